This design comes from an exercise in tuning for small area and a short achievable clock period on the open sky130 flow, not from production work.
Only simulation tests tie the RTL to the original design; equivalence was not proved.
Order is by start time. A run may have started before the one above it ended, and the first run may already hold edits.
The series may have gaps, and a smaller design here may also do less where the tests do not look.
No activity file was given, so power comes from the tool's default toggle rates.

### flow/run.sh
#!/bin/bash
# synth_recipe.tcl (not shown) runs the flow's synth.tcl, then flattens the netlist and writes it again
# the make line also repeats each setting of config.mk as NAME=value (left out here)
make -C /OpenROAD-flow-scripts/flow DESIGN_CONFIG=/design/flow/config.mk WORK_HOME=/design/flow/orfs CLKGATE_MAP_FILE= SYNTH_SCRIPT=/design/flow/synth_recipe.tcl finish
### flow/config.mk
export PLATFORM = sky130hd
export DESIGN_NAME = cmd_track_top
export DESIGN_NICKNAME = cmd_track_top
export VERILOG_FILES = /design/flow/design.v
export SDC_FILE = /design/flow/constraint.sdc
export NUM_CORES = 4
export LEC_CHECK = 0
export CAP_MARGIN = 20
export CORE_MARGIN = 2
export CORE_UTILIZATION = 40
export SLEW_MARGIN = 20
### flow/constraint.sdc
create_clock -name core_clock -period 11.5 [get_ports {clk}]
set_input_delay 2.3000 -clock core_clock [delete_from_list [all_inputs] [get_ports {clk}]]
set_output_delay 2.3000 -clock core_clock [all_outputs]
set_load 0.01 [all_outputs]
### flow/design.v
`timescale 1ns/1ps
package cmd_track_pkg;
   typedef struct packed
   {
      logic [8-1:0] tag;
   } cmd_issue_t;
   typedef struct packed
   {
      logic [$clog2(16)-1:0] slot;
   } cmd_cpl_t;
   typedef struct packed
   {
      logic [$clog2(16)-1:0] slot;
      logic [8-1:0]  tag;
      logic [16-1:0]   age;
   } cmd_timeout_t;
   typedef struct packed
   {
      logic                   we;
      logic [2-1:0] addr;
      logic [16-1:0]   wdata;
   } cmd_reg_req_t;
   typedef struct packed
   {
      logic                 en;
      logic [16-1:0] thresh;
   } cmd_cfg_t;
endpackage
`timescale 1ns/1ps
module nvme_cmp #(
   parameter max = 0,
   parameter count = 2,
   parameter width = 1,
   parameter id_width = 1
)
(
   input  logic [count*width-1:0]    data,
   input  logic [count*id_width-1:0] id,
   output logic [width-1:0]          dout,
   output logic [id_width-1:0]       dout_id
);
generate
   if (count > 2)
   begin : g_split
      localparam int half = count / 2;
      logic [width-1:0]    lo_val;
      logic [width-1:0]    hi_val;
      logic [id_width-1:0] lo_id;
      logic [id_width-1:0] hi_id;
      nvme_cmp #(.max(max), .count(half), .width(width), .id_width(id_width)) cmp_lo (
         .data    (data[half*width-1:0]),
         .id      (id[half*id_width-1:0]),
         .dout    (lo_val),
         .dout_id (lo_id)
      );
      nvme_cmp #(.max(max), .count(half), .width(width), .id_width(id_width)) cmp_hi (
         .data    (data[count*width-1:half*width]),
         .id      (id[count*id_width-1:half*id_width]),
         .dout    (hi_val),
         .dout_id (hi_id)
      );
      nvme_cmp #(.max(max), .count(2), .width(width), .id_width(id_width)) cmp_join (
         .data    ({hi_val, lo_val}),
         .id      ({hi_id, lo_id}),
         .dout    (dout),
         .dout_id (dout_id)
      );
   end
   else
   begin : g_pair
      logic [width-1:0] val0;
      logic [width-1:0] val1;
      logic             keep_lo;
      assign val0 = data[width-1:0];
      assign val1 = data[2*width-1:width];
      assign keep_lo = max ? (val0 >= val1) : (val0 <= val1);
      assign dout = keep_lo ? val0 : val1;
      assign dout_id = keep_lo ? id[id_width-1:0] : id[2*id_width-1:id_width];
   end
endgenerate
endmodule
`timescale 1ns/1ps
module cmd_track_cfg (
   input  logic                         clk,
   input  logic                         rst_n,
   input  cmd_track_pkg::cmd_reg_req_t  reg_req,
   input  logic [2-1:0]       reg_addr_rd,
   output logic [16-1:0]         reg_rdata,
   output cmd_track_pkg::cmd_cfg_t      cfg,
   input  logic                         to_fire
);
logic                 en_q;
logic [16-1:0] thresh_q;
logic [16-1:0] count_q;
logic                 wr_ctrl;
logic                 wr_thresh;
assign wr_ctrl = reg_req.we && (reg_req.addr == 2'd0);
assign wr_thresh = reg_req.we && (reg_req.addr == 2'd1);
always_ff @(posedge clk)
begin
   if (!rst_n)
   begin
      en_q <= 1'b0;
      thresh_q <= '0;
      count_q <= '0;
   end
   else
   begin
      if (wr_ctrl)
      begin
         en_q <= reg_req.wdata[0];
      end
      if (wr_thresh)
      begin
         thresh_q <= reg_req.wdata;
      end
      if (to_fire && (count_q != '1))
      begin
         count_q <= count_q + 1'b1;
      end
   end
end
always_comb
begin
   case (reg_addr_rd)
      2'd0:   reg_rdata = {{(16-1){1'b0}}, en_q};
      2'd1: reg_rdata = thresh_q;
      2'd2:  reg_rdata = count_q;
      default:         reg_rdata = '0;
   endcase
end
assign cfg.en = en_q;
assign cfg.thresh = thresh_q;
endmodule
`timescale 1ns/1ps
module cmd_slot_table (
   input  logic                          clk,
   input  logic                          rst_n,
   input  logic [16-1:0]          now,
   input  cmd_track_pkg::cmd_issue_t     issue,
   input  logic                          issue_valid,
   output logic                          issue_ready,
   output logic [$clog2(16)-1:0]        issue_slot,
   input  cmd_track_pkg::cmd_cpl_t       cpl,
   input  logic                          cpl_valid,
   output logic                          oldest_valid,
   output cmd_track_pkg::cmd_timeout_t   oldest,
   input  logic                          retire,
   input  logic [$clog2(16)-1:0]        retire_slot
);
logic [16-1:0]               busy_q;
logic [8-1:0]               tag_q [16];
logic [16-1:0]                stamp_q [16];
logic [16*$clog2(16)-1:0]   slot_ids;
logic [16*16-1:0]     age_vec;
logic                                free_min;
logic [16-1:0]                max_age;
logic [$clog2(16)-1:0]              max_slot;
logic                                issue_fire;
always_comb
begin
   for (int i = 0; i < 16; i++)
   begin
      slot_ids[i*$clog2(16) +: $clog2(16)] = i[$clog2(16)-1:0];
      age_vec[i*16 +: 16] = busy_q[i] ? (now - stamp_q[i]) : '0;
   end
end
nvme_cmp #(
   .max      (0),
   .count    (16),
   .width    (1),
   .id_width ($clog2(16))
) cmp_free (
   .data    (busy_q),
   .id      (slot_ids),
   .dout    (free_min),
   .dout_id (issue_slot)
);
nvme_cmp #(
   .max      (1),
   .count    (16),
   .width    (16),
   .id_width ($clog2(16))
) cmp_old (
   .data    (age_vec),
   .id      (slot_ids),
   .dout    (max_age),
   .dout_id (max_slot)
);
assign issue_ready = ~free_min;
assign issue_fire = issue_valid & issue_ready;
assign oldest_valid = |busy_q;
assign oldest.slot = max_slot;
assign oldest.tag = tag_q[max_slot];
assign oldest.age = max_age;
always_ff @(posedge clk)
begin
   if (!rst_n)
   begin
      busy_q <= '0;
   end
   else
   begin
      if (cpl_valid)
      begin
         busy_q[cpl.slot] <= 1'b0;
      end
      if (retire)
      begin
         busy_q[retire_slot] <= 1'b0;
      end
      if (issue_fire)
      begin
         busy_q[issue_slot] <= 1'b1;
      end
   end
end
always_ff @(posedge clk)
begin
   if (issue_fire)
   begin
      tag_q[issue_slot] <= issue.tag;
      stamp_q[issue_slot] <= now;
   end
end
endmodule
`timescale 1ns/1ps
module cmd_timeout_mon (
   input  logic                          clk,
   input  logic                          rst_n,
   input  cmd_track_pkg::cmd_cfg_t       cfg,
   output logic [16-1:0]          now,
   input  logic                          oldest_valid,
   input  cmd_track_pkg::cmd_timeout_t   oldest,
   input  cmd_track_pkg::cmd_cpl_t       cpl,
   input  logic                          cpl_valid,
   output logic                          retire,
   output logic [$clog2(16)-1:0]        retire_slot,
   output cmd_track_pkg::cmd_timeout_t   to,
   output logic                          to_valid,
   input  logic                          to_ready
);
logic [16-1:0]          now_q;
logic                          rec_valid_q;
cmd_track_pkg::cmd_timeout_t   rec_q;
logic                          to_valid_q;
cmd_track_pkg::cmd_timeout_t   to_q;
logic                          drop_new;
logic                          cpl_hit_rec;
logic                          fire;
assign drop_new = (cpl_valid && (cpl.slot == oldest.slot)) ||
                  (fire && (rec_q.slot == oldest.slot));
assign cpl_hit_rec = cpl_valid && (cpl.slot == rec_q.slot);
assign fire = cfg.en && rec_valid_q && (rec_q.age >= cfg.thresh) &&
              !to_valid_q && !cpl_hit_rec;
assign retire = fire;
assign retire_slot = rec_q.slot;
assign now = now_q;
assign to = to_q;
assign to_valid = to_valid_q;
always_ff @(posedge clk)
begin
   if (!rst_n)
   begin
      now_q <= '0;
      rec_valid_q <= 1'b0;
      to_valid_q <= 1'b0;
   end
   else
   begin
      now_q <= now_q + 1'b1;
      rec_valid_q <= oldest_valid && !drop_new;
      if (fire)
      begin
         to_valid_q <= 1'b1;
      end
      else if (to_ready)
      begin
         to_valid_q <= 1'b0;
      end
   end
end
always_ff @(posedge clk)
begin
   rec_q <= oldest;
   if (fire)
   begin
      to_q <= rec_q;
   end
end
endmodule
`timescale 1ns/1ps
module cmd_track_top (
   input  logic                          clk,
   input  logic                          rst_n,
   input  logic [8-1:0]         issue_tag,
   input  logic                          issue_valid,
   output logic                          issue_ready,
   output logic [$clog2(16)-1:0]        issue_slot,
   input  logic [$clog2(16)-1:0]        cpl_slot,
   input  logic                          cpl_valid,
   output logic [$clog2(16)-1:0]        to_slot,
   output logic [8-1:0]         to_tag,
   output logic [16-1:0]          to_age,
   output logic                          to_valid,
   input  logic                          to_ready,
   input  logic                          reg_we,
   input  logic [2-1:0]        reg_addr,
   input  logic [16-1:0]          reg_wdata,
   input  logic [2-1:0]        reg_addr_rd,
   output logic [16-1:0]          reg_rdata
);
cmd_track_pkg::cmd_issue_t     issue;
cmd_track_pkg::cmd_cpl_t       cpl;
cmd_track_pkg::cmd_timeout_t   to;
cmd_track_pkg::cmd_reg_req_t   reg_req;
assign issue.tag = issue_tag;
assign cpl.slot = cpl_slot;
assign to_slot = to.slot;
assign to_tag = to.tag;
assign to_age = to.age;
assign reg_req.we = reg_we;
assign reg_req.addr = reg_addr;
assign reg_req.wdata = reg_wdata;
logic [16-1:0]          now;
logic                          oldest_valid;
cmd_track_pkg::cmd_timeout_t   oldest;
logic                          retire;
logic [$clog2(16)-1:0]        retire_slot;
cmd_track_pkg::cmd_cfg_t       cfg;
logic                          to_fire;
assign to_fire = to_valid & to_ready;
cmd_slot_table u_table (
   .clk          (clk),
   .rst_n        (rst_n),
   .now          (now),
   .issue        (issue),
   .issue_valid  (issue_valid),
   .issue_ready  (issue_ready),
   .issue_slot   (issue_slot),
   .cpl          (cpl),
   .cpl_valid    (cpl_valid),
   .oldest_valid (oldest_valid),
   .oldest       (oldest),
   .retire       (retire),
   .retire_slot  (retire_slot)
);
cmd_timeout_mon u_mon (
   .clk          (clk),
   .rst_n        (rst_n),
   .cfg          (cfg),
   .now          (now),
   .oldest_valid (oldest_valid),
   .oldest       (oldest),
   .cpl          (cpl),
   .cpl_valid    (cpl_valid),
   .retire       (retire),
   .retire_slot  (retire_slot),
   .to           (to),
   .to_valid     (to_valid),
   .to_ready     (to_ready)
);
cmd_track_cfg u_cfg (
   .clk          (clk),
   .rst_n        (rst_n),
   .reg_req      (reg_req),
   .reg_addr_rd  (reg_addr_rd),
   .reg_rdata    (reg_rdata),
   .cfg          (cfg),
   .to_fire      (to_fire)
);
endmodule
==> results.toml, run 1 <==
[worst_setup_path]
path_max_fanout = 12
slowest_delay_ps = 540
critPathLaunchType = "register"
required_ps = 12050
crit_slowest_cell = "or4_1"
path_common_cell = "ha_1"
arrival_ps = 11490
cp-end-kind = "register"
reg2regPathDepth = 50
crit_type = "register to register"

[floorplanning]
dieArea_um2 = 99500
die_y_um = 316
coreArea_um2 = 96400
io-pin-count = 88
rows = 114
start_util_pct = 40.3
dieWidth_um = 316

[pwr]
power.switching_w = 0.00420
swShare_pct = 43.3
design_power_total_w = 0.00969
leakage_nw = 18.9
p_int_w = 0.00549
power.density_nw_per_um2 = 218
seq_power_share_pct = 22.4
max-vdd-ir-drop_mv = 0.347
clock_power_share_pct = 20.2
p_comb_share_pct = 57.4

[sta]
fin_crit_sh_pct = 95.1
slew_headroom_pct = 37.0
clock_skew_ps = 27.8
clock.fmax_ghz = 0.0914
layout_min_cycle_time_ps = 10940
tns_ps = 0
setup_viol = 0
setup_ws_ps = 559
worstMarginPinSlew_ps = 938
finalMaxSlewViolations = 0
hold_viol = 0

[grt]
overflow = 0
grt_start_max_net_pins = 68
grt_pass1_wl_um = 179000
grtUsageTotal_pct = 23.4
antenna_found_initial = 3
grt_pass1_vias = 30200

[route]
wl_per_cell_um = 21.0
drc = 0
drt_iter0_markers = 2354
drt-total-wl_um = 118000
detail_route.first_pass.iterations = 6
via_per_inst = 5.56
antenna_left = 0
num_vias = 31300

[hold_path]
min_path_cells = 0
hold_class = "register to register"

[yosys]
synth_top_area_cell = "edfxtp_1"
ys_top_cells_by_count = "ha_1, edfxtp_1, inv_1"
netlist_top_cells_area = "edfxtp_1, ha_1, dfxtp_1"
synth_ff_type = "edfxtp_1"
yosysWarnings = 3
synth_fp_nets = 4684
ys_types = 91
synth_top_area_share_pct = 31.9
ys_ff_latch = 507
synth_seq_area_share_pct = 36.8
yosysMostFrequentCell = "ha_1"
synth-edff-count = 412
synthArstFlopShare_pct = 0
syn-cell-area_um2 = 38800
syn_area_per_cell_um2 = 9.42
syn-instance-count = 4119

[layout]
register_area_um2 = 14300
syn_to_final_growth_pct = 14.3
final_util_pct = 46.0
antenna_cells = 0
multi_input_area_um2 = 22900
fin_nets = 4872
final_layout_size_suffix_gt1_share_pct = 9.36
final.fill_count = 9369
final_cell_count_no_fill = 5633

[placement]
dp_hpwl_um = 89400
place_ws_ps = 191
placed_cells = 5511
gp_congestion = 0.974
io_buffers = 87

[cts]
cts_buffers = 58
postCtsHoldBufs = 0
clk_pin_slew_worst_paths_ps = 70
clock-sinks = 507
insertion_delay_ps = 680
cts_max_path_buffers = 3
cts-root-buf = "clkbuf_16"
cts_tree = "built"
htreeDepth = 2

[run_status]
outcome = "no timing/DRC/antenna violations"

[flow_run]
drv_cap = 0
## power by group through the flow
stage                     Clock [W]  Combinational [W]  Sequential (W)
after floorplan                   0            0.00352         0.00217
after global placement            0            0.00519         0.00220
after detailed placement          0            0.00519         0.00220
after CTS                   0.00201            0.00522         0.00216
after global routing        0.00207            0.00596         0.00217
final                       0.00196            0.00556         0.00217
## layer usage
metal | vias up | global-route usage (%) | part of all wire (%)
met5 | - | 0 | 0.023
met4 | 4 | 8.93 | 4.0
met3 | 201 | 3.33 | 5.8
met2 | 799 | 38.9 | 46
met1 | 15000 | 30.9 | 45
li1 | 15300 | - | -
## state kept, by name, indices dropped and copies added, names as in the netlist, 16 cells and up
register / flops
u_table.stamp_q: 256
u_mon.rec_q: 28
u_cfg.count_q: 16
u_mon.now_q: 16
u_cfg.thresh_q: 16
u_table.busy_q: 16
u_mon.to_q: 28
u_table.tag_q: 128
## stage by stage
step           hold WS [ps]  instance area (um^2)
4_1_cts                 402                 44100
2_1_floorplan           386                 38800
6_report                409                 44400
3_3_place_gp            400                 42100
3_5_place_dp            391                 42100
5_1_grt                 398                 44400
## critical path: cells and delay by family, from the launching register on
kind | cells | cell delay [ps]
AO/OA/AOI/OAI | 21 | 4510
AND/OR/NAND/NOR | 14 | 2350
adder cells (fa/ha/maj) | 6 | 1900
buffers and inverters | 7 | 1200
multiplexers | 2 | 540
flip-flops | 1 | 330
## final cells by class
class                      instances  area share (%)
tap                             1276            3.60
multi-input combinational       3117            51.6
clock buffer                      69            3.52
sequential                       507            32.2
timing repair buffer             231            4.72
inverter                         392            3.33
clock inverter                    41           0.996
## cells by family after synthesis
group	share of synthesized area, %
and+or+nand+nor	15.6
buffers and inverters	4.86
xor gates and xnor gates	4.90
muxes	3.13
adders and majority gates	17.3
DFF	36.8
AOI/OAI and AO/OA	17.4
## worst paths after layout
kind	startpoint	endpoint	slack [ps]
hold / removal	u_mon.rec_q[20]	u_mon.to_q[20]	410
setup / recovery	u_mon.now_q[0]	u_mon.rec_q[16]	560
hold reg to reg	u_mon.rec_q[20]	u_mon.to_q[20]	410
setup reg to reg	u_mon.now_q[0]	u_mon.rec_q[16]	560
## layout by cell type (no fill, tap or decap), types with 103 or more instances in the layout
master,Yosys,layout
nand2_1,369,367
xnor2_1,156,156
o21ai_0,208,198
ha_1,511,511
edfxtp_1,412,412
a21o_1,106,106
buf_4,0,129
a21oi_1,242,235
inv_1,385,383
nand3_1,104,103
nor2_1,250,235
## timing repair
item | in CTS | in global routing
endpoints found under the setup margin | 0 | 14
resized for setup | 0 | 51
hold endpoints to repair | 0 | 0
setup buffers | 0 | 10
==> inputs of run 2 (changes only) <==
==> flow/design.v (replaced) <==
`timescale 1ns/1ps
package cmd_track_pkg;
   typedef struct packed
   {
      logic [8-1:0] tag;
   } cmd_issue_t;
   typedef struct packed
   {
      logic [$clog2(16)-1:0] slot;
   } cmd_cpl_t;
   typedef struct packed
   {
      logic [$clog2(16)-1:0] slot;
      logic [8-1:0]  tag;
      logic [16-1:0]   age;
   } cmd_timeout_t;
   typedef struct packed
   {
      logic                   we;
      logic [2-1:0] addr;
      logic [16-1:0]   wdata;
   } cmd_reg_req_t;
   typedef struct packed
   {
      logic                 en;
      logic [16-1:0] thresh;
   } cmd_cfg_t;
endpackage
`timescale 1ns/1ps
module cmd_track_cfg (
   input  logic                         clk,
   input  logic                         rst_n,
   input  cmd_track_pkg::cmd_reg_req_t  reg_req,
   input  logic [2-1:0]       reg_addr_rd,
   output logic [16-1:0]         reg_rdata,
   output cmd_track_pkg::cmd_cfg_t      cfg,
   input  logic                         to_fire
);
logic                 en_q;
logic [16-1:0] thresh_q;
logic [16-1:0] count_q;
logic                 wr_ctrl;
logic                 wr_thresh;
assign wr_ctrl = reg_req.we && (reg_req.addr == 2'd0);
assign wr_thresh = reg_req.we && (reg_req.addr == 2'd1);
always_ff @(posedge clk)
begin
   if (!rst_n)
   begin
      en_q <= 1'b0;
      thresh_q <= '0;
      count_q <= '0;
   end
   else
   begin
      if (wr_ctrl)
      begin
         en_q <= reg_req.wdata[0];
      end
      if (wr_thresh)
      begin
         thresh_q <= reg_req.wdata;
      end
      if (to_fire && (count_q != '1))
      begin
         count_q <= count_q + 1'b1;
      end
   end
end
always_comb
begin
   case (reg_addr_rd)
      2'd0:   reg_rdata = {{(16-1){1'b0}}, en_q};
      2'd1: reg_rdata = thresh_q;
      2'd2:  reg_rdata = count_q;
      default:         reg_rdata = '0;
   endcase
end
assign cfg.en = en_q;
assign cfg.thresh = thresh_q;
endmodule
`timescale 1ns/1ps
module cmd_track_top (
   input  logic                          clk,
   input  logic                          rst_n,
   input  logic [8-1:0]         issue_tag,
   input  logic                          issue_valid,
   output logic                          issue_ready,
   output logic [$clog2(16)-1:0]        issue_slot,
   input  logic [$clog2(16)-1:0]        cpl_slot,
   input  logic                          cpl_valid,
   output logic [$clog2(16)-1:0]        to_slot,
   output logic [8-1:0]         to_tag,
   output logic [16-1:0]          to_age,
   output logic                          to_valid,
   input  logic                          to_ready,
   input  logic                          reg_we,
   input  logic [2-1:0]        reg_addr,
   input  logic [16-1:0]          reg_wdata,
   input  logic [2-1:0]        reg_addr_rd,
   output logic [16-1:0]          reg_rdata
);
localparam int N  = 16;
localparam int SW = $clog2(16);
localparam int TW = 8;
localparam int AW = 16;
cmd_track_pkg::cmd_reg_req_t   reg_req;
cmd_track_pkg::cmd_cfg_t       cfg;
assign reg_req.we = reg_we;
assign reg_req.addr = reg_addr;
assign reg_req.wdata = reg_wdata;
logic [AW-1:0]  now_q;
logic [N-1:0]   busy_q;
logic [TW-1:0]  tag_q   [N];
logic [AW-1:0]  stamp_q [N];
logic [N*N-1:0] ord_q;
logic           rec_valid_q;
logic [AW-1:0]  rec_age_q;
logic           to_valid_q;
logic [SW-1:0]  to_slot_q;
logic [TW-1:0]  to_tag_q;
logic [AW-1:0]  to_age_q;
logic [N-1:0]   free_oh;
logic [N-1:0]   old_oh;
logic [N-1:0]   cpl_oh;
logic [N-1:0]   clr;
logic [SW-1:0]  old_slot;
logic [TW-1:0]  old_tag;
logic [AW-1:0]  old_stamp;
logic           any_busy;
logic           cpl_hit;
logic           fire;
logic           to_fire;
always_comb
begin
   for (int i = 0; i < N; i++)
   begin
      free_oh[i] = ~busy_q[i];
      for (int j = 0; j < i; j++)
      begin
         free_oh[i] = free_oh[i] & busy_q[j];
      end
   end
end
always_comb
begin
   for (int i = 0; i < N; i++)
   begin
      old_oh[i] = busy_q[i];
      for (int j = 0; j < N; j++)
      begin
         if (j < i)
            old_oh[i] = old_oh[i] & (~busy_q[j] | ~ord_q[j*N+i]);
         else if (j > i)
            old_oh[i] = old_oh[i] & (~busy_q[j] | ord_q[i*N+j]);
      end
   end
end
always_comb
begin
   issue_slot = '0;
   old_slot = '0;
   old_tag = '0;
   old_stamp = '0;
   for (int i = 0; i < N; i++)
   begin
      issue_slot = issue_slot | (free_oh[i] ? i[SW-1:0] : '0);
      old_slot = old_slot | (old_oh[i] ? i[SW-1:0] : '0);
      old_tag = old_tag | (old_oh[i] ? tag_q[i] : '0);
      old_stamp = old_stamp | (old_oh[i] ? stamp_q[i] : '0);
   end
end
assign issue_ready = ~&busy_q;
assign any_busy = |busy_q;
always_comb
begin
   for (int i = 0; i < N; i++)
   begin
      cpl_oh[i] = cpl_valid && (cpl_slot == i[SW-1:0]);
   end
end
assign cpl_hit = |(cpl_oh & old_oh);
assign fire = cfg.en && rec_valid_q && (rec_age_q >= cfg.thresh) &&
              !to_valid_q && !cpl_hit;
assign clr = cpl_oh | (fire ? old_oh : '0);
assign to_fire = to_valid_q & to_ready;
always_ff @(posedge clk)
begin
   if (!rst_n)
   begin
      now_q <= '0;
      busy_q <= '0;
      rec_valid_q <= 1'b0;
      to_valid_q <= 1'b0;
   end
   else
   begin
      now_q <= now_q + 1'b1;
      busy_q <= (busy_q & ~clr) | (issue_valid ? free_oh : '0);
      rec_valid_q <= any_busy && !cpl_hit && !fire;
      if (fire)
      begin
         to_valid_q <= 1'b1;
      end
      else if (to_ready)
      begin
         to_valid_q <= 1'b0;
      end
   end
end
always_ff @(posedge clk)
begin
   rec_age_q <= now_q - old_stamp;
   if (fire)
   begin
      to_slot_q <= old_slot;
      to_tag_q <= old_tag;
      to_age_q <= rec_age_q;
   end
end
for (genvar i = 0; i < N; i++)
begin : g_slot
   always_ff @(posedge clk)
   begin
      if (free_oh[i])
      begin
         tag_q[i] <= issue_tag;
         stamp_q[i] <= now_q;
      end
   end
   for (genvar j = i + 1; j < N; j++)
   begin : g_ord
      always_ff @(posedge clk)
      begin
         if (free_oh[j])
            ord_q[i*N+j] <= 1'b1;
         else if (free_oh[i])
            ord_q[i*N+j] <= 1'b0;
      end
   end
end
assign to_valid = to_valid_q;
assign to_slot = to_slot_q;
assign to_tag = to_tag_q;
assign to_age = to_age_q;
cmd_track_cfg u_cfg (
   .clk          (clk),
   .rst_n        (rst_n),
   .reg_req      (reg_req),
   .reg_addr_rd  (reg_addr_rd),
   .reg_rdata    (reg_rdata),
   .cfg          (cfg),
   .to_fire      (to_fire)
);
endmodule
==> run 2 against run 1 <==
  * Synthesized cell count is 54% lower
  * Total power is 43% lower
  * Largest power group is now registers
  * Still clean
  * Highest routed layer is now met4
  * Hold slack better by 22 ps
==> results.toml, run 2 <==
[run_status]
outcome = "no timing/DRC/antenna violations"

[layout]
largest_reg_flops = 256
final_cell_mix = "edfxtp_1, nand2_1, dfxtp_1"
reg_top3 = "stamp_q (256), tag_q (128), ord_q (120)"
syn_to_final_growth_pct = 16.4
antenna_cells = 0
final_common_cell = "edfxtp_1"
fin_nets = 2049
final_util_pct = 46.8
top_register = "stamp_q"
final_layout_size_suffix_gt1_share_pct = 8.64

[pwr]
max-vdd-ir-drop_mv = 0.147
clock_power_share_pct = 38.5
power.density_nw_per_um2 = 195
swShare_pct = 26.5
p_int_w = 0.00403
p_comb_share_pct = 15.4
seq_power_share_pct = 46.0
leakage_nw = 10.5
power.switching_w = 0.00145

[yosys]
synth_top_area_cell = "edfxtp_1"
syn-instance-count = 1884
synth_ff_type = "edfxtp_1"
synth_top_area_share_pct = 51.3
ys_types = 72
yosysWarnings = 4
syn_area_per_cell_um2 = 12.8
ys_ff_latch = 615
synth_seq_area_share_pct = 68.1
synth_fp_nets = 1956
netlist_top_cells_area = "edfxtp_1, dfxtp_1, a22oi_1"
synth-edff-count = 412
synthArstFlopShare_pct = 0
yosysMostFrequentCell = "edfxtp_1"
syn-cell-area_um2 = 24100
ys_top_cells_by_count = "edfxtp_1, nand2_1, dfxtp_1"

[placement]
io_buffers = 87
dp_hpwl_um = 42000
gp_congestion = 0.937

[sta]
layout_min_cycle_time_ps = 6810
rsz0062_at_grt = "false"
worstMarginPinSlew_ps = 1130
setup_viol = 0
fin_crit_sh_pct = 59.2
finalMaxSlewViolations = 0
tns_ps = 0
slew_headroom_pct = 24.7
clock_skew_ps = 26.4
hold_ws_ps = 430
hold_viol = 0
clock.fmax_ghz = 0.147

[cts]
cts_max_path_buffers = 3
cts_buffers = 67
clk_pin_slew_worst_paths_ps = 50
htreeDepth = 3
postCtsHoldBufs = 0
insertion_delay_ps = 600
cts_resized = 0
clock-sinks = 615
cts-root-buf = "clkbuf_16"
cts_tree = "built"
post_cts_buffers = 0

[floorplanning]
dieWidth_um = 250
io-pin-count = 88
start_util_pct = 40.2
dieArea_um2 = 62300
coreArea_um2 = 60000
die_y_um = 250
rows = 90

[grt]
grt_pass1_vias = 16200
grt_pass1_wl_um = 109000
grtUsageTotal_pct = 23.7
grt_start_max_net_pins = 70
antenna_found_initial = 0
overflow = 0

[worst_setup_path]
path_max_fanout = 15
path_buf_inv = 2
crit_slowest_cell = "nor2b_1"
cp-end-kind = "primary output"
path_common_cell = "clkdlybuf4s50_1"
arrival_ps = 4510
slowest_delay_ps = 850
crit_type = "primary input to primary output"
cp_top_family = "buffers and inverters"
critPathLaunchType = "primary input"
required_ps = 9200
cp_cell_sequence = "clkdlybuf4s50_1 -> nor2b_1 -> a22o_1 -> clkdlybuf4s50_1"

[hold_path]
hold_class = "register to register"

[route]
antenna_left = 0
drc = 0
drt-total-wl_um = 74900
wl_per_cell_um = 26.7
drt_iter0_markers = 1931
via_per_inst = 6.01
detail_route.first_pass.iterations = 8
num_vias = 16900

[flow_run]
drv_cap = 0
[run 2: logic make-up after synthesis]
| kind of cell | count (synthesis) | share of synthesized area [%] |
|---|---|---|
| AND/OR/NAND/NOR | 542 | 10.9 |
| AO/OA/AOI/OAI | 471 | 14.5 |
| adder cells (fa/ha/maj) | 34 | 1.79 |
| XOR/XNOR | 41 | 1.49 |
| flip-flops | 615 | 68.1 |
| multiplexers | 5 | 0.207 |
| buffers and inverters | 176 | 2.94 |
[run 2: layout make-up]
cell class	instances	area, um^2
Clock buffer	90	1870
Clock inverter	27	274
Fill cell	5297	31900
Timing Repair Buffer	132	1200
Sequential cell	615	16400
Tap cell	782	978
Multi-Input combinational cell	1093	7070
Inverter	68	255
[run 2: worst paths after layout]
check        depth (start not counted)  slack (ps)             to            from
max reg2reg                         21        5910  rec_age_q[14]       busy_q[0]
max                                  4        4690  reg_rdata[14]  reg_addr_rd[1]
min                                  0         430    to_age_q[0]    rec_age_q[0]
min reg2reg                          0         430    to_age_q[0]    rec_age_q[0]
[run 2: metrics by stage]
stage | cell area [um^2] | worst slack (ps) | total power [W] | std cells
after floorplan | 24100 | 6080 | 0.00309 | 1884
after global placement | 25900 | 4760 | 0.00339 | 2690
after detailed placement | 25900 | 4680 | 0.00340 | 2690
after CTS | 28100 | 4660 | 0.00550 | 2807
after global routing | 28100 | 4580 | 0.00568 | 2807
final | 28100 | 4690 | 0.00548 | 2807
[run 2: worst register-to-register path, stage by stage, from the launching register on]
cell	delay (ps)
dfxtp_1	290
buf_4	220
a22o_1	240
a221oi_1	360
nand4_1	310
nor2_4	540
buf_4	480
a221oi_1	170
and3_1	190
nand4_1	90
ha_1	250
inv_1	90
fa_1	440
a21o_1	190
a21oi_1	210
o21bai_1	120
a31o_2	280
a2111oi_0	390
o21bai_1	170
a21o_1	200
a21oi_1	160
xnor2_1	130
[run 2: power by group through the flow]
stage	sequential [W]	combinational (W)	clock (W)
2_1_floorplan	0.00254	0.000552	0
3_3_place_gp	0.00257	0.000826	0
3_5_place_dp	0.00257	0.000833	0
4_1_cts	0.00252	0.000840	0.00214
5_1_grt	0.00253	0.000916	0.00223
6_report	0.00252	0.000847	0.00211
[run 2: routing by layer]
metal	routed length (um)	track usage, %	vias to the layer above
li1	-	-	7346
met5	0	0	-
met3	6820	4.82	184
met2	33100	36.1	950
met4	2610	9.12	0
met1	32300	33.3	8389
==> inputs of run 3 (changes only) <==
--- a/flow/config.mk
+++ b/flow/config.mk
@@ -10,2 +10,3 @@
 export CORE_UTILIZATION = 40
+export SETUP_SLACK_MARGIN = 5
 export SLEW_MARGIN = 20
==> run 3 against run 2 <==
  * Worst setup slack improved by 480 ps
  * Still clean on timing, DRC and antenna
  * Die area unchanged
  * Largest power group unchanged
  * Clock-buffer cell count unchanged
  * Clock skew increased by 0.67 ps
  * Largest cell class unchanged
==> results.toml, run 3 <==
[grt]
grt_pass1_wl_um = 109000
top_usage_layer = "met2"
antenna_found_initial = 0
grtUsageTotal_pct = 23.7
overflow = 0
grt_pass1_vias = 16100
grt_use_met3_pct = 4.85
grt.met2_usage_pct = 36.2
grt_use_met1_pct = 33.3
grt_start_max_net_pins = 70

[layout]
reg_top3 = "stamp_q (256), tag_q (128), ord_q (120)"
fin_nets = 2051
final_common_cell = "edfxtp_1"
largest_reg_flops = 256
top_register = "stamp_q"
syn_to_final_growth_pct = 16.6
final_layout_size_suffix_gt1_share_pct = 8.88
final_cell_mix = "edfxtp_1, nand2_1, dfxtp_1"
antenna_cells = 0

[sta]
finalMaxSlewViolations = 0
hold_ws_ps = 429
setup_ws_ps = 5170
hold_viol = 0
clock_skew_ps = 27.0
fin_crit_sh_pct = 55.1
tns_ps = 0
clock.fmax_ghz = 0.158
worstMarginPinSlew_ps = 924
setup_viol = 0
rsz0062_at_grt = "false"
layout_min_cycle_time_ps = 6330
slew_headroom_pct = 38.2

[yosys]
ys_types = 72
ys_top_cells_by_count = "edfxtp_1, nand2_1, dfxtp_1"
synth_ff_type = "edfxtp_1"
synth_top_area_share_pct = 51.3
synth-edff-count = 412
synth_fp_nets = 1956
synthArstFlopShare_pct = 0
syn-instance-count = 1884
yosysMostFrequentCell = "edfxtp_1"
synth_top_area_cell = "edfxtp_1"
ys_ff_latch = 615
syn-cell-area_um2 = 24100
yosysWarnings = 4
netlist_top_cells_area = "edfxtp_1, dfxtp_1, a22oi_1"
synth_seq_area_share_pct = 68.1
syn_area_per_cell_um2 = 12.8

[route]
via_per_inst = 6.03
num_vias = 16900
antenna_left = 0
drc = 0
detail_route.first_pass.iterations = 6
drt-total-wl_um = 75000
wl_per_cell_um = 26.7
drt_iter0_markers = 2030

[placement]
io_buffers = 87
dp_hpwl_um = 42000
gp_congestion = 0.937
place_ws_ps = 4680

[cts]
postCtsHoldBufs = 0
insertion_delay_ps = 600
cts_tree = "built"
cts-root-buf = "clkbuf_16"
clk_pin_slew_worst_paths_ps = 50
cts_buffers = 67
clock-sinks = 615
cts_max_path_buffers = 3
htreeDepth = 3

[worst_setup_path]
slowest_delay_ps = 570
cp-end-kind = "primary output"
path_common_cell = "clkdlybuf4s50_1"
rr_endpoint = "rec_age_q[14]"
path_buf_inv = 2
reg2regPathDepth = 21
crit_start = "reg_addr_rd[1]"
required_ps = 9200
critPathLaunchType = "primary input"
r2r-start = "busy_q[0]"
path_max_fanout = 15
cp_top_family = "buffers and inverters"
crit_type = "primary input to primary output"
reg2reg_slack_ps = 5900
crit_cells = 4
cp-endpoint = "reg_rdata[14]"
crit_slowest_cell = "clkdlybuf4s50_1"
arrival_ps = 4030
cp_cell_sequence = "clkdlybuf4s50_1 -> nor2b_4 -> a22o_1 -> clkdlybuf4s50_1"

[floorplanning]
rows = 90
die_y_um = 250
start_util_pct = 40.2
dieWidth_um = 250
coreArea_um2 = 60000
io-pin-count = 88
dieArea_um2 = 62300

[pwr]
seq_power_share_pct = 46.0
power.switching_w = 0.00145
power.density_nw_per_um2 = 195
leakage_nw = 10.5
design_power_total_w = 0.00548
p_int_w = 0.00403
max-vdd-ir-drop_mv = 0.148
p_comb_share_pct = 15.4
swShare_pct = 26.5
clock_power_share_pct = 38.5

[hold_path]
min_path_cells = 0
hold_class = "register to register"

[flow_run]
drv_cap = 0

[run_status]
outcome = "no timing/DRC/antenna violations"
==> run 3: cell count changes in the layout (fill, tap and decap cells not counted) <==
cell and delta:
nor2b_1 -2, nor2b_4 +2, or4_1 -1, buf_4 +1
buf_6 +1, or4_4 +1
==> run 3: routing by layer <==
metal	routed length, um	up-vias	part of all wire [%]
met5	0	-	0
met4	2510	0	3.4
met3	7230	183	9.6
met2	33300	973	44
met1	31900	8440	43
li1	-	7344	-
==> run 3: worst min path at each step <==
| stage | from | endpoint | slack (ps) |
|---|---|---|---|
| after floorplan | rec_age_q[0] | to_age_q[0] | 410 |
| after global placement | rec_age_q[0] | to_age_q[0] | 420 |
| after detailed placement | rec_age_q[0] | to_age_q[0] | 420 |
| after CTS | rec_age_q[0] | to_age_q[0] | 430 |
| after global routing | rec_age_q[0] | to_age_q[0] | 450 |
| final | rec_age_q[0] | to_age_q[0] | 430 |
==> run 3: cell families after synthesis <==
family | Yosys count | share of synthesized area [%]
AO/OA/AOI/OAI | 471 | 14.5
adder cells (fa/ha/maj) | 34 | 1.79
AND/OR/NAND/NOR | 542 | 10.9
XOR/XNOR | 41 | 1.49
multiplexers | 5 | 0.207
buffers and inverters | 176 | 2.94
flip-flops | 615 | 68.1
==> run 3: area by class of cell <==
class	count	area [um^2]
fillers	5298	31900
flip-flops and latches	615	16400
multi-input cells	1093	7090
clock buffers	90	1870
repair buffers	134	1220
well taps	782	978
clock inverters	27	274
inverters	68	255
==> run 3: what timing repair did <==
item / in CTS / in global routing
endpoints found under the setup margin: 17 / 2
gates resized for setup: 5 / 1
setup buffers: 0 / 2
==> run 3: power by group through the flow <==
stage	clock (W)	sequential [W]	combinational [W]
after global routing	0.00223	0.00253	0.000917
final	0.00211	0.00252	0.000846
after floorplan	0	0.00254	0.000552
after CTS	0.00214	0.00252	0.000841
after global placement	0	0.00257	0.000826
after detailed placement	0	0.00257	0.000833
==> run 3: through the flow <==
step | util (%) | instances | instance area (um^2)
global route | 46.9 | 2809 | 28100
detailed placement | 43.2 | 2690 | 25900
floorplan | - | 1884 | 24100
finish | 46.9 | 2809 | 28100
CTS | 46.8 | 2807 | 28100
global placement | 43.2 | 2690 | 25900
==> inputs of run 4 (changes only) <==
--- a/flow/config.mk
+++ b/flow/config.mk
@@ -9,3 +9,3 @@
 export CORE_MARGIN = 2
-export CORE_UTILIZATION = 40
+export CORE_UTILIZATION = 65
 export SETUP_SLACK_MARGIN = 5
==> run 4 against run 3 <==
  * Non-clock buffer count rose by 2
  * Combinational power rose by 2%
  * Still clean
  * Synthesized cell count stayed put
  * Via count up 0.91%
  * First-iteration DRC count is 4.1% lower
  * Worst setup slack gained 31 ps
  * Synthesized area did not move
  * Flip-flop and latch count unchanged
  * Clock skew is 10 ps lower
==> results.toml, run 4 <==
[hold_path]
min_path_cells = 0
hold_class = "register to register"
hold_end = "to_age_q[0]"
hold_start = "rec_age_q[0]"

[pwr]
power.density_nw_per_um2 = 193
p_int_w = 0.00386
p_comb_share_pct = 16.3
swShare_pct = 27.1
seq_power_share_pct = 47.7
clock_power_share_pct = 36.0
max-vdd-ir-drop_mv = 0.193
power.switching_w = 0.00144
leakage_nw = 10.4
design_power_total_w = 0.00530

[route]
drt-total-wl_um = 70300
drc = 0
detail_route.first_pass.iterations = 5
antenna_left = 0
num_vias = 17100
wl_per_cell_um = 28.3
via_per_inst = 6.87
drt_iter0_markers = 1946

[sta]
worstMarginPinSlew_ps = 947
hold_viol = 0
rsz0062_at_grt = "false"
slew_headroom_pct = 36.7
layout_min_cycle_time_ps = 6300
clock.fmax_ghz = 0.159
fin_crit_sh_pct = 54.8
clock_skew_ps = 16.7
tns_ps = 0
hold_ws_ps = 436
setup_viol = 0
finalMaxSlewViolations = 0

[cts]
insertion_delay_ps = 630
cts_max_path_buffers = 3
cts-root-buf = "clkbuf_16"
htreeDepth = 2
clk_pin_slew_worst_paths_ps = 60
postCtsHoldBufs = 0
cts_tree = "built"
cts_buffers = 59
clock-sinks = 615

[yosys]
synth-edff-count = 412
yosysMostFrequentCell = "edfxtp_1"
syn-cell-area_um2 = 24100
synthArstFlopShare_pct = 0
ys_top_cells_by_count = "edfxtp_1, nand2_1, dfxtp_1"
synth_ff_type = "edfxtp_1"
netlist_top_cells_area = "edfxtp_1, dfxtp_1, a22oi_1"
yosysWarnings = 4
syn_area_per_cell_um2 = 12.8
syn-instance-count = 1884
synth_seq_area_share_pct = 68.1
ys_ff_latch = 615
synth_top_area_cell = "edfxtp_1"
ys_types = 72
synth_top_area_share_pct = 51.3
synth_fp_nets = 1956

[placement]
dp_hpwl_um = 39900
io_buffers = 87
gp_congestion = 0.984

[worst_setup_path]
critPathLaunchType = "primary input"
reg2regPathDepth = 18
r2r-start = "busy_q[14]"
path_max_fanout = 15
cp-end-kind = "primary output"
required_ps = 9200
crit_type = "primary input to primary output"
arrival_ps = 4000
reg2reg_slack_ps = 5920
rr_endpoint = "rec_age_q[14]"

[floorplanning]
coreArea_um2 = 36600
rows = 70
dieArea_um2 = 38700
start_util_pct = 65.9
die_y_um = 197
dieWidth_um = 197
io-pin-count = 88

[grt]
grt_pass1_wl_um = 104000
grt_pass1_vias = 16600
antenna_found_initial = 0
grtUsageTotal_pct = 36.7
overflow = 0
grt_start_max_net_pins = 70

[layout]
final_layout_size_suffix_gt1_share_pct = 8.47
final_common_cell = "edfxtp_1"
syn_to_final_growth_pct = 14.1
largest_reg_flops = 256
reg_top3 = "stamp_q (256), tag_q (128), ord_q (120)"
final_cell_mix = "edfxtp_1, nand2_1, dfxtp_1"
antenna_cells = 0
fin_nets = 2045
top_register = "stamp_q"

[flow_run]
drv_cap = 0

[run_status]
outcome = "no timing/DRC/antenna violations"
-- run 4: cell counts after synthesis --
No cell type changed its count.
-- run 4: power by group through the flow --
stage / combinational [W] / sequential, W / clock (W)
6_report: 0.000861 / 0.00253 / 0.00191
5_1_grt: 0.000923 / 0.00253 / 0.00200
4_1_cts: 0.000845 / 0.00253 / 0.00191
3_5_place_dp: 0.000833 / 0.00257 / 0
3_3_place_gp: 0.000816 / 0.00257 / 0
2_1_floorplan: 0.000552 / 0.00254 / 0
-- run 4: what timing repair did --
item,4_1_cts,5_1_grt
resized for setup,3,11
endpoints found under the setup margin,18,17
pin swaps,0,1
setup buffers,0,1
-- run 4: area by class of cell --
type                    count  area, um^2
clock buffers              79        1590
clock inverters            28         312
fillers                  2392        9080
inverters                  68         255
multi-input cells        1093        7090
flip-flops and latches    615       16400
well taps                 468         586
repair buffers            136        1250
-- run 4: through the flow --
stage | area (um^2) | cells | setup slack (ps) | util, %
after floorplan | 24100 | 1884 | 6080 | -
after global placement | 25600 | 2379 | 4810 | 69.8
after detailed placement | 25600 | 2379 | 4770 | 69.8
after CTS | 27500 | 2486 | 4830 | 75.1
after global routing | 27500 | 2487 | 5080 | 75.2
final | 27500 | 2487 | 5200 | 75.2
-- run 4: cells by family after synthesis --
group                    count (synthesis)  synth area share, %
buffers and inverters                  176                 2.94
flip-flops                             615                 68.1
XOR/XNOR                                41                 1.49
AO/OA/AOI/OAI                          471                 14.5
multiplexers                             5                0.207
adder cells (fa/ha/maj)                 34                 1.79
AND/OR/NAND/NOR                        542                 10.9
-- run 4: worst max-delay path by stage --
| stage | slack, ps | cells past startpoint | startpoint | end |
|---|---|---|---|---|
| after floorplan | 6080 | 4 | reg_addr_rd[0] | reg_rdata[10] |
| after global placement | 4810 | 5 | reg_addr_rd[0] | reg_rdata[0] |
| final | 5200 | 4 | reg_addr_rd[1] | reg_rdata[12] |
| after CTS | 4830 | 9 | busy_q[0] | issue_slot[2] |
| after global routing | 5080 | 5 | reg_addr_rd[0] | reg_rdata[0] |
| after detailed placement | 4770 | 4 | reg_addr_rd[0] | reg_rdata[5] |
-- run 4: layer usage --
| metal | global-route usage, % | vias to the layer above | part of all wire [%] |
|---|---|---|---|
| li1 | - | 7319 | - |
| met1 | 50.1 | 8362 | 38 |
| met2 | 57.3 | 1160 | 45 |
| met3 | 6.96 | 254 | 11 |
| met4 | 18.3 | 0 | 5.0 |
| met5 | 0 | - | 0 |
-- run 4: worst max-delay path, cell delays in order --
cell and delay, ps:
clkdlybuf4s50_1 570, nor2b_4 380, a22o_1 200, clkdlybuf4s50_1 550
==> inputs of run 5 (changes only) <==
==> flow/flow/run.sh (new file) <==
#!/bin/bash
# The standard layout, with plain buffers (buf_2) on the ports instead of the
# delay cells buffer_ports picks by default; each tool's log stays under orfs/logs
set -euo pipefail
export BUFFER_PORTS_ARGS="-buffer_cell sky130_fd_sc_hd__buf_2"
bash standard.sh > standard_flow.log 2>&1
==> flow/standard.sh (new file) <==
#!/bin/bash
# synth_recipe.tcl (not shown) runs the flow's synth.tcl, then flattens the netlist and writes it again
# the make line also repeats each setting of config.mk as NAME=value (left out here)
make -C /OpenROAD-flow-scripts/flow DESIGN_CONFIG=/design/flow/config.mk WORK_HOME=/design/flow/orfs CLKGATE_MAP_FILE= SYNTH_SCRIPT=/design/flow/synth_recipe.tcl "${@:-finish}"
removed: flow/run.sh
==> run 5 against run 4 <==
  * Still clean
  * Flip-flop and latch count unchanged
  * Sequential share of layout area rose by 1.0 points
  * Sequential power about the same
  * Clock power barely moved
  * Final cell count rose by 0.28%
  * Routed wire length decreased by 0.41%
  * Synthesized area did not move
  * Critical endpoint is now issue_slot[0]
==> results.toml, run 5 <==
[worst_setup_path]
crit_type = "register to primary output"
required_ps = 9200
cp-end-kind = "primary output"
critPathLaunchType = "register"
reg2reg_slack_ps = 6080
arrival_ps = 3900
path_max_fanout = 26

[cts]
cts_resized = 0
clk_pin_slew_worst_paths_ps = 60
htreeDepth = 2
cts_tree = "built"
post_cts_buffers = 0
postCtsHoldBufs = 0
cts_max_path_buffers = 3
insertion_delay_ps = 650
cts_buffers = 59
clock-sinks = 615
cts-root-buf = "clkbuf_16"

[placement]
dp_hpwl_um = 39000
placed_cell_area_um2 = 25200
io_buffers = 87
gp_congestion = 0.985

[yosys]
ys_top_cells_by_count = "edfxtp_1, nand2_1, dfxtp_1"
synth_top_area_cell = "edfxtp_1"
synth-edff-count = 412
syn_area_per_cell_um2 = 12.8
netlist_top_cells_area = "edfxtp_1, dfxtp_1, a22oi_1"
ys_types = 72
yosysWarnings = 4
yosysMostFrequentCell = "edfxtp_1"
synth_ff_type = "edfxtp_1"
syn-cell-area_um2 = 24100
synth_fp_nets = 1956
ys_ff_latch = 615
syn-instance-count = 1884
synthArstFlopShare_pct = 0
synth_seq_area_share_pct = 68.1
synth_top_area_share_pct = 51.3

[floorplanning]
dieWidth_um = 197
dieArea_um2 = 38700
rows = 70
coreArea_um2 = 36600
die_y_um = 197
io-pin-count = 88
start_util_pct = 65.9

[sta]
clock.fmax_ghz = 0.161
hold_ws_ps = 438
clock_skew_ps = 33.9
rsz0062_at_grt = "false"
worstMarginPinSlew_ps = 1060
setup_viol = 0
tns_ps = 0
fin_crit_sh_pct = 53.9
slew_headroom_pct = 29.5
hold_viol = 0
finalMaxSlewViolations = 0
layout_min_cycle_time_ps = 6200

[run_status]
outcome = "no timing/DRC/antenna violations"

[layout]
top_register = "stamp_q"
final_layout_size_suffix_gt1_share_pct = 12.9
reg_top3 = "stamp_q (256), tag_q (128), ord_q (120)"
register_area_um2 = 16400
multi_input_area_um2 = 7070
final_common_cell = "edfxtp_1"
final_cell_mix = "edfxtp_1, nand2_1, dfxtp_1"
largest_reg_flops = 256
final_util_pct = 74.0
fin_nets = 2045
syn_to_final_growth_pct = 12.2
stdcell_area_um2 = 27100
final.fill_count = 2421

[hold_path]
hold_class = "register to register"

[pwr]
design_power_total_w = 0.00528
max-vdd-ir-drop_mv = 0.181
leakage_nw = 10.4
power.density_nw_per_um2 = 195

[route]
drt_iter0_markers = 2009
wl_per_cell_um = 28.1
detail_route.first_pass.iterations = 5
num_vias = 17000
drt-total-wl_um = 70000
antenna_left = 0
drc = 0
via_per_inst = 6.81

[grt]
grt_start_max_net_pins = 70
antenna_found_initial = 1
grt_pass1_wl_um = 102000
overflow = 0
grt_pass1_vias = 16300
grtUsageTotal_pct = 36.3

[flow_run]
drv_cap = 0
## run 5: final timing paths
check	from	endpoint	depth (start not counted)
max	busy_q[0]	issue_slot[0]	10
min	rec_age_q[0]	to_age_q[0]	0
max reg2reg	busy_q[8]	rec_age_q[14]	20
min reg2reg	rec_age_q[0]	to_age_q[0]	0
## run 5: layout make-up
class,count,area share (%)
Clock buffer,81,6.13
Sequential cell,615,60.7
Antenna cell,3,0.0277
Timing Repair Buffer,136,2.97
Inverter,68,0.943
Tap cell,468,2.16
Clock inverter,30,0.947
Multi-Input combinational cell,1093,26.1
## run 5: through the flow
| stage | worst slack [ps] | instances |
|---|---|---|
| 2_1_floorplan | 6080 | 1884 |
| 3_3_place_gp | 5680 | 2380 |
| 3_5_place_dp | 5590 | 2380 |
| 4_1_cts | 5340 | 2491 |
| 5_1_grt | 5140 | 2491 |
| 6_report | 5300 | 2494 |
## run 5: cell families after synthesis
family,synth area share [%]
multiplexers,0.207
adder cells (fa/ha/maj),1.79
XOR/XNOR,1.49
flip-flops,68.1
AO/OA/AOI/OAI,14.5
buffers and inverters,2.94
AND/OR/NAND/NOR,10.9
## run 5: critical path, cell delays in order (launching register included)
cell and delay [ps]:
dfxtp_1 300, buf_4 320, nand4_1 340, nor2_1 330, nand3_1 240, or3_1 760, inv_1 140, buf_4 440
nor3_1 140, nand4_1 110, buf_2 130
## run 5: power breakdown
part	switching (W)	internal, W	leakage [nW]
clock	0.000834	0.00106	0.938
combinational	0.000542	0.000308	3.83
sequential	0.0000724	0.00246	5.64
total	0.00145	0.00383	10.4
## run 5: layer usage
metal | part of all wire (%) | track usage (%) | vias up
met5 | 0 | 0 | -
li1 | - | - | 7335
met1 | 39 | 49.4 | 8294
met3 | 11 | 6.66 | 212
met2 | 46 | 57.1 | 1147
met4 | 4.7 | 17.4 | 0
==> inputs of run 6 (changes only) <==
==> flow/run.sh (new file) <==
#!/bin/bash
# synth_recipe.tcl (not shown) runs the flow's synth.tcl, then flattens the netlist and writes it again
# the make line also repeats each setting of config.mk as NAME=value (left out here)
make -C /OpenROAD-flow-scripts/flow DESIGN_CONFIG=/design/flow/config.mk WORK_HOME=/design/flow/orfs CLKGATE_MAP_FILE= SYNTH_SCRIPT=/design/flow/synth_recipe.tcl finish
--- a/flow/config.mk
+++ b/flow/config.mk
@@ -10,2 +10,3 @@
 export CORE_UTILIZATION = 65
+export CTS_BUF_LIST = sky130_fd_sc_hd__clkbuf_4 sky130_fd_sc_hd__clkbuf_8
 export SETUP_SLACK_MARGIN = 5
removed: flow/flow/run.sh
removed: flow/standard.sh
==> run 6 against run 5 <==
  * Non-clock buffer count down 1
  * Maximum frequency down 3.6%
  * Synthesized cell count unchanged
  * Worst setup slack worse by 230 ps
  * Sequential power about the same
  * First-iteration DRC count down 0.70%
  * Total power up 2.4%
  * Via count up 0.32%
  * Global-route usage up 0.62 points
  * Clock skew up 5.8 ps
  * Die area unchanged
  * Combinational power up 1%
  * Highest routed layer unchanged
  * Still clean on timing, DRC and antenna
==> results.toml, run 6 <==
[yosys]
synth-edff-count = 412
ys_top_cells_by_count = "edfxtp_1, nand2_1, dfxtp_1"
syn-instance-count = 1884
synthArstFlopShare_pct = 0
synth_fp_nets = 1956
syn_area_per_cell_um2 = 12.8
yosysWarnings = 4
synth_top_area_share_pct = 51.3
ys_types = 72
synth_top_area_cell = "edfxtp_1"
yosysMostFrequentCell = "edfxtp_1"
netlist_top_cells_area = "edfxtp_1, dfxtp_1, a22oi_1"
synth_seq_area_share_pct = 68.1
ys_ff_latch = 615
syn-cell-area_um2 = 24100
synth_ff_type = "edfxtp_1"

[worst_setup_path]
critPathLaunchType = "register"
r2r-start = "busy_q[14]"
reg2reg_slack_ps = 5920
cp-end-kind = "primary output"
required_ps = 9200
crit_type = "register to primary output"
reg2regPathDepth = 17
path_max_fanout = 41
arrival_ps = 4130
rr_endpoint = "rec_age_q[15]"

[hold_path]
hold_end = "to_age_q[0]"
hold_start = "rec_age_q[0]"
min_path_cells = 0
hold_class = "register to register"

[placement]
dp_hpwl_um = 39900
placed_cell_area_um2 = 25600
place_ws_ps = 4770
io_buffers = 87
gp_congestion = 0.984

[sta]
layout_min_cycle_time_ps = 6430
slew_headroom_pct = 38.0
finalMaxSlewViolations = 0
fin_crit_sh_pct = 55.9
setup_ws_ps = 5070
rsz0062_at_grt = "true"
worstMarginPinSlew_ps = 927
hold_ws_ps = 437
clock_skew_ps = 39.7
tns_ps = 0
hold_viol = 0
clock.fmax_ghz = 0.155
setup_viol = 0

[run_status]
outcome = "no timing/DRC/antenna violations"

[floorplanning]
die_y_um = 197
dieWidth_um = 197
start_util_pct = 65.9
dieArea_um2 = 38700
rows = 70
io-pin-count = 88
coreArea_um2 = 36600

[route]
drt-total-wl_um = 70600
via_per_inst = 6.66
detail_route.first_pass.iterations = 6
wl_per_cell_um = 27.6
antenna_left = 0
drt_iter0_markers = 1995
drc = 0
num_vias = 17000

[layout]
stdcell_area_um2 = 27800
final_cell_mix = "edfxtp_1, nand2_1, dfxtp_1"
final_common_cell = "edfxtp_1"
reg_top3 = "stamp_q (256), tag_q (128), ord_q (120)"
fin_nets = 2079
top_register = "stamp_q"
largest_reg_flops = 256
final_layout_size_suffix_gt1_share_pct = 12.3
syn_to_final_growth_pct = 15.1

[cts]
clock-sinks = 615
insertion_delay_ps = 700
post_cts_buffers = 0
cts-root-buf = "clkbuf_8"
cts_tree = "built"
clk_pin_slew_worst_paths_ps = 60
htreeDepth = 3
postCtsHoldBufs = 0
cts_buffers = 94
cts_max_path_buffers = 3

[flow_run]
drv_cap = 0

[grt]
grt_pass1_vias = 16700
grt_start_max_net_pins = 70
grtUsageTotal_pct = 36.9
overflow = 0
antenna_found_initial = 1
grt_pass1_wl_um = 104000

[pwr]
leakage_nw = 10.6
power.density_nw_per_um2 = 195
max-vdd-ir-drop_mv = 0.180
==> run 6: repair_timing <==
action	4_1_cts	5_1_grt
gates resized for setup	5	10
gates cloned	0	0
setup endpoints to repair	19	17
pin swaps	0	0
==> run 6: stage by stage <==
| step | util, % | total power [W] | instances |
|---|---|---|---|
| finish | 75.9 | 0.00540 | 2558 |
| CTS | 75.8 | 0.00539 | 2555 |
| global route | 75.9 | 0.00558 | 2558 |
| floorplan | - | 0.00309 | 1884 |
| detailed placement | 69.8 | 0.00340 | 2379 |
| global placement | 69.8 | 0.00338 | 2379 |
==> run 6: cell type report <==
type / count / area [um^2]
Inverter: 68 / 255
Clock inverter: 31 / 369
Timing Repair Buffer: 135 / 1250
Antenna cell: 3 / 7.51
Multi-Input combinational cell: 1093 / 7090
Fill cell: 2441 / 8840
Clock buffer: 145 / 1780
Sequential cell: 615 / 16400
Tap cell: 468 / 586
==> run 6: worst max-delay path: stages, from the launching register on <==
cell	delay [ps]
dfxtp_1	310
buf_4	290
nand4_1	330
nor2_2	280
nand3_1	250
or4_1	720
nor3_4	210
buf_12	340
nor3_1	80
nand4_1	100
clkdlybuf4s50_1	540
==> run 6: logic make-up (layout without fill, tap and decap cells) <==
kind of cell    after synthesis  in the layout  share of synthesized area, %
mux                           5              5                         0.207
simple gates                542            542                          10.9
flops                       615            615                          68.1
other cells                   0              3                             0
compound gates              471            471                          14.5
fa+ha+maj                    34             34                          1.79
buf+inv                     176            379                          2.94
xor+xnor                     41             41                          1.49
==> run 6: worst max path at each step <==
stage                    end      startpoint  cells after the start  slack, ps
2_1_floorplan  reg_rdata[10]  reg_addr_rd[0]                      4       6080
3_3_place_gp    reg_rdata[0]  reg_addr_rd[0]                      5       4810
3_5_place_dp    reg_rdata[5]  reg_addr_rd[0]                      4       4770
4_1_cts        issue_slot[0]       busy_q[0]                     10       4920
5_1_grt        issue_slot[0]       busy_q[0]                     10       4920
6_report       issue_slot[0]       busy_q[0]                     10       5070
==> run 6: power by group <==
| part | leakage, nW | switching (W) | internal [W] |
|---|---|---|---|
| sequential | 5.64 | 0.0000666 | 0.00246 |
| clock | 1.13 | 0.000860 | 0.00115 |
| combinational | 3.80 | 0.000542 | 0.000319 |
| total | 10.6 | 0.00147 | 0.00393 |
==> run 6: routing by layer <==
metal  global-route usage (%)  part of all wire (%)
met4                     18.0                   4.2
met3                     8.28                    11
met1                     49.7                    38
met2                     57.4                    46
met5                        0                     0
==> inputs of run 7 (changes only) <==
--- a/flow/config.mk
+++ b/flow/config.mk
@@ -10,3 +10,4 @@
 export CORE_UTILIZATION = 65
-export CTS_BUF_LIST = sky130_fd_sc_hd__clkbuf_4 sky130_fd_sc_hd__clkbuf_8
+export CTS_CLUSTER_DIAMETER = 100
+export CTS_CLUSTER_SIZE = 30
 export SETUP_SLACK_MARGIN = 5
==> run 7 against run 6 <==
  * Still clean on timing, DRC and antenna
  * Sequential power hardly changed
  * Flip-flop and latch count stayed put
  * Core utilization fell by 4.0 points
  * Clock power is 48% lower
  * Critical path type unchanged
  * Largest power group unchanged
  * Highest routed layer unchanged
==> results.toml, run 7 <==
[run_status]
outcome = "no timing/DRC/antenna violations"

[sta]
rsz0062_at_grt = "true"
layout_min_cycle_time_ps = 6450
finalMaxSlewViolations = 0
fin_crit_sh_pct = 56.1
clock.fmax_ghz = 0.155
hold_viol = 0
setup_viol = 0
slew_headroom_pct = 39.4
tns_ps = 0
worstMarginPinSlew_ps = 907
clock_skew_ps = 23.2

[yosys]
synth_top_area_cell = "edfxtp_1"
ys_types = 72
ys_top_cells_by_count = "edfxtp_1, nand2_1, dfxtp_1"
muxShareOfSynthArea_pct = 0.207
synthSimpleGateAreaFrac_pct = 10.9
synth_top_area_share_pct = 51.3
syn-instance-count = 1884
synth-edff-count = 412
netlist_top_cells_area = "edfxtp_1, dfxtp_1, a22oi_1"
synth-adder-area-share_pct = 1.79
synth_compound_area_share_pct = 14.5
synth_seq_area_share_pct = 68.1
yosysMostFrequentCell = "edfxtp_1"
synth_comb_area_leader = "compound AO/OA/AOI/OAI gates"
yosysWarnings = 4
syn-cell-area_um2 = 24100
synthXorXnorAreaFrac_pct = 1.49
ys_ff_latch = 615
synthArstFlopShare_pct = 0
synth_ff_type = "edfxtp_1"
synth_fp_nets = 1956
syn_area_per_cell_um2 = 12.8

[cts]
cts-root-buf = "clkbuf_16"
htreeDepth = 1
clk_pin_slew_worst_paths_ps = 110
post_cts_buffers = 0
cts_buffers = 24
clock-sinks = 615
cts_tree = "built"
cts_max_path_buffers = 3
insertion_delay_ps = 610

[pwr]
p_int_w = 0.00318
leakage_nw = 9.78
power.switching_w = 0.00125
design_power_total_w = 0.00443
power.density_nw_per_um2 = 168
seq_power_share_pct = 56.9
p_comb_share_pct = 19.3
swShare_pct = 28.2
max-vdd-ir-drop_mv = 0.142
clock_power_share_pct = 23.8

[worst_setup_path]
reg2regPathDepth = 18
cp-end-kind = "primary output"
crit_type = "register to primary output"
required_ps = 9200
critPathLaunchType = "register"
arrival_ps = 4150
path_max_fanout = 41

[placement]
io_buffers = 87
gp_congestion = 0.984
dp_hpwl_um = 39900

[floorplanning]
dieWidth_um = 197
rows = 70
io-pin-count = 88
die_y_um = 197
start_util_pct = 65.9
dieArea_um2 = 38700
coreArea_um2 = 36600

[flow_run]
drv_cap = 0

[route]
antenna_left = 0
drt-total-wl_um = 68700
drc = 0
drt_iter0_markers = 1887
wl_per_cell_um = 28.3
via_per_inst = 6.89
detail_route.first_pass.iterations = 6
num_vias = 16700

[layout]
antenna_cells = 0
reg_top3 = "stamp_q (256), tag_q (128), ord_q (120)"
syn_to_final_growth_pct = 9.11
largest_reg_flops = 256
final_layout_size_suffix_gt1_share_pct = 5.89
top_register = "stamp_q"
final_cell_mix = "edfxtp_1, nand2_1, dfxtp_1"
fin_nets = 2009
final_common_cell = "edfxtp_1"

[grt]
grt_pass1_vias = 16000
antenna_found_initial = 0
overflow = 0
grtUsageTotal_pct = 35.6
grt_start_max_net_pins = 70
grt_pass1_wl_um = 101000

[hold_path]
min_path_cells = 0
hold_class = "register to register"
[run 7: cell types whose count changed in the layout (fill, tap and decap cells not counted), sizes merged]
cell	delta
clkinv	-17
bufinv	-7
diode	-3
clkbuf	-105
inv	-3
clkinvlp	-1
[run 7: path summary, 6_finish.rpt]
path	start	end	slack (ps)
hold / removal	rec_age_q[0]	to_age_q[0]	450
setup reg to reg	busy_q[14]	rec_age_q[14]	5930
hold reg to reg	rec_age_q[0]	to_age_q[0]	450
setup / recovery	busy_q[0]	issue_slot[0]	5050
[run 7: what timing repair did]
action                                 CTS  global route
hold buffers                             0             0
pin swaps                                0             0
endpoints found under the hold margin    0             0
setup endpoints to repair               18            17
resized for setup                        4            10
[run 7: area by class of cell]
class	instances	area (um^2)
multi-input cells	1093	7090
well taps	468	586
flip-flops and latches	615	16400
clock buffers	40	661
repair buffers	135	1250
clock inverters	3	47.5
inverters	68	255
fillers	2585	10300
[run 7: routing by layer]
| metal | up-vias | track usage (%) | wire length [um] |
|---|---|---|---|
| met3 | 197 | 6.30 | 7710 |
| met5 | - | 0 | 0 |
| li1 | 7202 | - | - |
| met1 | 8135 | 49.3 | 26300 |
| met4 | 0 | 14.9 | 3110 |
| met2 | 1148 | 56.4 | 31500 |
[run 7: kinds of logic after synthesis]
kind of cell | Yosys count
AOI/OAI and AO/OA | 471
xor gates and xnor gates | 41
adders and majority gates | 34
buffers and inverters | 176
DFF | 615
muxes | 5
and+or+nand+nor | 542
[run 7: per-stage QoR]
step	hold WS (ps)	std cells	util (%)	worst slack, ps	instance area (um^2)
after floorplan	408	1884	-	6080	24100
after global placement	412	2379	69.8	4810	25600
after detailed placement	420	2379	69.8	4770	25600
after CTS	448	2422	71.8	4970	26300
after global routing	456	2422	71.9	4930	26300
final	448	2422	71.9	5050	26300
[run 7: critical path, stage by stage (launching register included)]
cell	delay, ps
dfxtp_1	320
buf_4	290
nand4_1	330
nor2_1	340
nand3_1	260
or4_1	710
nor3_4	210
buf_12	340
nor3_1	80
nand4_1	100
clkdlybuf4s50_1	540
[run 7: power groups by stage]
stage,combinational [W],sequential [W],clock (W)
5_1_grt,0.000919,0.00253,0.00113
6_report,0.000855,0.00252,0.00105
3_5_place_dp,0.000833,0.00257,0
2_1_floorplan,0.000552,0.00254,0
4_1_cts,0.000840,0.00252,0.00106
3_3_place_gp,0.000816,0.00257,0
==> inputs of run 8 (changes only) <==
==> flow/flow/run.sh (new file) <==
#!/bin/bash
# The standard layout, with plain buffers (buf_2) on the ports instead of the
# delay cells buffer_ports picks by default, and timing repair aiming for
# 6.0 ns of setup slack; make's output goes to standard_flow.log, each tool's
# log stays under orfs/logs
set -euo pipefail
export BUFFER_PORTS_ARGS="-buffer_cell sky130_fd_sc_hd__buf_2"
bash standard.sh finish SETUP_SLACK_MARGIN=6.0 > standard_flow.log 2>&1
==> flow/standard.sh (new file) <==
#!/bin/bash
# synth_recipe.tcl (not shown) runs the flow's synth.tcl, then flattens the netlist and writes it again
# the make line also repeats each setting of config.mk as NAME=value (left out here)
make -C /OpenROAD-flow-scripts/flow DESIGN_CONFIG=/design/flow/config.mk WORK_HOME=/design/flow/orfs CLKGATE_MAP_FILE= SYNTH_SCRIPT=/design/flow/synth_recipe.tcl "${@:-finish}"
--- a/flow/config.mk
+++ b/flow/config.mk
@@ -10,5 +10,2 @@
 export CORE_UTILIZATION = 65
-export CTS_CLUSTER_DIAMETER = 100
-export CTS_CLUSTER_SIZE = 30
-export SETUP_SLACK_MARGIN = 5
 export SLEW_MARGIN = 20
removed: flow/run.sh
==> run 8 against run 7 <==
  * Sequential power about the same
  * Sequential share of layout area down 2.2 points
  * Global-route usage increased by 0.85 points
  * Worst setup slack improved by 1000 ps
  * Synthesized cell count stayed put
  * Hold slack got worse by 11 ps
  * Non-clock buffer count rose by 9
  * Combinational power increased by 0.5%
  * First-iteration DRC count rose by 9.8%
  * Routed wire length grew 2.3%
  * Core utilization grew 2.6 points
  * Flip-flop and latch count is the same
  * Critical path type unchanged
  * Largest power group unchanged
==> results.toml, run 8 <==
[run_status]
outcome = "no timing/DRC/antenna violations"

[yosys]
ys_types = 72
netlist_top_cells_area = "edfxtp_1, dfxtp_1, a22oi_1"
yosysMostFrequentCell = "edfxtp_1"
synth_seq_area_share_pct = 68.1
synthArstFlopShare_pct = 0
synth_fp_nets = 1956
syn-instance-count = 1884
syn_area_per_cell_um2 = 12.8
ys_top_cells_by_count = "edfxtp_1, nand2_1, dfxtp_1"
synth_ff_type = "edfxtp_1"
yosysWarnings = 4
synth_top_area_cell = "edfxtp_1"
syn-cell-area_um2 = 24100
ys_ff_latch = 615
synth-edff-count = 412
synth_top_area_share_pct = 51.3

[layout]
reg_top3 = "stamp_q (256), tag_q (128), ord_q (120)"
final_common_cell = "edfxtp_1"
final.fill_count = 2405
syn_to_final_growth_pct = 13.1
final_util_pct = 74.5
fin_nets = 2053
multi_input_area_um2 = 7120
largest_reg_flops = 256
final_cell_mix = "edfxtp_1, nand2_1, dfxtp_1"
top_register = "stamp_q"
register_area_um2 = 16400
final_layout_size_suffix_gt1_share_pct = 14.0

[floorplanning]
start_util_pct = 65.9
dieWidth_um = 197
dieArea_um2 = 38700
die_y_um = 197
rows = 70
io-pin-count = 88
coreArea_um2 = 36600

[route]
detail_route.first_pass.iterations = 6
wl_per_cell_um = 28.1
drt-total-wl_um = 70200
via_per_inst = 6.83
antenna_left = 0
num_vias = 17100
drc = 0
drt_iter0_markers = 2071

[sta]
setup_viol = 0
clock_skew_ps = 45.7
hold_viol = 0
tns_ps = 0
clock.fmax_ghz = 0.183
rsz0062_at_grt = "false"
setup_ws_ps = 6050
worstMarginPinSlew_ps = 904
fin_crit_sh_pct = 47.4
finalMaxSlewViolations = 0
hold_ws_ps = 437
layout_min_cycle_time_ps = 5450
slew_headroom_pct = 39.6

[cts]
cts-root-buf = "clkbuf_16"
htreeDepth = 2
insertion_delay_ps = 660
cts_buffers = 59
clock-sinks = 615
cts_tree = "built"
clk_pin_slew_worst_paths_ps = 60
cts_max_path_buffers = 3
postCtsHoldBufs = 0

[worst_setup_path]
cp_top_family = "simple AND/OR/NAND/NOR gates"
critPathLaunchType = "register"
path_max_fanout = 26
cp_cell_sequence = "buf_6 -> nand4_1 -> nor2_2 -> nand3_2 -> or4_4 -> or3_1 -> buf_2"
required_ps = 9200
slowest_delay_ps = 650
crit_type = "register to primary output"
path_buf_inv = 2
arrival_ps = 3150
reg2reg_slack_ps = 6300
crit_slowest_cell = "or4_4"
cp-end-kind = "primary output"

[placement]
io_buffers = 87
gp_congestion = 0.985
dp_hpwl_um = 39000
place_ws_ps = 5590

[grt]
grtUsageTotal_pct = 36.4
grt_start_max_net_pins = 70
grt_pass1_wl_um = 103000
antenna_found_initial = 1
overflow = 0
grt_pass1_vias = 16400

[pwr]
leakage_nw = 10.5
max-vdd-ir-drop_mv = 0.182
power.density_nw_per_um2 = 194

[flow_run]
drv_cap = 0

[hold_path]
hold_class = "register to register"
==> run 8: per-stage QoR <==
stage	instances	total power [W]	area [um^2]
6_report	2502	0.00529	27300
3_5_place_dp	2380	0.00340	25200
4_1_cts	2496	0.00527	27200
3_3_place_gp	2380	0.00338	25200
5_1_grt	2499	0.00545	27300
2_1_floorplan	1884	0.00309	24100
==> run 8: final timing paths <==
kind / depth (start not counted) / end / startpoint
max: 7 / issue_ready / busy_q[0]
min: 0 / to_age_q[0] / rec_age_q[0]
max reg2reg: 21 / rec_age_q[14] / busy_q[14]
min reg2reg: 0 / to_age_q[0] / rec_age_q[0]
==> run 8: kinds of logic (layout without fill, tap and decap cells) <==
group | Yosys count | count (layout) | synth area share [%]
fa+ha+maj | 34 | 34 | 1.79
flops | 615 | 615 | 68.1
xor+xnor | 41 | 41 | 1.49
compound gates | 471 | 471 | 14.5
buf+inv | 176 | 323 | 2.94
other cells | 0 | 3 | 0
mux | 5 | 5 | 0.207
simple gates | 542 | 542 | 10.9
==> run 8: cell type report <==
class	count	area share, %
antenna	3	0.0275
clock buffer	81	6.09
clock inverter	30	0.940
inverter	68	0.959
multi-input combinational	1093	26.1
sequential	615	60.3
tap	468	2.15
timing repair buffer	144	3.48
==> run 8: what timing repair did <==
| action | in CTS | in global routing |
|---|---|---|
| pin swaps | 4 | 0 |
| setup endpoints to repair | 20 | 7 |
| gates resized for setup | 23 | 18 |
| setup buffers | 5 | 3 |
==> run 8: power by group <==
group / total (W) / internal, W / switching, W
Combinational: 0.000859 / 0.000314 / 0.000545
Clock: 0.00189 / 0.00106 / 0.000832
Sequential: 0.00253 / 0.00246 / 0.0000728
Total: 0.00529 / 0.00384 / 0.00145
==> run 8: per-layer routing <==
metal  vias to the layer above  global-route usage (%)  wire (um)
met2                      1180                    57.1      31900
met5                         -                       0          0
li1                       7350                       -          -
met1                      8313                    49.9      26800
met3                       238                    6.55       8000
met4                         0                    17.5       3520
==> inputs of run 9 (changes only) <==
==> flow/flow/run.sh (replaced) <==
#!/bin/bash
# The standard layout, with plain buffers (buf_2) on the ports instead of the
# delay cells buffer_ports picks by default, and timing repair aiming for
# 6.4 ns of setup slack; make's output goes to standard_flow.log, each tool's
# log stays under orfs/logs
set -euo pipefail
export BUFFER_PORTS_ARGS="-buffer_cell sky130_fd_sc_hd__buf_2"
bash standard.sh finish SETUP_SLACK_MARGIN=6.4 > standard_flow.log 2>&1
==> run 9 against run 8 <==
  * Highest routed layer unchanged
  * Maximum frequency up 2.3%
  * Final cell count up 0.44%
  * Clock-buffer cell count down 4
  * Sequential share of layout area down 0.88 points
  * Sequential power about the same
  * Still clean on timing, DRC and antenna
  * Register-to-register slack worse by 40 ps
  * Clock power up 6%
  * Worst setup slack better by 120 ps
  * Clock skew down 26 ps
  * Total power up 2.7%
  * Synthesized area unchanged
  * Flip-flop and latch count unchanged
==> results.toml, run 9 <==
[run_status]
outcome = "no timing/DRC/antenna violations"

[yosys]
ys_ff_latch = 615
synth_ff_type = "edfxtp_1"
netlist_top_cells_area = "edfxtp_1, dfxtp_1, a22oi_1"
synthArstFlopShare_pct = 0
syn_area_per_cell_um2 = 12.8
syn-instance-count = 1884
synth_fp_nets = 1956
syn-cell-area_um2 = 24100
ys_types = 72
synth_top_area_share_pct = 51.3
yosysWarnings = 4
synth_top_area_cell = "edfxtp_1"
yosysMostFrequentCell = "edfxtp_1"
synth-edff-count = 412
ys_top_cells_by_count = "edfxtp_1, nand2_1, dfxtp_1"
synth_seq_area_share_pct = 68.1

[layout]
top_register = "stamp_q"
syn_to_final_growth_pct = 14.8
final_cell_mix = "edfxtp_1, nand2_1, dfxtp_1"
largest_reg_flops = 256
final_layout_size_suffix_gt1_share_pct = 15.1
stdcell_area_um2 = 27700
reg_top3 = "stamp_q (256), tag_q (128), ord_q (120)"
final_common_cell = "edfxtp_1"
fin_nets = 2064

[route]
drt-total-wl_um = 71300
drc = 0
wl_per_cell_um = 28.4
drt_iter0_markers = 2124
num_vias = 17200
antenna_left = 0
detail_route.first_pass.iterations = 6
via_per_inst = 6.85

[worst_setup_path]
cp-end-kind = "primary output"
cp-endpoint = "reg_rdata[7]"
rr_endpoint = "rec_age_q[14]"
path_max_fanout = 7
crit_type = "primary input to primary output"
arrival_ps = 3030
required_ps = 9200
critPathLaunchType = "primary input"
crit_start = "reg_addr_rd[1]"
r2r-start = "busy_q[7]"
reg2regPathDepth = 21
reg2reg_slack_ps = 6260

[sta]
clock_skew_ps = 19.5
tns_ps = 0
rsz0062_at_grt = "true"
finalMaxSlewViolations = 0
setup_viol = 0
layout_min_cycle_time_ps = 5330
slew_headroom_pct = 44.4
clock.fmax_ghz = 0.188
hold_viol = 0
worstMarginPinSlew_ps = 834
fin_crit_sh_pct = 46.3

[pwr]
power.density_nw_per_um2 = 196
max-vdd-ir-drop_mv = 0.181
leakage_nw = 10.6

[grt]
grt_start_max_net_pins = 70
antenna_found_initial = 2
overflow = 0
grtUsageTotal_pct = 37.0
grt_pass1_wl_um = 105000
grt_pass1_vias = 16700

[cts]
postCtsHoldBufs = 0
cts_max_path_buffers = 3
htreeDepth = 2
clk_pin_slew_worst_paths_ps = 60
cts_buffers = 59
clock-sinks = 615
cts_tree = "built"
cts-root-buf = "clkbuf_16"
insertion_delay_ps = 630

[floorplanning]
io-pin-count = 88
die_y_um = 197
dieArea_um2 = 38700
rows = 70
start_util_pct = 65.9
dieWidth_um = 197
coreArea_um2 = 36600

[placement]
placed_cell_area_um2 = 25200
io_buffers = 87
gp_congestion = 0.997
dp_hpwl_um = 39700

[flow_run]
drv_cap = 0

[hold_path]
hold_class = "register to register"
==> run 9: cells by family (layout without fill, tap and decap cells) <==
logic type / Yosys count / in the layout / share of synthesized area [%]
flip-flops: 615 / 615 / 68.1
multiplexers: 5 / 5 / 0.207
buffers and inverters: 176 / 333 / 2.94
AND/OR/NAND/NOR: 542 / 542 / 10.9
XOR/XNOR: 41 / 41 / 1.49
adder cells (fa/ha/maj): 34 / 34 / 1.79
AO/OA/AOI/OAI: 471 / 471 / 14.5
other: 0 / 4 / 0
==> run 9: worst min-delay path by stage <==
stage / startpoint / to / cells past startpoint
floorplan: rec_age_q[0] / to_age_q[0] / 0
finish: rec_age_q[0] / to_age_q[0] / 0
global placement: rec_age_q[0] / to_age_q[0] / 0
global route: rec_age_q[0] / to_age_q[0] / 0
detailed placement: rec_age_q[0] / to_age_q[0] / 0
CTS: rec_age_q[0] / to_age_q[0] / 0
==> run 9: power breakdown <==
part / total (W) / internal [W] / switching [W]
clock network: 0.00201 / 0.00117 / 0.000838
registers: 0.00253 / 0.00246 / 0.0000727
logic: 0.000886 / 0.000326 / 0.000560
total: 0.00543 / 0.00396 / 0.00147
==> run 9: layer usage <==
metal,part of all wire [%],GRT usage (%)
met5,0,0
met1,38,51.0
met4,4.3,16.5
met2,47,58.0
met3,11,7.20
==> run 9: area by class of cell <==
cell class / count / area (um^2)
repair buffers: 155 / 1190
multi-input cells: 1093 / 7150
clock buffers: 77 / 1650
clock inverters: 33 / 389
inverters: 68 / 279
fillers: 2363 / 8920
flip-flops and latches: 615 / 16400
diodes: 4 / 10.0
well taps: 468 / 586
==> run 9: worst max-delay path, stage by stage <==
cell	delay (ps)
buf_8	100
nor2b_4	140
clkbuf_16	150
a22o_1	200
buf_2	130
==> run 9: timing repair <==
item | 4_1_cts | 5_1_grt
cloned | 3 | 1
pin swaps | 19 | 2
gates resized for setup | 64 | 10
endpoints found under the setup margin | 23 | 24
setup buffers | 10 | 5
==> run 9: stage by stage <==
stage / hold slack [ps] / util [%] / setup slack, ps / power [W] / cells
2_1_floorplan: 408 / - / 6290 / 0.00309 / 1884
3_3_place_gp: 411 / 68.7 / 5600 / 0.00339 / 2380
3_5_place_dp: 414 / 68.7 / 5540 / 0.00341 / 2380
4_1_cts: 428 / 75.4 / 6170 / 0.00541 / 2503
5_1_grt: 435 / 75.6 / 6130 / 0.00558 / 2509
6_report: 428 / 75.6 / 6170 / 0.00543 / 2513
==> inputs of run 10 (changes only) <==
==> flow/flow/run.sh (replaced) <==
#!/bin/bash
# The standard layout, with plain buffers (buf_2) on the ports instead of the
# delay cells buffer_ports picks by default, and timing repair aiming for
# 6.0 ns of setup slack; make's output goes to standard_flow.log, each tool's
# log stays under orfs/logs
set -euo pipefail
export BUFFER_PORTS_ARGS="-buffer_cell sky130_fd_sc_hd__buf_2"
bash standard.sh finish SETUP_SLACK_MARGIN=6.0 > standard_flow.log 2>&1
--- a/flow/config.mk
+++ b/flow/config.mk
@@ -10,2 +10,4 @@
 export CORE_UTILIZATION = 65
+export CTS_CLUSTER_DIAMETER = 80
+export CTS_CLUSTER_SIZE = 25
 export SLEW_MARGIN = 20
==> run 10 against run 9 <==
  * Hold slack improved by 26 ps
  * Synthesized cell count unchanged
  * Total power shrank 15%
  * Design area down 5.0%
  * Synthesized area did not move
  * Combinational power down 4.2%
  * Global-route usage decreased by 1.4 points
==> results.toml, run 10 <==
[grt]
grt_pass1_vias = 16000
grt_start_max_net_pins = 70
antenna_found_initial = 1
grtUsageTotal_pct = 35.6
grt_pass1_wl_um = 101000
overflow = 0

[yosys]
netlist_top_cells_area = "edfxtp_1, dfxtp_1, a22oi_1"
syn_area_per_cell_um2 = 12.8
syn-instance-count = 1884
ys_top_cells_by_count = "edfxtp_1, nand2_1, dfxtp_1"
synth_top_area_share_pct = 51.3
synth_seq_area_share_pct = 68.1
yosysWarnings = 4
syn-cell-area_um2 = 24100
ys_types = 72
synthArstFlopShare_pct = 0
yosysMostFrequentCell = "edfxtp_1"
synth_top_area_cell = "edfxtp_1"
synth-edff-count = 412
synth_fp_nets = 1956
ys_ff_latch = 615
synth_ff_type = "edfxtp_1"

[layout]
largest_reg_flops = 256
final_util_pct = 71.8
reg_top3 = "stamp_q (256), tag_q (128), ord_q (120)"
final_layout_size_suffix_gt1_share_pct = 11.9
final.fill_count = 2503
top_register = "stamp_q"
syn_to_final_growth_pct = 9.01
final_common_cell = "edfxtp_1"
fin_nets = 2024
final_cell_mix = "edfxtp_1, nand2_1, dfxtp_1"

[cts]
cts_tree = "built"
htreeDepth = 1
postCtsHoldBufs = 0
cts_max_path_buffers = 3
clock-sinks = 615
insertion_delay_ps = 620
cts-root-buf = "clkbuf_16"
cts_buffers = 30
clk_pin_slew_worst_paths_ps = 100

[placement]
gp_congestion = 0.985
dp_hpwl_um = 39000
place_ws_ps = 5590
io_buffers = 87

[pwr]
power.density_nw_per_um2 = 175
leakage_nw = 9.99
max-vdd-ir-drop_mv = 0.153

[sta]
layout_min_cycle_time_ps = 5430
clock.fmax_ghz = 0.184
setup_ws_ps = 6070
hold_viol = 0
slew_headroom_pct = 39.9
worstMarginPinSlew_ps = 900
tns_ps = 0
hold_ws_ps = 454
rsz0062_at_grt = "false"
finalMaxSlewViolations = 0
setup_viol = 0
fin_crit_sh_pct = 47.2
clock_skew_ps = 26.3

[route]
drt_iter0_markers = 2026
drt-total-wl_um = 69200
num_vias = 16700
wl_per_cell_um = 28.3
drc = 0
via_per_inst = 6.83
detail_route.first_pass.iterations = 5
antenna_left = 0

[hold_path]
hold_start = "rec_age_q[3]"
hold_class = "register to register"

[worst_setup_path]
cp-end-kind = "primary output"
crit_slowest_cell = "or4_4"
required_ps = 9200
cp_top_family = "simple AND/OR/NAND/NOR gates"
r2r-start = "busy_q[11]"
critPathLaunchType = "register"
path_max_fanout = 26
arrival_ps = 3130
crit_type = "register to primary output"
crit_start = "busy_q[0]"
cp_cell_sequence = "buf_6 -> nand4_1 -> nor2_4 -> nand3_2 -> or4_4 -> or3_1 -> buf_2"
slowest_delay_ps = 640
path_buf_inv = 2

[floorplanning]
rows = 70
dieArea_um2 = 38700
start_util_pct = 65.9
dieWidth_um = 197
die_y_um = 197
coreArea_um2 = 36600
io-pin-count = 88

[flow_run]
drv_cap = 0

[run_status]
outcome = "no timing/DRC/antenna violations"
run 10: cell counts after synthesis:
No cell type changed its count.
run 10: power breakdown:
part           leakage [nW]  internal, W  switching (W)
clock                 0.443     0.000522       0.000689
combinational          3.90     0.000313       0.000536
sequential             5.65      0.00246      0.0000731
total                  9.99      0.00329        0.00130
run 10: kinds of logic after synthesis:
kind of cell    Yosys count  share of synthesized area, %
flops                   615                          68.1
compound gates          471                          14.5
xor+xnor                 41                          1.49
fa+ha+maj                34                          1.79
mux                       5                         0.207
simple gates            542                          10.9
buf+inv                 176                          2.94
run 10: area by class of cell:
| cell class | count | area, um^2 | share of cell area [%] |
|---|---|---|---|
| Tap cell | 468 | 586 | 2.23 |
| Inverter | 68 | 262 | 0.994 |
| Sequential cell | 615 | 16400 | 62.5 |
| Clock inverter | 7 | 86.3 | 0.328 |
| Multi-Input combinational cell | 1093 | 7120 | 27.1 |
| Antenna cell | 3 | 7.51 | 0.0285 |
| Timing Repair Buffer | 144 | 951 | 3.62 |
| Clock buffer | 47 | 846 | 3.22 |
run 10: routing by layer:
metal | GRT usage (%) | routed length, um
met1 | 49.8 | 26800
met2 | 57.0 | 32000
met3 | 5.89 | 7530
met4 | 13.5 | 2840
met5 | 0 | 0
run 10: through the flow:
step / power, W / instances / cell area, um^2
finish: 0.00459 / 2445 / 26300
global route: 0.00475 / 2442 / 26300
CTS: 0.00458 / 2439 / 26200
detailed placement: 0.00340 / 2380 / 25200
global placement: 0.00338 / 2380 / 25200
floorplan: 0.00309 / 1884 / 24100
run 10: worst paths after layout:
check	to	slack [ps]	cells after the start
worst max register to register	rec_age_q[14]	6370	21
worst min register to register	to_age_q[3]	450	0
worst min-delay path	to_age_q[3]	450	0
worst max-delay path	issue_ready	6070	7
run 10: worst register-to-register path: cells and delay by family (launching register included):
family | cells | cell delay [ps]
AO/OA/AOI/OAI | 12 | 2460
buffers and inverters | 3 | 810
adder cells (fa/ha/maj) | 2 | 600
AND/OR/NAND/NOR | 3 | 570
flip-flops | 1 | 500
XOR/XNOR | 1 | 130
run 10: timing repair:
item / 4_1_cts / 5_1_grt
setup endpoints to repair: 20 / 8
setup buffers: 5 / 3
pin swaps: 4 / 0
gates resized for setup: 23 / 17
==> inputs of run 11 (changes only) <==
--- a/flow/design.v
+++ b/flow/design.v
@@ -121,3 +121,2 @@
 logic [TW-1:0]  to_tag_q;
-logic [AW-1:0]  to_age_q;
 logic [N-1:0]   free_oh;
@@ -212,3 +211,6 @@
 begin
-   rec_age_q <= now_q - old_stamp;
+   if (!fire && !(to_valid_q && !to_ready))
+   begin
+      rec_age_q <= now_q - old_stamp;
+   end
    if (fire)
@@ -217,3 +219,2 @@
       to_tag_q <= old_tag;
-      to_age_q <= rec_age_q;
    end
@@ -244,3 +245,3 @@
 assign to_tag = to_tag_q;
-assign to_age = to_age_q;
+assign to_age = rec_age_q;
 cmd_track_cfg u_cfg (
==> run 11 against run 10 <==
  * Global-route usage is 0.31 points lower
  * Highest routed layer unchanged
  * Sequential share of layout area is 0.72 points lower
  * Synthesized cell count hardly changed
  * Maximum frequency is 0.62% lower
  * Still clean
==> results.toml, run 11 <==
[run_status]
outcome = "no timing/DRC/antenna violations"

[pwr]
power.density_nw_per_um2 = 164
max-vdd-ir-drop_mv = 0.199
leakage_nw = 9.69
design_power_total_w = 0.00427

[hold_path]
min_path_cells = 2
hold_start = "ord_q[29]"
hold_end = "ord_q[29]"
hold_class = "register to register"

[grt]
grt_start_max_net_pins = 51
grt_pass1_wl_um = 101000
grt_pass1_vias = 16000
antenna_found_initial = 0
grtUsageTotal_pct = 35.3
overflow = 0

[sta]
rsz0062_at_grt = "true"
clock_skew_ps = 20.8
setup_viol = 0
layout_min_cycle_time_ps = 5460
clock.fmax_ghz = 0.183
worstMarginPinSlew_ps = 1020
hold_viol = 0
slew_headroom_pct = 31.9
tns_ps = 0
fin_crit_sh_pct = 47.5
finalMaxSlewViolations = 0
setup_ws_ps = 6040

[worst_setup_path]
reg2regPathDepth = 17
crit_type = "register to primary output"
required_ps = 9200
path_max_fanout = 27
cp-end-kind = "primary output"
rr_endpoint = "rec_age_q[15]"
reg2reg_slack_ps = 6230
critPathLaunchType = "register"
arrival_ps = 3160
crit_start = "busy_q[7]"
r2r-start = "busy_q[12]"

[placement]
gp_congestion = 0.988
place_ws_ps = 5570
dp_hpwl_um = 39000
io_buffers = 87

[yosys]
netlist_top_cells_area = "edfxtp_1, dfxtp_1, nand2_1"
syn-instance-count = 1883
syn-cell-area_um2 = 24200
synth_ff_type = "edfxtp_1"
yosysWarnings = 4
ys_top_cells_by_count = "edfxtp_1, nand2_1, dfxtp_1"
synth_seq_area_share_pct = 66.7
ys_ff_latch = 599
synth-edff-count = 412
synth_top_area_share_pct = 51.2
synthArstFlopShare_pct = 0
syn_area_per_cell_um2 = 12.8
synth_top_area_cell = "edfxtp_1"
yosysMostFrequentCell = "edfxtp_1"
ys_types = 77
synth_fp_nets = 1955

[cts]
htreeDepth = 1
postCtsHoldBufs = 0
clock-sinks = 599
cts-root-buf = "clkbuf_16"
cts_max_path_buffers = 3
cts_tree = "built"
insertion_delay_ps = 620
clk_pin_slew_worst_paths_ps = 110
cts_buffers = 29

[floorplanning]
start_util_pct = 66.0
dieWidth_um = 197
coreArea_um2 = 36600
rows = 70
die_y_um = 197
io-pin-count = 88
dieArea_um2 = 38700

[route]
wl_per_cell_um = 28.0
via_per_inst = 6.89
drt_iter0_markers = 1913
antenna_left = 0
detail_route.first_pass.iterations = 5
drt-total-wl_um = 68300
num_vias = 16800
drc = 0

[layout]
reg_top3 = "stamp_q (256), tag_q (128), ord_q (120)"
final_layout_size_suffix_gt1_share_pct = 12.0
syn_to_final_growth_pct = 8.08
final_common_cell = "edfxtp_1"
register_area_um2 = 16100
fin_nets = 2021
final_cell_mix = "edfxtp_1, nand2_1, dfxtp_1"
top_register = "stamp_q"
final.fill_count = 2557
largest_reg_flops = 256
multi_input_area_um2 = 7420

[flow_run]
drv_cap = 0
run 11: cell count changes in the layout (fill, tap and decap cells not counted), sizes merged, moves of 17 or more:
| cell | previous run | this run |
|---|---|---|
| a22oi | 154 | 91 |
| nand2b | 13 | 62 |
| o21ai | 64 | 21 |
| o2111ai | 8 | 43 |
| a22o | 50 | 82 |
| nor2 | 41 | 68 |
| and2 | 29 | 5 |
| a221oi | 41 | 64 |
| nand2 | 288 | 305 |
run 11: worst max path at each step:
| stage | end | slack (ps) | cells after the start |
|---|---|---|---|
| 2_1_floorplan | reg_rdata[10] | 6080 | 4 |
| 3_3_place_gp | reg_rdata[0] | 5700 | 5 |
| 3_5_place_dp | issue_slot[0] | 5570 | 8 |
| 4_1_cts | issue_slot[0] | 5950 | 9 |
| 5_1_grt | issue_slot[0] | 5930 | 8 |
| 6_report | issue_slot[0] | 6040 | 8 |
run 11: report_power, final:
group	leakage (nW)	internal (W)	switching [W]
registers	5.35	0.00243	0.0000556
logic	3.92	0.000227	0.000393
clock network	0.423	0.000494	0.000669
total	9.69	0.00315	0.00112
run 11: per-stage QoR:
stage	hold WS, ps	cells	area [um^2]	util (%)
after global routing	473	2437	26100	71.3
final	456	2438	26100	71.3
after CTS	455	2430	26000	71.0
after global placement	441	2377	25100	68.5
after detailed placement	443	2377	25100	68.5
after floorplan	430	1883	24200	-
run 11: cell type report:
class                      count  area share, %
clock inverter                 6          0.297
timing repair buffer         140           3.39
tap                          468           2.24
clock buffer                  45           3.05
multi-input combinational   1123           28.4
antenna                        1        0.00959
sequential                   599           61.8
inverter                      56          0.805
run 11: layer usage:
metal	global-route usage (%)	part of all wire, %	routed length [um]
met5	0	0	0
met4	16.5	4.9	3350
met3	6.49	10	7010
met2	56.1	46	31700
met1	47.8	38	26200
run 11: repair_timing:
item / 4_1_cts / 5_1_grt
resized for setup: 20 / 6
pin swaps: 1 / 2
endpoints found under the setup margin: 19 / 10
setup buffers: 2 / 7
run 11: critical path, stage by stage, from the launching register on:
cell     delay, ps
dfxtp_2        680
nand2_1        220
nor3_4         240
nand4_1        280
or3_4          480
inv_1          120
buf_12         230
or4_1          160
buf_2          120
run 11: logic make-up (layout without fill, tap and decap cells):
logic type / Yosys count / after routing / share of synthesized area, %
AO/OA/AOI/OAI: 435 / 435 / 14.4
adder cells (fa/ha/maj): 34 / 34 / 1.79
buffers and inverters: 161 / 247 / 2.99
AND/OR/NAND/NOR: 611 / 611 / 12.5
flip-flops: 599 / 599 / 66.7
multiplexers: 4 / 4 / 0.166
other: 0 / 1 / 0
XOR/XNOR: 39 / 39 / 1.41
==> inputs of run 12 (changes only) <==
--- a/flow/design.v
+++ b/flow/design.v
@@ -121,2 +121,3 @@
 logic [TW-1:0]  to_tag_q;
+logic [AW-1:0]  to_age_q;
 logic [N-1:0]   free_oh;
@@ -211,6 +212,3 @@
 begin
-   if (!fire && !(to_valid_q && !to_ready))
-   begin
-      rec_age_q <= now_q - old_stamp;
-   end
+   rec_age_q <= now_q - old_stamp;
    if (fire)
@@ -219,2 +217,3 @@
       to_tag_q <= old_tag;
+      to_age_q <= rec_age_q;
    end
@@ -245,3 +244,3 @@
 assign to_tag = to_tag_q;
-assign to_age = rec_age_q;
+assign to_age = to_age_q;
 cmd_track_cfg u_cfg (
==> flow/flow/run.sh (replaced) <==
#!/bin/bash
# The standard layout, with plain buffers (buf_1) on the ports instead of the
# delay cells buffer_ports picks by default, and timing repair aiming for
# 6.0 ns of setup slack; make's output goes to standard_flow.log, each tool's
# log stays under orfs/logs
set -euo pipefail
export BUFFER_PORTS_ARGS="-buffer_cell sky130_fd_sc_hd__buf_1"
bash standard.sh finish SETUP_SLACK_MARGIN=6.0 > standard_flow.log 2>&1
==> run 12 against run 11 <==
  * Die area down 0.11%
  * Global-route usage up 0.26 points
  * Highest routed layer is now met5
  * Clock-buffer cell count unchanged
  * Clock power up 8%
  * Critical endpoint is now reg_rdata[0]
  * Flip-flop and latch count up 16
  * Synthesized area down 0.11%
==> results.toml, run 12 <==
[sta]
finalMaxSlewViolations = 0
hold_viol = 0
rsz0062_at_grt = "true"
clock_skew_ps = 19.4
clock.fmax_ghz = 0.184
setup_viol = 0
fin_crit_sh_pct = 47.2
setup_ws_ps = 6070
tns_ps = 0
slew_headroom_pct = 45.3
layout_min_cycle_time_ps = 5430
worstMarginPinSlew_ps = 821

[placement]
placed_cells = 2379
place_ws_ps = 5550
gp_congestion = 0.975
io_buffers = 87
placed_cell_area_um2 = 25000
dp_hpwl_um = 38600

[yosys]
syn-instance-count = 1884
yosysWarnings = 4
yosysMostFrequentCell = "edfxtp_1"
synthSimpleGateAreaFrac_pct = 10.9
synth_ff_type = "edfxtp_1"
ys_ff_latch = 615
synth_top_area_cell = "edfxtp_1"
synth_fp_nets = 1956
synth_seq_area_share_pct = 68.1
synthArstFlopShare_pct = 0
netlist_top_cells_area = "edfxtp_1, dfxtp_1, a22oi_1"
ys_top_cells_by_count = "edfxtp_1, nand2_1, dfxtp_1"
syn-cell-area_um2 = 24100
synth_comb_area_leader = "compound AO/OA/AOI/OAI gates"
ys_types = 72
syn_area_per_cell_um2 = 12.8
synthXorXnorAreaFrac_pct = 1.49
synth-adder-area-share_pct = 1.79
synth-edff-count = 412
muxShareOfSynthArea_pct = 0.207
synth_compound_area_share_pct = 14.5
synth_top_area_share_pct = 51.3

[route]
antenna_left = 0
drt-total-wl_um = 68400
drt_iter0_markers = 1880
wl_per_cell_um = 27.9
num_vias = 16600
detail_route.first_pass.iterations = 6
via_per_inst = 6.80
drc = 0

[hold_path]
min_path_cells = 0
hold_end = "to_age_q[1]"
hold_start = "rec_age_q[1]"
hold_class = "register to register"

[layout]
top_register = "stamp_q"
reg_top3 = "stamp_q (256), tag_q (128), ord_q (120)"
syn_to_final_growth_pct = 8.74
final_layout_size_suffix_gt1_share_pct = 7.73
antenna_cells = 0
stdcell_area_um2 = 26200
fin_nets = 2028
multi_input_area_um2 = 7130
final_cell_mix = "edfxtp_1, nand2_1, dfxtp_1"
final_common_cell = "edfxtp_1"
register_area_um2 = 16400
final.fill_count = 2566
final_cell_count_no_fill = 2448
largest_reg_flops = 256

[worst_setup_path]
slowest_delay_ps = 200
path_max_fanout = 16
reg2reg_slack_ps = 6170
rr_endpoint = "rec_age_q[14]"
required_ps = 9200
crit_slowest_cell = "nor2b_4"
crit_type = "primary input to primary output"
arrival_ps = 3130
cp-end-kind = "primary output"
reg2regPathDepth = 20
critPathLaunchType = "primary input"
r2r-start = "busy_q[13]"
cp_cell_sequence = "buf_1 -> nor2b_4 -> buf_12 -> nand2_1 -> o21ai_0 -> clkbuf_2"

[cts]
postCtsHoldBufs = 0
cts-root-buf = "clkbuf_16"
clock-sinks = 615
cts_buffers = 31
cts_tree = "built"
cts_max_path_buffers = 3
htreeDepth = 1
insertion_delay_ps = 630
clk_pin_slew_worst_paths_ps = 100

[floorplanning]
die_y_um = 197
dieWidth_um = 197
io-pin-count = 88
rows = 70
dieArea_um2 = 38700
coreArea_um2 = 36600
start_util_pct = 65.9

[grt]
grt_pass1_wl_um = 101000
antenna_found_initial = 1
grt_start_max_net_pins = 70
grt_pass1_vias = 15800
overflow = 0
grtUsageTotal_pct = 35.6

[pwr]
leakage_nw = 9.77
power.density_nw_per_um2 = 176
max-vdd-ir-drop_mv = 0.192

[flow_run]
drv_cap = 0

[run_status]
outcome = "no timing/DRC/antenna violations"
[run 12: worst max-delay path by stage]
stage | end | cells past startpoint | slack [ps] | startpoint
6_report | reg_rdata[0] | 6 | 6070 | reg_addr_rd[0]
5_1_grt | rec_age_q[14] | 20 | 5940 | busy_q[14]
4_1_cts | issue_ready | 7 | 6030 | busy_q[0]
3_5_place_dp | reg_rdata[13] | 4 | 5550 | reg_addr_rd[1]
3_3_place_gp | reg_rdata[9] | 4 | 5610 | reg_addr_rd[1]
2_1_floorplan | reg_rdata[10] | 4 | 6080 | reg_addr_rd[0]
[run 12: kinds of logic (layout without fill, tap and decap cells)]
group / count (synthesis) / in the layout
adders and majority gates: 34 / 34
buffers and inverters: 176 / 272
AOI/OAI and AO/OA: 471 / 471
DFF: 615 / 615
muxes: 5 / 5
and+or+nand+nor: 542 / 542
xor gates and xnor gates: 41 / 41
[run 12: repair_timing]
| action | 4_1_cts | 5_1_grt |
|---|---|---|
| setup buffers | 7 | 5 |
| pin swaps | 4 | 2 |
| setup endpoints to repair | 20 | 16 |
| cloned | 0 | 0 |
| resized for setup | 21 | 14 |
[run 12: where the power goes]
part / switching (W) / internal, W
Sequential: 0.0000662 / 0.00246
Combinational: 0.000539 / 0.000311
Clock: 0.000705 / 0.000544
Total: 0.00131 / 0.00331
[run 12: cell type report]
class                           count  share of cell area (%)
Sequential cell                   615                    62.7
Clock inverter                     12                   0.520
Tap cell                          468                    2.23
Timing Repair Buffer              147                    3.28
Multi-Input combinational cell   1093                    27.2
Inverter                           68                   0.987
Clock buffer                       45                    3.16
[run 12: through the flow]
stage          power, W  util, %  hold slack (ps)
2_1_floorplan   0.00309        -              408
3_3_place_gp    0.00337     68.4              412
3_5_place_dp    0.00339     68.4              413
4_1_cts         0.00461     71.4              434
5_1_grt         0.00478     71.7              448
6_report        0.00462     71.7              432
[run 12: layer usage]
| metal | up-vias | routed length [um] | track usage, % |
|---|---|---|---|
| met5 | - | 13 | 0 |
| met4 | 2 | 2580 | 13.1 |
| met3 | 162 | 7590 | 5.94 |
| met2 | 1053 | 31200 | 55.8 |
| met1 | 8162 | 27100 | 50.8 |
| li1 | 7266 | - | - |
[run 12: worst max-delay path, delay by kind of cell]
family          cells  cell delay (ps)
simple gates        2              250
buf+inv             3              480
compound gates      1               90
==> inputs of run 13 (changes only) <==
==> flow/flow/run.sh (replaced) <==
#!/bin/bash
# The standard layout, with plain buffers (buf_1) on the ports instead of the
# delay cells buffer_ports picks by default, and timing repair aiming for
# 6.4 ns of setup slack; make's output goes to standard_flow.log, each tool's
# log stays under orfs/logs
set -euo pipefail
export BUFFER_PORTS_ARGS="-buffer_cell sky130_fd_sc_hd__buf_1"
bash standard.sh finish SETUP_SLACK_MARGIN=6.4 > standard_flow.log 2>&1
==> run 13 against run 12 <==
  * Still clean
  * Register-to-register slack improved by 280 ps
  * Core utilization rose by 1.6 points
  * Maximum frequency up 1.7%
  * First-iteration DRC count rose by 19%
  * Die area stayed put
  * Sequential power is essentially flat
  * Sequential share of layout area is 1.3 points lower
  * Total power grew 0.12%
  * Non-clock buffer count increased by 23
  * Global-route usage grew 1.2 points
  * Design area up 2.2%
==> results.toml, run 13 <==
[layout]
syn_to_final_growth_pct = 11.1
top_register = "stamp_q"
final.fill_count = 2495
fin_nets = 2051
final_util_pct = 73.2
largest_reg_flops = 256
final_cell_mix = "edfxtp_1, nand2_1, dfxtp_1"
final_layout_size_suffix_gt1_share_pct = 10.5
reg_top3 = "stamp_q (256), tag_q (128), ord_q (120)"
final_common_cell = "edfxtp_1"

[flow_run]
drv_cap = 0

[yosys]
ys_types = 72
synthArstFlopShare_pct = 0
ys_top_cells_by_count = "edfxtp_1, nand2_1, dfxtp_1"
yosysWarnings = 4
synth_seq_area_share_pct = 68.1
yosysMostFrequentCell = "edfxtp_1"
syn-instance-count = 1884
synth_ff_type = "edfxtp_1"
synth-edff-count = 412
synth_fp_nets = 1956
synth_top_area_share_pct = 51.3
netlist_top_cells_area = "edfxtp_1, dfxtp_1, a22oi_1"
ys_ff_latch = 615
syn_area_per_cell_um2 = 12.8
syn-cell-area_um2 = 24100
synth_top_area_cell = "edfxtp_1"

[pwr]
power.switching_w = 0.00132
power.density_nw_per_um2 = 173
max-vdd-ir-drop_mv = 0.182
p_comb_share_pct = 18.8
p_int_w = 0.00330
seq_power_share_pct = 54.6
leakage_nw = 10.0
swShare_pct = 28.6
clock_power_share_pct = 26.5

[grt]
grt_pass1_vias = 16200
grt_pass1_wl_um = 104000
grt_start_max_net_pins = 70
grtUsageTotal_pct = 36.7
antenna_found_initial = 1
overflow = 0

[hold_path]
min_path_cells = 0
hold_class = "register to register"
hold_end = "to_age_q[0]"
hold_start = "rec_age_q[0]"

[worst_setup_path]
reg2reg_slack_ps = 6450
arrival_ps = 3040
cp-end-kind = "primary output"
reg2regPathDepth = 20
rr_endpoint = "rec_age_q[14]"
crit_type = "primary input to primary output"
required_ps = 9200
r2r-start = "busy_q[10]"
path_max_fanout = 7
critPathLaunchType = "primary input"

[cts]
cts_buffers = 31
insertion_delay_ps = 640
clk_pin_slew_worst_paths_ps = 90
clock-sinks = 615
cts_max_path_buffers = 3
postCtsHoldBufs = 0
htreeDepth = 1
cts_tree = "built"
cts-root-buf = "clkbuf_16"

[sta]
worstMarginPinSlew_ps = 783
layout_min_cycle_time_ps = 5340
hold_viol = 0
clock_skew_ps = 31.2
fin_crit_sh_pct = 46.4
slew_headroom_pct = 47.8
tns_ps = 0
finalMaxSlewViolations = 0
rsz0062_at_grt = "true"
clock.fmax_ghz = 0.187
setup_viol = 0

[route]
via_per_inst = 6.88
antenna_left = 0
num_vias = 17000
drc = 0
wl_per_cell_um = 28.8
drt-total-wl_um = 71100
detail_route.first_pass.iterations = 5
drt_iter0_markers = 2234

[floorplanning]
dieWidth_um = 197
io-pin-count = 88
dieArea_um2 = 38700
die_y_um = 197
coreArea_um2 = 36600
start_util_pct = 65.9
rows = 70

[placement]
dp_hpwl_um = 39700
gp_congestion = 0.994
io_buffers = 87

[run_status]
outcome = "no timing/DRC/antenna violations"
==> run 13: metrics by stage <==
step	total power (W)	hold slack (ps)	cells	cell area, um^2	setup slack [ps]
after floorplan	0.00309	408	1884	24200	6290
after global placement	0.00338	411	2380	25100	5500
after detailed placement	0.00340	419	2381	25100	5410
after CTS	0.00460	450	2456	26600	6180
after global routing	0.00479	480	2471	26800	6120
final	0.00463	462	2472	26800	6160
==> run 13: routing by layer <==
| metal | up-vias | track usage (%) | part of all wire [%] |
|---|---|---|---|
| met3 | 233 | 5.73 | 11 |
| met4 | 0 | 16.5 | 5.2 |
| li1 | 7315 | - | - |
| met2 | 1183 | 57.7 | 46 |
| met1 | 8278 | 51.4 | 38 |
| met5 | - | 0 | 0 |
==> run 13: power by group through the flow <==
stage | clock network, W | registers (W) | logic [W]
finish | 0.00123 | 0.00253 | 0.000872
global route | 0.00131 | 0.00254 | 0.000941
CTS | 0.00124 | 0.00252 | 0.000844
detailed placement | 0 | 0.00257 | 0.000825
global placement | 0 | 0.00257 | 0.000811
floorplan | 0 | 0.00254 | 0.000553
==> run 13: cells by family after synthesis <==
group | share of synthesized area, %
AO/OA/AOI/OAI | 14.5
XOR/XNOR | 1.49
adder cells (fa/ha/maj) | 1.79
buffers and inverters | 2.94
flip-flops | 68.1
multiplexers | 0.207
AND/OR/NAND/NOR | 10.9
==> run 13: what timing repair did <==
action | in CTS | in global routing
gates resized for setup | 75 | 26
setup endpoints to repair | 22 | 24
pin swaps | 20 | 8
cloned | 6 | 2
setup buffers | 12 | 13
==> run 13: layout make-up <==
type | instances | area [um^2] | area share (%)
diodes | 1 | 2.50 | 0.00933
clock buffers | 45 | 828 | 3.09
clock inverters | 12 | 129 | 0.481
inverters | 68 | 283 | 1.05
multi-input cells | 1093 | 7170 | 26.8
flip-flops and latches | 615 | 16400 | 61.3
well taps | 468 | 586 | 2.18
repair buffers | 170 | 1360 | 5.08
==> run 13: how the worst max path moves through the flow <==
| stage | from | endpoint | slack [ps] | depth (start not counted) |
|---|---|---|---|---|
| 6_report | reg_addr_rd[1] | reg_rdata[5] | 6160 | 5 |
| 5_1_grt | busy_q[10] | rec_age_q[14] | 6120 | 20 |
| 4_1_cts | reg_addr_rd[1] | reg_rdata[7] | 6180 | 5 |
| 3_5_place_dp | reg_addr_rd[0] | reg_rdata[7] | 5410 | 4 |
| 3_3_place_gp | reg_addr_rd[0] | reg_rdata[10] | 5500 | 4 |
| 2_1_floorplan | reg_addr_rd[0] | reg_rdata[10] | 6290 | 4 |
==> run 13: worst max-delay path, cell delays in order <==
cell       delay (ps)
buf_8             100
nor2b_4           140
clkbuf_16         150
a22o_1            210
buf_2             140
==> inputs of run 14 (changes only) <==
--- a/flow/design.v
+++ b/flow/design.v
@@ -121,3 +121,2 @@
 logic [TW-1:0]  to_tag_q;
-logic [AW-1:0]  to_age_q;
 logic [N-1:0]   free_oh;
@@ -212,3 +211,6 @@
 begin
-   rec_age_q <= now_q - old_stamp;
+   if (!fire && !(to_valid_q && !to_ready))
+   begin
+      rec_age_q <= now_q - old_stamp;
+   end
    if (fire)
@@ -217,3 +219,2 @@
       to_tag_q <= old_tag;
-      to_age_q <= rec_age_q;
    end
@@ -244,3 +245,3 @@
 assign to_tag = to_tag_q;
-assign to_age = to_age_q;
+assign to_age = rec_age_q;
 cmd_track_cfg u_cfg (
--- a/flow/config.mk
+++ b/flow/config.mk
@@ -9,3 +9,3 @@
 export CORE_MARGIN = 2
-export CORE_UTILIZATION = 65
+export CORE_UTILIZATION = 75
 export CTS_CLUSTER_DIAMETER = 80
==> run 14 against run 13 <==
  * Still clean on timing, DRC and antenna
  * Combinational power shrank 24%
  * Synthesized cell count is essentially flat
  * Non-clock buffer count shrank 18
  * Final cell count shrank 3.5%
  * Total power shrank 6.4%
  * Core utilization grew 9.5 points
  * Hold slack is essentially flat
  * Global-route usage grew 5.3 points
  * Routed wire length grew 0.32%
  * Clock skew shrank 12 ps
  * Critical endpoint unchanged
  * Highest routed layer is now met5
==> results.toml, run 14 <==
[run_status]
outcome = "no timing/DRC/antenna violations"

[placement]
io_buffers = 87
gp_congestion = 0.974
dp_hpwl_um = 39800
place_ws_ps = 5420

[worst_setup_path]
rr_endpoint = "rec_age_q[15]"
crit_type = "primary input to primary output"
arrival_ps = 3060
path_buf_inv = 3
r2r-start = "busy_q[1]"
reg2regPathDepth = 20
path_max_fanout = 5
cp_top_family = "buffers and inverters"
cp-end-kind = "primary output"
required_ps = 9200
slowest_delay_ps = 250
cp_cell_sequence = "buf_8 -> nor2b_4 -> buf_16 -> a22o_1 -> buf_2"
crit_slowest_cell = "nor2b_4"
reg2reg_slack_ps = 6450
critPathLaunchType = "primary input"

[route]
drt-total-wl_um = 71300
antenna_left = 0
drt_iter0_markers = 2667
via_per_inst = 7.38
detail_route.first_pass.iterations = 9
num_vias = 17600
drc = 0
wl_per_cell_um = 29.9

[floorplanning]
start_util_pct = 76.4
die_y_um = 183
dieArea_um2 = 33700
coreArea_um2 = 31600
dieWidth_um = 183
io-pin-count = 88
rows = 65

[yosys]
syn-instance-count = 1883
synth-adder-area-share_pct = 1.79
yosysMostFrequentCell = "edfxtp_1"
synth_fp_nets = 1955
ys_top_cells_by_count = "edfxtp_1, nand2_1, dfxtp_1"
yosysWarnings = 4
synthSimpleGateAreaFrac_pct = 12.5
synth-edff-count = 412
synth_ff_type = "edfxtp_1"
synthArstFlopShare_pct = 0
synth_top_area_share_pct = 51.2
ys_ff_latch = 599
ys_types = 77
netlist_top_cells_area = "edfxtp_1, dfxtp_1, nand2_1"
syn-cell-area_um2 = 24200
synth_comb_area_leader = "compound AO/OA/AOI/OAI gates"
syn_area_per_cell_um2 = 12.8
synthXorXnorAreaFrac_pct = 1.41
synth_top_area_cell = "edfxtp_1"
synth_compound_area_share_pct = 14.4
muxShareOfSynthArea_pct = 0.166
synth_seq_area_share_pct = 66.7

[cts]
cts-root-buf = "clkbuf_16"
clk_pin_slew_worst_paths_ps = 110
htreeDepth = 1
cts_max_path_buffers = 3
cts_buffers = 29
insertion_delay_ps = 610
cts_tree = "built"
clock-sinks = 599

[hold_path]
hold_start = "ord_q[28]"
min_path_cells = 2
hold_end = "ord_q[28]"
hold_class = "register to register"

[layout]
final_cell_mix = "edfxtp_1, nand2_1, dfxtp_1"
syn_to_final_growth_pct = 8.37
antenna_cells = 0
final_layout_size_suffix_gt1_share_pct = 10.0
reg_top3 = "stamp_q (256), tag_q (128), ord_q (120)"
largest_reg_flops = 256
top_register = "stamp_q"
fin_nets = 2033
final_common_cell = "edfxtp_1"

[flow_run]
drv_cap = 0

[sta]
fin_crit_sh_pct = 46.6
setup_viol = 0
clock_skew_ps = 18.9
clock.fmax_ghz = 0.186
tns_ps = 0
layout_min_cycle_time_ps = 5360
finalMaxSlewViolations = 0
rsz0062_at_grt = "true"
worstMarginPinSlew_ps = 982
setup_ws_ps = 6140
hold_viol = 0
slew_headroom_pct = 34.3

[grt]
antenna_found_initial = 1
grtUsageTotal_pct = 42.1
grt_pass1_vias = 16900
overflow = 0
grt_start_max_net_pins = 51
grt_pass1_wl_um = 104000

[pwr]
power.density_nw_per_um2 = 165
leakage_nw = 9.61
max-vdd-ir-drop_mv = 0.191
-- run 14: per-stage QoR --
stage	util, %	instance area (um^2)	total power (W)	hold WS [ps]	cells
5_1_grt	82.7	26200	0.00443	482	2385
6_report	82.7	26200	0.00433	462	2385
3_5_place_dp	78.6	24900	0.00315	443	2308
4_1_cts	82.3	26000	0.00429	459	2377
3_3_place_gp	78.6	24900	0.00312	440	2308
2_1_floorplan	-	24200	0.00290	430	1883
-- run 14: cells by family (layout without fill, tap and decap cells) --
| kind of cell | count (synthesis) | after routing |
|---|---|---|
| compound gates | 435 | 435 |
| xor+xnor | 39 | 39 |
| fa+ha+maj | 34 | 34 |
| buf+inv | 161 | 261 |
| flops | 599 | 599 |
| mux | 4 | 4 |
| simple gates | 611 | 611 |
-- run 14: repair_timing --
item,in CTS,in global routing
pin swaps,18,2
gates cloned,1,1
setup buffers,15,7
endpoints found under the setup margin,22,20
hold buffers,0,0
resized for setup,55,14
-- run 14: per-layer routing --
metal / GRT usage [%] / wire [um] / up-vias
met5: 0 / 11 / -
met4: 22.8 / 4650 / 2
met3: 10.7 / 10000 / 349
met2: 64.8 / 32300 / 1611
met1: 55.7 / 24400 / 8353
li1: - / - / 7289
-- run 14: area by class of cell --
| class | instances | area [um^2] |
|---|---|---|
| Fill cell | 1650 | 5460 |
| Inverter | 56 | 216 |
| Tap cell | 402 | 503 |
| Multi-Input combinational cell | 1123 | 7460 |
| Clock buffer | 47 | 825 |
| Timing Repair Buffer | 152 | 932 |
| Sequential cell | 599 | 16200 |
| Clock inverter | 6 | 77.6 |
-- run 14: how the worst max path moves through the flow --
stage / startpoint / endpoint / depth (start not counted)
after floorplan: reg_addr_rd[0] / reg_rdata[10] / 4
after global placement: reg_addr_rd[0] / reg_rdata[11] / 4
after detailed placement: reg_addr_rd[0] / reg_rdata[12] / 4
after CTS: reg_addr_rd[1] / reg_rdata[12] / 5
after global routing: reg_addr_rd[1] / reg_rdata[5] / 5
final: reg_addr_rd[1] / reg_rdata[5] / 5
-- run 14: report_power, final --
part	total (W)	internal (W)	switching, W
Sequential	0.00249	0.00243	0.0000559
Clock	0.00118	0.000508	0.000675
Combinational	0.000661	0.000223	0.000438
-- run 14: worst register-to-register path, cell delays in order, from the launching register on --
cell	delay, ps
dfxtp_4	370
buf_4	130
buf_4	190
buf_4	210
nand2_1	80
o2111ai_1	160
nor4_4	80
buf_4	310
a22o_1	300
a221o_1	270
or4_1	530
inv_1	80
ha_1	210
nor2b_1	140
o211ai_1	330
nand4_1	230
a31oi_1	260
a211oi_1	190
a221o_1	360
a21oi_1	180
xnor2_1	150
==> inputs of run 15 (changes only) <==
--- a/flow/config.mk
+++ b/flow/config.mk
@@ -9,3 +9,3 @@
 export CORE_MARGIN = 2
-export CORE_UTILIZATION = 75
+export CORE_UTILIZATION = 85
 export CTS_CLUSTER_DIAMETER = 80
==> run 15 against run 14 <==
  * The run now fails in 5_1_grt
  * Synthesized cell count stayed put
  * Synthesized area stayed put
==> results.toml, run 15 <==
[run_status]
outcome = "aborted with a tool error"
flow.stopped_at = "5_1_grt"
error = "[ERROR DPL-0033] detailed placement checks failed during check placement."

[yosys]
syn_area_per_cell_um2 = 12.8
ys_ff_latch = 599
ys_types = 77
synthArstFlopShare_pct = 0
syn-cell-area_um2 = 24200
ys_top_cells_by_count = "edfxtp_1, nand2_1, dfxtp_1"
synth_top_area_cell = "edfxtp_1"
synth_seq_area_share_pct = 66.7
synth_top_area_share_pct = 51.2
synth-edff-count = 412
yosysMostFrequentCell = "edfxtp_1"
syn-instance-count = 1883
synth_fp_nets = 1955
yosysWarnings = 4
synth_ff_type = "edfxtp_1"
netlist_top_cells_area = "edfxtp_1, dfxtp_1, nand2_1"

[cts]
cts-root-buf = "clkbuf_16"
postCtsHoldBufs = 0
cts_buffers = 27
clock-sinks = 599
cts_max_path_buffers = 3
htreeDepth = 1

[floorplanning]
rows = 61
die_y_um = 173
dieWidth_um = 173
start_util_pct = 86.7
io-pin-count = 88

[sta]
worstEndpointGrtRepair = "reg_rdata[7]"
worst_endpoint_kind = "top-level output"

[placement]
gp_congestion = 0.984
dp_hpwl_um = 43200
io_buffers = 87

[grt]
grt_start_max_net_pins = 51
antenna_found_initial = 10
## run 15: cell counts after synthesis
Identical to the previous run, type by type.
## run 15: timing repair
item,CTS
pin swaps,8
setup endpoints to repair,23
gates cloned,1
setup buffers,11
resized for setup,46
## run 15: worst min-delay path by stage
stage / from / endpoint / slack, ps / cells past startpoint
3_3_place_gp: ord_q[21] / ord_q[21] / 440 / 2
4_1_cts: ord_q[21] / ord_q[21] / 460 / 2
2_1_floorplan: ord_q[107] / ord_q[107] / 430 / 2
3_5_place_dp: ord_q[21] / ord_q[21] / 450 / 2
## run 15: cell families after synthesis
kind of cell               count (synthesis)  share of synthesized area [%]
and+or+nand+nor                          611                           12.5
AOI/OAI and AO/OA                        435                           14.4
DFF                                      599                           66.7
buffers and inverters                    161                           2.99
muxes                                      4                          0.166
adders and majority gates                 34                           1.79
xor gates and xnor gates                  39                           1.41
## run 15: power by group through the flow
stage	Sequential [W]	Combinational (W)	Clock (W)
4_1_cts	0.00249	0.000669	0.00109
3_5_place_dp	0.00254	0.000613	0
3_3_place_gp	0.00253	0.000568	0
2_1_floorplan	0.00252	0.000380	0
## run 15: through the flow
stage / std cells / hold WS (ps) / utilization, % / setup slack [ps] / area, um^2
detailed placement: 2286 / 445 / 89.2 / 5410 / 24800
global placement: 2286 / 440 / 89.2 / 5540 / 24800
CTS: 2346 / 459 / 92.8 / 6180 / 25900
floorplan: 1883 / 430 / - / 6290 / 24200
==> inputs of run 16 (changes only) <==
--- a/flow/config.mk
+++ b/flow/config.mk
@@ -7,7 +7,7 @@
 export LEC_CHECK = 0
-export CAP_MARGIN = 20
+export CAP_MARGIN = 5
 export CORE_MARGIN = 2
-export CORE_UTILIZATION = 85
+export CORE_UTILIZATION = 75
 export CTS_CLUSTER_DIAMETER = 80
 export CTS_CLUSTER_SIZE = 25
-export SLEW_MARGIN = 20
+export SLEW_MARGIN = 5
==> run 16 against run 15 <==
  * Now clean on timing, DRC and antenna
  * Synthesized area stayed put
  * Synthesized cell count is the same
==> results.toml, run 16 <==
[flow_run]
drv_cap = 0

[worst_setup_path]
reg2regPathDepth = 18
cp_cell_sequence = "buf_8 -> nor2b_4 -> buf_16 -> a22o_1 -> buf_2"
critPathLaunchType = "primary input"
cp-end-kind = "primary output"
reg2reg_slack_ps = 6460
path_max_fanout = 5
required_ps = 9200
slowest_delay_ps = 250
rr_endpoint = "rec_age_q[15]"
path_buf_inv = 3
crit_cells = 5
crit_start = "reg_addr_rd[1]"
crit_slowest_cell = "nor2b_4"
r2r-start = "busy_q[1]"
cp-endpoint = "reg_rdata[5]"
cp_top_family = "buffers and inverters"
crit_type = "primary input to primary output"
arrival_ps = 3070

[layout]
syn_to_final_growth_pct = 8.36
top_register = "stamp_q"
final_util_pct = 82.7
final_cell_mix = "edfxtp_1, nand2_1, dfxtp_1"
final.fill_count = 1651
final_common_cell = "edfxtp_1"
stdcell_area_um2 = 26200
fin_nets = 2033
final_cell_count_no_fill = 2385
reg_top3 = "stamp_q (256), tag_q (128), ord_q (120)"
final_layout_size_suffix_gt1_share_pct = 9.98
antenna_cells = 0
largest_reg_flops = 256

[floorplanning]
start_util_pct = 76.4
dieArea_um2 = 33700
io-pin-count = 88
die_y_um = 183
dieWidth_um = 183
coreArea_um2 = 31600
rows = 65

[pwr]
leakage_nw = 9.60
power.density_nw_per_um2 = 165
max-vdd-ir-drop_mv = 0.191

[route]
wl_per_cell_um = 29.9
num_vias = 17600
antenna_left = 0
drc = 0
detail_route.first_pass.iterations = 8
via_per_inst = 7.38
drt-total-wl_um = 71300
drt_iter0_markers = 2905

[yosys]
synth_seq_area_share_pct = 66.7
netlist_top_cells_area = "edfxtp_1, dfxtp_1, nand2_1"
synth-edff-count = 412
synth_top_area_share_pct = 51.2
syn_area_per_cell_um2 = 12.8
synthArstFlopShare_pct = 0
yosysMostFrequentCell = "edfxtp_1"
ys_ff_latch = 599
ys_types = 77
synth_fp_nets = 1955
synth_ff_type = "edfxtp_1"
synth_top_area_cell = "edfxtp_1"
syn-instance-count = 1883
syn-cell-area_um2 = 24200
ys_top_cells_by_count = "edfxtp_1, nand2_1, dfxtp_1"
yosysWarnings = 4

[placement]
io_buffers = 87
dp_hpwl_um = 39800
gp_congestion = 0.974
placed_cells = 2308
placed_cell_area_um2 = 24900

[sta]
finalMaxSlewViolations = 0
fin_crit_sh_pct = 46.7
hold_viol = 0
worstMarginPinSlew_ps = 1150
tns_ps = 0
hold_ws_ps = 464
layout_min_cycle_time_ps = 5370
setup_viol = 0
rsz0062_at_grt = "true"
slew_headroom_pct = 23.3
clock_skew_ps = 20.9
clock.fmax_ghz = 0.186

[grt]
grtUsageTotal_pct = 42.1
overflow = 0
grt_pass1_wl_um = 104000
antenna_found_initial = 1
grt_start_max_net_pins = 51
grt_pass1_vias = 16900

[cts]
cts-root-buf = "clkbuf_16"
cts_buffers = 29
clock-sinks = 599
clk_pin_slew_worst_paths_ps = 110
insertion_delay_ps = 610
htreeDepth = 1
cts_tree = "built"
cts_max_path_buffers = 3

[hold_path]
hold_class = "register to register"

[run_status]
outcome = "no timing/DRC/antenna violations"
[run 16: worst min-delay path by stage]
| stage | start | end | slack, ps | cells after the start |
|---|---|---|---|---|
| 3_5_place_dp | ord_q[28] | ord_q[28] | 440 | 2 |
| 2_1_floorplan | ord_q[107] | ord_q[107] | 430 | 2 |
| 4_1_cts | ord_q[28] | ord_q[28] | 460 | 2 |
| 6_report | ord_q[28] | ord_q[28] | 460 | 2 |
| 3_3_place_gp | ord_q[86] | ord_q[86] | 440 | 2 |
| 5_1_grt | ord_q[122] | ord_q[122] | 480 | 2 |
[run 16: per-layer routing]
layer  GRT usage (%)  share of wire (%)  up-vias
met2            64.8                 46     1644
met4            22.8                5.8        2
met1            55.7                 34     8375
met3            10.7                 14      302
met5               0              0.015        -
li1                -                  -     7281
[run 16: repair_timing]
| action | CTS | global route |
|---|---|---|
| cloned | 1 | 1 |
| gates resized for setup | 55 | 14 |
| setup buffers | 15 | 7 |
| setup endpoints to repair | 22 | 20 |
| pin swaps | 18 | 2 |
| hold buffers | 0 | 0 |
[run 16: stage by stage]
step	total power, W	setup WS, ps
2_1_floorplan	0.00290	6290
3_3_place_gp	0.00312	5540
3_5_place_dp	0.00315	5420
4_1_cts	0.00429	6180
5_1_grt	0.00443	6100
6_report	0.00433	6130
[run 16: layout make-up]
class / instances / area [um^2] / area share (%)
inverters: 56 / 216 / 0.827
multi-input cells: 1123 / 7460 / 28.5
flip-flops and latches: 599 / 16200 / 61.7
well taps: 402 / 503 / 1.92
repair buffers: 152 / 932 / 3.56
clock inverters: 6 / 77.6 / 0.296
clock buffers: 47 / 825 / 3.15
[run 16: worst min-delay path, cell delays in order, from the launching register on]
cell     delay (ps)
dfxtp_1         330
nand2_1          60
nand2_1          40
[run 16: power by group]
part           switching, W  internal [W]  total (W)
Combinational      0.000437      0.000223   0.000660
Sequential        0.0000562       0.00243    0.00249
Clock              0.000672      0.000508    0.00118
Total               0.00116       0.00316    0.00433
[run 16: cell families (layout without fill, tap and decap cells)]
| kind of cell | Yosys count | in the layout | synth area share [%] |
|---|---|---|---|
| buf+inv | 161 | 261 | 2.99 |
| compound gates | 435 | 435 | 14.4 |
| simple gates | 611 | 611 | 12.5 |
| fa+ha+maj | 34 | 34 | 1.79 |
| mux | 4 | 4 | 0.166 |
| flops | 599 | 599 | 66.7 |
| xor+xnor | 39 | 39 | 1.41 |
==> inputs of run 17 (changes only) <==
--- a/flow/design.v
+++ b/flow/design.v
@@ -118,2 +118,3 @@
 logic [AW-1:0]  rec_age_q;
+logic           rec_lo_q;
 logic           to_valid_q;
@@ -122,3 +123,15 @@
 logic [N-1:0]   free_oh;
+logic [N-1:0]   half_oh;
 logic [N-1:0]   old_oh;
+logic [N-1:0]   rec_oh;
+logic [AW-1:0]  stamp_lo;
+logic [AW-1:0]  stamp_hi;
+logic [AW-1:0]  age_lo;
+logic [AW-1:0]  age_hi;
+logic           wrap_lo;
+logic           wrap_hi;
+logic           any_lo;
+logic           any_hi;
+logic           lo_older;
+logic           cpl_hit_rec;
 logic [N-1:0]   cpl_oh;
@@ -127,3 +140,2 @@
 logic [TW-1:0]  old_tag;
-logic [AW-1:0]  old_stamp;
 logic           any_busy;
@@ -147,12 +159,35 @@
    begin
-      old_oh[i] = busy_q[i];
+      half_oh[i] = busy_q[i];
       for (int j = 0; j < N; j++)
       begin
-         if (j < i)
-            old_oh[i] = old_oh[i] & (~busy_q[j] | ~ord_q[j*N+i]);
-         else if (j > i)
-            old_oh[i] = old_oh[i] & (~busy_q[j] | ord_q[i*N+j]);
-      end
-   end
-end
+         if ((j / (N/2)) == (i / (N/2)))
+         begin
+            if (j < i)
+               half_oh[i] = half_oh[i] & (~busy_q[j] | ~ord_q[j*N+i]);
+            else if (j > i)
+               half_oh[i] = half_oh[i] & (~busy_q[j] | ord_q[i*N+j]);
+         end
+      end
+   end
+end
+always_comb
+begin
+   stamp_lo = '0;
+   stamp_hi = '0;
+   for (int i = 0; i < N/2; i++)
+   begin
+      stamp_lo = stamp_lo | (half_oh[i] ? stamp_q[i] : '0);
+      stamp_hi = stamp_hi | (half_oh[i+N/2] ? stamp_q[i+N/2] : '0);
+   end
+end
+assign any_lo = |busy_q[N/2-1:0];
+assign any_hi = |busy_q[N-1:N/2];
+assign {wrap_lo, age_lo} = {1'b0, now_q} - {1'b0, stamp_lo};
+assign {wrap_hi, age_hi} = {1'b0, now_q} - {1'b0, stamp_hi};
+assign lo_older = !any_hi ||
+                  (any_lo && ((wrap_lo != wrap_hi) ? wrap_lo : (stamp_lo < stamp_hi)));
+assign old_oh = lo_older ? {{(N/2){1'b0}}, half_oh[N/2-1:0]} :
+                           {half_oh[N-1:N/2], {(N/2){1'b0}}};
+assign rec_oh = rec_lo_q ? {{(N/2){1'b0}}, half_oh[N/2-1:0]} :
+                           {half_oh[N-1:N/2], {(N/2){1'b0}}};
 always_comb
@@ -162,3 +197,2 @@
    old_tag = '0;
-   old_stamp = '0;
    for (int i = 0; i < N; i++)
@@ -166,5 +200,4 @@
       issue_slot = issue_slot | (free_oh[i] ? i[SW-1:0] : '0);
-      old_slot = old_slot | (old_oh[i] ? i[SW-1:0] : '0);
-      old_tag = old_tag | (old_oh[i] ? tag_q[i] : '0);
-      old_stamp = old_stamp | (old_oh[i] ? stamp_q[i] : '0);
+      old_slot = old_slot | (rec_oh[i] ? i[SW-1:0] : '0);
+      old_tag = old_tag | (rec_oh[i] ? tag_q[i] : '0);
    end
@@ -181,5 +214,6 @@
 assign cpl_hit = |(cpl_oh & old_oh);
+assign cpl_hit_rec = |(cpl_oh & rec_oh);
 assign fire = cfg.en && rec_valid_q && (rec_age_q >= cfg.thresh) &&
-              !to_valid_q && !cpl_hit;
-assign clr = cpl_oh | (fire ? old_oh : '0);
+              !to_valid_q && !cpl_hit_rec;
+assign clr = cpl_oh | (fire ? rec_oh : '0);
 assign to_fire = to_valid_q & to_ready;
@@ -211,5 +245,6 @@
 begin
+   rec_lo_q <= lo_older;
    if (!fire && !(to_valid_q && !to_ready))
    begin
-      rec_age_q <= now_q - old_stamp;
+      rec_age_q <= lo_older ? age_lo : age_hi;
    end
@@ -231,3 +266,3 @@
    end
-   for (genvar j = i + 1; j < N; j++)
+   for (genvar j = i + 1; j < (i / (N/2) + 1) * (N/2); j++)
    begin : g_ord
--- a/flow/config.mk
+++ b/flow/config.mk
@@ -7,3 +7,3 @@
 export LEC_CHECK = 0
-export CAP_MARGIN = 5
+export CAP_MARGIN = 20
 export CORE_MARGIN = 2
@@ -12,2 +12,2 @@
 export CTS_CLUSTER_SIZE = 25
-export SLEW_MARGIN = 5
+export SLEW_MARGIN = 20
==> run 17 against run 16 <==
  * Largest power group unchanged
  * Total power down 19%
  * First-iteration DRC count decreased by 21%
  * Register-to-register slack improved by 130 ps
  * Synthesized cell count down 2.7%
==> results.toml, run 17 <==
[layout]
syn_to_final_growth_pct = 8.92
largest_reg_flops = 256
final.fill_count = 1648
top_register = "stamp_q"
final_cell_mix = "edfxtp_1, nand2_1, dfxtp_1"
final_common_cell = "edfxtp_1"
reg_top3 = "stamp_q (256), tag_q (128), ord_q (56)"
fin_nets = 2025
final_layout_size_suffix_gt1_share_pct = 10.2
antenna_cells = 0

[grt]
antenna_found_initial = 1
grt_use_met1_pct = 53.1
top_usage_layer = "met2"
grt.met2_usage_pct = 60.8
grtUsageTotal_pct = 38.2
grt_use_met3_pct = 7.29
grt_pass1_wl_um = 94400
overflow = 0
grt_pass1_vias = 15800
grt_start_max_net_pins = 68

[cts]
cts_buffers = 26
insertion_delay_ps = 600
cts_max_path_buffers = 3
cts_tree = "built"
clk_pin_slew_worst_paths_ps = 110
clock-sinks = 536
htreeDepth = 1
cts-root-buf = "clkbuf_16"

[route]
antenna_left = 0
wl_per_cell_um = 26.9
num_vias = 16700
drt-total-wl_um = 62900
via_per_inst = 7.13
drt_iter0_markers = 2286
detail_route.first_pass.iterations = 6
drc = 0

[hold_path]
hold_class = "register to register"
hold_start = "ord_q[20]"
hold_end = "ord_q[20]"
min_path_cells = 2

[yosys]
yosysWarnings = 4
syn_area_per_cell_um2 = 12.7
synth_top_area_cell = "edfxtp_1"
netlist_top_cells_area = "edfxtp_1, dfxtp_1, nand2_1"
ys_ff_latch = 536
ys_types = 85
synth_ff_type = "edfxtp_1"
ys_top_cells_by_count = "edfxtp_1, nand2_1, dfxtp_1"
synth_top_area_share_pct = 53.3
synth-edff-count = 412
yosysMostFrequentCell = "edfxtp_1"
synthArstFlopShare_pct = 0
synth_seq_area_share_pct = 64.0
syn-instance-count = 1833
syn-cell-area_um2 = 23200
synth_fp_nets = 1935

[worst_setup_path]
crit_type = "primary input to primary output"
arrival_ps = 3060
path_max_fanout = 7
cp-end-kind = "primary output"
r2r-start = "busy_q[5]"
cp_cell_sequence = "buf_8 -> nor2b_4 -> clkbuf_16 -> a22o_1 -> buf_2"
slowest_delay_ps = 220
required_ps = 9200
critPathLaunchType = "primary input"
rr_endpoint = "rec_age_q[4]"
reg2regPathDepth = 18
crit_slowest_cell = "a22o_1"
reg2reg_slack_ps = 6590

[floorplanning]
coreArea_um2 = 30500
start_util_pct = 76.1
dieWidth_um = 180
rows = 64
io-pin-count = 88
die_y_um = 180
dieArea_um2 = 32400

[sta]
fin_crit_sh_pct = 46.6
rsz0062_at_grt = "true"
clock_skew_ps = 21.8
tns_ps = 0
setup_viol = 0
layout_min_cycle_time_ps = 5360
clock.fmax_ghz = 0.187
finalMaxSlewViolations = 0
setup_ws_ps = 6140
worstMarginPinSlew_ps = 1240
hold_viol = 0
slew_headroom_pct = 16.9

[placement]
io_buffers = 87
place_ws_ps = 5460
dp_hpwl_um = 37900
gp_congestion = 0.949

[run_status]
outcome = "no timing/DRC/antenna violations"

[pwr]
max-vdd-ir-drop_mv = 0.165
power.density_nw_per_um2 = 139
leakage_nw = 8.91

[flow_run]
drv_cap = 0
[run 17: cell count changes after synthesis, moves of 21 or more]
cell | previous run | this run
a21boi_0 | 2 | 23
a221oi_1 | 64 | 40
a222oi_1 | 0 | 30
a22o_1 | 82 | 52
a22oi_1 | 90 | 62
and2_1 | 4 | 38
dfxtp_1 | 187 | 124
ha_1 | 33 | 64
inv_1 | 47 | 93
nand2_1 | 305 | 214
nand2b_1 | 62 | 33
nor2_1 | 68 | 36
o2111ai_1 | 39 | 12
xnor2_1 | 16 | 37
[run 17: how the worst max path moves through the flow]
stage / startpoint / endpoint / slack [ps] / cells past startpoint
floorplan: reg_addr_rd[0] / reg_rdata[10] / 6290 / 4
global placement: reg_addr_rd[0] / reg_rdata[10] / 5540 / 4
detailed placement: reg_addr_rd[0] / reg_rdata[1] / 5460 / 4
CTS: reg_addr_rd[1] / reg_rdata[12] / 6170 / 5
global route: reg_addr_rd[1] / reg_rdata[6] / 6130 / 5
finish: reg_addr_rd[1] / reg_rdata[6] / 6140 / 5
[run 17: routing by layer]
layer	part of all wire, %	up-vias	routed length, um
met3	13	194	8120
met2	47	1286	29600
met5	0.029	-	18
li1	-	7163	-
met4	3.9	2	2450
met1	36	8034	22700
[run 17: per-stage QoR]
stage / power [W] / util [%] / hold WS [ps] / instances / area [um^2]
finish: 0.00352 / 82.9 / 465 / 2339 / 25300
global route: 0.00361 / 82.9 / 493 / 2339 / 25300
CTS: 0.00351 / 82.2 / 463 / 2328 / 25100
detailed placement: 0.00250 / 78.8 / 447 / 2273 / 24100
global placement: 0.00249 / 78.8 / 443 / 2273 / 24100
floorplan: 0.00239 / - / 428 / 1833 / 23300
[run 17: report_power, final]
group / total [W] / internal, W / switching [W]
sequential: 0.00215 / 0.00212 / 0.0000321
combinational: 0.000325 / 0.000130 / 0.000195
clock: 0.00105 / 0.000447 / 0.000601
[run 17: layout make-up]
class / count / area [um^2] / share of cell area, %
Clock buffer: 43 / 724 / 2.86
Clock inverter: 5 / 76.3 / 0.302
Inverter: 99 / 378 / 1.49
Multi-Input combinational cell: 1112 / 7800 / 30.8
Sequential cell: 536 / 14900 / 58.9
Tap cell: 396 / 495 / 1.96
Timing Repair Buffer: 148 / 935 / 3.70
[run 17: cells by family after synthesis]
logic type,after synthesis,synth area share [%]
compound gates,442,14.8
xor+xnor,47,1.77
fa+ha+maj,65,3.49
buf+inv,185,3.30
flops,536,64.0
mux,24,1.17
simple gates,534,11.5
[run 17: worst max-delay path, delay by kind of cell]
kind                   cells  cell delay (ps)
buffers and inverters      3              390
AOI/OAI and AO/OA          1              220
and+or+nand+nor            1              140
[run 17: repair_timing]
action                     CTS  global route
gates cloned                 1             2
pin swaps                   15             3
setup endpoints to repair   39            39
setup buffers                6             9
hold buffers                 0             0
resized for setup           44            31
==> inputs of run 18 (changes only) <==
==> flow/flow/run.sh (replaced) <==
#!/bin/bash
# The standard layout, with plain buffers (buf_1) on the ports instead of the
# delay cells buffer_ports picks by default, and timing repair aiming for
# 6.0 ns of setup slack; make's output goes to standard_flow.log, each tool's
# log stays under orfs/logs
set -euo pipefail
export BUFFER_PORTS_ARGS="-buffer_cell sky130_fd_sc_hd__buf_1"
bash standard.sh finish SETUP_SLACK_MARGIN=6.0 > standard_flow.log 2>&1
==> run 18 against run 17 <==
  * Non-clock buffer count decreased by 9
  * Synthesized area did not move
  * Clock-buffer cell count down 1
  * Clock skew rose by 23 ps
  * Final cell count decreased by 0.38%
  * Sequential share of layout area grew 0.66 points
  * Global-route usage is 0.72 points higher
  * First-iteration DRC count shrank 4.3%
  * Register-to-register slack worse by 300 ps
  * Maximum frequency is 0.85% lower
  * Combinational power decreased by 3%
  * Largest cell class unchanged
  * Largest power group unchanged
  * Highest routed layer is now met4
==> results.toml, run 18 <==
[placement]
io_buffers = 87
gp_congestion = 0.945
dp_hpwl_um = 38600
placed_cells = 2274
place_ws_ps = 5470

[route]
antenna_left = 0
routed-wl-met3_um = 8290
drc = 0
route.met2.wl_um = 29900
detail_route.first_pass.iterations = 6
num_vias = 16600
met1_length_um = 22800
wl_per_cell_um = 27.4
via_per_inst = 7.12
drt-total-wl_um = 63800
drt_iter0_markers = 2188
top_layer_used = "met4"

[cts]
cts_max_path_buffers = 3
insertion_delay_ps = 610
cts-root-buf = "clkbuf_16"
clk_pin_slew_worst_paths_ps = 90
htreeDepth = 1
clock-sinks = 536
postCtsHoldBufs = 0
cts_buffers = 26
cts_tree = "built"

[yosys]
yosysWarnings = 4
synth_fp_nets = 1935
synth_top_area_share_pct = 53.3
ys_top_cells_by_count = "edfxtp_1, nand2_1, dfxtp_1"
ys_types = 85
synth_ff_type = "edfxtp_1"
synth-edff-count = 412
syn_area_per_cell_um2 = 12.7
ys_ff_latch = 536
yosysMostFrequentCell = "edfxtp_1"
netlist_top_cells_area = "edfxtp_1, dfxtp_1, nand2_1"
synthArstFlopShare_pct = 0
syn-cell-area_um2 = 23200
synth_seq_area_share_pct = 64.0
syn-instance-count = 1833
synth_top_area_cell = "edfxtp_1"

[sta]
setup_ws_ps = 6090
fin_crit_sh_pct = 47.0
worstMarginPinSlew_ps = 948
layout_min_cycle_time_ps = 5410
clock.fmax_ghz = 0.185
hold_viol = 0
rsz0062_at_grt = "false"
setup_viol = 0
clock_skew_ps = 44.3
slew_headroom_pct = 36.8
tns_ps = 0
finalMaxSlewViolations = 0

[worst_setup_path]
required_ps = 9200
arrival_ps = 3110
path_max_fanout = 16
rr_endpoint = "rec_age_q[1]"
critPathLaunchType = "primary input"
slowest_delay_ps = 180
cp_cell_sequence = "clkbuf_2 -> nor2b_4 -> buf_12 -> nand2_1 -> o21ai_0 -> buf_1"
cp-end-kind = "primary output"
crit_slowest_cell = "nor2b_4"
crit_type = "primary input to primary output"
reg2reg_slack_ps = 6290
reg2regPathDepth = 18
r2r-start = "busy_q[9]"

[floorplanning]
dieArea_um2 = 32400
coreArea_um2 = 30500
start_util_pct = 76.1
io-pin-count = 88
die_y_um = 180
dieWidth_um = 180
rows = 64

[layout]
largest_reg_flops = 256
antenna_cells = 0
syn_to_final_growth_pct = 7.54
final_cell_count_no_fill = 2330
top_register = "stamp_q"
final_util_pct = 81.9
final.fill_count = 1675
fin_nets = 2016
final_cell_mix = "edfxtp_1, nand2_1, dfxtp_1"
reg_top3 = "stamp_q (256), tag_q (128), ord_q (56)"
final_common_cell = "edfxtp_1"
final_layout_size_suffix_gt1_share_pct = 7.65

[grt]
grt_pass1_wl_um = 95600
overflow = 0
grt_pass1_vias = 16100
antenna_found_initial = 0
grtUsageTotal_pct = 38.9
grt_start_max_net_pins = 68

[flow_run]
drv_cap = 0

[pwr]
power.density_nw_per_um2 = 141
design_power_total_w = 0.00352
leakage_nw = 8.75
max-vdd-ir-drop_mv = 0.178

[hold_path]
hold_class = "register to register"
hold_start = "ord_q[140]"
min_path_cells = 2
hold_end = "ord_q[140]"

[run_status]
outcome = "no timing/DRC/antenna violations"
-- run 18: cell families (layout without fill, tap and decap cells) --
logic type / after synthesis / count (layout) / synth area share [%]
buffers and inverters: 185 / 286 / 3.30
XOR/XNOR: 47 / 47 / 1.77
AND/OR/NAND/NOR: 534 / 534 / 11.5
adder cells (fa/ha/maj): 65 / 65 / 3.49
flip-flops: 536 / 536 / 64.0
multiplexers: 24 / 24 / 1.17
AO/OA/AOI/OAI: 442 / 442 / 14.8
-- run 18: critical path, delay by kind of cell --
kind,cells,cell delay [ps]
AO/OA/AOI/OAI,1,100
AND/OR/NAND/NOR,2,240
buffers and inverters,3,460
-- run 18: worst max path at each step --
stage / start / to / slack, ps / cells past startpoint
after detailed placement: reg_addr_rd[1] / reg_rdata[14] / 5470 / 4
after CTS: busy_q[3] / issue_slot[3] / 6030 / 9
final: reg_addr_rd[0] / reg_rdata[0] / 6090 / 6
after floorplan: busy_q[0] / issue_slot[0] / 6050 / 9
after global routing: busy_q[6] / rec_age_q[4] / 6030 / 19
after global placement: reg_addr_rd[1] / reg_rdata[13] / 5610 / 4
-- run 18: layout make-up --
type | count | area [um^2] | area share, %
Tap cell | 396 | 495 | 1.98
Multi-Input combinational cell | 1112 | 7700 | 30.8
Clock inverter | 6 | 81.3 | 0.326
Timing Repair Buffer | 139 | 752 | 3.01
Inverter | 99 | 374 | 1.50
Clock buffer | 42 | 711 | 2.85
Sequential cell | 536 | 14900 | 59.5
-- run 18: what timing repair did --
| action | in CTS | in global routing |
|---|---|---|
| setup buffers | 8 | 0 |
| gates cloned | 0 | 0 |
| endpoints found under the setup margin | 34 | 23 |
| pin swaps | 1 | 0 |
| hold endpoints to repair | 0 | 0 |
| resized for setup | 9 | 9 |
-- run 18: routing by layer --
layer  GRT usage, %  vias to the layer above
met3           7.70                      201
met1           52.8                     7965
met4           16.8                        0
li1               -                     7137
met2           62.2                     1285
met5              0                        -
-- run 18: through the flow --
stage | hold WS (ps) | instance area (um^2)
CTS | 464 | 25000
finish | 469 | 25000
global placement | 444 | 24000
global route | 485 | 25000
detailed placement | 450 | 24000
floorplan | 428 | 23200
-- run 18: power by group --
group	internal, W	leakage [nW]	switching (W)
logic	0.000125	3.80	0.000191
registers	0.00212	4.57	0.0000323
clock network	0.000440	0.378	0.000610
==> inputs of run 19 (changes only) <==
==> flow/flow/run.sh (replaced) <==
#!/bin/bash
# The standard layout, with plain buffers (buf_1) on the ports instead of the
# delay cells buffer_ports picks by default, and timing repair aiming for
# 6.4 ns of setup slack; make's output goes to standard_flow.log, each tool's
# log stays under orfs/logs
set -euo pipefail
export BUFFER_PORTS_ARGS="-buffer_cell sky130_fd_sc_hd__buf_1"
bash standard.sh finish SETUP_SLACK_MARGIN=6.4 > standard_flow.log 2>&1
--- a/flow/config.mk
+++ b/flow/config.mk
@@ -12,2 +12,3 @@
 export CTS_CLUSTER_SIZE = 25
+export GPL_TIMING_DRIVEN = 0
 export SLEW_MARGIN = 20
==> run 19 against run 18 <==
  * Still clean
  * Design area increased by 4.2%
  * Final cell count increased by 3.8%
  * Non-clock buffer count increased by 85
  * Largest cell class unchanged
==> results.toml, run 19 <==
[run_status]
outcome = "no timing/DRC/antenna violations"

[yosys]
synth_seq_area_share_pct = 64.0
syn_area_per_cell_um2 = 12.7
synthArstFlopShare_pct = 0
syn-instance-count = 1833
syn-cell-area_um2 = 23200
synth-edff-count = 412
synth_fp_nets = 1935
netlist_top_cells_area = "edfxtp_1, dfxtp_1, nand2_1"
ys_ff_latch = 536
yosysMostFrequentCell = "edfxtp_1"
synth_top_area_cell = "edfxtp_1"
ys_top_cells_by_count = "edfxtp_1, nand2_1, dfxtp_1"
synth_top_area_share_pct = 53.3
synth_ff_type = "edfxtp_1"
ys_types = 85
yosysWarnings = 4

[layout]
final.fill_count = 1464
top_register = "stamp_q"
register_area_um2 = 14900
largest_reg_flops = 256
syn_to_final_growth_pct = 12.1
fin_nets = 2103
final_layout_size_suffix_gt1_share_pct = 13.0
final_common_cell = "edfxtp_1"
reg_top3 = "stamp_q (256), tag_q (128), ord_q (56)"
final_cell_mix = "edfxtp_1, nand2_1, dfxtp_1"
stdcell_area_um2 = 26000
multi_input_area_um2 = 7970
final_cell_count_no_fill = 2419

[floorplanning]
die_y_um = 180
start_util_pct = 76.1
dieArea_um2 = 32400
dieWidth_um = 180
io-pin-count = 88
rows = 64
coreArea_um2 = 30500

[worst_setup_path]
arrival_ps = 3130
path_max_fanout = 10
crit_type = "primary input to primary output"
critPathLaunchType = "primary input"
cp-end-kind = "primary output"
required_ps = 9200

[cts]
clock-sinks = 536
cts_max_path_buffers = 3
clk_pin_slew_worst_paths_ps = 80
cts_buffers = 27
cts_tree = "built"
insertion_delay_ps = 630
cts-root-buf = "clkbuf_16"
htreeDepth = 1
postCtsHoldBufs = 0

[placement]
gp_congestion = 0.925
placed_cell_area_um2 = 24400
io_buffers = 83
place_ws_ps = 5660
dp_hpwl_um = 42600
placed_cells = 2333

[pwr]
clock_power_share_pct = 31.3
power.switching_w = 0.000876
power.density_nw_per_um2 = 139
p_int_w = 0.00274
max-vdd-ir-drop_mv = 0.221
swShare_pct = 24.2
p_comb_share_pct = 9.2
seq_power_share_pct = 59.5
leakage_nw = 9.20

[route]
num_vias = 17700
via_per_inst = 7.30
wl_per_cell_um = 29.4
drt-total-wl_um = 71100
drt_iter0_markers = 3279
detail_route.first_pass.iterations = 7
drc = 0
antenna_left = 0

[hold_path]
hold_class = "register to register"

[sta]
fin_crit_sh_pct = 47.2
rsz0062_at_grt = "true"
clock.fmax_ghz = 0.184
setup_viol = 0
setup_ws_ps = 6070
hold_viol = 0
tns_ps = 0
slew_headroom_pct = 28.9
hold_ws_ps = 464
worstMarginPinSlew_ps = 1060
layout_min_cycle_time_ps = 5430
finalMaxSlewViolations = 0
clock_skew_ps = 52.7

[grt]
grtUsageTotal_pct = 42.2
antenna_found_initial = 2
overflow = 0
grt_start_max_net_pins = 27
grt_pass1_wl_um = 103000
grt_pass1_vias = 17000

[flow_run]
drv_cap = 0
run 19: path summary, 6_finish.rpt:
| check | endpoint | depth (start not counted) | slack, ps | from |
|---|---|---|---|---|
| worst max-delay path | reg_rdata[12] | 6 | 6070 | reg_addr_rd[0] |
| worst min-delay path | ord_q[156] | 2 | 460 | ord_q[156] |
| worst max register to register | rec_age_q[4] | 20 | 6490 | busy_q[7] |
| worst min register to register | ord_q[156] | 2 | 460 | ord_q[156] |
run 19: worst max-delay path: stages:
cell and delay, ps:
buf_8 100, buf_6 110, nor2b_4 170, buf_8 150, a22o_1 160, buf_2 130
run 19: power groups by stage:
| stage | sequential (W) | clock, W | combinational, W |
|---|---|---|---|
| after floorplan | 0.00219 | 0 | 0.000198 |
| after global placement | 0.00219 | 0 | 0.000293 |
| after detailed placement | 0.00219 | 0 | 0.000309 |
| after CTS | 0.00215 | 0.00111 | 0.000317 |
| after global routing | 0.00216 | 0.00117 | 0.000364 |
| final | 0.00215 | 0.00113 | 0.000332 |
run 19: layer usage:
metal	global-route usage, %	share of wire [%]
met1	55.4	33
met2	65.5	46
met3	11.6	15
met4	21.5	5.5
met5	0	0
run 19: kinds of logic (layout without fill, tap and decap cells):
family | Yosys count | after routing | share of synthesized area (%)
buf+inv | 185 | 374 | 3.30
mux | 24 | 24 | 1.17
xor+xnor | 47 | 47 | 1.77
other cells | 0 | 1 | 0
compound gates | 442 | 442 | 14.8
flops | 536 | 536 | 64.0
fa+ha+maj | 65 | 65 | 3.49
simple gates | 534 | 534 | 11.5
run 19: cell type report:
class                      count  share of cell area [%]
timing repair buffer         138                    3.49
clock inverter                 6                   0.361
multi-input combinational   1112                    30.6
clock buffer                  44                    3.00
timing repair inverter         1                  0.0336
sequential                   536                    57.1
buffer                        86                    1.97
inverter                      99                    1.53
antenna                        1                 0.00961
tap                          396                    1.90
run 19: through the flow:
step	utilization, %	power, W
after floorplan	-	0.00239
after global placement	79.0	0.00248
after detailed placement	79.9	0.00250
after CTS	83.9	0.00358
after global routing	85.3	0.00369
final	85.3	0.00362
run 19: timing repair:
| item | CTS | global route |
|---|---|---|
| setup buffers | 17 | 15 |
| gates cloned | 2 | 1 |
| endpoints found under the setup margin | 39 | 38 |
| pin swaps | 10 | 20 |
| resized for setup | 66 | 105 |
==> inputs of run 20 (changes only) <==
==> flow/flow/run.sh (replaced) <==
#!/bin/bash
# The standard layout, with plain buffers (buf_1) on the ports instead of the
# delay cells buffer_ports picks by default, and timing repair aiming for
# 6.0 ns of setup slack; make's output goes to standard_flow.log, each tool's
# log stays under orfs/logs
set -euo pipefail
export BUFFER_PORTS_ARGS="-buffer_cell sky130_fd_sc_hd__buf_1"
bash standard.sh finish SETUP_SLACK_MARGIN=6.0 > standard_flow.log 2>&1
--- a/flow/config.mk
+++ b/flow/config.mk
@@ -9,6 +9,5 @@
 export CORE_MARGIN = 2
-export CORE_UTILIZATION = 75
+export CORE_UTILIZATION = 80
 export CTS_CLUSTER_DIAMETER = 80
 export CTS_CLUSTER_SIZE = 25
-export GPL_TIMING_DRIVEN = 0
 export SLEW_MARGIN = 20
==> run 20 against run 19 <==
  * Critical path type unchanged
  * Highest routed layer unchanged
  * Still clean on timing, DRC and antenna
  * Register-to-register slack got worse by 300 ps
  * Synthesized cell count unchanged
  * Non-clock buffer count decreased by 89
==> results.toml, run 20 <==
[run_status]
outcome = "no timing/DRC/antenna violations"

[yosys]
synth_top_area_cell = "edfxtp_1"
syn_area_per_cell_um2 = 12.7
yosysMostFrequentCell = "edfxtp_1"
synth-adder-area-share_pct = 3.49
ys_types = 85
synth_seq_area_share_pct = 64.0
synth_top_area_share_pct = 53.3
netlist_top_cells_area = "edfxtp_1, dfxtp_1, nand2_1"
synthArstFlopShare_pct = 0
synth_compound_area_share_pct = 14.8
synthSimpleGateAreaFrac_pct = 11.5
ys_top_cells_by_count = "edfxtp_1, nand2_1, dfxtp_1"
syn-instance-count = 1833
ys_ff_latch = 536
synth_ff_type = "edfxtp_1"
synth_fp_nets = 1935
synth-edff-count = 412
syn-cell-area_um2 = 23200
muxShareOfSynthArea_pct = 1.17
synthXorXnorAreaFrac_pct = 1.77
synth_comb_area_leader = "compound AO/OA/AOI/OAI gates"
yosysWarnings = 4

[worst_setup_path]
reg2regPathDepth = 17
cp-end-kind = "primary output"
arrival_ps = 3080
path_max_fanout = 15
critPathLaunchType = "primary input"
crit_type = "primary input to primary output"
required_ps = 9200

[grt]
grt_pass1_vias = 16900
grt_start_max_net_pins = 68
grt_pass1_wl_um = 100000
overflow = 0
grtUsageTotal_pct = 44.2
antenna_found_initial = 0

[layout]
fin_nets = 2011
final_layout_size_suffix_gt1_share_pct = 7.42
antenna_cells = 0
largest_reg_flops = 256
final_cell_mix = "edfxtp_1, nand2_1, dfxtp_1"
top_register = "stamp_q"
syn_to_final_growth_pct = 7.12
final_common_cell = "edfxtp_1"
stdcell_area_um2 = 24900
reg_top3 = "stamp_q (256), tag_q (128), ord_q (56)"

[sta]
hold_viol = 0
clock_skew_ps = 19.0
setup_viol = 0
fin_crit_sh_pct = 46.8
finalMaxSlewViolations = 0
rsz0062_at_grt = "false"
worstMarginPinSlew_ps = 1050
layout_min_cycle_time_ps = 5380
slew_headroom_pct = 29.7
clock.fmax_ghz = 0.186
setup_ws_ps = 6120
hold_ws_ps = 471
tns_ps = 0

[floorplanning]
rows = 62
io-pin-count = 88
start_util_pct = 81.1
die_y_um = 174
dieWidth_um = 174
dieArea_um2 = 30400
coreArea_um2 = 28600

[placement]
dp_hpwl_um = 39600
io_buffers = 87
gp_congestion = 0.970
place_ws_ps = 5550
placed_cell_area_um2 = 24000

[cts]
htreeDepth = 1
clk_pin_slew_worst_paths_ps = 110
clock-sinks = 536
cts-root-buf = "clkbuf_16"
cts_buffers = 25
insertion_delay_ps = 590
cts_max_path_buffers = 3
cts_tree = "built"

[route]
drt-total-wl_um = 67100
drt_iter0_markers = 3332
detail_route.first_pass.iterations = 8
antenna_left = 0
wl_per_cell_um = 29.0
num_vias = 17400
via_per_inst = 7.54
drc = 0

[hold_path]
min_path_cells = 2
hold_class = "register to register"

[flow_run]
drv_cap = 0

[pwr]
max-vdd-ir-drop_mv = 0.167
power.density_nw_per_um2 = 141
design_power_total_w = 0.00352
leakage_nw = 8.69
==> run 20: cell counts after synthesis <==
No cell type changed its count.
==> run 20: what timing repair did <==
item                                    in CTS  in global routing
pin swaps                                    1                  0
hold buffers                                 0                  0
endpoints found under the setup margin      22                 32
cloned                                       0                  0
gates resized for setup                      8                  9
setup buffers                                9                  0
==> run 20: area by class of cell <==
type                    instances  area (um^2)
clock buffers                  41          686
clock inverters                 3         61.3
fillers                      1299         3750
inverters                      99          374
multi-input cells            1112         7690
flip-flops and latches        536        14900
well taps                     384          480
repair buffers                135          719
==> run 20: where the power goes <==
group	total, W	switching, W	leakage (nW)	internal, W
clock	0.00103	0.000592	0.357	0.000441
combinational	0.000327	0.000201	3.76	0.000126
sequential	0.00216	0.0000369	4.57	0.00212
==> run 20: cells by family (layout without fill, tap and decap cells) <==
logic type	Yosys count	in the layout
AOI/OAI and AO/OA	442	442
xor gates and xnor gates	47	47
adders and majority gates	65	65
buffers and inverters	185	278
DFF	536	536
muxes	24	24
and+or+nand+nor	534	534
==> run 20: worst paths after layout <==
| kind | endpoint | slack [ps] | from |
|---|---|---|---|
| hold / removal | ord_q[188] | 470 | ord_q[188] |
| setup / recovery | reg_rdata[12] | 6120 | reg_addr_rd[1] |
| hold reg to reg | ord_q[188] | 470 | ord_q[188] |
| setup reg to reg | rec_age_q[9] | 6190 | busy_q[6] |
==> run 20: through the flow <==
stage	utilization (%)	std cells
after global placement	83.8	2257
after floorplan	-	1833
after CTS	86.8	2310
after detailed placement	83.8	2257
final	86.9	2310
after global routing	86.9	2310
==> run 20: per-layer routing <==
metal	global-route usage [%]	part of all wire, %	up-vias
met5	0	0	-
met3	10.3	15	351
met1	58.7	33	8245
met4	22.4	5.7	0
met2	69.3	46	1709
li1	-	-	7119
==> run 20: worst max-delay path, cell delays in order <==
cell and delay, ps:
clkbuf_2 140, nor2b_4 180, buf_12 140, a22o_1 130, buf_1 170
==> inputs of run 21 (changes only) <==
--- a/flow/design.v
+++ b/flow/design.v
@@ -136,2 +136,3 @@
 logic           cpl_hit_rec;
+logic           cpl_half;
 logic [N-1:0]   cpl_oh;
@@ -194,5 +195,11 @@
 begin
+   logic [TW-1:0]   tag_lo;
+   logic [TW-1:0]   tag_hi;
+   logic [SW-2:0]   slot_lo;
+   logic [SW-2:0]   slot_hi;
    issue_slot = '0;
-   old_slot = '0;
-   old_tag = '0;
+   tag_lo = '0;
+   tag_hi = '0;
+   slot_lo = '0;
+   slot_hi = '0;
    for (int i = 0; i < N; i++)
@@ -200,5 +207,12 @@
       issue_slot = issue_slot | (free_oh[i] ? i[SW-1:0] : '0);
-      old_slot = old_slot | (rec_oh[i] ? i[SW-1:0] : '0);
-      old_tag = old_tag | (rec_oh[i] ? tag_q[i] : '0);
-   end
+   end
+   for (int i = 0; i < N/2; i++)
+   begin
+      tag_lo = tag_lo | (half_oh[i] ? tag_q[i] : '0);
+      tag_hi = tag_hi | (half_oh[i+N/2] ? tag_q[i+N/2] : '0);
+      slot_lo = slot_lo | (half_oh[i] ? i[SW-2:0] : '0);
+      slot_hi = slot_hi | (half_oh[i+N/2] ? i[SW-2:0] : '0);
+   end
+   old_tag = rec_lo_q ? tag_lo : tag_hi;
+   old_slot = rec_lo_q ? {1'b0, slot_lo} : {1'b1, slot_hi};
 end
@@ -213,4 +227,5 @@
 end
-assign cpl_hit = |(cpl_oh & old_oh);
-assign cpl_hit_rec = |(cpl_oh & rec_oh);
+assign cpl_half = cpl_valid && half_oh[cpl_slot];
+assign cpl_hit = cpl_half && (cpl_slot[SW-1] != lo_older);
+assign cpl_hit_rec = cpl_half && (cpl_slot[SW-1] != rec_lo_q);
 assign fire = cfg.en && rec_valid_q && (rec_age_q >= cfg.thresh) &&
--- a/flow/config.mk
+++ b/flow/config.mk
@@ -9,3 +9,3 @@
 export CORE_MARGIN = 2
-export CORE_UTILIZATION = 80
+export CORE_UTILIZATION = 75
 export CTS_CLUSTER_DIAMETER = 80
==> run 21 against run 20 <==
  * Maximum frequency down 0.60%
  * Final cell count down 3.1%
  * Largest power group unchanged
  * Clock skew up 1.1 ps
  * Sequential share of layout area up 0.67 points
  * Critical path type unchanged
  * Synthesized area down 1.3%
  * Hold slack worse by 4.6 ps
  * Via count down 8.9%
  * Clock-buffer cell count down 2
  * Flip-flop and latch count unchanged
  * Worst setup slack worse by 32 ps
  * Still clean on timing, DRC and antenna
  * Core utilization down 5.9 points
==> results.toml, run 21 <==
[cts]
cts_buffers = 26
cts_max_path_buffers = 3
clock-sinks = 536
htreeDepth = 1
clk_pin_slew_worst_paths_ps = 80
cts_tree = "built"
postCtsHoldBufs = 0
cts-root-buf = "clkbuf_16"
insertion_delay_ps = 600

[sta]
setup_viol = 0
finalMaxSlewViolations = 0
tns_ps = 0
hold_viol = 0
clock.fmax_ghz = 0.185
fin_crit_sh_pct = 47.0
worstMarginPinSlew_ps = 974
slew_headroom_pct = 34.3
layout_min_cycle_time_ps = 5410
clock_skew_ps = 20.1
rsz0062_at_grt = "false"

[grt]
grt_pass1_vias = 15200
antenna_found_initial = 0
grt_pass1_wl_um = 88100
grt_start_max_net_pins = 71
overflow = 0
grtUsageTotal_pct = 37.1

[yosys]
ys_ff_latch = 536
ys_top_cells_by_count = "edfxtp_1, nand2_1, a22oi_1"
synth_fp_nets = 1848
synth-edff-count = 412
syn_area_per_cell_um2 = 13.1
yosysWarnings = 4
synth_top_area_share_pct = 54.0
syn-instance-count = 1746
ys_types = 79
netlist_top_cells_area = "edfxtp_1, dfxtp_1, a22oi_1"
synth_seq_area_share_pct = 64.8
syn-cell-area_um2 = 22900
yosysMostFrequentCell = "edfxtp_1"
synth_ff_type = "edfxtp_1"
synth_top_area_cell = "edfxtp_1"
synthArstFlopShare_pct = 0

[worst_setup_path]
cp_top_family = "buffers and inverters"
crit_type = "primary input to primary output"
crit_slowest_cell = "nor2b_4"
crit_start = "reg_addr_rd[0]"
path_common_cell = "buf_1"
cp-end-kind = "primary output"
cp_cell_sequence = "buf_1 -> nor2b_4 -> buf_12 -> a22o_1 -> buf_1"
critPathLaunchType = "primary input"
required_ps = 9200
slowest_delay_ps = 200
arrival_ps = 3110
path_max_fanout = 16
r2r-start = "busy_q[4]"
path_buf_inv = 3

[route]
detail_route.first_pass.iterations = 6
drt_iter0_markers = 2288
antenna_left = 0
drt-total-wl_um = 59200
drc = 0
num_vias = 15900
wl_per_cell_um = 26.4
via_per_inst = 7.09

[floorplanning]
start_util_pct = 75.5
io-pin-count = 88
dieWidth_um = 179
dieArea_um2 = 32000
coreArea_um2 = 30300
rows = 64
die_y_um = 179

[layout]
reg_top3 = "stamp_q (256), tag_q (128), ord_q (56)"
stdcell_area_um2 = 24600
final_common_cell = "edfxtp_1"
final_cell_mix = "edfxtp_1, nand2_1, a22oi_1"
syn_to_final_growth_pct = 7.30
antenna_cells = 0
top_register = "stamp_q"
fin_nets = 1926
largest_reg_flops = 256
final_layout_size_suffix_gt1_share_pct = 6.95

[hold_path]
hold_start = "ord_q[21]"
hold_class = "register to register"

[pwr]
leakage_nw = 8.78
max-vdd-ir-drop_mv = 0.147
power.density_nw_per_um2 = 142

[run_status]
outcome = "no timing/DRC/antenna violations"

[placement]
dp_hpwl_um = 35500
gp_congestion = 0.925
io_buffers = 87
placed_cell_area_um2 = 23700

[flow_run]
drv_cap = 0
-- run 21: cell count changes in the layout (fill, tap and decap cells not counted), moves of 19 or more --
cell      delta
a22oi_1     +71
nand3_1     -28
a221oi_1    -26
a22o_1      -21
o21ai_1     +19
-- run 21: cell type report --
class	count	area, um^2
clock buffer	39	699
inverter	85	327
fill	1711	5750
tap	396	495
clock inverter	7	82.6
sequential	536	14900
multi-input combinational	1047	7460
timing repair buffer	128	666
-- run 21: worst min-delay path, delay by kind of cell (launching register included) --
family,cells,cell delay (ps)
and+or+nand+nor,2,100
DFF,1,330
-- run 21: report_power, final --
group,internal (W),switching [W]
clock network,0.000434,0.000593
registers,0.00212,0.0000325
logic,0.000119,0.000185
total,0.00267,0.000811
-- run 21: path summary, 6_finish.rpt --
path / end / depth (start not counted) / slack (ps)
worst max register to register: rec_age_q[1] / 19 / 6320
worst max-delay path: reg_rdata[7] / 5 / 6090
worst min-delay path: ord_q[21] / 2 / 470
worst min register to register: ord_q[21] / 2 / 470
-- run 21: routing by layer --
metal	global-route usage, %	wire length, um	share of wire [%]	vias to the layer above
met1	51.1	22000	37	7642
met5	0	0	0	-
li1	-	-	-	6878
met3	6.00	6770	11	217
met4	17.3	3040	5.1	0
met2	58.5	27400	46	1136
-- run 21: cell families after synthesis --
logic type,Yosys count,share of synthesized area [%]
simple gates,449,10.1
flops,536,64.8
mux,24,1.28
buf+inv,163,2.93
compound gates,458,15.4
fa+ha+maj,66,3.58
xor+xnor,50,1.91
-- run 21: repair_timing --
item,4_1_cts,5_1_grt
endpoints found under the setup margin,19,18
resized for setup,5,6
setup buffers,2,1
pin swaps,0,0
-- run 21: through the flow --
step | setup WS (ps) | total power, W | util (%) | instances | hold WS (ps)
floorplan | 6080 | 0.00238 | - | 1746 | 431
global placement | 5620 | 0.00248 | 78.2 | 2188 | 442
CTS | 6000 | 0.00348 | 81.0 | 2236 | 464
finish | 6090 | 0.00348 | 81.1 | 2238 | 467
detailed placement | 5470 | 0.00249 | 78.2 | 2188 | 449
global route | 6020 | 0.00359 | 81.1 | 2238 | 483
==> inputs of run 22 (changes only) <==
--- a/flow/design.v
+++ b/flow/design.v
@@ -41,2 +41,4 @@
 logic [16-1:0] count_q;
+logic [16-1:0] count_inc;
+logic                 count_full;
 logic                 wr_ctrl;
@@ -63,5 +65,5 @@
       end
-      if (to_fire && (count_q != '1))
+      if (to_fire && !count_full)
       begin
-         count_q <= count_q + 1'b1;
+         count_q <= count_inc;
       end
@@ -69,2 +71,3 @@
 end
+assign {count_full, count_inc} = {1'b0, count_q} + 1'b1;
 always_comb
--- a/flow/config.mk
+++ b/flow/config.mk
@@ -9,3 +9,3 @@
 export CORE_MARGIN = 2
-export CORE_UTILIZATION = 75
+export CORE_UTILIZATION = 80
 export CTS_CLUSTER_DIAMETER = 80
==> run 22 against run 21 <==
  * Still clean on timing, DRC and antenna
  * Global-route usage increased by 7.0 points
  * Final cell count increased by 1.1%
  * Combinational power increased by 21%
  * First-iteration DRC count increased by 59%
  * Flip-flop and latch count unchanged
  * Clock-buffer cell count increased by 4
  * Design area decreased by 0.57%
  * Sequential share of layout area increased by 0.35 points
  * Synthesized cell count increased by 3.0%
==> results.toml, run 22 <==
[layout]
largest_reg_flops = 256
stdcell_area_um2 = 24500
antenna_cells = 0
final_layout_size_suffix_gt1_share_pct = 6.42
final_cell_mix = "edfxtp_1, nand2_1, dfxtp_1"
reg_top3 = "stamp_q (256), tag_q (128), ord_q (56)"
fin_nets = 1967
final_common_cell = "edfxtp_1"
syn_to_final_growth_pct = 7.17
top_register = "stamp_q"

[grt]
top_usage_layer = "met2"
grt_use_met1_pct = 57.6
grt.met2_usage_pct = 68.0
grt_start_max_net_pins = 71
grtUsageTotal_pct = 44.1
grt_pass1_vias = 16700
antenna_found_initial = 0
grt_pass1_wl_um = 99700
grt_use_met3_pct = 11.8
overflow = 0

[cts]
cts_tree = "built"
cts_buffers = 25
postCtsHoldBufs = 0
cts_max_path_buffers = 3
clk_pin_slew_worst_paths_ps = 110
clock-sinks = 536
htreeDepth = 1
insertion_delay_ps = 610
cts-root-buf = "clkbuf_16"

[yosys]
synth_top_area_share_pct = 54.2
syn-instance-count = 1799
ys_types = 71
yosysWarnings = 4
ys_ff_latch = 536
netlist_top_cells_area = "edfxtp_1, dfxtp_1, ha_1"
syn_area_per_cell_um2 = 12.7
synth_ff_type = "edfxtp_1"
synth_fp_nets = 1901
yosysMostFrequentCell = "edfxtp_1"
synth-edff-count = 412
syn-cell-area_um2 = 22800
synthArstFlopShare_pct = 0
synth_seq_area_share_pct = 65.1
synth_top_area_cell = "edfxtp_1"
ys_top_cells_by_count = "edfxtp_1, nand2_1, dfxtp_1"

[floorplanning]
start_util_pct = 81.7
io-pin-count = 88
dieWidth_um = 173
die_y_um = 173
coreArea_um2 = 27900
rows = 61
dieArea_um2 = 29900

[pwr]
max-vdd-ir-drop_mv = 0.163
power.density_nw_per_um2 = 146
leakage_nw = 8.74
design_power_total_w = 0.00356

[route]
num_vias = 17400
detail_route.first_pass.iterations = 9
drc = 0
drt-total-wl_um = 67200
antenna_left = 0
wl_per_cell_um = 29.7
drt_iter0_markers = 3634
via_per_inst = 7.68

[sta]
clock.fmax_ghz = 0.183
layout_min_cycle_time_ps = 5460
slew_headroom_pct = 22.0
setup_viol = 0
worstMarginPinSlew_ps = 1170
fin_crit_sh_pct = 47.5
tns_ps = 0
rsz0062_at_grt = "true"
clock_skew_ps = 41.3
finalMaxSlewViolations = 0
hold_viol = 0

[worst_setup_path]
required_ps = 11850
crit_slowest_cell = "or4_1"
reg2reg_slack_ps = 6040
path_max_fanout = 26
slowest_delay_ps = 580
crit_type = "register to register"
arrival_ps = 5810
crit_start = "busy_q[5]"
critPathLaunchType = "register"
r2r-start = "busy_q[5]"
cp-end-kind = "register"
cp_cell_sequence = "inv_1 -> o2111ai_1 -> nor2_2 -> buf_4 -> a22o_1 -> a221oi_1 -> nand3_1 -> ha_1 -> a21o_1 -> a21o_1 -> a21oi_1 -> nor2b_1 -> o21ai_0 -> a21oi_1 -> or4_1 -> and3_1 -> o221a_4 -> mux2_1"

[placement]
dp_hpwl_um = 38000
placed_cell_area_um2 = 23600
gp_congestion = 0.939
io_buffers = 87

[run_status]
outcome = "no timing/DRC/antenna violations"

[hold_path]
hold_class = "register to register"
hold_start = "ord_q[18]"

[flow_run]
drv_cap = 0
-- run 22: routing by layer --
layer / vias to the layer above / wire (um) / share of wire, %
met3: 466 / 10600 / 16
met5: - / 0 / 0
met4: 0 / 4930 / 7.3
met2: 1928 / 30100 / 45
met1: 7988 / 21700 / 32
li1: 6981 / - / -
-- run 22: cells by family (layout without fill, tap and decap cells) --
logic type      Yosys count  in the layout  share of synthesized area, %
mux                      14             14                         0.894
simple gates            505            505                          10.9
compound gates          445            445                          14.4
flops                   536            536                          65.1
fa+ha+maj                65             65                          3.55
buf+inv                 182            267                          3.17
xor+xnor                 52             52                          2.00
-- run 22: through the flow --
step | setup slack [ps] | hold slack [ps] | util (%) | cells
floorplan | 6080 | 428 | - | 1799
global placement | 5640 | 440 | 84.4 | 2209
detailed placement | 5520 | 448 | 84.4 | 2209
CTS | 6020 | 462 | 87.3 | 2257
global route | 5950 | 476 | 87.6 | 2262
finish | 6040 | 463 | 87.6 | 2262
-- run 22: power by group --
part / internal (W) / switching [W]
clock network: 0.000421 / 0.000593
logic: 0.000139 / 0.000229
registers: 0.00213 / 0.0000470
total: 0.00269 / 0.000868
-- run 22: final cells by class --
| cell class | instances | area (um^2) |
|---|---|---|
| inverters | 93 | 354 |
| flip-flops and latches | 536 | 14900 |
| clock buffers | 43 | 693 |
| fillers | 1211 | 3480 |
| clock inverters | 3 | 38.8 |
| multi-input cells | 1081 | 7370 |
| repair buffers | 128 | 667 |
| well taps | 378 | 473 |
-- run 22: path summary, 6_finish.rpt --
kind / endpoint / cells after the start
hold / removal: ord_q[18] / 2
setup reg to reg: rec_age_q[1] / 18
hold reg to reg: ord_q[18] / 2
setup / recovery: rec_age_q[1] / 18
-- run 22: what timing repair did --
| item | 4_1_cts | 5_1_grt |
|---|---|---|
| setup buffers | 2 | 5 |
| gates resized for setup | 11 | 16 |
| pin swaps | 0 | 3 |
| endpoints found under the setup margin | 34 | 36 |
-- run 22: critical path, delay by kind of cell (launching register included) --
kind                       cells  cell delay (ps)
adders and majority gates      1              260
and+or+nand+nor                5             1230
AOI/OAI and AO/OA              9             2320
DFF                            1              530
buffers and inverters          2              500
muxes                          1              360
==> inputs of run 23 (changes only) <==
--- a/flow/config.mk
+++ b/flow/config.mk
@@ -9,3 +9,3 @@
 export CORE_MARGIN = 2
-export CORE_UTILIZATION = 80
+export CORE_UTILIZATION = 75
 export CTS_CLUSTER_DIAMETER = 80
==> run 23 against run 22 <==
  * Still clean on timing, DRC and antenna
  * Critical path depth down 13
  * Final cell count up 0.57%
  * Synthesized cell count unchanged
  * Core utilization down 5.0 points
  * Die area rose by 6.5%
  * Critical endpoint is now reg_rdata[13]
==> results.toml, run 23 <==
[run_status]
outcome = "no timing/DRC/antenna violations"

[yosys]
yosysMostFrequentCell = "edfxtp_1"
syn_area_per_cell_um2 = 12.7
synth_ff_type = "edfxtp_1"
netlist_top_cells_area = "edfxtp_1, dfxtp_1, ha_1"
synthArstFlopShare_pct = 0
yosysWarnings = 4
ys_types = 71
synth_fp_nets = 1901
syn-instance-count = 1799
syn-cell-area_um2 = 22800
ys_top_cells_by_count = "edfxtp_1, nand2_1, dfxtp_1"
synth_top_area_cell = "edfxtp_1"
synth_seq_area_share_pct = 65.1
synth-edff-count = 412
synth_top_area_share_pct = 54.2
ys_ff_latch = 536

[worst_setup_path]
rr_endpoint = "rec_age_q[1]"
crit_type = "primary input to primary output"
cp_cell_sequence = "clkbuf_2 -> nor2b_4 -> clkbuf_16 -> a22o_1 -> buf_1"
critPathLaunchType = "primary input"
cp-endpoint = "reg_rdata[13]"
reg2reg_slack_ps = 6140
crit_cells = 5
slowest_delay_ps = 240
path_max_fanout = 8
cp_top_family = "buffers and inverters"
r2r-start = "busy_q[15]"
crit_slowest_cell = "nor2b_4"
required_ps = 9200
reg2regPathDepth = 18
arrival_ps = 3150
cp-end-kind = "primary output"
path_buf_inv = 3
crit_start = "reg_addr_rd[0]"

[pwr]
max-vdd-ir-drop_mv = 0.176
leakage_nw = 8.79
power.density_nw_per_um2 = 147

[sta]
hold_viol = 0
slew_headroom_pct = 39.9
tns_ps = 0
setup_viol = 0
setup_ws_ps = 6050
finalMaxSlewViolations = 0
rsz0062_at_grt = "false"
hold_ws_ps = 464
worstMarginPinSlew_ps = 901
fin_crit_sh_pct = 47.4
clock.fmax_ghz = 0.184
layout_min_cycle_time_ps = 5450
clock_skew_ps = 32.4

[placement]
dp_hpwl_um = 36300
place_ws_ps = 5530
io_buffers = 87
placed_cell_area_um2 = 23600
gp_congestion = 0.953
placed_cells = 2220

[floorplanning]
coreArea_um2 = 29800
io-pin-count = 88
rows = 63
start_util_pct = 76.6
die_y_um = 178
dieArea_um2 = 31800
dieWidth_um = 178

[route]
detail_route.first_pass.iterations = 9
drt-total-wl_um = 62200
drc = 0
via_per_inst = 7.21
wl_per_cell_um = 27.3
num_vias = 16400
antenna_left = 0
drt_iter0_markers = 2714

[flow_run]
drv_cap = 0

[cts]
cts-root-buf = "clkbuf_16"
cts_max_path_buffers = 3
postCtsHoldBufs = 0
cts_tree = "built"
clk_pin_slew_worst_paths_ps = 100
clock-sinks = 536
insertion_delay_ps = 610
cts_buffers = 27
htreeDepth = 1

[grt]
grt_pass1_vias = 15800
overflow = 0
grtUsageTotal_pct = 39.3
antenna_found_initial = 0
grt_start_max_net_pins = 71
grt_pass1_wl_um = 92400

[layout]
top_register = "stamp_q"
syn_to_final_growth_pct = 7.78
antenna_cells = 0
final_layout_size_suffix_gt1_share_pct = 6.68
final_common_cell = "edfxtp_1"
final_cell_mix = "edfxtp_1, nand2_1, dfxtp_1"
largest_reg_flops = 256
fin_nets = 1967
final_cell_count_no_fill = 2275
stdcell_area_um2 = 24600
reg_top3 = "stamp_q (256), tag_q (128), ord_q (56)"

[hold_path]
hold_class = "register to register"
[run 23: cell count changes in the layout (fill, tap and decap cells not counted), moves of 3 or more]
| cell | before | now |
|---|---|---|
| inv_1 | 80 | 77 |
| a21oi_1 | 62 | 65 |
| buf_4 | 38 | 35 |
| clkbuf_1 | 18 | 14 |
| clkbuf_16 | 25 | 28 |
| a21oi_2 | 3 | 0 |
[run 23: cells by family (layout without fill, tap and decap cells)]
logic type,after synthesis,in the layout,synth area share (%)
adder cells (fa/ha/maj),65,65,3.55
AO/OA/AOI/OAI,445,445,14.4
buffers and inverters,182,268,3.17
AND/OR/NAND/NOR,505,505,10.9
flip-flops,536,536,65.1
multiplexers,14,14,0.894
XOR/XNOR,52,52,2.00
[run 23: worst min path at each step]
stage,cells past startpoint,to,slack [ps],startpoint
3_5_place_dp,2,ord_q[188],450,ord_q[188]
6_report,2,ord_q[188],460,ord_q[188]
4_1_cts,2,ord_q[188],460,ord_q[188]
2_1_floorplan,2,ord_q[18],430,ord_q[18]
5_1_grt,2,ord_q[188],480,ord_q[188]
3_3_place_gp,2,ord_q[188],440,ord_q[188]
[run 23: routing by layer]
layer  track usage, %  part of all wire [%]  up-vias
li1                 -                     -     6987
met1             52.8                    36     7784
met2             61.3                    46     1375
met3             8.06                    13      268
met4             20.8                   5.7        0
met5                0                     0        -
[run 23: final cells by class]
class	instances	area (um^2)
multi-input cells	1081	7360
clock buffers	42	742
repair buffers	126	687
well taps	390	488
inverters	93	357
fillers	1576	5200
flip-flops and latches	536	14900
clock inverters	7	95.1
[run 23: timing repair]
item	in CTS	in global routing
gates resized for setup	8	17
gates cloned	0	1
endpoints found under the setup margin	34	36
pin swaps	0	2
setup buffers	2	3
[run 23: metrics by stage]
step / power (W) / util (%)
floorplan: 0.00243 / -
global placement: 0.00254 / 79.1
detailed placement: 0.00256 / 79.2
CTS: 0.00360 / 82.2
global route: 0.00371 / 82.6
finish: 0.00362 / 82.6
[run 23: where the power goes]
part	total, W	internal (W)	switching [W]	leakage (nW)
clock	0.00109	0.000464	0.000622	0.403
combinational	0.000356	0.000138	0.000218	3.61
sequential	0.00218	0.00213	0.0000460	4.78
total	0.00362	0.00274	0.000886	8.79
[run 23: worst reg2reg max path, delay by kind of cell, from the launching register on]
family,cells,cell delay (ps)
compound gates,9,2290
fa+ha+maj,1,320
buf+inv,2,420
flops,1,600
mux,1,360
simple gates,5,1140

## what the ideal ports hide
The results above use ideal ports. As a check the final layouts listed here were re-extracted and re-timed, cells and wires unchanged. Step 1 (the two cells are an assumption about what drives the block):
set clk [get_ports {clk}]
set_driving_cell -lib_cell sky130_fd_sc_hd__clkbuf_16 $clk
set_driving_cell -lib_cell sky130_fd_sc_hd__buf_2 [delete_from_list [all_inputs] $clk]
Step 2, shift: input delay + t, output delay - t, t = (earliest + latest rising clock arrival at the registers) / 2. This alone moves slack from input paths to output paths. Three values: ideal, step 1, step 2; two values: the first two.
run	t (ns)	setup slack, ns	worst setup path at the end	slew at the worst register clock pin (ns)	worst data-port slew with drivers (ns)
run 1	0.742	0.559 / 0.559 / 0.559	register to register	0.07 / 0.07	0.07
run 2	0.647	4.688 / 4.662 / 4.662	input to output	0.06 / 0.06	0.06
run 3	0.648	5.166 / 5.130 / 5.140	input to output	0.06 / 0.06	0.06
run 4	0.680	5.198 / 5.167 / 5.170	input to output	0.06 / 0.06	0.07
run 5	0.688	5.301 / 5.247 / 5.570	input to output	0.06 / 0.06	0.09
run 6	0.729	5.069 / 5.018 / 5.151	input to output	0.07 / 0.07	0.07
run 7	0.655	5.051 / 4.998 / 5.160	input to output	0.12 / 0.12	0.07
run 8	0.687	6.050 / 5.995 / 6.057	input to output	0.07 / 0.07	0.09
run 9	0.679	6.170 / 6.124 / 6.124	input to output	0.07 / 0.07	0.07
run 10	0.665	6.073 / 6.015 / 6.088	input to output	0.10 / 0.10	0.08
run 11	0.670	6.039 / 5.979 / 6.104	input to output	0.11 / 0.11	0.12
run 12	0.677	6.074 / 6.043 / 6.043	input to output	0.10 / 0.10	0.08
run 13	0.685	6.163 / 6.121 / 6.121	input to output	0.10 / 0.10	0.08
run 14	0.658	6.136 / 6.081 / 6.081	input to output	0.11 / 0.11	0.05
run 16	0.658	6.134 / 6.079 / 6.079	input to output	0.11 / 0.11	0.05
run 17	0.643	6.140 / 6.099 / 6.003	input to register	0.11 / 0.11	0.06
run 18	0.643	6.094 / 6.069 / 6.011	input to register	0.10 / 0.10	0.05
run 19	0.659	6.069 / 6.020 / 6.020	input to output	0.12 / 0.12	0.14
run 20	0.637	6.123 / 6.097 / 5.929	input to register	0.11 / 0.11	0.05
run 21	0.645	6.090 / 6.068 / 6.068	input to output	0.10 / 0.10	0.06
run 22	0.645	6.039 / 6.039 / 5.971	input to register	0.11 / 0.11	0.06
run 23	0.649	6.052 / 6.026 / 6.026	input to output	0.11 / 0.11	0.06
After both steps every run listed still meets setup and hold. For run 20, which loses most, drivers alone change the setup slack by -0.026 ns; drivers and shift together by -0.194 ns.
